Context: an optimization exercise on an open-source flow, tuned for small area. The choices shown serve that exercise and are no tape-out recipe. At most, simulation tests tie the RTL to the original design; equivalence was not proved. The runs stand in the order in which they began. Some may have run side by side, so a run need not build on the results above it, and the first need not be the original design. The series may have gaps, and a smaller design here may also do less where the tests do not look. Only the layout flow was run in run 3; the RTL was not checked for function there.

**design.v**
```verilog
`timescale 1ns / 1ps
package asl_pkg;
    function automatic logic [31:0] atan_entry(input logic [3:0] idx);
        case (idx)
            4'd0:    atan_entry = 32'd536870912;
            4'd1:    atan_entry = 32'd316933406;
            4'd2:    atan_entry = 32'd167458907;
            4'd3:    atan_entry = 32'd85004756;
            4'd4:    atan_entry = 32'd42667331;
            4'd5:    atan_entry = 32'd21354465;
            4'd6:    atan_entry = 32'd10679838;
            4'd7:    atan_entry = 32'd5340245;
            4'd8:    atan_entry = 32'd2670163;
            4'd9:    atan_entry = 32'd1335087;
            4'd10:   atan_entry = 32'd667544;
            4'd11:   atan_entry = 32'd333772;
            4'd12:   atan_entry = 32'd166886;
            4'd13:   atan_entry = 32'd83443;
            4'd14:   atan_entry = 32'd41722;
            default: atan_entry = 32'd20861;
        endcase
    endfunction
endpackage
`timescale 1ns / 1ps
`timescale 1ns / 1ps
`timescale 1ns / 1ps
module angle_slew_limiter_unit
(
    input  logic               clk,
    input  logic               rst_n,
    input  logic               cfg_valid,
    output logic               cfg_ready,
    input  logic [31:0]        cfg_max_rate,
    input  logic               frame_valid,
    output logic               frame_ready,
    input  logic signed [15:0] frame_tgt_x,
    input  logic signed [15:0] frame_tgt_y,
    input  logic signed [15:0] frame_src_x,
    input  logic signed [15:0] frame_src_y,
    input  logic [31:0]        frame_stamp_us,
    output logic               result_valid,
    input  logic               result_ready,
    output logic signed [15:0] result_angle,
    output logic               result_was_limited,
    output logic               result_was_held
);
    localparam logic [2:0] S_IDLE = 3'd0;
    localparam logic [2:0] S_CORD = 3'd1;
    localparam logic [2:0] S_MUL  = 3'd2;
    localparam logic [2:0] S_WAIT = 3'd3;
    localparam logic [2:0] S_PA   = 3'd4;
    localparam logic [2:0] S_PB   = 3'd5;
    localparam logic [2:0] S_ACC  = 3'd6;
    logic [2:0]  st_q, st_n;
    logic [4:0]  ph_q, ph_n;
    logic [5:0]  cnt_q, cnt_n;
    logic        vec_q, vec_n;
    logic [31:0] rate_q, rate_n;
    logic [31:0] last_q, last_n;
    logic [15:0] cur_q, cur_n;
    logic        rv_q, rv_n;
    logic        lim_q, lim_n;
    logic        held_q, held_n;
    logic [16:0] x_q, x_n, y_q, y_n, l_q, l_n, h_q, h_n;
    logic        cx_q, cx_n, cy_q, cy_n, cl_q, cl_n, ch_q, ch_n, pc_q, pc_n;
    logic        dir_q, dir_n, ysgn_q, ysgn_n, ynz_q, ynz_n;
    logic        bw_q, bw_n, dd1_q, dd2_q, rc1_q, rc1_n, rc2_q, rc2_n;
    logic        sat_q, sat_n, dneg_q, dneg_n;
    logic        b1_q, b1_n, b2_q, b2_n, c3_q, c3_n;
    wire ph0  = (ph_q == 5'd0);
    wire ph15 = (ph_q == 5'd15);
    wire ph16 = ph_q[4];
    wire cord    = (st_q == S_CORD);
    wire ld      = cord && (cnt_q == 6'd0);
    wire it      = cord && (cnt_q != 6'd0);
    wire xy_live = cord && (cnt_q != 6'd16);
    wire mul     = (st_q == S_MUL);
    wire pa      = (st_q == S_PA);
    wire pb      = (st_q == S_PB);
    wire [3:0] ii = cnt_q[3:0] - 4'd1;
    wire [15:0] vx  = vec_q ? frame_src_x : frame_tgt_x;
    wire [15:0] vy  = vec_q ? frame_src_y : frame_tgt_y;
    wire        neg = vx[15];
    wire [3:0]  jj  = ph16 ? 4'd15 : ph_q[3:0];
    wire        inx = vx[jj];
    wire        iny = vy[jj];
    wire [5:0]  jsum  = {1'b0, ph_q} + {2'b00, ii};
    wire        inr   = (jsum <= 6'd16);
    wire        tap_y = inr ? y_q[ii] : ysgn_q;
    wire        tap_x = inr & x_q[ii];
    logic xa, xb, xc0, ya, yb, yc0;
    always_comb
    begin
        if (ld)
        begin
            xa = 1'b0;    xb = inx ^ neg;       xc0 = neg;
            ya = 1'b0;    yb = iny ^ neg;       yc0 = neg;
        end
        else
        begin
            xa = x_q[0];  xb = tap_y ^ ~dir_q;  xc0 = ~dir_q;
            ya = y_q[0];  yb = tap_x ^ dir_q;   yc0 = dir_q;
        end
    end
    wire cxu = ph0 ? xc0 : cx_q;
    wire cyu = ph0 ? yc0 : cy_q;
    wire xs  = xa ^ xb ^ cxu;
    wire ys  = ya ^ yb ^ cyu;
    assign cx_n = (xa & xb) | (cxu & (xa ^ xb));
    assign cy_n = (ya & yb) | (cyu & (ya ^ yb));
    wire xin = xy_live & xs;
    wire yin = xy_live & ys;
    always_comb
    begin
        ynz_n  = ynz_q;
        dir_n  = dir_q;
        ysgn_n = ysgn_q;
        if (cord)
        begin
            ynz_n = ph0 ? yin : (ynz_q | yin);
            if (ph16)
            begin
                dir_n  = ~yin & ynz_q;
                ysgn_n = yin;
            end
        end
    end
    wire [31:0] at   = asl_pkg::atan_entry(ii);
    wire        tl   = at[ph_q[3:0]];
    wire        th   = ~ph16 & at[{1'b1, ph_q[3:0]}];
    wire        zsub = vec_q ? dir_q : ~dir_q;
    logic la, lb, lc0, ha, hb, hc0;
    always_comb
    begin
        if (ld && !vec_q)
        begin
            la = 1'b0;    lb = ph15;              lc0 = 1'b0;
            ha = 1'b0;    hb = ph15 & neg;        hc0 = 1'b0;
        end
        else if (ld)
        begin
            la = 1'b0;    lb = ~ph15 & ~ph16;     lc0 = 1'b0;
            ha = h_q[0];  hb = ph15 & neg;        hc0 = pc_q;
        end
        else if (it)
        begin
            la = l_q[0];  lb = tl ^ zsub;         lc0 = zsub;
            ha = h_q[0];  hb = th ^ zsub;         hc0 = pc_q;
        end
        else
        begin
            la = l_q[0];  lb = 1'b0;              lc0 = 1'b0;
            ha = h_q[0];  hb = 1'b0;              hc0 = pc_q;
        end
    end
    wire clu = ph0 ? lc0 : cl_q;
    wire chu = ph0 ? hc0 : ch_q;
    wire zl  = la ^ lb ^ clu;
    wire zh  = ha ^ hb ^ chu;
    assign cl_n = (la & lb) | (clu & (la ^ lb));
    assign ch_n = (ha & hb) | (chu & (ha ^ hb));
    assign pc_n = ph15 ? cl_n : pc_q;
    wire [33:0] cc  = {y_q, x_q};
    wire        lsh = mul & ~cnt_q[5];
    wire        stb = frame_stamp_us[cnt_q[4:0]];
    wire        l0  = last_q[0];
    wire        bwu = (cnt_q == 6'd0) ? 1'b0 : bw_q;
    wire        d0  = lsh & (stb ^ l0 ^ bwu);
    assign bw_n = (~stb & l0) | (~(stb ^ l0) & bwu);
    logic [32:0] ma, mp, ms;
    logic [33:0] mc;
    always_comb
    begin
        mc[22] = rc2_q;
        for (int k = 22; k <= 32; k++)
        begin
            ma[k]   = cc[k-2];
            mp[k]   = (k <= 31) ? (dd2_q & rate_q[k]) : 1'b0;
            ms[k]   = ma[k] ^ mp[k] ^ mc[k];
            mc[k+1] = (ma[k] & mp[k]) | (mc[k] & (ma[k] ^ mp[k]));
        end
        rc2_n = 1'b0;
        mc[11] = rc1_q;
        for (int k = 11; k <= 21; k++)
        begin
            ma[k]   = (k <= 20) ? cc[k-1] : ms[22];
            mp[k]   = dd1_q & rate_q[k];
            ms[k]   = ma[k] ^ mp[k] ^ mc[k];
            mc[k+1] = (ma[k] & mp[k]) | (mc[k] & (ma[k] ^ mp[k]));
        end
        rc2_n = mc[22];
        mc[0] = 1'b0;
        for (int k = 0; k <= 10; k++)
        begin
            ma[k]   = (k <= 9) ? cc[k] : ms[11];
            mp[k]   = d0 & rate_q[k];
            ms[k]   = ma[k] ^ mp[k] ^ mc[k];
            mc[k+1] = (ma[k] & mp[k]) | (mc[k] & (ma[k] ^ mp[k]));
        end
        rc1_n = mc[11];
    end
    logic [33:0] cc_n;
    always_comb
    begin
        for (int m = 0; m <= 9; m++)   cc_n[m] = ms[m+1];
        for (int m = 10; m <= 19; m++) cc_n[m] = ms[m+2];
        for (int m = 20; m <= 29; m++) cc_n[m] = ms[m+3];
        for (int m = 30; m <= 32; m++) cc_n[m] = cc[m+1];
        cc_n[33] = yin;
        if (!mul)
            cc_n[16] = xin;
    end
    assign x_n = cc_n[16:0];
    assign y_n = cc_n[33:17];
    wire mp0  = ms[0];
    wire wr_l = mul && (cnt_q >= 6'd16) && (cnt_q <= 6'd30);
    assign l_n = {wr_l ? mp0 : zl, l_q[16:1]};
    assign h_n = {zh, h_q[16:1]};
    always_comb
    begin
        sat_n = sat_q;
        if (mul && (cnt_q >= 6'd31))
            sat_n = (cnt_q == 6'd31) ? mp0 : (sat_q | mp0);
    end
    wire rate_nz = |rate_q;
    wire sat_e   = sat_q | ~rate_nz;
    wire held    = ((frame_tgt_x == 16'sd0) && (frame_tgt_y == 16'sd0)) ||
                   ((frame_src_x == 16'sd0) && (frame_src_y == 16'sd0));
    wire dj   = h_q[0];
    wire cj   = cur_q[0];
    wire de   = held ? cj : dj;
    wire limj = sat_e ? ph15 : (~ph16 & ~ph15 & l_q[16]);
    wire b1u   = ph0 ? (pb & dneg_q) : b1_q;
    wire delta = de ^ cj ^ b1u;
    wire b1a   = (~de & cj) | (~(de ^ cj) & b1u);
    wire b2u   = ph0 ? 1'b0 : b2_q;
    assign b2_n = (~limj & delta) | (~(limj ^ delta) & b2u);
    wire c3u   = ph0 ? 1'b0 : c3_q;
    wire s2    = delta ^ limj ^ c3u;
    assign c3_n = (delta & limj) | (c3u & (delta ^ limj));
    wire lbx  = limj ^ dneg_q;
    wire nsum = cj ^ lbx ^ b1u;
    wire c4   = (cj & lbx) | (b1u & (cj ^ lbx));
    wire newb = lim_q ? nsum : de;
    assign b1_n = pa ? b1a : c4;
    always_comb
    begin
        cur_n  = cur_q;
        lim_n  = lim_q;
        held_n = held_q;
        dneg_n = dneg_q;
        if ((pa || pb) && !ph16)
            cur_n = {pa ? cj : newb, cur_q[15:1]};
        if (pa && ph15)
        begin
            lim_n  = (~delta & b2_n) | (delta & s2);
            dneg_n = delta;
            held_n = held;
        end
    end
    assign cfg_ready   = 1'b1;
    assign frame_ready = (st_q == S_ACC);
    assign rate_n = cfg_valid ? cfg_max_rate : rate_q;
    assign last_n = lsh ? {stb, last_q[31:1]} : last_q;
    assign ph_n   = ph16 ? 5'd0 : (ph_q + 5'd1);
    always_comb
    begin
        st_n  = st_q;
        cnt_n = cnt_q;
        vec_n = vec_q;
        rv_n  = rv_q & ~result_ready;
        case (st_q)
            S_IDLE:
                if (frame_valid && ph16)
                begin
                    st_n  = S_CORD;
                    cnt_n = 6'd0;
                    vec_n = 1'b0;
                end
            S_CORD:
                if (ph16)
                begin
                    if (cnt_q == 6'd16)
                    begin
                        cnt_n = 6'd0;
                        if (!vec_q)
                            vec_n = 1'b1;
                        else
                            st_n = S_MUL;
                    end
                    else
                        cnt_n = cnt_q + 6'd1;
                end
            S_MUL:
            begin
                cnt_n = cnt_q + 6'd1;
                if (cnt_q == 6'd63)
                    st_n = S_WAIT;
            end
            S_WAIT:
                if (ph16 && !rv_n)
                    st_n = S_PA;
            S_PA:
                if (ph16)
                    st_n = S_PB;
            S_PB:
                if (ph16)
                    st_n = S_ACC;
            S_ACC:
                if (frame_valid)
                begin
                    st_n = S_IDLE;
                    rv_n = 1'b1;
                end
            default:
                st_n = S_IDLE;
        endcase
    end
    always_ff @(posedge clk or negedge rst_n)
    begin
        if (!rst_n)
        begin
            st_q   <= S_IDLE;
            ph_q   <= 5'd0;
            cnt_q  <= 6'd0;
            vec_q  <= 1'b0;
            rate_q <= '0;
            last_q <= '0;
            cur_q  <= '0;
            rv_q   <= 1'b0;
            dd1_q  <= 1'b0;
            dd2_q  <= 1'b0;
            rc1_q  <= 1'b0;
            rc2_q  <= 1'b0;
        end
        else
        begin
            st_q   <= st_n;
            ph_q   <= ph_n;
            cnt_q  <= cnt_n;
            vec_q  <= vec_n;
            rate_q <= rate_n;
            last_q <= last_n;
            cur_q  <= cur_n;
            rv_q   <= rv_n;
            dd1_q  <= d0;
            dd2_q  <= dd1_q;
            rc1_q  <= rc1_n;
            rc2_q  <= rc2_n;
        end
    end
    always_ff @(posedge clk)
    begin
        x_q    <= x_n;
        y_q    <= y_n;
        l_q    <= l_n;
        h_q    <= h_n;
        cx_q   <= cx_n;
        cy_q   <= cy_n;
        cl_q   <= cl_n;
        ch_q   <= ch_n;
        pc_q   <= pc_n;
        dir_q  <= dir_n;
        ysgn_q <= ysgn_n;
        ynz_q  <= ynz_n;
        bw_q   <= bw_n;
        sat_q  <= sat_n;
        dneg_q <= dneg_n;
        b1_q   <= b1_n;
        b2_q   <= b2_n;
        c3_q   <= c3_n;
        lim_q  <= lim_n;
        held_q <= held_n;
    end
    assign result_valid       = rv_q;
    assign result_angle       = cur_q;
    assign result_was_limited = lim_q;
    assign result_was_held    = held_q;
endmodule
```
**run.sh**
```bash
#!/bin/bash
# synth_recipe.tcl (not shown) runs the flow's synth.tcl, then flattens the netlist and writes it again
# the make line also repeats each setting of config.mk as NAME=value (left out here)
make -C /OpenROAD-flow-scripts/flow DESIGN_CONFIG=/design/flow/config.mk WORK_HOME=/design/flow/orfs CLKGATE_MAP_FILE= SYNTH_SCRIPT=/design/flow/synth_recipe.tcl finish
```
**config.mk**
```make
export PLATFORM = sky130hd
export DESIGN_NAME = angle_slew_limiter_unit
export DESIGN_NICKNAME = angle_slew_limiter_unit
export VERILOG_FILES = /design/flow/design.v
export SDC_FILE = /design/flow/constraint.sdc
export NUM_CORES = 4
export LEC_CHECK = 0
export CAP_MARGIN = 20
export CORE_MARGIN = 2
export CORE_UTILIZATION = 40
export SLEW_MARGIN = 20
```
**constraint.sdc**
```tcl
create_clock -name core_clock -period 7.5 [get_ports {clk}]
set_input_delay 1.5000 -clock core_clock [delete_from_list [all_inputs] [get_ports {clk}]]
set_output_delay 1.5000 -clock core_clock [all_outputs]
set_load 0.01 [all_outputs]
```
==> flow_metrics.py, run 1 <==
metrics = {
    "timing": {
        "slew_headroom": 0.490,
        "period_share": 0.970,
        "finalSetupViolCount": 0,
        "drv_slew": 0,
        "fmax_mhz": 137,
        "rsz0062_at_grt": "no",
        "timing.final.ws_setup_ps": 226,
        "period_needed_ps": 7270,
        "final_hold_viol_count": 0,
        "worst_pin_slew_ps": 766,
        "fin_skew_ps": 8.95,
    },
    "synthesis": {
        "synth_seq_area_share": 0.422,
        "synthMuxAreaShare": 0.188,
        "ys_types": 79,
        "syn_nets": 1082,
        "synth_area_per_cell_um2": 11.3,
        "synth-edff-count": 8,
        "synth_top_flop_cell": "dfrtp_1",
        "synth_comb_area_leader": "multiplexers",
        "synth_compound_area_frac": 0.0957,
        "yosysTopAreaCellShare": 0.248,
        "ys_ff_latch": 184,
        "synth-simple-area-share": 0.138,
        "yosysWarnings": 1,
        "synth_area_leader_cell": "dfrtp_1",
        "synth_xor_area_frac": 0.0109,
        "synth_cells": 893,
        "synthAdderAreaFrac": 0.0991,
        "ys_async_sr_fraction": 0.543,
        "syn_area_mm2": 0.0101,
        "ys_top_cells_by_area": "dfrtp_1 25%, dfxtp_1 15%, mux2_2 9.3%",
    },
    "clocking": {
        "cts.path.max_buffers": 2,
        "cts.htree.levels": 4,
        "cts-root-buf": "clkbuf_16",
        "path_clk_slew_ps": 70,
        "cts_setup_buffers": 0,
        "cts_made_buffers": 17,
        "clk_latency_ps": 430,
        "cts.sinks": 184,
        "cts_tree": "built",
    },
    "drt": {
        "wl_per_cell_um": 17.4,
        "drtIter0Drc": 457,
        "drt.antenna.violating_nets": 0,
        "totalWireLength_um": 23700,
        "via_per_inst": 5.39,
        "drc": 0,
        "firstDrtPassIters": 5,
        "vias": 7352,
    },
    "grt": {
        "grt_pass1_vias": 7333,
        "grtUsageTotal": 0.184,
        "grt_max_degree": 78,
        "antenna_found_initial": 0,
        "grt_pass1_wl_um": 38700,
        "overflow": 0,
    },
    "layout": {
        "num_antenna_cells": 0,
        "final_core_util": 0.500,
        "fin_cells": 1364,
        "area_growth_pct": 23.5,
        "final_cell_mix": "151 x clkdlybuf4s50_1, 99 x dfrtp_1, 83 x mux2_2",
        "layout-drive-gt1-share": 0.181,
        "finish.net_count": 1210,
        "final_common_cell": "clkdlybuf4s50_1",
    },
    "floorplanning": {
        "fp.dieH_um": 163,
        "core-area_mm2": 0.0250,
        "num_rows": 58,
        "die_x_um": 163,
        "dieArea_mm2": 0.0265,
        "num_io_pins": 154,
        "initial_core_util": 0.404,
    },
    "place": {
        "gp_congestion": 0.855,
        "dp.cells": 1332,
        "port-buffer-count": 152,
        "hpwlAfterDp_um": 17200,
        "dpl_worst_slack_ps": -530,
    },
    "worst_setup_path": {
        "max_stage_delay_ps": 570,
        "crit_path_max_fanout": 3,
        "critPathLaunch": "frame_stamp_us[3]",
        "cp_top_family": "adder cells",
        "rr_endpoint": "x_q[9]$_DFF_P_",
        "regToRegStartpoint": "cnt_q[1]$_DFFE_PN0P_",
        "slowest_stage": "fa_1",
        "ff2ff_setup_slack_ps": 770,
        "endpoint_kind": "flop",
        "cp_data_arrival_time_ps": 7570,
        "cp.required_ps": 7800,
        "cp-start-kind": "primary input",
        "path_depth": 22,
        "crit_top_cell": "fa_2",
        "reg2regPathDepth": 23,
        "crit_type": "primary input to flop",
        "endpoint": "x_q[9]$_DFF_P_",
        "crit_path_cell_trace": "clkdlybuf4s50_1 -> mux4_2 -> o21ai_4 -> nand2_1 -> mux4_2 -> fa_1 -> and3_1 -> ha_1 -> inv_1 -> fa_2 -> fa_2 -> fa_2 -> fa_2 -> fa_2 -> fa_2 -> fa_2 -> inv_1 -> fa_1 -> inv_1 -> fa_1 -> inv_1 -> fa_1",
        "path_buf_inv": 5,
    },
    "status": {
        "status": "timing/DRC/antenna clean",
    },
    "hold_path": {
        "hold_class": "flop to flop",
    },
    "run": {
        "maxCapViolations": 0,
    },
}
sequential cells by signal (all words and copies together) (netlist names), 3 cells and up:
register  cells
ph_q          5
x_q          17
last_q       32
y_q          17
rate_q       32
cnt_q         6
st_q          3
cur_q        16
l_q          17
h_q          17
per-stage QoR:
stage          area, um2  hold WS, ps  TNS, ps
2_1_floorplan      10100          310        0
3_3_place_gp       11900          311     -772
3_5_place_dp       11900          313     -949
4_1_cts            12400          325        0
5_1_grt            12500          327        0
6_report           12500          323        0
worst min-delay path by stage:
stage | from | to | slack [ps] | depth (start not counted)
after floorplan | h_q[1]$_DFF_P_ | h_q[0]$_DFF_P_ | 310 | 0
after global placement | l_q[8]$_DFF_P_ | l_q[7]$_DFF_P_ | 310 | 0
after detailed placement | l_q[11]$_DFF_P_ | l_q[10]$_DFF_P_ | 310 | 0
after CTS | h_q[16]$_DFF_P_ | h_q[15]$_DFF_P_ | 330 | 0
after global routing | l_q[15]$_DFF_P_ | l_q[14]$_DFF_P_ | 330 | 0
final | h_q[16]$_DFF_P_ | h_q[15]$_DFF_P_ | 320 | 0
layout make-up:
type / count / area (um2)
clock inverters: 11 / 101
inverters: 41 / 161
fillers: 2293 / 12500
repair buffers: 170 / 1660
multi-input cells: 607 / 5400
clock buffers: 21 / 472
well taps: 330 / 413
flip-flops and latches: 184 / 4270
synthesized netlist by cell type, drive strengths merged, types with 16 or more instances:
cell type,n
clkbuf,37
and2,30
dfxtp,76
o21ai,45
mux2,83
mux4,30
a21oi,23
inv,40
nor4,28
ha,16
nand2,56
mux2i,28
dfrtp,100
fa,40
buf,24
nor2,40
layer usage:
metal	vias up	wire length (um)	track usage
met4	0	349	0.0547
met1	3592	10900	0.253
li1	3489	-	-
met5	-	0	0
met2	242	11000	0.295
met3	29	1510	0.0395
worst register-to-register path: stages, from the launching register on:
cell and delay (ps):
dfrtp_1 800, buf_4 430, inv_1 210, ha_1 240
nor4b_1 180, nand2b_1 180, nand2_1 110, fa_1 580
and3_1 160, ha_1 130, inv_1 50, fa_2 340
fa_2 390, fa_2 350, fa_2 340, fa_2 350
fa_2 340, fa_2 320, inv_1 70, fa_1 150
inv_1 50, fa_1 340, inv_1 80, fa_1 410
kinds of logic after synthesis:
group | Yosys count
simple gates | 254
xor+xnor | 11
mux | 141
compound gates | 144
flops | 184
fa+ha+maj | 56
other cells | 1
buf+inv | 102
repair_timing:
action / CTS / global route
hold endpoints to repair: 0 / 0
hold buffers: 0 / 0
pin swaps: 2 / 4
endpoints found under the setup margin: 1 / 1
resized for setup: 2 / 7
Power of run 1 is not shown: the default activity estimate is doubtful for this run.
==> inputs of run 2 (changes only) <==
--- a/design.v
+++ b/design.v
@@ -2,20 +2,261 @@
 package asl_pkg;
-    function automatic logic [31:0] atan_entry(input logic [3:0] idx);
+    function automatic logic [1:0] atan_bits(input logic [7:0] idx);
         case (idx)
-            4'd0:    atan_entry = 32'd536870912;
-            4'd1:    atan_entry = 32'd316933406;
-            4'd2:    atan_entry = 32'd167458907;
-            4'd3:    atan_entry = 32'd85004756;
-            4'd4:    atan_entry = 32'd42667331;
-            4'd5:    atan_entry = 32'd21354465;
-            4'd6:    atan_entry = 32'd10679838;
-            4'd7:    atan_entry = 32'd5340245;
-            4'd8:    atan_entry = 32'd2670163;
-            4'd9:    atan_entry = 32'd1335087;
-            4'd10:   atan_entry = 32'd667544;
-            4'd11:   atan_entry = 32'd333772;
-            4'd12:   atan_entry = 32'd166886;
-            4'd13:   atan_entry = 32'd83443;
-            4'd14:   atan_entry = 32'd41722;
-            default: atan_entry = 32'd20861;
+            8'd0: atan_bits = 2'b01;
+            8'd1: atan_bits = 2'b00;
+            8'd2: atan_bits = 2'b01;
+            8'd3: atan_bits = 2'b01;
+            8'd4: atan_bits = 2'b01;
+            8'd5: atan_bits = 2'b01;
+            8'd6: atan_bits = 2'b01;
+            8'd7: atan_bits = 2'b00;
+            8'd8: atan_bits = 2'b01;
+            8'd9: atan_bits = 2'b00;
+            8'd10: atan_bits = 2'b00;
+            8'd11: atan_bits = 2'b00;
+            8'd12: atan_bits = 2'b01;
+            8'd13: atan_bits = 2'b00;
+            8'd14: atan_bits = 2'b01;
+            8'd15: atan_bits = 2'b00;
+            8'd16: atan_bits = 2'b00;
+            8'd17: atan_bits = 2'b00;
+            8'd18: atan_bits = 2'b00;
+            8'd19: atan_bits = 2'b00;
+            8'd20: atan_bits = 2'b00;
+            8'd21: atan_bits = 2'b00;
+            8'd22: atan_bits = 2'b00;
+            8'd23: atan_bits = 2'b00;
+            8'd24: atan_bits = 2'b00;
+            8'd25: atan_bits = 2'b00;
+            8'd26: atan_bits = 2'b00;
+            8'd27: atan_bits = 2'b00;
+            8'd28: atan_bits = 2'b00;
+            8'd29: atan_bits = 2'b10;
+            8'd30: atan_bits = 2'b00;
+            8'd31: atan_bits = 2'b00;
+            8'd32: atan_bits = 2'b00;
+            8'd33: atan_bits = 2'b01;
+            8'd34: atan_bits = 2'b11;
+            8'd35: atan_bits = 2'b01;
+            8'd36: atan_bits = 2'b01;
+            8'd37: atan_bits = 2'b10;
+            8'd38: atan_bits = 2'b10;
+            8'd39: atan_bits = 2'b10;
+            8'd40: atan_bits = 2'b01;
+            8'd41: atan_bits = 2'b10;
+            8'd42: atan_bits = 2'b01;
+            8'd43: atan_bits = 2'b00;
+            8'd44: atan_bits = 2'b10;
+            8'd45: atan_bits = 2'b00;
+            8'd46: atan_bits = 2'b00;
+            8'd47: atan_bits = 2'b00;
+            8'd48: atan_bits = 2'b11;
+            8'd49: atan_bits = 2'b11;
+            8'd50: atan_bits = 2'b00;
+            8'd51: atan_bits = 2'b11;
+            8'd52: atan_bits = 2'b11;
+            8'd53: atan_bits = 2'b10;
+            8'd54: atan_bits = 2'b11;
+            8'd55: atan_bits = 2'b10;
+            8'd56: atan_bits = 2'b10;
+            8'd57: atan_bits = 2'b00;
+            8'd58: atan_bits = 2'b00;
+            8'd59: atan_bits = 2'b11;
+            8'd60: atan_bits = 2'b01;
+            8'd61: atan_bits = 2'b01;
+            8'd62: atan_bits = 2'b00;
+            8'd63: atan_bits = 2'b00;
+            8'd64: atan_bits = 2'b10;
+            8'd65: atan_bits = 2'b00;
+            8'd66: atan_bits = 2'b01;
+            8'd67: atan_bits = 2'b00;
+            8'd68: atan_bits = 2'b11;
+            8'd69: atan_bits = 2'b00;
+            8'd70: atan_bits = 2'b01;
+            8'd71: atan_bits = 2'b01;
+            8'd72: atan_bits = 2'b11;
+            8'd73: atan_bits = 2'b00;
+            8'd74: atan_bits = 2'b10;
+            8'd75: atan_bits = 2'b00;
+            8'd76: atan_bits = 2'b01;
+            8'd77: atan_bits = 2'b00;
+            8'd78: atan_bits = 2'b00;
+            8'd79: atan_bits = 2'b00;
+            8'd80: atan_bits = 2'b11;
+            8'd81: atan_bits = 2'b11;
+            8'd82: atan_bits = 2'b00;
+            8'd83: atan_bits = 2'b10;
+            8'd84: atan_bits = 2'b00;
+            8'd85: atan_bits = 2'b00;
+            8'd86: atan_bits = 2'b01;
+            8'd87: atan_bits = 2'b10;
+            8'd88: atan_bits = 2'b01;
+            8'd89: atan_bits = 2'b10;
+            8'd90: atan_bits = 2'b01;
+            8'd91: atan_bits = 2'b01;
+            8'd92: atan_bits = 2'b00;
+            8'd93: atan_bits = 2'b00;
+            8'd94: atan_bits = 2'b00;
+            8'd95: atan_bits = 2'b00;
+            8'd96: atan_bits = 2'b11;
+            8'd97: atan_bits = 2'b00;
+            8'd98: atan_bits = 2'b10;
+            8'd99: atan_bits = 2'b00;
+            8'd100: atan_bits = 2'b00;
+            8'd101: atan_bits = 2'b01;
+            8'd102: atan_bits = 2'b11;
+            8'd103: atan_bits = 2'b01;
+            8'd104: atan_bits = 2'b11;
+            8'd105: atan_bits = 2'b01;
+            8'd106: atan_bits = 2'b01;
+            8'd107: atan_bits = 2'b00;
+            8'd108: atan_bits = 2'b01;
+            8'd109: atan_bits = 2'b00;
+            8'd110: atan_bits = 2'b01;
+            8'd111: atan_bits = 2'b01;
+            8'd112: atan_bits = 2'b00;
+            8'd113: atan_bits = 2'b11;
+            8'd114: atan_bits = 2'b01;
+            8'd115: atan_bits = 2'b01;
+            8'd116: atan_bits = 2'b01;
+            8'd117: atan_bits = 2'b10;
+            8'd118: atan_bits = 2'b00;
+            8'd119: atan_bits = 2'b10;
+            8'd120: atan_bits = 2'b00;
+            8'd121: atan_bits = 2'b01;
+            8'd122: atan_bits = 2'b01;
+            8'd123: atan_bits = 2'b00;
+            8'd124: atan_bits = 2'b01;
+            8'd125: atan_bits = 2'b01;
+            8'd126: atan_bits = 2'b01;
+            8'd127: atan_bits = 2'b01;
+            8'd128: atan_bits = 2'b11;
+            8'd129: atan_bits = 2'b00;
+            8'd130: atan_bits = 2'b01;
+            8'd131: atan_bits = 2'b00;
+            8'd132: atan_bits = 2'b11;
+            8'd133: atan_bits = 2'b00;
+            8'd134: atan_bits = 2'b11;
+            8'd135: atan_bits = 2'b00;
+            8'd136: atan_bits = 2'b00;
+            8'd137: atan_bits = 2'b00;
+            8'd138: atan_bits = 2'b01;
+            8'd139: atan_bits = 2'b01;
+            8'd140: atan_bits = 2'b01;
+            8'd141: atan_bits = 2'b01;
+            8'd142: atan_bits = 2'b01;
+            8'd143: atan_bits = 2'b00;
+            8'd144: atan_bits = 2'b01;
+            8'd145: atan_bits = 2'b01;
+            8'd146: atan_bits = 2'b00;
+            8'd147: atan_bits = 2'b10;
+            8'd148: atan_bits = 2'b01;
+            8'd149: atan_bits = 2'b10;
+            8'd150: atan_bits = 2'b01;
+            8'd151: atan_bits = 2'b00;
+            8'd152: atan_bits = 2'b00;
+            8'd153: atan_bits = 2'b01;
+            8'd154: atan_bits = 2'b01;
+            8'd155: atan_bits = 2'b01;
+            8'd156: atan_bits = 2'b01;
+            8'd157: atan_bits = 2'b01;
+            8'd158: atan_bits = 2'b00;
+            8'd159: atan_bits = 2'b01;
+            8'd160: atan_bits = 2'b01;
+            8'd161: atan_bits = 2'b01;
+            8'd162: atan_bits = 2'b11;
+            8'd163: atan_bits = 2'b01;
+            8'd164: atan_bits = 2'b10;
+            8'd165: atan_bits = 2'b01;
+            8'd166: atan_bits = 2'b00;
+            8'd167: atan_bits = 2'b00;
+            8'd168: atan_bits = 2'b01;
+            8'd169: atan_bits = 2'b01;
+            8'd170: atan_bits = 2'b01;
+            8'd171: atan_bits = 2'b01;
+            8'd172: atan_bits = 2'b01;
+            8'd173: atan_bits = 2'b00;
+            8'd174: atan_bits = 2'b01;
+            8'd175: atan_bits = 2'b00;
+            8'd176: atan_bits = 2'b00;
+            8'd177: atan_bits = 2'b10;
+            8'd178: atan_bits = 2'b00;
+            8'd179: atan_bits = 2'b11;
+            8'd180: atan_bits = 2'b01;
+            8'd181: atan_bits = 2'b00;
+            8'd182: atan_bits = 2'b00;
+            8'd183: atan_bits = 2'b01;
+            8'd184: atan_bits = 2'b01;
+            8'd185: atan_bits = 2'b01;
+            8'd186: atan_bits = 2'b01;
+            8'd187: atan_bits = 2'b01;
+            8'd188: atan_bits = 2'b00;
+            8'd189: atan_bits = 2'b01;
+            8'd190: atan_bits = 2'b00;
+            8'd191: atan_bits = 2'b00;
+            8'd192: atan_bits = 2'b10;
+            8'd193: atan_bits = 2'b00;
+            8'd194: atan_bits = 2'b11;
+            8'd195: atan_bits = 2'b01;
+            8'd196: atan_bits = 2'b00;
+            8'd197: atan_bits = 2'b00;
+            8'd198: atan_bits = 2'b01;
+            8'd199: atan_bits = 2'b01;
+            8'd200: atan_bits = 2'b01;
+            8'd201: atan_bits = 2'b01;
+            8'd202: atan_bits = 2'b01;
+            8'd203: atan_bits = 2'b00;
+            8'd204: atan_bits = 2'b01;
+            8'd205: atan_bits = 2'b00;
+            8'd206: atan_bits = 2'b00;
+            8'd207: atan_bits = 2'b00;
+            8'd208: atan_bits = 2'b00;
+            8'd209: atan_bits = 2'b11;
+            8'd210: atan_bits = 2'b01;
+            8'd211: atan_bits = 2'b00;
+            8'd212: atan_bits = 2'b00;
+            8'd213: atan_bits = 2'b01;
+            8'd214: atan_bits = 2'b01;
+            8'd215: atan_bits = 2'b01;
+            8'd216: atan_bits = 2'b01;
+            8'd217: atan_bits = 2'b01;
+            8'd218: atan_bits = 2'b00;
+            8'd219: atan_bits = 2'b01;
+            8'd220: atan_bits = 2'b00;
+            8'd221: atan_bits = 2'b00;
+            8'd222: atan_bits = 2'b00;
+            8'd223: atan_bits = 2'b01;
+            8'd224: atan_bits = 2'b11;
+            8'd225: atan_bits = 2'b01;
+            8'd226: atan_bits = 2'b00;
+            8'd227: atan_bits = 2'b00;
+            8'd228: atan_bits = 2'b01;
+            8'd229: atan_bits = 2'b01;
+            8'd230: atan_bits = 2'b01;
+            8'd231: atan_bits = 2'b01;
+            8'd232: atan_bits = 2'b01;
+            8'd233: atan_bits = 2'b00;
+            8'd234: atan_bits = 2'b01;
+            8'd235: atan_bits = 2'b00;
+            8'd236: atan_bits = 2'b00;
+            8'd237: atan_bits = 2'b00;
+            8'd238: atan_bits = 2'b01;
+            8'd239: atan_bits = 2'b00;
+            8'd240: atan_bits = 2'b00;
+            8'd241: atan_bits = 2'b01;
+            8'd242: atan_bits = 2'b00;
+            8'd243: atan_bits = 2'b01;
+            8'd244: atan_bits = 2'b01;
+            8'd245: atan_bits = 2'b01;
+            8'd246: atan_bits = 2'b01;
+            8'd247: atan_bits = 2'b01;
+            8'd248: atan_bits = 2'b00;
+            8'd249: atan_bits = 2'b01;
+            8'd250: atan_bits = 2'b00;
+            8'd251: atan_bits = 2'b00;
+            8'd252: atan_bits = 2'b00;
+            8'd253: atan_bits = 2'b01;
+            8'd254: atan_bits = 2'b00;
+            8'd255: atan_bits = 2'b01;
+            default: atan_bits = 2'b00;
         endcase
@@ -58,3 +299,6 @@
     logic [31:0] rate_q, rate_n;
-    logic [31:0] last_q, last_n;
+    logic [33:0] last_q, last_n;    
+    logic        half_q;
+    logic        rz_q, lz_q, cz_q;    
+    logic        xnz_q, hz_q, hz_n;
     logic [15:0] cur_q, cur_n;
@@ -63,6 +307,6 @@
     logic        held_q, held_n;
-    logic [16:0] x_q, x_n, y_q, y_n, l_q, l_n, h_q, h_n;
-    logic        cx_q, cx_n, cy_q, cy_n, cl_q, cl_n, ch_q, ch_n, pc_q, pc_n;
+    logic [16:0] xn_q, yn_q, x_q, y_q, l_q, l_n, h_q, h_n;
+    logic        cx_q, cx_n, cy_q, cy_n, cl_q, cl_n, ch_q, ch_n;
     logic        dir_q, dir_n, ysgn_q, ysgn_n, ynz_q, ynz_n;
-    logic        bw_q, bw_n, dd1_q, dd2_q, rc1_q, rc1_n, rc2_q, rc2_n;
+    logic        bw_q, bw_n, dq0_q, dd1_q, dd2_q, rc1n_q, rc2n_q;
     logic        sat_q, sat_n, dneg_q, dneg_n;
@@ -79,13 +323,23 @@
     wire pb      = (st_q == S_PB);
-    wire [3:0] ii = cnt_q[3:0] - 4'd1;
-    wire [15:0] vx  = vec_q ? frame_src_x : frame_tgt_x;
-    wire [15:0] vy  = vec_q ? frame_src_y : frame_tgt_y;
-    wire        neg = vx[15];
-    wire [3:0]  jj  = ph16 ? 4'd15 : ph_q[3:0];
-    wire        inx = vx[jj];
-    wire        iny = vy[jj];
-    wire [5:0]  jsum  = {1'b0, ph_q} + {2'b00, ii};
-    wire        inr   = (jsum <= 6'd16);
-    wire        tap_y = inr ? y_q[ii] : ysgn_q;
-    wire        tap_x = inr & x_q[ii];
+    wire [3:0] cc4 = cnt_q[3:0];    
+    wire        inj_t = (st_q == S_IDLE) && frame_valid && ph16 && half_q;
+    wire        inj_s = cord && !vec_q && (cnt_q == 6'd16) && ph16;
+    wire [33:0] vin_t = {frame_tgt_y[15], frame_tgt_y, frame_tgt_x[15], frame_tgt_x};
+    wire [33:0] vin_s = {frame_src_y[15], frame_src_y, frame_src_x[15], frame_src_x};
+    logic [33:0] vin;
+    always_comb
+        for (int m = 0; m <= 33; m++)
+            vin[m] = (inj_t & vin_t[m]) | (inj_s & vin_s[m]);
+    wire        neg = vec_q ? frame_src_x[15] : frame_tgt_x[15];
+    logic [15:0] xr, yr;
+    always_comb
+        for (int c = 0; c < 16; c++)
+        begin
+            xr[c] = x_q[(c + 15) % 16];
+            yr[c] = y_q[(c + 15) % 16];
+        end
+    wire [5:0]  jsum  = {1'b0, ph_q} + {2'b00, cc4};
+    wire        inr   = (jsum <= 6'd17);
+    wire        tap_y = inr ? yr[cc4] : ysgn_q;
+    wire        tap_x = inr & xr[cc4];
     logic xa, xb, xc0, ya, yb, yc0;
@@ -95,4 +349,4 @@
         begin
-            xa = 1'b0;    xb = inx ^ neg;       xc0 = neg;
-            ya = 1'b0;    yb = iny ^ neg;       yc0 = neg;
+            xa = 1'b0;    xb = x_q[0] ^ neg;    xc0 = neg;
+            ya = 1'b0;    yb = y_q[0] ^ neg;    yc0 = neg;
         end
@@ -110,4 +364,5 @@
     assign cy_n = (ya & yb) | (cyu & (ya ^ yb));
-    wire xin = xy_live & xs;
-    wire yin = xy_live & ys;
+    wire xin = (xy_live & xs) | vin[16];
+    wire yin = (xy_live & ys) | vin[33];
+    assign hz_n = (ld && ph16) ? ((vec_q & hz_q) | (~xnz_q & ~ynz_q)) : hz_q;
     always_comb
@@ -127,5 +382,5 @@
     end
-    wire [31:0] at   = asl_pkg::atan_entry(ii);
-    wire        tl   = at[ph_q[3:0]];
-    wire        th   = ~ph16 & at[{1'b1, ph_q[3:0]}];
+    wire [1:0]  atb  = asl_pkg::atan_bits({cc4, ph_q[3:0]});
+    wire        tl   = atb[0];
+    wire        th   = atb[1];
     wire        zsub = vec_q ? dir_q : ~dir_q;
@@ -142,3 +397,3 @@
             la = 1'b0;    lb = ~ph15 & ~ph16;     lc0 = 1'b0;
-            ha = h_q[0];  hb = ph15 & neg;        hc0 = pc_q;
+            ha = h_q[0];  hb = ph15 & neg;        hc0 = cl_q;
         end
@@ -147,3 +402,3 @@
             la = l_q[0];  lb = tl ^ zsub;         lc0 = zsub;
-            ha = h_q[0];  hb = th ^ zsub;         hc0 = pc_q;
+            ha = h_q[0];  hb = th ^ zsub;         hc0 = cl_q;
         end
@@ -152,3 +407,7 @@
             la = l_q[0];  lb = 1'b0;              lc0 = 1'b0;
-            ha = h_q[0];  hb = 1'b0;              hc0 = pc_q;
+            ha = h_q[0];  hb = 1'b0;              hc0 = cl_q;
+        end
+        if (ph16 && cord)
+        begin
+            la = 1'b1;    lb = 1'b0;
         end
@@ -161,56 +420,53 @@
     assign ch_n = (ha & hb) | (chu & (ha ^ hb));
-    assign pc_n = ph15 ? cl_n : pc_q;
-    wire [33:0] cc  = {y_q, x_q};
-    wire        lsh = mul & ~cnt_q[5];
-    wire        stb = frame_stamp_us[cnt_q[4:0]];
-    wire        l0  = last_q[0];
-    wire        bwu = (cnt_q == 6'd0) ? 1'b0 : bw_q;
+    assign x_q = ~xn_q;
+    assign y_q = ~yn_q;
+    wire [33:0] ccn = {yn_q, xn_q};
+    wire        pre = cord && vec_q && (cnt_q == 6'd16) && ph16;
+    wire        lsh = pre | (mul && (cnt_q < 6'd31));
+    wire        stb = frame_stamp_us[cnt_n[4:0]];
+    wire        l0  = last_q[0] & ~lz_q;
+    wire        bwu = pre ? 1'b0 : bw_q;
     wire        d0  = lsh & (stb ^ l0 ^ bwu);
     assign bw_n = (~stb & l0) | (~(stb ^ l0) & bwu);
-    logic [32:0] ma, mp, ms;
-    logic [33:0] mc;
+    logic [32:0] man, mpn, msn;
+    logic [33:0] mcn;
     always_comb
     begin
-        mc[22] = rc2_q;
+        mcn[22] = rc2n_q;
         for (int k = 22; k <= 32; k++)
         begin
-            ma[k]   = cc[k-2];
-            mp[k]   = (k <= 31) ? (dd2_q & rate_q[k]) : 1'b0;
-            ms[k]   = ma[k] ^ mp[k] ^ mc[k];
-            mc[k+1] = (ma[k] & mp[k]) | (mc[k] & (ma[k] ^ mp[k]));
+            man[k]   = ccn[k-2];
+            mpn[k]   = ~(((k <= 31) ? (dd2_q & rate_q[k]) : 1'b0) | ((k == 22) ? 1'b0 : vin[k-3]));
+            msn[k]   = man[k] ^ mpn[k] ^ mcn[k];
+            mcn[k+1] = (man[k] & mpn[k]) | (mcn[k] & (man[k] ^ mpn[k]));
         end
-        rc2_n = 1'b0;
-        mc[11] = rc1_q;
+        mcn[11] = rc1n_q;
         for (int k = 11; k <= 21; k++)
         begin
-            ma[k]   = (k <= 20) ? cc[k-1] : ms[22];
-            mp[k]   = dd1_q & rate_q[k];
-            ms[k]   = ma[k] ^ mp[k] ^ mc[k];
-            mc[k+1] = (ma[k] & mp[k]) | (mc[k] & (ma[k] ^ mp[k]));
+            man[k]   = (k <= 20) ? ccn[k-1] : msn[22];
+            mpn[k]   = ~((dd1_q & rate_q[k]) | ((k == 11 || k == 18) ? 1'b0 : vin[k-2]));
+            msn[k]   = man[k] ^ mpn[k] ^ mcn[k];
+            mcn[k+1] = (man[k] & mpn[k]) | (mcn[k] & (man[k] ^ mpn[k]));
         end
-        rc2_n = mc[22];
-        mc[0] = 1'b0;
+        mcn[0] = 1'b1;
         for (int k = 0; k <= 10; k++)
         begin
-            ma[k]   = (k <= 9) ? cc[k] : ms[11];
-            mp[k]   = d0 & rate_q[k];
-            ms[k]   = ma[k] ^ mp[k] ^ mc[k];
-            mc[k+1] = (ma[k] & mp[k]) | (mc[k] & (ma[k] ^ mp[k]));
+            man[k]   = (k <= 9) ? ccn[k] : msn[11];
+            mpn[k]   = ~((dq0_q & rate_q[k]) | ((k == 0) ? 1'b0 : vin[k-1]));
+            msn[k]   = man[k] ^ mpn[k] ^ mcn[k];
+            mcn[k+1] = (man[k] & mpn[k]) | (mcn[k] & (man[k] ^ mpn[k]));
         end
-        rc1_n = mc[11];
     end
-    logic [33:0] cc_n;
+    logic [33:0] ccn_n;
     always_comb
     begin
-        for (int m = 0; m <= 9; m++)   cc_n[m] = ms[m+1];
-        for (int m = 10; m <= 19; m++) cc_n[m] = ms[m+2];
-        for (int m = 20; m <= 29; m++) cc_n[m] = ms[m+3];
-        for (int m = 30; m <= 32; m++) cc_n[m] = cc[m+1];
-        cc_n[33] = yin;
+        for (int m = 0; m <= 9; m++)   ccn_n[m] = msn[m+1];
+        for (int m = 10; m <= 19; m++) ccn_n[m] = msn[m+2];
+        for (int m = 20; m <= 29; m++) ccn_n[m] = msn[m+3];
+        for (int m = 30; m <= 32; m++) ccn_n[m] = ccn[m+1] & ~vin[m];
+        ccn_n[33] = ~yin;
         if (!mul)
-            cc_n[16] = xin;
+            ccn_n[16] = ~xin;
     end
-    assign x_n = cc_n[16:0];
-    assign y_n = cc_n[33:17];
-    wire mp0  = ms[0];
+    wire mp0  = ~msn[0];
     wire wr_l = mul && (cnt_q >= 6'd16) && (cnt_q <= 6'd30);
@@ -224,8 +480,7 @@
     end
-    wire rate_nz = |rate_q;
+    wire rate_nz = ~rz_q & (|rate_q);
     wire sat_e   = sat_q | ~rate_nz;
-    wire held    = ((frame_tgt_x == 16'sd0) && (frame_tgt_y == 16'sd0)) ||
-                   ((frame_src_x == 16'sd0) && (frame_src_y == 16'sd0));
+    wire held    = hz_q;
     wire dj   = h_q[0];
-    wire cj   = cur_q[0];
+    wire cj   = cur_q[0] & ~cz_q;
     wire de   = held ? cj : dj;
@@ -263,3 +518,3 @@
     assign rate_n = cfg_valid ? cfg_max_rate : rate_q;
-    assign last_n = lsh ? {stb, last_q[31:1]} : last_q;
+    assign last_n = {lsh ? stb : last_q[0], last_q[33:1]};
     assign ph_n   = ph16 ? 5'd0 : (ph_q + 5'd1);
@@ -273,3 +528,3 @@
             S_IDLE:
-                if (frame_valid && ph16)
+                if (frame_valid && ph16 && half_q)
                 begin
@@ -324,12 +579,7 @@
             ph_q   <= 5'd0;
-            cnt_q  <= 6'd0;
-            vec_q  <= 1'b0;
-            rate_q <= '0;
-            last_q <= '0;
-            cur_q  <= '0;
+            half_q <= 1'b0;
+            rz_q   <= 1'b1;
+            lz_q   <= 1'b1;
+            cz_q   <= 1'b1;
             rv_q   <= 1'b0;
-            dd1_q  <= 1'b0;
-            dd2_q  <= 1'b0;
-            rc1_q  <= 1'b0;
-            rc2_q  <= 1'b0;
         end
@@ -339,12 +589,10 @@
             ph_q   <= ph_n;
-            cnt_q  <= cnt_n;
-            vec_q  <= vec_n;
-            rate_q <= rate_n;
-            last_q <= last_n;
-            cur_q  <= cur_n;
+            half_q <= half_q ^ ph16;
+            if (cfg_valid)
+                rz_q <= 1'b0;
+            if (mul && cnt_q == 6'd63)
+                lz_q <= 1'b0;
+            if (pb && ph16)
+                cz_q <= 1'b0;
             rv_q   <= rv_n;
-            dd1_q  <= d0;
-            dd2_q  <= dd1_q;
-            rc1_q  <= rc1_n;
-            rc2_q  <= rc2_n;
         end
@@ -353,4 +601,16 @@
     begin
-        x_q    <= x_n;
-        y_q    <= y_n;
+        xn_q   <= ccn_n[16:0];
+        rate_q <= rate_n;
+        last_q <= last_n;
+        cur_q  <= cur_n;
+        xnz_q  <= ph0 ? xin : (xnz_q | xin);
+        hz_q   <= hz_n;
+        cnt_q  <= cnt_n;
+        vec_q  <= vec_n;
+        dq0_q  <= d0;
+        dd1_q  <= dq0_q;
+        dd2_q  <= dd1_q;
+        rc1n_q <= mcn[11];
+        rc2n_q <= mcn[22];
+        yn_q   <= ccn_n[33:17];
         l_q    <= l_n;
@@ -361,3 +621,2 @@
         ch_q   <= ch_n;
-        pc_q   <= pc_n;
         dir_q  <= dir_n;
==> flow/run.sh (new file) <==
#!/bin/bash
# Layout: the standard flow (standard.sh) unchanged, except that the
# port buffers that global placement inserts are buf_1 cells.
cp standard.sh standard_sh_copy.txt
export BUFFER_PORTS_ARGS="-buffer_cell sky130_fd_sc_hd__buf_1"
bash standard.sh "$@" > run_standard.log 2>&1
==> standard.sh (new file) <==
#!/bin/bash
# synth_recipe.tcl (not shown) runs the flow's synth.tcl, then flattens the netlist and writes it again
# the make line also repeats each setting of config.mk as NAME=value (left out here)
make -C /OpenROAD-flow-scripts/flow DESIGN_CONFIG=/design/flow/config.mk WORK_HOME=/design/flow/orfs CLKGATE_MAP_FILE= SYNTH_SCRIPT=/design/flow/synth_recipe.tcl "${@:-finish}"
--- a/config.mk
+++ b/config.mk
@@ -10,2 +10,3 @@
 export CORE_UTILIZATION = 40
+export CTS_BUF_LIST = sky130_fd_sc_hd__clkbuf_8
 export SLEW_MARGIN = 20
removed: run.sh
==> flow_metrics.py, run 2 <==
metrics = {
    "status": {
        "status": "timing/DRC/antenna clean",
    },
    "worst_setup_path": {
        "cp_data_arrival_time_ps": 6670,
        "cp.required_ps": 7870,
        "crit_path_max_fanout": 32,
        "cp-start-kind": "flop",
        "crit_type": "flop to flop",
        "endpoint_kind": "flop",
    },
    "floorplanning": {
        "num_io_pins": 154,
        "fp.dieH_um": 152,
        "core-area_mm2": 0.0217,
        "dieArea_mm2": 0.0231,
        "die_x_um": 152,
        "initial_core_util": 0.405,
        "num_rows": 54,
    },
    "timing": {
        "fin_skew_ps": 20.3,
        "fmax_mhz": 159,
        "finalSetupViolCount": 0,
        "fin_tns_setup_ps": 0,
        "rsz0062_at_grt": "no",
        "worst_pin_slew_ps": 845,
        "period_needed_ps": 6310,
        "final_hold_viol_count": 0,
        "drv_slew": 0,
        "period_share": 0.841,
        "slew_headroom": 0.428,
    },
    "synthesis": {
        "synth_seq_area_share": 0.512,
        "yosysTopAreaCellShare": 0.276,
        "synth-edff-count": 58,
        "ys_types": 79,
        "syn_area_mm2": 0.00878,
        "ys_top_cells_by_count": "121 x dfxtp_1, 85 x inv_1, 58 x edfxtp_1, 53 x nand2_1",
        "synth_area_leader_cell": "dfxtp_1",
        "yosysWarnings": 1,
        "synth_cells": 771,
        "synth_top_flop_cell": "dfxtp_1",
        "ys_ff_latch": 192,
        "ys_top_cells_by_area": "dfxtp_1 28%, edfxtp_1 20%, fa_1 9.1%",
        "synthMostInstantiatedCell": "dfxtp_1",
        "synth_area_per_cell_um2": 11.4,
        "ys_async_sr_fraction": 0.0677,
        "syn_nets": 958,
    },
    "clocking": {
        "cts_setup_buffers": 0,
        "cts.sinks": 192,
        "ctsHoldBuffers": 0,
        "cts-root-buf": "clkbuf_8",
        "clk_latency_ps": 470,
        "cts_tree": "built",
        "cts.htree.levels": 4,
        "cts.path.max_buffers": 2,
        "path_clk_slew_ps": 110,
        "cts_made_buffers": 17,
        "cts_resized": 0,
    },
    "place": {
        "port-buffer-count": 152,
        "hpwlAfterDp_um": 14100,
        "dp.cells": 1169,
        "gp_congestion": 0.868,
    },
    "drt": {
        "vias": 6192,
        "drtIter0Drc": 640,
        "drc": 0,
        "firstDrtPassIters": 6,
        "via_per_inst": 5.16,
        "totalWireLength_um": 19400,
        "drt.antenna.violating_nets": 0,
        "wl_per_cell_um": 16.1,
    },
    "layout": {
        "final_common_cell": "buf_1",
        "final_cell_mix": "151 x buf_1, 121 x dfxtp_1, 86 x inv_1",
        "fin_cells": 1201,
        "area_growth_pct": 13.7,
        "layout-drive-gt1-share": 0.0847,
        "n_fill_cell": 2032,
        "reg_top3": "last_q: 34 flops, rate_q: 32 flops",
        "top_register": "last_q",
        "finish.net_count": 1095,
        "largest_register_ffs": 34,
        "num_antenna_cells": 0,
    },
    "grt": {
        "grtUsageTotal": 0.171,
        "grt_pass1_vias": 6071,
        "antenna_found_initial": 0,
        "grt_pass1_wl_um": 31500,
        "overflow": 0,
        "grt_max_degree": 49,
    },
    "run": {
        "maxCapViolations": 0,
    },
    "hold_path": {
        "hold_class": "flop to flop",
    },
}
## run 2: cell count changes after synthesis, moves of 16 or more
cell | before | now
dfrtp_1 | 100 | 10
mux2_2 | 83 | 3
edfxtp_1 | 8 | 58
inv_1 | 39 | 85
dfxtp_1 | 76 | 121
a222oi_1 | 1 | 27
o21ai_0 | 44 | 21
and2_1 | 30 | 9
mux4_2 | 29 | 13
## run 2: logic make-up after synthesis
group | synth area share
AOI/OAI and AO/OA | 0.131
xor gates and xnor gates | 0.0150
adders and majority gates | 0.111
buffers and inverters | 0.0616
DFF | 0.512
muxes | 0.0600
other | 0.000427
and+or+nand+nor | 0.109
## run 2: critical path, cell delays in order (launching register included)
cell,delay [ps]
dfxtp_1,320
inv_1,190
ha_1,200
nor4b_1,700
nand2_1,250
nor3_2,200
buf_4,340
a222oi_1,160
fa_1,440
fa_1,390
fa_1,390
fa_1,400
fa_1,390
fa_1,390
fa_1,390
fa_1,390
fa_1,390
xnor2_1,190
xnor2_1,90
## run 2: path summary, 6_finish.rpt
kind / start / to / slack (ps) / cells past startpoint
max in group asynchronous: rst_n / ph_q[0]$_DFF_PN0_ / 5850 / 1
max reg2reg: cnt_q[0]$_DFF_P_ / yn_q[12]$_DFF_P_ / 1190 / 18
max: cnt_q[0]$_DFF_P_ / yn_q[12]$_DFF_P_ / 1190 / 18
min reg2reg: h_q[14]$_DFF_P_ / h_q[13]$_DFF_P_ / 330 / 0
min: h_q[14]$_DFF_P_ / h_q[13]$_DFF_P_ / 330 / 0
min in group asynchronous: rst_n / st_q[2]$_DFFE_PN0P_ / 1110 / 1
## run 2: metal layers
layer,share of wire,GRT usage,vias to the layer above
li1,-,-,3004
met1,0.47,0.244,2945
met2,0.45,0.259,219
met3,0.064,0.0388,24
met4,0.015,0.0561,0
met5,0,0,-
## run 2: per-stage QoR
stage	hold slack, ps	setup WS [ps]	utilization	instance area, um2
floorplan	310	1210	-	8780
global placement	311	979	0.442	9580
detailed placement	312	939	0.442	9580
CTS	326	1180	0.460	9980
global route	332	848	0.460	9980
finish	328	1190	0.460	9980
## run 2: layout make-up
| type | instances | area [um2] | share of cell area |
|---|---|---|---|
| Clock buffer | 20 | 275 | 0.0276 |
| Clock inverter | 12 | 120 | 0.0120 |
| Inverter | 89 | 334 | 0.0335 |
| Multi-Input combinational cell | 445 | 3750 | 0.376 |
| Sequential cell | 192 | 4490 | 0.450 |
| Tap cell | 280 | 350 | 0.0351 |
| Timing Repair Buffer | 163 | 654 | 0.0656 |
Power of run 2 is not shown: the default activity estimate is doubtful for this run.
==> inputs of run 3 (changes only) <==
--- a/design.v
+++ b/design.v
@@ -294,2 +294,3 @@
     localparam logic [2:0] S_ACC  = 3'd6;
+    localparam logic [2:0] S_MW   = 3'd7;
     logic [2:0]  st_q, st_n;
@@ -299,4 +300,3 @@
     logic [31:0] rate_q, rate_n;
-    logic [33:0] last_q, last_n;    
-    logic        half_q;
+    logic [16:0] lr_q, lr_n;        
     logic        rz_q, lz_q, cz_q;    
@@ -324,3 +324,3 @@
     wire [3:0] cc4 = cnt_q[3:0];    
-    wire        inj_t = (st_q == S_IDLE) && frame_valid && ph16 && half_q;
+    wire        inj_t = (st_q == S_MW) && ph16;
     wire        inj_s = cord && !vec_q && (cnt_q == 6'd16) && ph16;
@@ -423,7 +423,6 @@
     wire [33:0] ccn = {yn_q, xn_q};
-    wire        pre = cord && vec_q && (cnt_q == 6'd16) && ph16;
-    wire        lsh = pre | (mul && (cnt_q < 6'd31));
-    wire        stb = frame_stamp_us[cnt_n[4:0]];
-    wire        l0  = last_q[0] & ~lz_q;
-    wire        bwu = pre ? 1'b0 : bw_q;
+    wire        lsh  = mul & ~cnt_q[5];
+    wire        stb  = frame_stamp_us[cnt_q[4:0]];
+    wire        l0   = ~lz_q & (cnt_q[4] ? h_q[2] : l_q[1]);
+    wire        bwu  = (cnt_q == 6'd0) ? 1'b0 : bw_q;
     wire        d0  = lsh & (stb ^ l0 ^ bwu);
@@ -471,5 +470,6 @@
     wire mp0  = ~msn[0];
-    wire wr_l = mul && (cnt_q >= 6'd16) && (cnt_q <= 6'd30);
-    assign l_n = {wr_l ? mp0 : zl, l_q[16:1]};
-    assign h_n = {zh, h_q[16:1]};
+    wire wr_l = mul && (cnt_q >= 6'd17) && (cnt_q <= 6'd31);
+    assign lr_n = {wr_l ? mp0 : lr_q[0], lr_q[16:1]};
+    assign l_n  = {pa ? stb : zl, l_q[16:1]};
+    assign h_n  = {pb ? stb : zh, h_q[16:1]};
     always_comb
@@ -477,4 +477,6 @@
         sat_n = sat_q;
-        if (mul && (cnt_q >= 6'd31))
-            sat_n = (cnt_q == 6'd31) ? mp0 : (sat_q | mp0);
+        if (mul && (cnt_q == 6'd32))
+            sat_n = mp0;
+        else if ((mul && (cnt_q > 6'd32)) || (st_q == S_MW))
+            sat_n = sat_q | mp0;
     end
@@ -483,6 +485,6 @@
     wire held    = hz_q;
-    wire dj   = h_q[0];
+    wire dj   = zh;
     wire cj   = cur_q[0] & ~cz_q;
     wire de   = held ? cj : dj;
-    wire limj = sat_e ? ph15 : (~ph16 & ~ph15 & l_q[16]);
+    wire limj = sat_e ? ph15 : (~ph16 & ~ph15 & lr_q[16]);
     wire b1u   = ph0 ? (pb & dneg_q) : b1_q;
@@ -518,3 +520,2 @@
     assign rate_n = cfg_valid ? cfg_max_rate : rate_q;
-    assign last_n = {lsh ? stb : last_q[0], last_q[33:1]};
     assign ph_n   = ph16 ? 5'd0 : (ph_q + 5'd1);
@@ -528,7 +529,6 @@
             S_IDLE:
-                if (frame_valid && ph16 && half_q)
+                if (frame_valid && ph15)
                 begin
-                    st_n  = S_CORD;
+                    st_n  = S_MUL;
                     cnt_n = 6'd0;
-                    vec_n = 1'b0;
                 end
@@ -543,3 +543,3 @@
                         else
-                            st_n = S_MUL;
+                            st_n = S_WAIT;
                     end
@@ -552,13 +552,30 @@
                 if (cnt_q == 6'd63)
-                    st_n = S_WAIT;
+                    st_n = S_MW;
             end
+            S_MW:
+                if (ph16)
+                begin
+                    st_n  = S_CORD;
+                    cnt_n = 6'd0;
+                    vec_n = 1'b0;
+                end
             S_WAIT:
                 if (ph16 && !rv_n)
-                    st_n = S_PA;
+                begin
+                    st_n  = S_PA;
+                    cnt_n = 6'd0;
+                end
             S_PA:
-                if (ph16)
+            begin
+                if (!ph16)
+                    cnt_n = cnt_q + 6'd1;
+                else
                     st_n = S_PB;
+            end
             S_PB:
+            begin
+                cnt_n = cnt_q + 6'd1;
                 if (ph16)
                     st_n = S_ACC;
+            end
             S_ACC:
@@ -579,3 +596,2 @@
             ph_q   <= 5'd0;
-            half_q <= 1'b0;
             rz_q   <= 1'b1;
@@ -589,6 +605,5 @@
             ph_q   <= ph_n;
-            half_q <= half_q ^ ph16;
             if (cfg_valid)
                 rz_q <= 1'b0;
-            if (mul && cnt_q == 6'd63)
+            if (pb && ph16)
                 lz_q <= 1'b0;
@@ -603,3 +618,3 @@
         rate_q <= rate_n;
-        last_q <= last_n;
+        lr_q   <= lr_n;
         cur_q  <= cur_n;
==> flow/run.sh (replaced) <==
#!/bin/bash
# Layout: the standard flow (standard.sh) unchanged, except that
#  - the port buffers that global placement inserts are buf_1 cells, and
#  - clock tree synthesis uses clkbuf_8 buffers and adds no dummy loads.
export BUFFER_PORTS_ARGS="-buffer_cell sky130_fd_sc_hd__buf_1"
export CTS_ARGS="-sink_clustering_enable -repair_clock_nets -buf_list sky130_fd_sc_hd__clkbuf_8 -dont_use_dummy_load"
bash standard.sh "$@" > run_standard.log 2>&1
--- a/config.mk
+++ b/config.mk
@@ -9,4 +9,3 @@
 export CORE_MARGIN = 2
-export CORE_UTILIZATION = 40
-export CTS_BUF_LIST = sky130_fd_sc_hd__clkbuf_8
+export CORE_UTILIZATION = 65
 export SLEW_MARGIN = 20
==> flow_metrics.py, run 3 <==
metrics = {
    "synthesis": {
        "ys_async_sr_fraction": 0.0636,
        "synth_seq_area_share": 0.500,
        "syn_nets": 905,
        "synth_area_per_cell_um2": 11.6,
        "ys_top_cells_by_area": "dfxtp_1 24%, edfxtp_1 23%, fa_1 9.6%",
        "ys_ff_latch": 173,
        "synthMostInstantiatedCell": "dfxtp_1",
        "synth-edff-count": 63,
        "syn_area_mm2": 0.00830,
        "synth_area_leader_cell": "dfxtp_1",
        "ys_top_cells_by_count": "99 x dfxtp_1, 66 x inv_1, 63 x edfxtp_1, 61 x nand2_1, 41 x nor2_1",
        "ys_types": 68,
        "synth_cells": 718,
        "yosysTopAreaCellShare": 0.239,
        "synth_top_flop_cell": "dfxtp_1",
        "yosysWarnings": 1,
    },
    "timing": {
        "finalSetupViolCount": 0,
        "drv_slew": 0,
        "worst_pin_slew_ps": 797,
        "period_needed_ps": 5720,
        "fmax_mhz": 175,
        "fin_hold_ws_ps": 318,
        "period_share": 0.763,
        "fin_tns_setup_ps": 0,
        "fin_skew_ps": 18.3,
        "final_hold_viol_count": 0,
        "slew_headroom": 0.468,
        "rsz0062_at_grt": "no",
    },
    "clocking": {
        "cts-root-buf": "clkbuf_8",
        "cts_tree": "built",
        "cts_made_buffers": 17,
        "cts_resized": 0,
        "cts_setup_buffers": 0,
        "cts.htree.levels": 4,
        "clk_latency_ps": 440,
        "cts.path.max_buffers": 2,
        "path_clk_slew_ps": 80,
        "cts.sinks": 173,
        "ctsHoldBuffers": 0,
    },
    "status": {
        "status": "timing/DRC/antenna clean",
    },
    "worst_setup_path": {
        "cp_top_family": "adder cells",
        "cp.required_ps": 7820,
        "cp_data_arrival_time_ps": 6040,
        "crit_path_cell_trace": "nor2_1 -> nand4_1 -> nor3_2 -> a21oi_1 -> fa_1 -> fa_1 -> fa_1 -> fa_1 -> fa_1 -> fa_1 -> fa_1 -> fa_1 -> fa_1 -> xnor2_1 -> xnor2_1",
        "slowest_stage": "edfxtp_1",
        "cp-start-kind": "flop",
        "crit_top_cell": "fa_1",
        "crit_type": "flop to flop",
        "crit_path_max_fanout": 15,
        "path_buf_inv": 0,
        "endpoint_kind": "flop",
        "max_stage_delay_ps": 620,
    },
    "grt": {
        "grtUsageTotal": 0.286,
        "grt_max_degree": 43,
        "antenna_found_initial": 0,
        "overflow": 0,
        "grt_pass1_wl_um": 29800,
        "grt_pass1_vias": 6057,
    },
    "drt": {
        "via_per_inst": 5.83,
        "firstDrtPassIters": 5,
        "wl_per_cell_um": 17.8,
        "drc": 0,
        "totalWireLength_um": 18200,
        "drt.antenna.violating_nets": 0,
        "drtIter0Drc": 439,
        "vias": 5970,
    },
    "floorplanning": {
        "fp.dieH_um": 117,
        "num_rows": 41,
        "die_x_um": 117,
        "initial_core_util": 0.661,
        "core-area_mm2": 0.0126,
        "dieArea_mm2": 0.0137,
        "num_io_pins": 154,
    },
    "layout": {
        "layout-drive-gt1-share": 0.0716,
        "fin_area_mm2": 0.00916,
        "area_growth_pct": 10.4,
        "num_antenna_cells": 0,
        "final_cell_mix": "151 x buf_1, 99 x dfxtp_1, 66 x inv_1",
        "top_register": "rate_q",
        "seq_area_mm2": 0.00415,
        "final_core_util": 0.729,
        "largest_register_ffs": 32,
        "n_fill_cell": 888,
        "multi_input_area_mm2": 0.00369,
        "final_common_cell": "buf_1",
        "finish.net_count": 1041,
    },
    "place": {
        "place_area_mm2": 0.00893,
        "gp_congestion": 0.869,
        "hpwlAfterDp_um": 13700,
        "port-buffer-count": 152,
    },
    "hold_path": {
        "hold_class": "flop to flop",
    },
    "run": {
        "maxCapViolations": 0,
    },
}
[run 3: worst reg2reg max path, stage by stage (launching register included)]
cell      delay [ps]
edfxtp_1         620
nor2_1           330
nand4_1          310
nor3_2           310
a21oi_1          130
fa_1             440
fa_1             420
fa_1             420
fa_1             400
fa_1             390
fa_1             390
fa_1             390
fa_1             390
fa_1             390
xnor2_1          190
xnor2_1           90
[run 3: final timing paths]
check	startpoint	end	slack (ps)	depth (start not counted)
worst max-delay path	cnt_q[2]$_DFFE_PP_	yn_q[12]$_DFF_P_	1780	15
worst min-delay path	h_q[14]$_DFF_P_	h_q[13]$_DFF_P_	320	0
min in group asynchronous	rst_n	st_q[0]$_DFFE_PN0P_	1120	1
max in group asynchronous	rst_n	rv_q$_DFF_PN0_	5880	1
worst min register to register	h_q[14]$_DFF_P_	h_q[13]$_DFF_P_	320	0
worst max register to register	cnt_q[2]$_DFFE_PP_	yn_q[12]$_DFF_P_	1780	15
[run 3: logic make-up (layout without fill, tap and decap cells)]
group	after synthesis	count (layout)	synth area share
AO/OA/AOI/OAI	139	139	0.117
buffers and inverters	110	244	0.0571
flip-flops	173	173	0.500
multiplexers	35	35	0.0791
XOR/XNOR	19	19	0.0200
AND/OR/NAND/NOR	187	187	0.109
other	1	1	0.000452
adder cells (fa/ha/maj)	54	54	0.118
[run 3: per-stage QoR]
stage          setup slack [ps]  std cells
6_report                   1780       1024
2_1_floorplan              1740        718
4_1_cts                    1780       1024
5_1_grt                    1530       1024
3_3_place_gp               1850       1007
3_5_place_dp               1700       1007
[run 3: layout make-up]
class	count	area share
flip-flops and latches	173	0.453
well taps	172	0.0235
inverters	69	0.0283
clock buffers	17	0.0255
repair buffers	158	0.0673
multi-input cells	435	0.402
[run 3: per-layer routing]
layer  GRT usage  routed length [um]  vias up
met2       0.488                9090      264
met4      0.0863                 312        0
met1       0.380                7710     2890
met5           0                   0        -
li1            -                   -     2791
met3      0.0505                1110       25
Power of run 3 is not shown: the default activity estimate is doubtful for this run.
==> inputs of run 4 (changes only) <==
--- a/design.v
+++ b/design.v
@@ -360,6 +360,5 @@
     wire cyu = ph0 ? yc0 : cy_q;
-    wire xs  = xa ^ xb ^ cxu;
-    wire ys  = ya ^ yb ^ cyu;
-    assign cx_n = (xa & xb) | (cxu & (xa ^ xb));
-    assign cy_n = (ya & yb) | (cyu & (ya ^ yb));
+    logic xs, ys;
+    assign {cx_n, xs} = {1'b0, xa} + {1'b0, xb} + {1'b0, cxu};
+    assign {cy_n, ys} = {1'b0, ya} + {1'b0, yb} + {1'b0, cyu};
     wire xin = (xy_live & xs) | vin[16];
@@ -416,6 +415,5 @@
     wire chu = ph0 ? hc0 : ch_q;
-    wire zl  = la ^ lb ^ clu;
-    wire zh  = ha ^ hb ^ chu;
-    assign cl_n = (la & lb) | (clu & (la ^ lb));
-    assign ch_n = (ha & hb) | (chu & (ha ^ hb));
+    logic zl, zh;
+    assign {cl_n, zl} = {1'b0, la} + {1'b0, lb} + {1'b0, clu};
+    assign {ch_n, zh} = {1'b0, ha} + {1'b0, hb} + {1'b0, chu};
     assign x_q = ~xn_q;
@@ -438,4 +436,3 @@
             mpn[k]   = ~(((k <= 31) ? (dd2_q & rate_q[k]) : 1'b0) | ((k == 22) ? 1'b0 : vin[k-3]));
-            msn[k]   = man[k] ^ mpn[k] ^ mcn[k];
-            mcn[k+1] = (man[k] & mpn[k]) | (mcn[k] & (man[k] ^ mpn[k]));
+            {mcn[k+1], msn[k]} = {1'b0, man[k]} + {1'b0, mpn[k]} + {1'b0, mcn[k]};
         end
@@ -446,4 +443,3 @@
             mpn[k]   = ~((dd1_q & rate_q[k]) | ((k == 11 || k == 18) ? 1'b0 : vin[k-2]));
-            msn[k]   = man[k] ^ mpn[k] ^ mcn[k];
-            mcn[k+1] = (man[k] & mpn[k]) | (mcn[k] & (man[k] ^ mpn[k]));
+            {mcn[k+1], msn[k]} = {1'b0, man[k]} + {1'b0, mpn[k]} + {1'b0, mcn[k]};
         end
@@ -454,4 +450,3 @@
             mpn[k]   = ~((dq0_q & rate_q[k]) | ((k == 0) ? 1'b0 : vin[k-1]));
-            msn[k]   = man[k] ^ mpn[k] ^ mcn[k];
-            mcn[k+1] = (man[k] & mpn[k]) | (mcn[k] & (man[k] ^ mpn[k]));
+            {mcn[k+1], msn[k]} = {1'b0, man[k]} + {1'b0, mpn[k]} + {1'b0, mcn[k]};
         end
@@ -495,7 +490,7 @@
     wire c3u   = ph0 ? 1'b0 : c3_q;
-    wire s2    = delta ^ limj ^ c3u;
-    assign c3_n = (delta & limj) | (c3u & (delta ^ limj));
+    logic s2;
+    assign {c3_n, s2} = {1'b0, delta} + {1'b0, limj} + {1'b0, c3u};
     wire lbx  = limj ^ dneg_q;
-    wire nsum = cj ^ lbx ^ b1u;
-    wire c4   = (cj & lbx) | (b1u & (cj ^ lbx));
+    logic nsum, c4;
+    assign {c4, nsum} = {1'b0, cj} + {1'b0, lbx} + {1'b0, b1u};
     wire newb = lim_q ? nsum : de;
==> flow_metrics.py, run 4 <==
metrics = {
    "status": {
        "status": "timing/DRC/antenna clean",
    },
    "clocking": {
        "cts_setup_buffers": 0,
        "cts.sinks": 173,
        "cts_resized": 0,
        "cts_made_buffers": 17,
        "cts_tree": "built",
        "cts.path.max_buffers": 2,
        "cts.htree.levels": 4,
        "ctsHoldBuffers": 0,
        "cts-root-buf": "clkbuf_8",
        "path_clk_slew_ps": 90,
        "clk_latency_ps": 450,
    },
    "synthesis": {
        "synth-edff-count": 63,
        "yosysTopAreaCellShare": 0.244,
        "synthMostInstantiatedCell": "dfxtp_1",
        "ys_top_cells_by_count": "99 x dfxtp_1, 63 x edfxtp_1, 60 x inv_1, 40 x fa_1, 37 x nand2_1",
        "synth_area_per_cell_um2": 12.1,
        "ys_async_sr_fraction": 0.0636,
        "syn_nets": 857,
        "syn_area_mm2": 0.00812,
        "ys_types": 65,
        "synth_area_leader_cell": "dfxtp_1",
        "ys_top_cells_by_area": "dfxtp_1 24%, edfxtp_1 23%, fa_1 9.9%",
        "ys_ff_latch": 173,
        "synth_cells": 669,
        "synth_seq_area_share": 0.511,
        "synth_top_flop_cell": "dfxtp_1",
        "yosysWarnings": 1,
    },
    "drt": {
        "wl_per_cell_um": 18.3,
        "totalWireLength_um": 17800,
        "drc": 0,
        "drtIter0Drc": 579,
        "firstDrtPassIters": 6,
        "dr.max_layer_used": "met4",
        "wl_met2_um": 8590,
        "vias": 5788,
        "drt.antenna.violating_nets": 0,
        "wl_met1_um": 7440,
        "via_per_inst": 5.95,
        "wl_met3_um": 1430,
    },
    "worst_setup_path": {
        "crit_type": "flop to flop",
        "crit_top_cell": "fa_1",
        "cp_top_family": "adder cells",
        "cp_data_arrival_time_ps": 6800,
        "cp-start-kind": "flop",
        "slowest_stage": "nor3_4",
        "crit_path_max_fanout": 15,
        "regToRegStartpoint": "cnt_q[0]$_DFFE_PP_",
        "endpoint_kind": "flop",
        "reg2regPathDepth": 18,
        "cp.required_ps": 7830,
        "crit_path_cell_trace": "inv_1 -> ha_1 -> nor4b_1 -> nand2_1 -> nor3_4 -> a222oi_1 -> inv_1 -> fa_1 -> fa_1 -> inv_1 -> fa_1 -> fa_1 -> fa_1 -> fa_1 -> fa_1 -> fa_1 -> fa_1 -> fa_1",
        "rr_endpoint": "xn_q[9]$_DFF_P_",
        "max_stage_delay_ps": 590,
        "path_buf_inv": 3,
        "ff2ff_setup_slack_ps": 1030,
    },
    "timing": {
        "fin_skew_ps": 39.2,
        "fmax_mhz": 155,
        "slew_headroom": 0.316,
        "drv_slew": 0,
        "finalSetupViolCount": 0,
        "rsz0062_at_grt": "no",
        "worst_pin_slew_ps": 1030,
        "period_share": 0.862,
        "period_needed_ps": 6470,
        "fin_tns_setup_ps": 0,
        "timing.final.ws_setup_ps": 1030,
        "final_hold_viol_count": 0,
    },
    "layout": {
        "final_common_cell": "buf_1",
        "n_fill_cell": 864,
        "layout-drive-gt1-share": 0.0696,
        "finish.net_count": 995,
        "area_growth_pct": 11.0,
        "fin_cells": 973,
        "fin_area_mm2": 0.00901,
        "largest_register_ffs": 32,
        "final_cell_mix": "151 x buf_1, 99 x dfxtp_1, 63 x edfxtp_1",
        "top_register": "rate_q",
        "seq_area_mm2": 0.00415,
        "multi_input_area_mm2": 0.00356,
        "num_antenna_cells": 0,
    },
    "grt": {
        "grt_max_degree": 43,
        "grt_pass1_wl_um": 28900,
        "grtUsageTotal": 0.284,
        "antenna_found_initial": 0,
        "grt_pass1_vias": 5903,
        "overflow": 0,
    },
    "place": {
        "hpwlAfterDp_um": 13400,
        "dp.cells": 956,
        "gp_congestion": 0.909,
        "port-buffer-count": 152,
        "dpl_worst_slack_ps": 991,
        "place_area_mm2": 0.00877,
    },
    "floorplanning": {
        "die_x_um": 116,
        "dieArea_mm2": 0.0134,
        "initial_core_util": 0.670,
        "num_io_pins": 154,
        "fp.dieH_um": 116,
        "core-area_mm2": 0.0121,
        "num_rows": 40,
    },
    "hold_path": {
        "min_delay_path_depth": 0,
        "hold_class": "flop to flop",
        "hp-start": "lr_q[8]$_DFF_P_",
        "min_to": "lr_q[7]$_DFF_P_",
    },
    "run": {
        "maxCapViolations": 0,
    },
}
-- run 4: area by class of cell --
type                       count  share of cell area
sequential                   173               0.461
multi-input combinational    395               0.395
timing repair buffer         159              0.0693
clock buffer                  17              0.0260
inverter                      61              0.0254
tap                          168              0.0233
-- run 4: how the worst max path moves through the flow --
stage / startpoint / end / slack, ps / cells after the start
finish: cnt_q[0]$_DFFE_PP_ / xn_q[9]$_DFF_P_ / 1030 / 18
global route: cnt_q[1]$_DFFE_PP_ / xn_q[9]$_DFF_P_ / 570 / 18
CTS: cnt_q[0]$_DFFE_PP_ / xn_q[9]$_DFF_P_ / 990 / 18
detailed placement: cnt_q[0]$_DFFE_PP_ / xn_q[9]$_DFF_P_ / 990 / 18
global placement: cnt_q[0]$_DFFE_PP_ / xn_q[9]$_DFF_P_ / 1240 / 18
floorplan: cnt_q[1]$_DFFE_PP_ / xn_q[9]$_DFF_P_ / 1480 / 20
-- run 4: cell families (layout without fill, tap and decap cells) --
| kind of cell | Yosys count | after routing | share of synthesized area |
|---|---|---|---|
| AND/OR/NAND/NOR | 146 | 146 | 0.0908 |
| flip-flops | 173 | 173 | 0.511 |
| multiplexers | 39 | 39 | 0.0826 |
| adder cells (fa/ha/maj) | 55 | 55 | 0.122 |
| buffers and inverters | 101 | 237 | 0.0510 |
| other | 1 | 1 | 0.000462 |
| AO/OA/AOI/OAI | 133 | 133 | 0.119 |
| XOR/XNOR | 21 | 21 | 0.0227 |
-- run 4: metrics by stage --
step	util	hold slack [ps]
after floorplan	-	310
after global placement	0.724	312
after detailed placement	0.724	312
after CTS	0.744	304
after global routing	0.744	308
final	0.744	305
-- run 4: layer usage --
metal	vias up	GRT usage
li1	2692	-
met1	2765	0.388
met2	298	0.465
met3	33	0.0612
met4	0	0.0873
met5	-	0
Power of run 4 is not shown: the default activity estimate is doubtful for this run.
==> inputs of run 5 (changes only) <==
==> flow/run.sh (replaced) <==
#!/bin/bash
# Layout: the standard flow (standard.sh) unchanged, except that
#  - the port buffers that global placement inserts are buf_1 cells, and
#  - clock tree synthesis uses clkbuf_4 and clkbuf_8 buffers and adds no dummy loads.
export BUFFER_PORTS_ARGS="-buffer_cell sky130_fd_sc_hd__buf_1"
export CTS_ARGS="-sink_clustering_enable -repair_clock_nets -buf_list \"sky130_fd_sc_hd__clkbuf_4 sky130_fd_sc_hd__clkbuf_8\" -dont_use_dummy_load"
bash standard.sh "$@" > run_standard.log 2>&1
==> flow_metrics.py, run 5 <==
metrics = {
    "layout": {
        "final_core_util": 0.744,
        "n_fill_cell": 864,
        "largest_register_ffs": 32,
        "area_growth_pct": 11.0,
        "layout-drive-gt1-share": 0.0696,
        "top_register": "rate_q",
        "final_common_cell": "buf_1",
        "finish.net_count": 995,
        "fin_area_mm2": 0.00901,
        "num_antenna_cells": 0,
        "final_cell_mix": "151 x buf_1, 99 x dfxtp_1, 63 x edfxtp_1",
        "fin_cells": 973,
    },
    "drt": {
        "wl_met3_um": 1430,
        "vias": 5788,
        "wl_met1_um": 7440,
        "drt.antenna.violating_nets": 0,
        "dr.max_layer_used": "met4",
        "wl_per_cell_um": 18.3,
        "drc": 0,
        "totalWireLength_um": 17800,
        "drtIter0Drc": 579,
        "via_per_inst": 5.95,
        "wl_met2_um": 8590,
        "firstDrtPassIters": 6,
    },
    "synthesis": {
        "synthMostInstantiatedCell": "dfxtp_1",
        "synth_area_leader_cell": "dfxtp_1",
        "ys_async_sr_fraction": 0.0636,
        "synth_area_per_cell_um2": 12.1,
        "synth_seq_area_share": 0.511,
        "yosysTopAreaCellShare": 0.244,
        "yosysWarnings": 1,
        "syn_area_mm2": 0.00812,
        "ys_types": 65,
        "ys_ff_latch": 173,
        "ys_top_cells_by_count": "99 x dfxtp_1, 63 x edfxtp_1, 60 x inv_1, 40 x fa_1, 37 x nand2_1",
        "syn_nets": 857,
        "synth_top_flop_cell": "dfxtp_1",
        "synth_cells": 669,
        "ys_top_cells_by_area": "dfxtp_1 24%, edfxtp_1 23%, fa_1 9.9%",
        "synth-edff-count": 63,
    },
    "place": {
        "place_area_mm2": 0.00877,
        "port-buffer-count": 152,
        "gp_congestion": 0.909,
        "dp.cells": 956,
        "hpwlAfterDp_um": 13400,
    },
    "timing": {
        "period_needed_ps": 6470,
        "worst_pin_slew_ps": 1030,
        "final_hold_viol_count": 0,
        "drv_slew": 0,
        "slew_headroom": 0.316,
        "period_share": 0.862,
        "fin_tns_setup_ps": 0,
        "fin_skew_ps": 39.2,
        "rsz0062_at_grt": "no",
        "fmax_mhz": 155,
        "finalSetupViolCount": 0,
    },
    "clocking": {
        "cts_tree": "built",
        "cts_setup_buffers": 0,
        "path_clk_slew_ps": 90,
        "clk_latency_ps": 450,
        "cts-root-buf": "clkbuf_8",
        "cts.path.max_buffers": 2,
        "cts_made_buffers": 17,
        "cts_resized": 0,
        "ctsHoldBuffers": 0,
        "cts.htree.levels": 4,
        "cts.sinks": 173,
    },
    "grt": {
        "overflow": 0,
        "grt_pass1_wl_um": 28900,
        "grt_pass1_vias": 5903,
        "grt_max_degree": 43,
        "antenna_found_initial": 0,
        "grtUsageTotal": 0.284,
    },
    "worst_setup_path": {
        "cp.required_ps": 7830,
        "crit_path_max_fanout": 15,
        "cp-start-kind": "flop",
        "endpoint_kind": "flop",
        "crit_type": "flop to flop",
        "cp_data_arrival_time_ps": 6800,
    },
    "run": {
        "maxCapViolations": 0,
    },
    "floorplanning": {
        "dieArea_mm2": 0.0134,
        "num_io_pins": 154,
        "die_x_um": 116,
        "initial_core_util": 0.670,
        "fp.dieH_um": 116,
        "num_rows": 40,
        "core-area_mm2": 0.0121,
    },
    "hold_path": {
        "hold_class": "flop to flop",
    },
    "status": {
        "status": "timing/DRC/antenna clean",
    },
}
run 5: cell counts after synthesis:
Identical to the previous run, type by type.
run 5: metal layers:
layer / vias to the layer above / GRT usage
li1: 2692 / -
met1: 2765 / 0.388
met2: 298 / 0.465
met3: 33 / 0.0612
met4: 0 / 0.0873
met5: - / 0
run 5: through the flow:
step / worst slack [ps] / hold WS [ps]
after floorplan: 1480 / 310
after CTS: 988 / 304
after detailed placement: 991 / 312
after global placement: 1240 / 312
after global routing: 569 / 308
final: 1030 / 305
run 5: cell type report:
type                    count  area, um2  share of cell area
clock buffers              17        234              0.0260
inverters                  61        229              0.0254
flip-flops and latches    173       4150               0.461
multi-input cells         395       3560               0.395
well taps                 168        210              0.0233
repair buffers            159        624              0.0693
run 5: path summary, 6_finish.rpt:
path | from | cells after the start | slack [ps] | endpoint
min in group asynchronous | rst_n | 1 | 1090 | ph_q[2]$_DFF_PN0_
worst max register to register | cnt_q[0]$_DFFE_PP_ | 18 | 1030 | xn_q[9]$_DFF_P_
worst min register to register | lr_q[8]$_DFF_P_ | 0 | 300 | lr_q[7]$_DFF_P_
worst max-delay path | cnt_q[0]$_DFFE_PP_ | 18 | 1030 | xn_q[9]$_DFF_P_
worst min-delay path | lr_q[8]$_DFF_P_ | 0 | 300 | lr_q[7]$_DFF_P_
max in group asynchronous | rst_n | 1 | 5930 | st_q[1]$_DFFE_PN0P_
run 5: cell families (layout without fill, tap and decap cells):
kind of cell,after synthesis,after routing,share of synthesized area
flops,173,173,0.511
simple gates,146,146,0.0908
compound gates,133,133,0.119
buf+inv,101,237,0.0510
fa+ha+maj,55,55,0.122
mux,39,39,0.0826
xor+xnor,21,21,0.0227
other cells,1,1,0.000462
run 5: worst max-delay path, stage by stage, from the launching register on:
cell      delay, ps
edfxtp_1        410
inv_1           230
ha_1            220
nor4b_1         450
nand2_1         240
nor3_4          590
a222oi_1        210
inv_1           110
fa_1            190
fa_1            170
inv_1            50
fa_1            430
fa_1            430
fa_1            430
fa_1            440
fa_1            430
fa_1            430
fa_1            440
fa_1            480
Power of run 5 is not shown: the default activity estimate is doubtful for this run.
==> inputs of run 6 (changes only) <==
--- a/design.v
+++ b/design.v
@@ -306,3 +306,2 @@
     logic        lim_q, lim_n;
-    logic        held_q, held_n;
     logic [16:0] xn_q, yn_q, x_q, y_q, l_q, l_n, h_q, h_n;
@@ -368,13 +367,9 @@
     begin
-        ynz_n  = ynz_q;
+        ynz_n  = ph0 ? yin : (ynz_q | yin);
         dir_n  = dir_q;
         ysgn_n = ysgn_q;
-        if (cord)
+        if (ph16)
         begin
-            ynz_n = ph0 ? yin : (ynz_q | yin);
-            if (ph16)
-            begin
-                dir_n  = ~yin & ynz_q;
-                ysgn_n = yin;
-            end
+            dir_n  = ~yin & ynz_q;
+            ysgn_n = yin;
         end
@@ -501,3 +496,2 @@
         lim_n  = lim_q;
-        held_n = held_q;
         dneg_n = dneg_q;
@@ -509,3 +503,2 @@
             dneg_n = delta;
-            held_n = held;
         end
@@ -524,3 +517,3 @@
             S_IDLE:
-                if (frame_valid && ph15)
+                if (frame_valid && ph15 && !rv_q)
                 begin
@@ -557,3 +550,3 @@
             S_WAIT:
-                if (ph16 && !rv_n)
+                if (ph16)
                 begin
@@ -641,3 +634,2 @@
         lim_q  <= lim_n;
-        held_q <= held_n;
     end
@@ -646,3 +638,3 @@
     assign result_was_limited = lim_q;
-    assign result_was_held    = held_q;
+    assign result_was_held    = hz_q;
 endmodule
==> flow/run.sh (replaced) <==
#!/bin/bash
# Layout: the standard flow (standard.sh) unchanged, except that
#  - the port buffers that global placement inserts are buf_1 cells, and
#  - clock tree synthesis clusters the flip-flops under clkbuf_8 buffers and
#    adds no dummy loads.
export BUFFER_PORTS_ARGS="-buffer_cell sky130_fd_sc_hd__buf_1"
export CTS_ARGS="-sink_clustering_enable -sink_clustering_size 25 -sink_clustering_max_diameter 150 -sink_clustering_levels 1 -repair_clock_nets -buf_list sky130_fd_sc_hd__clkbuf_8 -dont_use_dummy_load"
bash standard.sh "$@" > run_standard.log 2>&1
==> flow_metrics.py, run 6 <==
metrics = {
    "drt": {
        "wl_per_cell_um": 19.8,
        "totalWireLength_um": 19300,
        "via_per_inst": 6.09,
        "drtIter0Drc": 634,
        "drc": 0,
        "vias": 5945,
        "firstDrtPassIters": 8,
        "drt.antenna.violating_nets": 0,
    },
    "grt": {
        "antenna_found_initial": 0,
        "grtUsageTotal": 0.310,
        "grt_max_degree": 43,
        "grt_pass1_wl_um": 31200,
        "overflow": 0,
        "grt_pass1_vias": 6155,
    },
    "synthesis": {
        "synth_area_per_cell_um2": 12.1,
        "ys_top_cells_by_area": "dfxtp_1 25%, edfxtp_1 23%, fa_1 9.9%",
        "syn_nets": 859,
        "ys_async_sr_fraction": 0.0640,
        "yosysWarnings": 1,
        "synth_top_flop_cell": "dfxtp_1",
        "syn_area_mm2": 0.00811,
        "ys_ff_latch": 172,
        "synth_cells": 672,
        "synth-edff-count": 61,
        "synth_seq_area_share": 0.507,
        "ys_types": 74,
        "ys_top_cells_by_count": "100 x dfxtp_1, 61 x edfxtp_1, 54 x inv_1, 46 x nand2_1",
        "synth_area_leader_cell": "dfxtp_1",
        "yosysTopAreaCellShare": 0.247,
        "synthMostInstantiatedCell": "dfxtp_1",
    },
    "layout": {
        "largest_register_ffs": 32,
        "finish.net_count": 997,
        "final_common_cell": "buf_1",
        "final_cell_mix": "151 x buf_1, 100 x dfxtp_1, 61 x edfxtp_1",
        "area_growth_pct": 10.8,
        "top_register": "rate_q",
        "num_antenna_cells": 0,
        "layout-drive-gt1-share": 0.0755,
    },
    "timing": {
        "final_hold_viol_count": 0,
        "slew_headroom": 0.374,
        "fin_skew_ps": 30.6,
        "fmax_mhz": 156,
        "worst_pin_slew_ps": 939,
        "rsz0062_at_grt": "no",
        "drv_slew": 0,
        "fin_tns_setup_ps": 0,
        "finalSetupViolCount": 0,
        "period_needed_ps": 6420,
        "period_share": 0.856,
    },
    "run": {
        "maxCapViolations": 0,
    },
    "worst_setup_path": {
        "cp-start-kind": "flop",
        "ff2ff_setup_slack_ps": 1080,
        "max_stage_delay_ps": 460,
        "regToRegStartpoint": "cnt_q[1]$_DFFE_PP_",
        "endpoint_kind": "flop",
        "reg2regPathDepth": 22,
        "path_buf_inv": 6,
        "cp.required_ps": 7810,
        "path_depth": 22,
        "crit_type": "flop to flop",
        "crit_top_cell": "fa_1",
        "crit_path_cell_trace": "inv_1 -> ha_1 -> or3b_1 -> nor2_1 -> nand2_1 -> nor3_4 -> buf_4 -> a222oi_1 -> inv_1 -> fa_1 -> fa_1 -> inv_1 -> fa_1 -> fa_1 -> fa_1 -> fa_1 -> inv_1 -> fa_1 -> inv_1 -> fa_1 -> fa_1 -> fa_1",
        "rr_endpoint": "yn_q[2]$_DFF_P_",
        "critPathLaunch": "cnt_q[1]$_DFFE_PP_",
        "cp_data_arrival_time_ps": 6730,
        "cp_top_family": "adder cells",
        "slowest_stage": "fa_1",
        "crit_path_max_fanout": 29,
        "endpoint": "yn_q[2]$_DFF_P_",
    },
    "clocking": {
        "cts.sinks": 172,
        "cts_setup_buffers": 0,
        "ctsHoldBuffers": 0,
        "cts_made_buffers": 17,
        "cts_resized": 0,
        "cts-root-buf": "clkbuf_8",
        "cts_tree": "built",
        "cts.htree.levels": 4,
        "path_clk_slew_ps": 90,
        "clk_latency_ps": 450,
        "cts.path.max_buffers": 2,
    },
    "hold_path": {
        "hold_class": "flop to flop",
    },
    "place": {
        "port-buffer-count": 152,
        "hpwlAfterDp_um": 14600,
        "gp_congestion": 0.946,
    },
    "floorplanning": {
        "initial_core_util": 0.669,
        "num_io_pins": 154,
        "die_x_um": 116,
        "num_rows": 40,
        "core-area_mm2": 0.0121,
        "fp.dieH_um": 116,
        "dieArea_mm2": 0.0134,
    },
    "status": {
        "status": "timing/DRC/antenna clean",
    },
}
## run 6: cell types whose count changed in the layout (fill, tap and decap cells not counted), sizes merged, moves of 5 or more
cell and delta:
nor2 +8, nand2 +9, mux2i -5, inv -7
nor3 -5, xnor2 -7, a21oi -7
## run 6: layer usage
| metal | GRT usage | up-vias | part of all wire |
|---|---|---|---|
| li1 | - | 2708 | - |
| met1 | 0.411 | 2824 | 0.40 |
| met2 | 0.503 | 367 | 0.49 |
| met3 | 0.0706 | 46 | 0.085 |
| met4 | 0.120 | 0 | 0.028 |
| met5 | 0 | - | 0 |
## run 6: worst min path at each step
stage	slack (ps)	end	depth (start not counted)	start
after floorplan	310	h_q[0]$_DFF_P_	0	h_q[1]$_DFF_P_
after global placement	310	h_q[15]$_DFF_P_	0	h_q[16]$_DFF_P_
after detailed placement	310	l_q[3]$_DFF_P_	0	l_q[4]$_DFF_P_
after CTS	330	h_q[14]$_DFF_P_	0	h_q[15]$_DFF_P_
after global routing	330	h_q[4]$_DFF_P_	0	h_q[5]$_DFF_P_
final	320	l_q[13]$_DFF_P_	0	l_q[14]$_DFF_P_
## run 6: kinds of logic (layout without fill, tap and decap cells)
logic type,after synthesis,in the layout,synth area share
flip-flops,172,172,0.507
AND/OR/NAND/NOR,167,167,0.104
AO/OA/AOI/OAI,135,135,0.129
buffers and inverters,95,231,0.0508
adder cells (fa/ha/maj),54,54,0.120
multiplexers,32,32,0.0710
XOR/XNOR,16,16,0.0173
other,1,1,0.000463
## run 6: stage by stage
| step | instance area, um2 | hold WS [ps] | instances | util | setup WS [ps] |
|---|---|---|---|---|---|
| CTS | 8980 | 326 | 976 | 0.741 | 1090 |
| global route | 8980 | 331 | 976 | 0.741 | 755 |
| floorplan | 8110 | 310 | 672 | - | 1370 |
| detailed placement | 8740 | 312 | 959 | 0.722 | 1120 |
| finish | 8980 | 319 | 976 | 0.741 | 1080 |
| global placement | 8740 | 311 | 959 | 0.722 | 1360 |
## run 6: cell type report
type                       instances  area, um2
inverter                          55        206
tap                              168        210
clock buffer                      17        234
sequential                       172       4110
fill                             838       3130
timing repair buffer             159        624
multi-input combinational        405       3590
Power of run 6 is not shown: the default activity estimate is doubtful for this run.
==> inputs of run 7 (changes only) <==
==> flow/run.sh (replaced) <==
#!/bin/bash
# Layout: the standard flow (standard.sh) unchanged, except that
#  - the port buffers that global placement inserts are buf_1 cells, and
#  - clock tree synthesis uses clkbuf_8 buffers and adds no dummy loads.
export BUFFER_PORTS_ARGS="-buffer_cell sky130_fd_sc_hd__buf_1"
export CTS_ARGS="-sink_clustering_enable -repair_clock_nets -buf_list sky130_fd_sc_hd__clkbuf_8 -dont_use_dummy_load"
bash standard.sh "$@" > run_standard.log 2>&1
==> flow_metrics.py, run 7 <==
metrics = {
    "synthesis": {
        "yosysWarnings": 1,
        "synth_seq_area_share": 0.507,
        "ys_ff_latch": 172,
        "synthMostInstantiatedCell": "dfxtp_1",
        "ys_async_sr_fraction": 0.0640,
        "synth_area_per_cell_um2": 12.1,
        "syn_area_mm2": 0.00811,
        "synth_area_leader_cell": "dfxtp_1",
        "ys_top_cells_by_area": "dfxtp_1 25%, edfxtp_1 23%, fa_1 9.9%",
        "synth-edff-count": 61,
        "syn_nets": 859,
        "ys_top_cells_by_count": "100 x dfxtp_1, 61 x edfxtp_1, 54 x inv_1, 46 x nand2_1",
        "synth_cells": 672,
        "synth_top_flop_cell": "dfxtp_1",
        "ys_types": 74,
        "yosysTopAreaCellShare": 0.247,
    },
    "drt": {
        "totalWireLength_um": 19300,
        "vias": 5945,
        "drc": 0,
        "drt.antenna.violating_nets": 0,
        "firstDrtPassIters": 8,
        "wl_per_cell_um": 19.8,
        "via_per_inst": 6.09,
        "drtIter0Drc": 634,
    },
    "worst_setup_path": {
        "path_buf_inv": 6,
        "reg2regPathDepth": 22,
        "cp-start-kind": "flop",
        "crit_top_cell": "fa_1",
        "cp_top_family": "adder cells",
        "max_stage_delay_ps": 460,
        "cp.required_ps": 7810,
        "endpoint_kind": "flop",
        "cp_data_arrival_time_ps": 6730,
        "rr_endpoint": "yn_q[2]$_DFF_P_",
        "crit_path_max_fanout": 29,
        "crit_type": "flop to flop",
        "crit_path_cell_trace": "inv_1 -> ha_1 -> or3b_1 -> nor2_1 -> nand2_1 -> nor3_4 -> buf_4 -> a222oi_1 -> inv_1 -> fa_1 -> fa_1 -> inv_1 -> fa_1 -> fa_1 -> fa_1 -> fa_1 -> inv_1 -> fa_1 -> inv_1 -> fa_1 -> fa_1 -> fa_1",
        "slowest_stage": "fa_1",
        "ff2ff_setup_slack_ps": 1080,
        "regToRegStartpoint": "cnt_q[1]$_DFFE_PP_",
    },
    "clocking": {
        "ctsHoldBuffers": 0,
        "cts.htree.levels": 4,
        "cts-root-buf": "clkbuf_8",
        "clk_latency_ps": 450,
        "cts_setup_buffers": 0,
        "cts_resized": 0,
        "cts.sinks": 172,
        "cts_made_buffers": 17,
        "path_clk_slew_ps": 90,
        "cts_tree": "built",
        "cts.path.max_buffers": 2,
    },
    "layout": {
        "layout-drive-gt1-share": 0.0755,
        "final_cell_mix": "151 x buf_1, 100 x dfxtp_1, 61 x edfxtp_1",
        "area_growth_pct": 10.8,
        "largest_register_ffs": 32,
        "n_fill_cell": 838,
        "num_antenna_cells": 0,
        "final_common_cell": "buf_1",
        "finish.net_count": 997,
        "top_register": "rate_q",
    },
    "hold_path": {
        "min_to": "l_q[13]$_DFF_P_",
        "hp-start": "l_q[14]$_DFF_P_",
        "min_delay_path_depth": 0,
        "hold_class": "flop to flop",
    },
    "grt": {
        "grtUsageTotal": 0.310,
        "grt_pass1_vias": 6155,
        "grt_pass1_wl_um": 31200,
        "antenna_found_initial": 0,
        "overflow": 0,
        "grt_max_degree": 43,
    },
    "status": {
        "status": "timing/DRC/antenna clean",
    },
    "floorplanning": {
        "fp.dieH_um": 116,
        "num_io_pins": 154,
        "die_x_um": 116,
        "num_rows": 40,
        "core-area_mm2": 0.0121,
        "initial_core_util": 0.669,
        "dieArea_mm2": 0.0134,
    },
    "timing": {
        "period_needed_ps": 6420,
        "drv_slew": 0,
        "worst_pin_slew_ps": 939,
        "fmax_mhz": 156,
        "fin_tns_setup_ps": 0,
        "finalSetupViolCount": 0,
        "slew_headroom": 0.374,
        "rsz0062_at_grt": "no",
        "fin_skew_ps": 30.6,
        "final_hold_viol_count": 0,
        "period_share": 0.856,
    },
    "place": {
        "gp_congestion": 0.946,
        "hpwlAfterDp_um": 14600,
        "port-buffer-count": 152,
    },
    "run": {
        "maxCapViolations": 0,
    },
}
## run 7: logic make-up (layout without fill, tap and decap cells)
kind of cell	Yosys count	count (layout)	share of synthesized area
compound gates	135	135	0.129
flops	172	172	0.507
buf+inv	95	231	0.0508
mux	32	32	0.0710
other cells	1	1	0.000463
fa+ha+maj	54	54	0.120
simple gates	167	167	0.104
xor+xnor	16	16	0.0173
## run 7: area by class of cell
cell class | instances | area [um2] | area share
timing repair buffer | 159 | 624 | 0.0695
inverter | 55 | 206 | 0.0230
tap | 168 | 210 | 0.0234
sequential | 172 | 4110 | 0.458
clock buffer | 17 | 234 | 0.0261
multi-input combinational | 405 | 3590 | 0.400
## run 7: how the worst max path moves through the flow
stage	start	end	slack (ps)	cells after the start
2_1_floorplan	cnt_q[1]$_DFFE_PP_	xn_q[9]$_DFF_P_	1370	21
6_report	cnt_q[1]$_DFFE_PP_	yn_q[2]$_DFF_P_	1080	22
3_3_place_gp	cnt_q[1]$_DFFE_PP_	yn_q[2]$_DFF_P_	1360	22
5_1_grt	cnt_q[1]$_DFFE_PP_	yn_q[2]$_DFF_P_	750	22
4_1_cts	cnt_q[1]$_DFFE_PP_	yn_q[2]$_DFF_P_	1090	22
3_5_place_dp	cnt_q[1]$_DFFE_PP_	yn_q[2]$_DFF_P_	1120	22
## run 7: routing by layer
layer  vias to the layer above  track usage  routed length (um)
li1                       2708            -                   -
met1                      2824        0.411                7750
met2                       367        0.503                9400
met3                        46       0.0706                1640
met4                         0        0.120                 549
met5                         -            0                   0
## run 7: worst reg2reg max path, cell delays in order (launching register included)
cell and delay [ps]:
edfxtp_1 380, inv_1 250, ha_1 210, or3b_1 410, nor2_1 150, nand2_1 170, nor3_4 330, buf_4 350
a222oi_1 170, inv_1 120, fa_1 190, fa_1 170, inv_1 60, fa_1 460, fa_1 460, fa_1 440
fa_1 400, inv_1 80, fa_1 170, inv_1 50, fa_1 410, fa_1 420, fa_1 460
## run 7: per-stage QoR
step                      utilization  hold slack [ps]  setup slack (ps)  std cells  area, um2
after floorplan                     -              310              1370        672       8110
after global placement          0.722              311              1360        959       8740
after detailed placement        0.722              312              1120        959       8740
after CTS                       0.741              326              1090        976       8980
after global routing            0.741              331               755        976       8980
final                           0.741              319              1080        976       8980
Power of run 7 is not shown: the default activity estimate is doubtful for this run.
==> inputs of run 8 (changes only) <==
--- a/config.mk
+++ b/config.mk
@@ -9,3 +9,3 @@
 export CORE_MARGIN = 2
-export CORE_UTILIZATION = 65
+export CORE_UTILIZATION = 80
 export SLEW_MARGIN = 20
==> flow_metrics.py, run 8 <==
metrics = {
    "worst_setup_path": {
        "cp.required_ps": 7850,
        "crit_path_max_fanout": 26,
        "ff2ff_setup_slack_ps": 390,
        "reg2regPathDepth": 19,
        "crit_type": "flop to flop",
        "endpoint": "xn_q[9]$_DFF_P_",
        "critPathLaunch": "cnt_q[1]$_DFFE_PP_",
        "endpoint_kind": "flop",
        "cp-start-kind": "flop",
        "regToRegStartpoint": "cnt_q[1]$_DFFE_PP_",
        "rr_endpoint": "xn_q[9]$_DFF_P_",
        "cp_data_arrival_time_ps": 7450,
    },
    "floorplanning": {
        "dieArea_mm2": 0.0110,
        "num_io_pins": 154,
        "core-area_mm2": 0.00982,
        "die_x_um": 105,
        "fp.dieH_um": 105,
        "num_rows": 36,
        "initial_core_util": 0.825,
    },
    "synthesis": {
        "ys_ff_latch": 172,
        "ys_async_sr_fraction": 0.0640,
        "ys_top_cells_by_area": "dfxtp_1 25%, edfxtp_1 23%, fa_1 9.9%",
        "synthMostInstantiatedCell": "dfxtp_1",
        "synth_area_leader_cell": "dfxtp_1",
        "syn_nets": 859,
        "ys_types": 74,
        "synth-edff-count": 61,
        "syn_area_mm2": 0.00811,
        "synth_area_per_cell_um2": 12.1,
        "synth_seq_area_share": 0.507,
        "synth_cells": 672,
        "synth_top_flop_cell": "dfxtp_1",
        "yosysWarnings": 1,
        "yosysTopAreaCellShare": 0.247,
        "ys_top_cells_by_count": "100 x dfxtp_1, 61 x edfxtp_1, 54 x inv_1, 46 x nand2_1",
    },
    "drt": {
        "wl_per_cell_um": 28.0,
        "firstDrtPassIters": 14,
        "drt.antenna.violating_nets": 0,
        "vias": 7041,
        "drtIter0Drc": 1239,
        "drc": 0,
        "totalWireLength_um": 26400,
        "via_per_inst": 7.47,
    },
    "timing": {
        "worst_pin_slew_ps": 896,
        "fmax_mhz": 141,
        "slew_headroom": 0.403,
        "fin_skew_ps": 38.3,
        "fin_tns_setup_ps": 0,
        "final_hold_viol_count": 0,
        "period_share": 0.947,
        "period_needed_ps": 7110,
        "finalSetupViolCount": 0,
        "rsz0062_at_grt": "no",
        "drv_slew": 0,
    },
    "clocking": {
        "path_clk_slew_ps": 100,
        "cts_tree": "built",
        "cts.htree.levels": 4,
        "cts.sinks": 172,
        "cts_made_buffers": 17,
        "clk_latency_ps": 490,
        "cts_resized": 0,
        "cts.path.max_buffers": 2,
        "cts_setup_buffers": 0,
        "ctsHoldBuffers": 0,
        "cts-root-buf": "clkbuf_8",
    },
    "layout": {
        "finish.net_count": 997,
        "layout-drive-gt1-share": 0.0755,
        "final_cell_mix": "151 x buf_1, 100 x dfxtp_1, 61 x edfxtp_1",
        "n_fill_cell": 345,
        "top_register": "rate_q",
        "final_common_cell": "buf_1",
        "area_growth_pct": 10.3,
        "largest_register_ffs": 32,
    },
    "place": {
        "gp_congestion": 0.982,
        "hpwlAfterDp_um": 16900,
        "port-buffer-count": 152,
    },
    "hold_path": {
        "hold_class": "flop to flop",
    },
    "grt": {
        "grt_pass1_wl_um": 40400,
        "grtUsageTotal": 0.508,
        "antenna_found_initial": 2,
        "grt_max_degree": 43,
        "overflow": 0,
        "grt_pass1_vias": 7244,
    },
    "run": {
        "maxCapViolations": 0,
    },
    "status": {
        "status": "timing/DRC/antenna clean",
    },
}
[run 8: layout make-up]
type,count,area (um2),area share
multi-input combinational,405,3590,0.402
tap,133,166,0.0186
clock buffer,17,234,0.0262
timing repair buffer,159,624,0.0699
antenna,1,2.50,0.000280
sequential,172,4110,0.460
inverter,55,206,0.0231
[run 8: worst min-delay path by stage]
stage                          startpoint         endpoint  slack [ps]  cells past startpoint
after floorplan            h_q[1]$_DFF_P_   h_q[0]$_DFF_P_         310                      0
after detailed placement  lr_q[4]$_DFF_P_  lr_q[3]$_DFF_P_         310                      0
final                     lr_q[6]$_DFF_P_  lr_q[5]$_DFF_P_         330                      0
after global routing       l_q[3]$_DFF_P_   l_q[2]$_DFF_P_         320                      0
after CTS                  l_q[3]$_DFF_P_   l_q[2]$_DFF_P_         320                      0
after global placement    h_q[16]$_DFF_P_  h_q[15]$_DFF_P_         310                      0
[run 8: through the flow]
step	std cells	area, um2	hold slack (ps)	utilization	setup WS [ps]
floorplan	672	8110	310	-	1370
global placement	923	8690	310	0.885	1300
detailed placement	923	8690	312	0.885	851
CTS	940	8930	316	0.909	606
global route	941	8930	321	0.910	334
finish	942	8940	326	0.910	394
[run 8: cell families (layout without fill, tap and decap cells)]
| family | after synthesis | after routing | synth area share |
|---|---|---|---|
| compound gates | 135 | 135 | 0.129 |
| xor+xnor | 16 | 16 | 0.0173 |
| fa+ha+maj | 54 | 54 | 0.120 |
| buf+inv | 95 | 231 | 0.0508 |
| flops | 172 | 172 | 0.507 |
| mux | 32 | 32 | 0.0710 |
| other cells | 1 | 2 | 0.000463 |
| simple gates | 167 | 167 | 0.104 |
[run 8: worst max-delay path: stages (launching register included)]
cell and delay, ps:
edfxtp_1 430, inv_1 280, ha_1 220, or3b_1 440, nor2_1 260, nand2_1 220, nor3_4 520, buf_4 400
a222oi_1 150, inv_1 120, fa_1 220, inv_1 70, fa_1 440, fa_1 440, fa_1 430, fa_1 450
fa_1 460, fa_1 470, fa_1 470, fa_1 490
[run 8: routing by layer]
metal  global-route usage  share of wire  up-vias
met2                0.774           0.45      888
met3                0.193           0.15      298
met5                    0              0        -
li1                     -              -     2708
met4                0.424           0.11        0
met1                0.567           0.29     3147
Power of run 8 is not shown: the default activity estimate is doubtful for this run.
==> inputs of run 9 (changes only) <==
--- a/design.v
+++ b/design.v
@@ -298,3 +298,2 @@
     logic [5:0]  cnt_q, cnt_n;
-    logic        vec_q, vec_n;
     logic [31:0] rate_q, rate_n;
@@ -316,5 +315,6 @@
     wire cord    = (st_q == S_CORD);
-    wire ld      = cord && (cnt_q == 6'd0);
-    wire it      = cord && (cnt_q != 6'd0);
-    wire xy_live = cord && (cnt_q != 6'd16);
+    wire vec_q   = cnt_q[5];
+    wire ld      = cord && (cnt_q[4:0] == 5'd0);
+    wire it      = cord && (cnt_q[4:0] != 5'd0);
+    wire xy_live = cord && (cnt_q[4:0] != 5'd16);
     wire mul     = (st_q == S_MUL);
@@ -324,3 +324,3 @@
     wire        inj_t = (st_q == S_MW) && ph16;
-    wire        inj_s = cord && !vec_q && (cnt_q == 6'd16) && ph16;
+    wire        inj_s = cord && (cnt_q == 6'd16) && ph16;
     wire [33:0] vin_t = {frame_tgt_y[15], frame_tgt_y, frame_tgt_x[15], frame_tgt_x};
@@ -513,3 +513,2 @@
         cnt_n = cnt_q;
-        vec_n = vec_q;
         rv_n  = rv_q & ~result_ready;
@@ -526,9 +525,5 @@
                     if (cnt_q == 6'd16)
-                    begin
-                        cnt_n = 6'd0;
-                        if (!vec_q)
-                            vec_n = 1'b1;
-                        else
-                            st_n = S_WAIT;
-                    end
+                        cnt_n = 6'd32;
+                    else if (cnt_q == 6'd48)
+                        st_n = S_WAIT;
                     else
@@ -547,3 +542,2 @@
                     cnt_n = 6'd0;
-                    vec_n = 1'b0;
                 end
@@ -611,3 +605,2 @@
         cnt_q  <= cnt_n;
-        vec_q  <= vec_n;
         dq0_q  <= d0;
--- a/config.mk
+++ b/config.mk
@@ -9,3 +9,3 @@
 export CORE_MARGIN = 2
-export CORE_UTILIZATION = 80
+export CORE_UTILIZATION = 65
 export SLEW_MARGIN = 20
==> flow_metrics.py, run 9 <==
metrics = {
    "status": {
        "status": "timing/DRC/antenna clean",
    },
    "synthesis": {
        "yosysWarnings": 1,
        "synth_cells": 679,
        "synth-edff-count": 60,
        "synth_comb_area_leader": "compound AO/OA/AOI/OAI gates",
        "synth_seq_area_share": 0.506,
        "ys_top_cells_by_area": "dfxtp_1 25%, edfxtp_1 22%, fa_1 9.9%",
        "synth_area_leader_cell": "dfxtp_1",
        "ys_async_sr_fraction": 0.0643,
        "synthMostInstantiatedCell": "dfxtp_1",
        "synth_area_per_cell_um2": 11.9,
        "synthMuxAreaShare": 0.0803,
        "ys_types": 66,
        "synth_xor_area_frac": 0.0195,
        "syn_nets": 866,
        "synth-simple-area-share": 0.0975,
        "ys_top_cells_by_count": "100 x dfxtp_1, 60 x edfxtp_1, 57 x inv_1, 41 x nor2_1, 40 x fa_1",
        "syn_area_mm2": 0.00807,
        "ys_ff_latch": 171,
        "synthAdderAreaFrac": 0.121,
        "synth_compound_area_frac": 0.124,
        "yosysTopAreaCellShare": 0.248,
        "synth_top_flop_cell": "dfxtp_1",
    },
    "timing": {
        "finalSetupViolCount": 0,
        "period_share": 0.827,
        "rsz0062_at_grt": "no",
        "period_needed_ps": 6200,
        "worst_pin_slew_ps": 960,
        "drv_slew": 0,
        "slew_headroom": 0.360,
        "fin_tns_setup_ps": 0,
        "final_hold_viol_count": 0,
        "fmax_mhz": 161,
        "fin_skew_ps": 35.8,
        "fin_hold_ws_ps": 315,
    },
    "floorplanning": {
        "fp.dieH_um": 115,
        "initial_core_util": 0.669,
        "core-area_mm2": 0.0121,
        "num_rows": 40,
        "num_io_pins": 154,
        "dieArea_mm2": 0.0133,
        "die_x_um": 115,
    },
    "layout": {
        "area_growth_pct": 11.1,
        "finish.net_count": 1002,
        "layout-drive-gt1-share": 0.0787,
        "n_fill_cell": 818,
        "final_common_cell": "buf_1",
        "final_cell_mix": "151 x buf_1, 100 x dfxtp_1, 60 x edfxtp_1",
        "num_antenna_cells": 0,
        "top_register": "rate_q",
        "largest_register_ffs": 32,
    },
    "clocking": {
        "path_clk_slew_ps": 90,
        "cts.sinks": 171,
        "clk_latency_ps": 450,
        "ctsHoldBuffers": 0,
        "cts-root-buf": "clkbuf_8",
        "cts_setup_buffers": 0,
        "cts_resized": 0,
        "cts_made_buffers": 17,
        "cts.htree.levels": 4,
        "cts.path.max_buffers": 2,
        "cts_tree": "built",
    },
    "place": {
        "port-buffer-count": 152,
        "hpwlAfterDp_um": 13700,
        "gp_congestion": 0.895,
    },
    "worst_setup_path": {
        "crit_type": "flop to flop",
        "cp-start-kind": "flop",
        "cp_data_arrival_time_ps": 6540,
        "endpoint_kind": "flop",
        "cp.required_ps": 7830,
        "crit_path_max_fanout": 14,
    },
    "drt": {
        "via_per_inst": 5.97,
        "vias": 5858,
        "totalWireLength_um": 18200,
        "drc": 0,
        "drtIter0Drc": 726,
        "drt.antenna.violating_nets": 0,
        "firstDrtPassIters": 9,
        "wl_per_cell_um": 18.6,
    },
    "run": {
        "maxCapViolations": 0,
    },
    "grt": {
        "overflow": 0,
        "grt_pass1_vias": 5821,
        "grtUsageTotal": 0.293,
        "antenna_found_initial": 0,
        "grt_pass1_wl_um": 29400,
        "grt_max_degree": 42,
    },
    "hold_path": {
        "hold_class": "flop to flop",
    },
}
[run 9: worst max-delay path, cell delays in order (launching register included)]
cell and delay, ps:
dfrtp_1 590, inv_1 180, nor3_2 500, nand2_1 200
nor2_2 430, a222oi_1 160, inv_1 140, fa_1 200
fa_1 190, inv_1 60, fa_1 430, fa_1 430
fa_1 430, fa_1 420, fa_1 430, fa_1 430
fa_1 440, fa_1 450
[run 9: per-stage QoR]
step | cell area, um2 | utilization | setup slack (ps) | instances
floorplan | 8070 | - | 1740 | 679
global placement | 8730 | 0.724 | 1470 | 964
detailed placement | 8730 | 0.724 | 1350 | 964
CTS | 8960 | 0.743 | 1330 | 981
global route | 8960 | 0.743 | 930 | 981
finish | 8960 | 0.743 | 1300 | 981
[run 9: cell type report]
class / count / area [um2] / area share
Inverter: 60 / 225 / 0.0251
Tap cell: 168 / 210 / 0.0235
Sequential cell: 171 / 4080 / 0.455
Timing Repair Buffer: 160 / 632 / 0.0705
Clock buffer: 17 / 234 / 0.0261
Multi-Input combinational cell: 405 / 3580 / 0.399
[run 9: cell families after synthesis]
logic type                 after synthesis
AOI/OAI and AO/OA                      136
xor gates and xnor gates                18
other                                    1
and+or+nand+nor                        158
muxes                                   38
buffers and inverters                  103
adders and majority gates               54
DFF                                    171
[run 9: routing by layer]
metal / GRT usage / part of all wire
met1: 0.402 / 0.41
met4: 0.0940 / 0.016
met3: 0.0591 / 0.088
met2: 0.476 / 0.49
met5: 0 / 0
[run 9: worst paths after layout]
kind,start,endpoint,slack [ps],depth (start not counted)
min in group asynchronous,rst_n,ph_q[2]$_DFF_PN0_,1080,1
max in group asynchronous,rst_n,ph_q[3]$_DFF_PN0_,5970,1
max,st_q[0]$_DFFE_PN0P_,xn_q[9]$_DFF_P_,1300,17
min reg2reg,h_q[12]$_DFF_P_,h_q[11]$_DFF_P_,310,0
min,h_q[12]$_DFF_P_,h_q[11]$_DFF_P_,310,0
max reg2reg,st_q[0]$_DFFE_PN0P_,xn_q[9]$_DFF_P_,1300,17
Power of run 9 is not shown: the default activity estimate is doubtful for this run.
==> inputs of run 10 (changes only) <==
--- a/design.v
+++ b/design.v
@@ -300,3 +300,3 @@
     logic [16:0] lr_q, lr_n;        
-    logic        rz_q, lz_q, cz_q;    
+    logic        rok_q, lok_q;        
     logic        xnz_q, hz_q, hz_n;
@@ -383,11 +383,6 @@
     begin
-        if (ld && !vec_q)
-        begin
-            la = 1'b0;    lb = ph15;              lc0 = 1'b0;
-            ha = 1'b0;    hb = ph15 & neg;        hc0 = 1'b0;
-        end
-        else if (ld)
+        if (ld)
         begin
-            la = 1'b0;    lb = ~ph15 & ~ph16;     lc0 = 1'b0;
-            ha = h_q[0];  hb = ph15 & neg;        hc0 = cl_q;
+            la = 1'b0;            lb = ~ph15 & ~ph16;   lc0 = ~vec_q;
+            ha = vec_q & h_q[0];  hb = ph15 & neg;      hc0 = vec_q & cl_q;
         end
@@ -418,3 +413,3 @@
     wire        stb  = frame_stamp_us[cnt_q[4:0]];
-    wire        l0   = ~lz_q & (cnt_q[4] ? h_q[2] : l_q[1]);
+    wire        l0   = lok_q & (cnt_q[4] ? h_q[2] : l_q[1]);
     wire        bwu  = (cnt_q == 6'd0) ? 1'b0 : bw_q;
@@ -472,3 +467,3 @@
     end
-    wire rate_nz = ~rz_q & (|rate_q);
+    wire rate_nz = rok_q & (|rate_q);
     wire sat_e   = sat_q | ~rate_nz;
@@ -476,3 +471,3 @@
     wire dj   = zh;
-    wire cj   = cur_q[0] & ~cz_q;
+    wire cj   = cur_q[0] & lok_q;
     wire de   = held ? cj : dj;
@@ -578,5 +573,4 @@
             ph_q   <= 5'd0;
-            rz_q   <= 1'b1;
-            lz_q   <= 1'b1;
-            cz_q   <= 1'b1;
+            rok_q  <= 1'b0;
+            lok_q  <= 1'b0;
             rv_q   <= 1'b0;
@@ -588,7 +582,5 @@
             if (cfg_valid)
-                rz_q <= 1'b0;
-            if (pb && ph16)
-                lz_q <= 1'b0;
+                rok_q <= 1'b1;
             if (pb && ph16)
-                cz_q <= 1'b0;
+                lok_q <= 1'b1;
             rv_q   <= rv_n;
==> flow_metrics.py, run 10 <==
metrics = {
    "layout": {
        "num_antenna_cells": 0,
        "final_cell_mix": "151 x buf_1, 100 x dfxtp_1, 60 x edfxtp_1",
        "area_growth_pct": 10.4,
        "final_common_cell": "buf_1",
        "top_register": "rate_q",
        "fin_area_mm2": 0.00893,
        "layout-drive-gt1-share": 0.0853,
        "largest_register_ffs": 32,
        "finish.net_count": 998,
        "fin_cells": 977,
    },
    "synthesis": {
        "ys_async_sr_fraction": 0.0643,
        "synth_area_per_cell_um2": 12.0,
        "syn_nets": 863,
        "synth_area_leader_cell": "dfxtp_1",
        "ys_types": 72,
        "ys_top_cells_by_area": "dfxtp_1 25%, edfxtp_1 22%, fa_1 9.9%",
        "ys_top_cells_by_count": "100 x dfxtp_1, 60 x edfxtp_1, 53 x nand2_1, 51 x inv_1, 40 x fa_1",
        "synth_seq_area_share": 0.504,
        "syn_area_mm2": 0.00809,
        "yosysWarnings": 1,
        "synthMostInstantiatedCell": "dfxtp_1",
        "synth_top_flop_cell": "dfxtp_1",
        "synth-edff-count": 60,
        "synth_cells": 676,
        "yosysTopAreaCellShare": 0.247,
        "ys_ff_latch": 171,
    },
    "timing": {
        "slew_headroom": 0.352,
        "fin_skew_ps": 44.9,
        "final_hold_viol_count": 0,
        "period_share": 0.835,
        "fmax_mhz": 160,
        "fin_tns_setup_ps": 0,
        "rsz0062_at_grt": "no",
        "worst_pin_slew_ps": 972,
        "period_needed_ps": 6260,
        "drv_slew": 0,
        "finalSetupViolCount": 0,
    },
    "clocking": {
        "ctsHoldBuffers": 0,
        "cts-root-buf": "clkbuf_8",
        "cts.path.max_buffers": 2,
        "path_clk_slew_ps": 100,
        "clk_latency_ps": 470,
        "cts_setup_buffers": 0,
        "cts.sinks": 171,
        "cts_made_buffers": 17,
        "cts.htree.levels": 4,
        "cts_tree": "built",
        "cts_resized": 0,
    },
    "floorplanning": {
        "core-area_mm2": 0.0121,
        "initial_core_util": 0.671,
        "num_io_pins": 154,
        "dieArea_mm2": 0.0134,
        "num_rows": 40,
        "die_x_um": 116,
        "fp.dieH_um": 116,
    },
    "hold_path": {
        "hold_class": "flop to flop",
        "hp-start": "l_q[10]$_DFF_P_",
        "min_delay_path_depth": 0,
        "min_to": "l_q[9]$_DFF_P_",
    },
    "drt": {
        "drtIter0Drc": 728,
        "vias": 5999,
        "wl_per_cell_um": 19.6,
        "firstDrtPassIters": 8,
        "drc": 0,
        "totalWireLength_um": 19100,
        "via_per_inst": 6.14,
        "drt.antenna.violating_nets": 0,
    },
    "worst_setup_path": {
        "cp.required_ps": 7830,
        "ff2ff_setup_slack_ps": 1240,
        "reg2regPathDepth": 19,
        "rr_endpoint": "xn_q[9]$_DFF_P_",
        "endpoint_kind": "flop",
        "cp_data_arrival_time_ps": 6590,
        "regToRegStartpoint": "cnt_q[1]$_DFFE_PP_",
        "crit_path_max_fanout": 31,
        "cp-start-kind": "flop",
        "crit_type": "flop to flop",
    },
    "grt": {
        "grtUsageTotal": 0.306,
        "antenna_found_initial": 0,
        "overflow": 0,
        "grt_pass1_vias": 6054,
        "grt_pass1_wl_um": 30400,
        "grt_max_degree": 44,
    },
    "place": {
        "port-buffer-count": 152,
        "gp_congestion": 0.905,
        "dp.cells": 960,
        "place_area_mm2": 0.00870,
        "hpwlAfterDp_um": 14200,
    },
    "run": {
        "maxCapViolations": 0,
    },
    "status": {
        "status": "timing/DRC/antenna clean",
    },
}
==> run 10: cell families (layout without fill, tap and decap cells) <==
kind of cell               after synthesis  in the layout  synth area share
muxes                                   37             37            0.0822
other                                    1              1          0.000463
and+or+nand+nor                        165            165            0.0999
DFF                                    171            171             0.504
xor gates and xnor gates                15             15            0.0162
AOI/OAI and AO/OA                      135            135             0.122
adders and majority gates               55             55             0.122
buffers and inverters                   97            230            0.0539
==> run 10: layout make-up <==
type	count	area (um2)
sequential	171	4080
multi-input combinational	408	3590
fill	833	3130
timing repair buffer	157	609
clock buffer	17	234
inverter	56	210
tap	168	210
==> run 10: critical path, stage by stage, from the launching register on <==
cell      delay [ps]
edfxtp_1         350
buf_4            270
clkinv_1         220
ha_1             230
nand3_1          160
or2_2            360
nor3_4           390
a222oi_1         160
inv_1            140
fa_1             220
fa_1             170
inv_1             50
fa_1             410
fa_1             430
fa_1             420
fa_1             420
fa_1             430
fa_1             420
fa_1             420
fa_1             450
==> run 10: how the worst max path moves through the flow <==
| stage | startpoint | end | slack, ps | cells after the start |
|---|---|---|---|---|
| 4_1_cts | cnt_q[1]$_DFFE_PP_ | xn_q[9]$_DFF_P_ | 1240 | 19 |
| 3_5_place_dp | cnt_q[1]$_DFFE_PP_ | xn_q[9]$_DFF_P_ | 1260 | 19 |
| 5_1_grt | cnt_q[1]$_DFFE_PP_ | yn_q[12]$_DFF_P_ | 850 | 22 |
| 6_report | cnt_q[1]$_DFFE_PP_ | xn_q[9]$_DFF_P_ | 1240 | 19 |
| 2_1_floorplan | cnt_q[0]$_DFFE_PP_ | xn_q[9]$_DFF_P_ | 1520 | 22 |
| 3_3_place_gp | cnt_q[1]$_DFFE_PP_ | xn_q[9]$_DFF_P_ | 1370 | 19 |
==> run 10: per-layer routing <==
layer / up-vias / GRT usage / wire (um)
li1: 2709 / - / -
met1: 2869 / 0.383 / 7430
met2: 355 / 0.505 / 9510
met3: 66 / 0.0701 / 1480
met4: 0 / 0.149 / 725
met5: - / 0 / 0
==> run 10: stage by stage <==
stage	utilization	setup slack (ps)	hold WS, ps
final	0.741	1240	302
after floorplan	-	1520	310
after global placement	0.721	1370	310
after CTS	0.740	1240	311
after global routing	0.741	850	315
after detailed placement	0.721	1260	312
Power of run 10 is not shown: the default activity estimate is doubtful for this run.
==> inputs of run 11 (changes only) <==
--- a/design.v
+++ b/design.v
@@ -306,2 +306,3 @@
     logic [16:0] xn_q, yn_q, x_q, y_q, l_q, l_n, h_q, h_n;
+    logic [33:0] rg_q;              
     logic        cx_q, cx_n, cy_q, cy_n, cl_q, cl_n, ch_q, ch_n;
@@ -408,2 +409,4 @@
     assign {ch_n, zh} = {1'b0, ha} + {1'b0, hb} + {1'b0, chu};
+    localparam logic [33:0] RPOL = 34'h000300400;
+    assign {yn_q, xn_q} = rg_q ^ RPOL;
     assign x_q = ~xn_q;
@@ -590,3 +593,3 @@
     begin
-        xn_q   <= ccn_n[16:0];
+        rg_q   <= ccn_n ^ RPOL;
         rate_q <= rate_n;
@@ -602,3 +605,2 @@
         rc2n_q <= mcn[22];
-        yn_q   <= ccn_n[33:17];
         l_q    <= l_n;
==> flow_metrics.py, run 11 <==
metrics = {
    "hold_path": {
        "min_delay_path_depth": 0,
        "hold_class": "flop to flop",
    },
    "layout": {
        "finish.net_count": 988,
        "final_cell_mix": "151 x buf_1, 100 x dfxtp_1, 60 x edfxtp_1",
        "num_antenna_cells": 0,
        "top_register": "rg_q",
        "layout-drive-gt1-share": 0.0764,
        "area_growth_pct": 10.7,
        "n_fill_cell": 847,
        "reg_top3": "rg_q: 34 flops, rate_q: 32 flops",
        "largest_register_ffs": 34,
        "final_common_cell": "buf_1",
    },
    "drt": {
        "drtIter0Drc": 617,
        "wl_per_cell_um": 18.5,
        "drc": 0,
        "via_per_inst": 6.00,
        "totalWireLength_um": 17400,
        "vias": 5670,
        "firstDrtPassIters": 8,
        "drt.antenna.violating_nets": 0,
    },
    "clocking": {
        "clk_latency_ps": 440,
        "path_clk_slew_ps": 80,
        "cts_tree": "built",
        "cts.htree.levels": 4,
        "cts.path.max_buffers": 2,
        "cts_setup_buffers": 0,
        "cts_made_buffers": 17,
        "ctsHoldBuffers": 0,
        "cts_resized": 0,
        "cts.sinks": 171,
        "cts-root-buf": "clkbuf_8",
    },
    "place": {
        "port-buffer-count": 152,
        "gp_congestion": 0.924,
        "hpwlAfterDp_um": 13200,
    },
    "synthesis": {
        "synth_area_per_cell_um2": 12.1,
        "ys_top_cells_by_area": "dfxtp_1 25%, edfxtp_1 23%, fa_1 10%",
        "synth-edff-count": 60,
        "ys_async_sr_fraction": 0.0643,
        "syn_area_mm2": 0.00800,
        "syn_nets": 850,
        "synth_top_flop_cell": "dfxtp_1",
        "synth_cells": 662,
        "ys_ff_latch": 171,
        "synth_area_leader_cell": "dfxtp_1",
        "yosysWarnings": 1,
        "synth_seq_area_share": 0.510,
        "yosysTopAreaCellShare": 0.250,
        "ys_types": 64,
        "synthMostInstantiatedCell": "dfxtp_1",
        "ys_top_cells_by_count": "100 x dfxtp_1, 60 x edfxtp_1, 46 x inv_1, 44 x nand2_1, 41 x nor2_1",
    },
    "timing": {
        "rsz0062_at_grt": "no",
        "drv_slew": 0,
        "period_share": 0.853,
        "fmax_mhz": 156,
        "fin_skew_ps": 32.8,
        "final_hold_viol_count": 0,
        "worst_pin_slew_ps": 868,
        "fin_tns_setup_ps": 0,
        "finalSetupViolCount": 0,
        "period_needed_ps": 6400,
        "slew_headroom": 0.422,
    },
    "worst_setup_path": {
        "cp_data_arrival_time_ps": 6710,
        "endpoint": "rg_q[9]$_DFF_P_",
        "slowest_stage": "edfxtp_1",
        "path_depth": 18,
        "regToRegStartpoint": "cnt_q[3]$_DFFE_PP_",
        "crit_path_cell_trace": "nor2_1 -> nand3_1 -> or2_2 -> nor2_2 -> buf_4 -> a222oi_1 -> inv_1 -> fa_1 -> fa_1 -> inv_1 -> fa_1 -> fa_1 -> fa_1 -> fa_1 -> fa_1 -> fa_1 -> fa_1 -> fa_1",
        "ff2ff_setup_slack_ps": 1100,
        "cp.required_ps": 7810,
        "crit_path_max_fanout": 19,
        "rr_endpoint": "rg_q[9]$_DFF_P_",
        "endpoint_kind": "flop",
        "crit_top_cell": "fa_1",
        "cp_top_family": "adder cells",
        "cp-start-kind": "flop",
        "path_buf_inv": 3,
        "critPathLaunch": "cnt_q[3]$_DFFE_PP_",
        "crit_type": "flop to flop",
        "max_stage_delay_ps": 620,
        "reg2regPathDepth": 18,
    },
    "floorplanning": {
        "die_x_um": 115,
        "num_io_pins": 154,
        "dieArea_mm2": 0.0132,
        "initial_core_util": 0.666,
        "num_rows": 40,
        "core-area_mm2": 0.0120,
        "fp.dieH_um": 115,
    },
    "grt": {
        "overflow": 0,
        "grt_pass1_vias": 5556,
        "use_met1": 0.414,
        "antenna_found_initial": 0,
        "busiest_layer": "met2",
        "grt_pass1_wl_um": 28800,
        "met3_usage": 0.0601,
        "grt_max_degree": 43,
        "grtUsageTotal": 0.286,
        "gr-usage-met2": 0.438,
    },
    "run": {
        "maxCapViolations": 0,
    },
    "status": {
        "status": "timing/DRC/antenna clean",
    },
}
==> run 11: cell types whose count changed after synthesis, sizes merged, moves of 4 or more <==
| cell | change |
|---|---|
| nor2 | +6 |
| nand2 | -9 |
| xor2 | +5 |
| inv | -7 |
| o21ai | -9 |
| nand3 | -6 |
| mux2i | +4 |
| mux2 | -4 |
==> run 11: worst register-to-register path: stages, from the launching register on <==
cell	delay, ps
edfxtp_1	620
nor2_1	320
nand3_1	160
or2_2	340
nor2_2	370
buf_4	320
a222oi_1	120
inv_1	130
fa_1	200
fa_1	180
inv_1	60
fa_1	420
fa_1	430
fa_1	440
fa_1	440
fa_1	440
fa_1	430
fa_1	430
fa_1	460
==> run 11: logic make-up (layout without fill, tap and decap cells) <==
| kind of cell | count (synthesis) | after routing | share of synthesized area |
|---|---|---|---|
| compound gates | 130 | 130 | 0.120 |
| xor+xnor | 22 | 22 | 0.0241 |
| fa+ha+maj | 55 | 55 | 0.124 |
| buf+inv | 89 | 225 | 0.0474 |
| flops | 171 | 171 | 0.510 |
| mux | 36 | 36 | 0.0770 |
| other cells | 1 | 1 | 0.000469 |
| simple gates | 158 | 158 | 0.0969 |
==> run 11: worst min path at each step <==
stage                     from               to  slack, ps
2_1_floorplan   h_q[1]$_DFF_P_   h_q[0]$_DFF_P_        310
3_3_place_gp   h_q[14]$_DFF_P_  h_q[13]$_DFF_P_        310
3_5_place_dp   lr_q[1]$_DFF_P_  lr_q[0]$_DFF_P_        310
4_1_cts        h_q[15]$_DFF_P_  h_q[14]$_DFF_P_        330
5_1_grt        lr_q[4]$_DFF_P_  lr_q[3]$_DFF_P_        330
6_report       h_q[15]$_DFF_P_  h_q[14]$_DFF_P_        320
==> run 11: per-stage QoR <==
stage	instances	worst slack, ps	util	hold WS [ps]	instance area, um2
after floorplan	662	1610	-	310	8000
after global placement	928	1380	0.717	310	8620
after detailed placement	928	1130	0.718	312	8620
after CTS	945	1120	0.737	328	8850
after global routing	945	802	0.737	329	8850
final	945	1100	0.737	325	8850
==> run 11: layout make-up <==
cell class	count	area (um2)	share of cell area
sequential	171	4080	0.461
multi-input combinational	402	3540	0.400
tap	147	184	0.0208
clock buffer	17	234	0.0264
timing repair buffer	160	632	0.0714
inverter	48	180	0.0204
==> run 11: per-layer routing <==
metal  share of wire  wire length (um)
met5               0                 0
met4           0.022               378
met3           0.074              1290
met2            0.47              8190
met1            0.43              7570
Power of run 11 is not shown: the default activity estimate is doubtful for this run.
==> inputs of run 12 (changes only) <==
==> flow/run.sh (replaced) <==
#!/bin/bash
# Layout: the standard flow (standard.sh) unchanged, except that
#  - the port buffers that global placement inserts are buf_1 cells,
#  - clock tree synthesis uses clkbuf_8 buffers and adds no dummy loads, and
#  - after global routing, gates off the critical paths are downsized
#    (repair_timing -recover_power).
export BUFFER_PORTS_ARGS="-buffer_cell sky130_fd_sc_hd__buf_1"
export CTS_ARGS="-sink_clustering_enable -repair_clock_nets -buf_list sky130_fd_sc_hd__clkbuf_8 -dont_use_dummy_load"
export RECOVER_POWER=100
bash standard.sh "$@" > run_standard.log 2>&1
==> flow_metrics.py, run 12 <==
metrics = {
    "worst_setup_path": {
        "crit_path_cell_trace": "clkbuf_1 -> nand2_1 -> nor2_1 -> a222oi_1 -> inv_1 -> fa_1 -> fa_1 -> inv_1 -> fa_1 -> fa_1 -> fa_1 -> fa_1 -> fa_1 -> fa_1 -> fa_1 -> fa_1",
        "endpoint": "rg_q[9]$_DFF_P_",
        "crit_path_max_fanout": 22,
        "reg2regPathDepth": 16,
        "max_stage_delay_ps": 960,
        "slowest_stage": "nor2_1",
        "cp_data_arrival_time_ps": 6850,
        "cp-start-kind": "flop",
        "crit_type": "flop to flop",
        "regToRegStartpoint": "ph_q[4]$_DFF_PN0_",
        "ff2ff_setup_slack_ps": 950,
        "crit_top_cell": "fa_1",
        "rr_endpoint": "rg_q[9]$_DFF_P_",
        "cp.required_ps": 7810,
        "critPathLaunch": "ph_q[4]$_DFF_PN0_",
        "endpoint_kind": "flop",
    },
    "timing": {
        "fin_skew_ps": 32.0,
        "period_share": 0.873,
        "rsz0062_at_grt": "no",
        "drv_slew": 77,
        "worst_pin_slew_ps": 2280,
        "final_hold_viol_count": 0,
        "finalSetupViolCount": 0,
        "period_needed_ps": 6550,
        "fmax_mhz": 153,
        "fin_tns_setup_ps": 0,
        "slew_headroom": -0.518,
    },
    "layout": {
        "num_antenna_cells": 0,
        "reg_top3": "rg_q: 34 flops, rate_q: 32 flops",
        "n_fill_cell": 850,
        "finish.net_count": 988,
        "layout-drive-gt1-share": 0.0689,
        "final_common_cell": "buf_1",
        "area_growth_pct": 10.6,
        "largest_register_ffs": 34,
        "final_cell_mix": "150 x buf_1, 100 x dfxtp_1, 60 x edfxtp_1",
        "top_register": "rg_q",
    },
    "place": {
        "gp_congestion": 0.924,
        "port-buffer-count": 152,
        "hpwlAfterDp_um": 13200,
    },
    "drt": {
        "drc": 0,
        "via_per_inst": 6.01,
        "drt.antenna.violating_nets": 0,
        "vias": 5681,
        "totalWireLength_um": 17500,
        "wl_per_cell_um": 18.5,
        "firstDrtPassIters": 10,
        "drtIter0Drc": 587,
    },
    "floorplanning": {
        "die_x_um": 115,
        "num_rows": 40,
        "dieArea_mm2": 0.0132,
        "initial_core_util": 0.666,
        "core-area_mm2": 0.0120,
        "num_io_pins": 154,
        "fp.dieH_um": 115,
    },
    "grt": {
        "overflow": 0,
        "grt_pass1_wl_um": 28800,
        "antenna_found_initial": 0,
        "grt_pass1_vias": 5556,
        "grtUsageTotal": 0.286,
        "grt_max_degree": 43,
    },
    "run": {
        "maxCapViolations": 2,
    },
    "synthesis": {
        "synth-edff-count": 60,
        "ys_types": 64,
        "synth_seq_area_share": 0.510,
        "synth_area_leader_cell": "dfxtp_1",
        "ys_ff_latch": 171,
        "synthMostInstantiatedCell": "dfxtp_1",
        "ys_top_cells_by_count": "100 x dfxtp_1, 60 x edfxtp_1, 46 x inv_1, 44 x nand2_1, 41 x nor2_1",
        "synth_cells": 662,
        "syn_area_mm2": 0.00800,
        "syn_nets": 850,
        "ys_async_sr_fraction": 0.0643,
        "yosysWarnings": 1,
        "yosysTopAreaCellShare": 0.250,
        "synth_top_flop_cell": "dfxtp_1",
        "synth_area_per_cell_um2": 12.1,
        "ys_top_cells_by_area": "dfxtp_1 25%, edfxtp_1 23%, fa_1 10%",
    },
    "hold_path": {
        "hold_class": "flop to flop",
    },
    "clocking": {
        "path_clk_slew_ps": 80,
        "ctsHoldBuffers": 0,
        "cts_made_buffers": 17,
        "cts_tree": "built",
        "cts_resized": 0,
        "cts.path.max_buffers": 2,
        "cts-root-buf": "clkbuf_8",
        "cts_setup_buffers": 0,
        "clk_latency_ps": 440,
        "cts.sinks": 171,
        "cts.htree.levels": 4,
    },
    "status": {
        "status": "failed layout checks",
        "failed_checks": "capacitance limit, slew limit",
    },
}
[run 12: cell counts after synthesis]
No cell type changed its count.
[run 12: area by class of cell]
cell class	count	area [um2]	share of cell area
sequential	171	4080	0.461
timing repair buffer	160	623	0.0705
clock buffer	17	234	0.0265
multi-input combinational	402	3540	0.400
inverter	48	180	0.0204
tap	147	184	0.0208
[run 12: worst min path at each step]
stage,start,end,cells past startpoint
2_1_floorplan,h_q[1]$_DFF_P_,h_q[0]$_DFF_P_,0
5_1_grt,lr_q[4]$_DFF_P_,lr_q[3]$_DFF_P_,0
4_1_cts,h_q[15]$_DFF_P_,h_q[14]$_DFF_P_,0
3_3_place_gp,h_q[14]$_DFF_P_,h_q[13]$_DFF_P_,0
6_report,h_q[15]$_DFF_P_,h_q[14]$_DFF_P_,0
3_5_place_dp,lr_q[1]$_DFF_P_,lr_q[0]$_DFF_P_,0
[run 12: cells by family (layout without fill, tap and decap cells)]
| logic type | count (synthesis) | count (layout) | synth area share |
|---|---|---|---|
| AOI/OAI and AO/OA | 130 | 130 | 0.120 |
| and+or+nand+nor | 158 | 158 | 0.0969 |
| buffers and inverters | 89 | 225 | 0.0474 |
| xor gates and xnor gates | 22 | 22 | 0.0241 |
| DFF | 171 | 171 | 0.510 |
| other | 1 | 1 | 0.000469 |
| muxes | 36 | 36 | 0.0770 |
| adders and majority gates | 55 | 55 | 0.124 |
[run 12: per-layer routing]
| layer | GRT usage | share of wire | vias to the layer above | routed length [um] |
|---|---|---|---|---|
| met4 | 0.0940 | 0.022 | 0 | 383 |
| met1 | 0.414 | 0.43 | 2718 | 7610 |
| li1 | - | - | 2673 | - |
| met5 | 0 | 0 | - | 0 |
| met3 | 0.0601 | 0.073 | 26 | 1290 |
| met2 | 0.438 | 0.47 | 264 | 8210 |
[run 12: worst max-delay path: cells and delay by family, from the launching register on]
family / cells / cell delay, ps
buffers and inverters: 3 / 930
adders and majority gates: 10 / 3880
and+or+nand+nor: 2 / 1080
DFF: 1 / 350
AOI/OAI and AO/OA: 1 / 180
[run 12: through the flow]
step | utilization | instances | setup WS, ps | instance area (um2) | hold WS (ps)
finish | 0.736 | 945 | 955 | 8840 | 323
global route | 0.736 | 945 | 565 | 8840 | 329
CTS | 0.737 | 945 | 1120 | 8850 | 328
detailed placement | 0.718 | 928 | 1130 | 8620 | 312
global placement | 0.717 | 928 | 1380 | 8620 | 310
floorplan | - | 662 | 1610 | 8000 | 310
Power of run 12 is not shown: the default activity estimate is doubtful for this run.
==> inputs of run 13 (changes only) <==
--- a/design.v
+++ b/design.v
@@ -290,7 +290,7 @@
     localparam logic [2:0] S_MUL  = 3'd2;
-    localparam logic [2:0] S_WAIT = 3'd3;
+    localparam logic [2:0] S_WT   = 3'd3;    
     localparam logic [2:0] S_PA   = 3'd4;
     localparam logic [2:0] S_PB   = 3'd5;
-    localparam logic [2:0] S_ACC  = 3'd6;
-    localparam logic [2:0] S_MW   = 3'd7;
+    localparam logic [2:0] S_PC   = 3'd6;
+    localparam logic [2:0] S_ACC  = 3'd7;
     logic [2:0]  st_q, st_n;
@@ -311,3 +311,3 @@
     logic        sat_q, sat_n, dneg_q, dneg_n;
-    logic        b1_q, b1_n, b2_q, b2_n, c3_q, c3_n;
+    logic        b1_q, b1_n;
     wire ph0  = (ph_q == 5'd0);
@@ -323,4 +323,5 @@
     wire pb      = (st_q == S_PB);
+    wire pc      = (st_q == S_PC);
     wire [3:0] cc4 = cnt_q[3:0];    
-    wire        inj_t = (st_q == S_MW) && ph16;
+    wire        inj_t = (st_q == S_WT) && !cnt_q[5] && ph16;
     wire        inj_s = cord && (cnt_q == 6'd16) && ph16;
@@ -461,3 +462,3 @@
     assign l_n  = {pa ? stb : zl, l_q[16:1]};
-    assign h_n  = {pb ? stb : zh, h_q[16:1]};
+    assign h_n  = {pc ? stb : (pa ? csum : zh), h_q[16:1]};
     always_comb
@@ -467,3 +468,3 @@
             sat_n = mp0;
-        else if ((mul && (cnt_q > 6'd32)) || (st_q == S_MW))
+        else if ((mul && (cnt_q > 6'd32)) || ((st_q == S_WT) && !cnt_q[5]))
             sat_n = sat_q | mp0;
@@ -477,15 +478,22 @@
     wire limj = sat_e ? ph15 : (~ph16 & ~ph15 & lr_q[16]);
-    wire b1u   = ph0 ? (pb & dneg_q) : b1_q;
-    wire delta = de ^ cj ^ b1u;
-    wire b1a   = (~de & cj) | (~(de ^ cj) & b1u);
-    wire b2u   = ph0 ? 1'b0 : b2_q;
-    assign b2_n = (~limj & delta) | (~(limj ^ delta) & b2u);
-    wire c3u   = ph0 ? 1'b0 : c3_q;
-    logic s2;
-    assign {c3_n, s2} = {1'b0, delta} + {1'b0, limj} + {1'b0, c3u};
-    wire lbx  = limj ^ dneg_q;
-    logic nsum, c4;
-    assign {c4, nsum} = {1'b0, cj} + {1'b0, lbx} + {1'b0, b1u};
-    wire newb = lim_q ? nsum : de;
-    assign b1_n = pa ? b1a : c4;
+    wire dh = h_q[0];
+    logic ca, cb, cc0;
+    always_comb
+    begin
+        if (pa)
+        begin
+            ca = de;    cb = ~cj;                                  cc0 = 1'b1;
+        end
+        else if (pb)
+        begin
+            ca = limj;  cb = dh ^ ~dneg_q;                         cc0 = ~dneg_q;
+        end
+        else
+        begin
+            ca = cj;    cb = lim_q ? (limj ^ dneg_q) : dh;         cc0 = lim_q & dneg_q;
+        end
+    end
+    wire ccu = ph0 ? cc0 : b1_q;
+    logic csum;
+    assign {b1_n, csum} = {1'b0, ca} + {1'b0, cb} + {1'b0, ccu};
     always_comb
@@ -495,9 +503,8 @@
         dneg_n = dneg_q;
-        if ((pa || pb) && !ph16)
-            cur_n = {pa ? cj : newb, cur_q[15:1]};
+        if ((pa || pc) && !ph16)
+            cur_n = {pa ? cj : csum, cur_q[15:1]};
         if (pa && ph15)
-        begin
-            lim_n  = (~delta & b2_n) | (delta & s2);
-            dneg_n = delta;
-        end
+            dneg_n = csum;
+        if (pb && ph15)
+            lim_n = dneg_q ? csum : ~b1_n;
     end
@@ -525,3 +532,3 @@
                     else if (cnt_q == 6'd48)
-                        st_n = S_WAIT;
+                        st_n = S_WT;
                     else
@@ -533,14 +540,8 @@
                 if (cnt_q == 6'd63)
-                    st_n = S_MW;
+                    st_n = S_WT;         
             end
-            S_MW:
-                if (ph16)
-                begin
-                    st_n  = S_CORD;
-                    cnt_n = 6'd0;
-                end
-            S_WAIT:
+            S_WT:
                 if (ph16)
                 begin
-                    st_n  = S_PA;
+                    st_n  = cnt_q[5] ? S_PA : S_CORD;
                     cnt_n = 6'd0;
@@ -555,2 +556,5 @@
             S_PB:
+                if (ph16)
+                    st_n = S_PC;
+            S_PC:
             begin
@@ -586,3 +590,3 @@
                 rok_q <= 1'b1;
-            if (pb && ph16)
+            if (pc && ph16)
                 lok_q <= 1'b1;
@@ -618,4 +622,2 @@
         b1_q   <= b1_n;
-        b2_q   <= b2_n;
-        c3_q   <= c3_n;
         lim_q  <= lim_n;
==> flow/run.sh (replaced) <==
#!/bin/bash
# Layout: the standard flow (standard.sh) unchanged, except that
#  - the port buffers that global placement inserts are buf_1 cells, and
#  - clock tree synthesis uses clkbuf_8 buffers and adds no dummy loads.
export BUFFER_PORTS_ARGS="-buffer_cell sky130_fd_sc_hd__buf_1"
export CTS_ARGS="-sink_clustering_enable -repair_clock_nets -buf_list sky130_fd_sc_hd__clkbuf_8 -dont_use_dummy_load"
bash standard.sh "$@" > run_standard.log 2>&1
==> flow_metrics.py, run 13 <==
metrics = {
    "timing": {
        "period_needed_ps": 6640,
        "fin_skew_ps": 36.3,
        "slew_headroom": 0.377,
        "rsz0062_at_grt": "no",
        "final_hold_viol_count": 0,
        "fin_tns_setup_ps": 0,
        "worst_pin_slew_ps": 927,
        "finalSetupViolCount": 0,
        "fmax_mhz": 151,
        "drv_slew": 0,
        "period_share": 0.886,
    },
    "clocking": {
        "cts_setup_buffers": 0,
        "cts_resized": 0,
        "clk_latency_ps": 450,
        "ctsHoldBuffers": 0,
        "cts.htree.levels": 4,
        "cts_tree": "built",
        "cts.path.max_buffers": 2,
        "path_clk_slew_ps": 90,
        "cts-root-buf": "clkbuf_8",
        "cts_made_buffers": 17,
        "cts.sinks": 169,
    },
    "drt": {
        "drt.antenna.violating_nets": 0,
        "vias": 5998,
        "via_per_inst": 6.24,
        "wl_per_cell_um": 19.9,
        "drtIter0Drc": 632,
        "firstDrtPassIters": 7,
        "totalWireLength_um": 19100,
        "drc": 0,
    },
    "grt": {
        "grt_pass1_wl_um": 30600,
        "overflow": 0,
        "use_met1": 0.399,
        "met3_usage": 0.0680,
        "grtUsageTotal": 0.306,
        "grt_pass1_vias": 6080,
        "grt_max_degree": 40,
        "antenna_found_initial": 0,
        "busiest_layer": "met2",
        "gr-usage-met2": 0.511,
    },
    "synthesis": {
        "ys_types": 78,
        "syn_nets": 861,
        "ys_async_sr_fraction": 0.0651,
        "synth_cells": 677,
        "ys_top_cells_by_area": "dfxtp_1 24%, edfxtp_1 22%, fa_1 9.5%",
        "synth_seq_area_share": 0.504,
        "synthMostInstantiatedCell": "dfxtp_1",
        "ys_ff_latch": 169,
        "synth-edff-count": 60,
        "syn_area_mm2": 0.00801,
        "synth_area_leader_cell": "dfxtp_1",
        "ys_top_cells_by_count": "98 x dfxtp_1, 60 x edfxtp_1, 47 x nor2_1, 46 x inv_1, 41 x nand2_1",
        "synth_top_flop_cell": "dfxtp_1",
        "synth_area_per_cell_um2": 11.8,
        "yosysTopAreaCellShare": 0.245,
        "yosysWarnings": 1,
    },
    "floorplanning": {
        "num_rows": 40,
        "die_x_um": 115,
        "initial_core_util": 0.667,
        "core-area_mm2": 0.0120,
        "num_io_pins": 154,
        "dieArea_mm2": 0.0132,
        "fp.dieH_um": 115,
    },
    "worst_setup_path": {
        "cp_data_arrival_time_ps": 6970,
        "crit_top_cell": "fa_1",
        "reg2regPathDepth": 20,
        "cp-start-kind": "flop",
        "cp_top_family": "adder cells",
        "crit_path_cell_trace": "buf_4 -> clkinv_1 -> nor3_1 -> nand2_1 -> nor3_2 -> a222oi_1 -> fa_1 -> inv_1 -> fa_1 -> inv_1 -> fa_1 -> fa_1 -> fa_1 -> fa_1 -> inv_1 -> fa_1 -> inv_1 -> fa_1 -> fa_1 -> fa_1",
        "crit_path_max_fanout": 21,
        "cp.required_ps": 7830,
        "crit_type": "flop to flop",
        "path_depth": 20,
        "slowest_stage": "nor3_2",
        "endpoint_kind": "flop",
        "max_stage_delay_ps": 630,
        "path_buf_inv": 6,
    },
    "layout": {
        "n_fill_cell": 829,
        "finish.net_count": 1000,
        "final_common_cell": "buf_1",
        "final_core_util": 0.740,
        "reg_top3": "rg_q: 34 flops, rate_q: 32 flops",
        "final_cell_mix": "151 x buf_1, 98 x dfxtp_1, 60 x edfxtp_1",
        "top_register": "rg_q",
        "largest_register_ffs": 34,
        "multi_input_area_mm2": 0.00359,
        "layout-drive-gt1-share": 0.0823,
        "num_antenna_cells": 0,
        "seq_area_mm2": 0.00404,
        "area_growth_pct": 11.0,
    },
    "place": {
        "port-buffer-count": 152,
        "gp_congestion": 0.859,
        "hpwlAfterDp_um": 14100,
    },
    "status": {
        "status": "timing/DRC/antenna clean",
    },
    "run": {
        "maxCapViolations": 0,
    },
    "hold_path": {
        "hold_class": "flop to flop",
        "min_delay_path_depth": 0,
    },
}
run 13: cell count changes in the layout (fill, tap and decap cells not counted), moves of 4 or more:
cell,change
mux2i_1,-4
xor2_1,-5
buf_4,+4
and2_0,-4
clkbuf_1,-4
o21ai_0,-4
nor2_1,+6
o211ai_1,-5
a31oi_1,+4
run 13: worst reg2reg max path, stage by stage, from the launching register on:
cell	delay [ps]
dfrtp_1	320
buf_4	240
clkinv_1	290
nor3_1	480
nand2_1	190
nor3_2	630
a222oi_1	260
fa_1	440
inv_1	90
fa_1	180
inv_1	60
fa_1	410
fa_1	420
fa_1	440
fa_1	400
inv_1	90
fa_1	180
inv_1	60
fa_1	440
fa_1	470
fa_1	470
run 13: cell type report:
class / count / area share
Sequential cell: 169 / 0.455
Timing Repair Buffer: 162 / 0.0728
Clock buffer: 17 / 0.0263
Tap cell: 147 / 0.0207
Multi-Input combinational cell: 415 / 0.404
Inverter: 51 / 0.0218
run 13: stage by stage:
stage          std cells  worst slack [ps]  area (um2)  hold WS, ps
5_1_grt              961               576        8890          328
4_1_cts              961               917        8880          322
2_1_floorplan        677              1450        8010          310
6_report             961               858        8890          324
3_3_place_gp         944              1250        8650          311
3_5_place_dp         944               953        8650          312
run 13: cells by family after synthesis:
logic type,after synthesis,share of synthesized area
flip-flops,169,0.504
buffers and inverters,93,0.0494
XOR/XNOR,18,0.0197
adder cells (fa/ha/maj),51,0.115
AND/OR/NAND/NOR,173,0.108
AO/OA/AOI/OAI,143,0.138
other,1,0.000468
multiplexers,29,0.0648
run 13: routing by layer:
metal | vias up | wire length [um]
li1 | 2759 | -
met1 | 2879 | 7800
met2 | 324 | 9550
met3 | 36 | 1370
met4 | 0 | 397
met5 | - | 0
run 13: worst paths after layout:
path / start / endpoint / slack, ps
worst min-delay path: h_q[15]$_DFF_P_ / h_q[14]$_DFF_P_ / 320
min in group asynchronous: rst_n / lok_q$_DFFE_PN0P_ / 1070
worst min register to register: h_q[15]$_DFF_P_ / h_q[14]$_DFF_P_ / 320
max in group asynchronous: rst_n / ph_q[4]$_DFF_PN0_ / 5960
worst max-delay path: st_q[0]$_DFFE_PN0P_ / rg_q[19]$_DFF_P_ / 860
worst max register to register: st_q[0]$_DFFE_PN0P_ / rg_q[19]$_DFF_P_ / 860
Power of run 13 is not shown: the default activity estimate is doubtful for this run.
==> inputs of run 14 (changes only) <==
==> design.v: back to that of run 11 <==
--- a/config.mk
+++ b/config.mk
@@ -10,2 +10,3 @@
 export CORE_UTILIZATION = 65
+export GPL_TIMING_DRIVEN = 0
 export SLEW_MARGIN = 20
==> flow_metrics.py, run 14 <==
metrics = {
    "synthesis": {
        "synth_seq_area_share": 0.510,
        "ys_ff_latch": 171,
        "synth_area_per_cell_um2": 12.1,
        "synth_cells": 662,
        "synthMostInstantiatedCell": "dfxtp_1",
        "ys_types": 64,
        "synth_area_leader_cell": "dfxtp_1",
        "yosysTopAreaCellShare": 0.250,
        "syn_nets": 850,
        "yosysWarnings": 1,
        "synth_top_flop_cell": "dfxtp_1",
        "synth-edff-count": 60,
        "syn_area_mm2": 0.00800,
        "ys_top_cells_by_count": "100 x dfxtp_1, 60 x edfxtp_1, 46 x inv_1, 44 x nand2_1, 41 x nor2_1",
        "ys_async_sr_fraction": 0.0643,
        "ys_top_cells_by_area": "dfxtp_1 25%, edfxtp_1 23%, fa_1 10%",
    },
    "hold_path": {
        "hold_class": "flop to flop",
        "min_to": "l_q[1]$_DFF_P_",
        "min_delay_path_depth": 0,
        "hp-start": "l_q[2]$_DFF_P_",
    },
    "timing": {
        "fin_skew_ps": 31.5,
        "fin_tns_setup_ps": 0,
        "period_share": 0.901,
        "worst_pin_slew_ps": 766,
        "period_needed_ps": 6750,
        "fmax_mhz": 148,
        "rsz0062_at_grt": "no",
        "drv_slew": 0,
        "slew_headroom": 0.489,
        "finalSetupViolCount": 0,
        "final_hold_viol_count": 0,
    },
    "layout": {
        "n_fill_cell": 770,
        "layout-drive-gt1-share": 0.0818,
        "largest_register_ffs": 34,
        "final_common_cell": "buf_1",
        "top_register": "rg_q",
        "reg_top3": "rg_q: 34 flops, rate_q: 32 flops",
        "final_cell_mix": "152 x buf_1, 100 x dfxtp_1, 60 x edfxtp_1",
        "num_antenna_cells": 0,
        "fin_cells": 978,
        "area_growth_pct": 12.4,
        "finish.net_count": 1021,
    },
    "worst_setup_path": {
        "cp.required_ps": 7820,
        "rr_endpoint": "rg_q[9]$_DFF_P_",
        "regToRegStartpoint": "cnt_q[0]$_DFFE_PP_",
        "reg2regPathDepth": 20,
        "path_buf_inv": 5,
        "crit_path_max_fanout": 10,
        "cp_top_family": "adder cells",
        "endpoint_kind": "flop",
        "crit_top_cell": "fa_1",
        "cp-start-kind": "flop",
        "max_stage_delay_ps": 550,
        "crit_type": "flop to flop",
        "slowest_stage": "edfxtp_1",
        "ff2ff_setup_slack_ps": 750,
        "cp_data_arrival_time_ps": 7080,
        "crit_path_cell_trace": "buf_6 -> inv_1 -> ha_1 -> nand3_1 -> or2_2 -> nor2_1 -> buf_2 -> a222oi_1 -> inv_1 -> fa_1 -> fa_1 -> inv_1 -> fa_1 -> fa_1 -> fa_1 -> fa_1 -> fa_1 -> fa_1 -> fa_1 -> fa_1",
    },
    "place": {
        "dp.cells": 961,
        "gp_congestion": 0.949,
        "hpwlAfterDp_um": 15300,
        "port-buffer-count": 152,
    },
    "clocking": {
        "cts_tree": "built",
        "path_clk_slew_ps": 70,
        "ctsHoldBuffers": 0,
        "cts.sinks": 171,
        "cts.path.max_buffers": 2,
        "cts-root-buf": "clkbuf_8",
        "cts.htree.levels": 4,
        "cts_made_buffers": 17,
        "cts_resized": 0,
        "clk_latency_ps": 460,
        "cts_setup_buffers": 0,
    },
    "drt": {
        "vias": 6138,
        "wl_per_cell_um": 20.5,
        "drtIter0Drc": 710,
        "via_per_inst": 6.28,
        "drt.antenna.violating_nets": 0,
        "drc": 0,
        "firstDrtPassIters": 9,
        "totalWireLength_um": 20000,
    },
    "floorplanning": {
        "num_rows": 40,
        "fp.dieH_um": 115,
        "num_io_pins": 154,
        "die_x_um": 115,
        "dieArea_mm2": 0.0132,
        "initial_core_util": 0.666,
        "core-area_mm2": 0.0120,
    },
    "grt": {
        "antenna_found_initial": 0,
        "overflow": 0,
        "grtUsageTotal": 0.320,
        "grt_pass1_vias": 6210,
        "grt_pass1_wl_um": 31500,
        "grt_max_degree": 34,
    },
    "status": {
        "status": "timing/DRC/antenna clean",
    },
    "run": {
        "maxCapViolations": 0,
    },
}
==> run 14: worst register-to-register path: stages (launching register included) <==
cell and delay [ps]:
edfxtp_1 550, buf_6 240, inv_1 270, ha_1 270, nand3_1 110, or2_2 330, nor2_1 320, buf_2 330
a222oi_1 170, inv_1 120, fa_1 200, fa_1 170, inv_1 50, fa_1 420, fa_1 420, fa_1 440
fa_1 450, fa_1 450, fa_1 440, fa_1 440, fa_1 460
==> run 14: logic make-up (layout without fill, tap and decap cells) <==
kind of cell | Yosys count | count (layout) | share of synthesized area
xor gates and xnor gates | 22 | 22 | 0.0241
DFF | 171 | 171 | 0.510
AOI/OAI and AO/OA | 130 | 130 | 0.120
muxes | 36 | 36 | 0.0770
and+or+nand+nor | 158 | 158 | 0.0969
adders and majority gates | 55 | 55 | 0.124
other | 1 | 1 | 0.000469
buffers and inverters | 89 | 258 | 0.0474
==> run 14: stage by stage <==
stage	util	hold slack [ps]	setup slack, ps	area [um2]
floorplan	-	310	1610	8000
global placement	0.728	311	903	8750
detailed placement	0.729	312	771	8750
CTS	0.748	327	769	8980
global route	0.748	328	426	8990
finish	0.748	328	745	8990
==> run 14: final cells by class <==
class	count	area, um2	area share
Clock buffer	17	234	0.0260
Sequential cell	171	4080	0.454
Timing Repair Buffer	152	572	0.0636
Inverter	48	180	0.0200
Multi-Input combinational cell	402	3540	0.394
Tap cell	147	184	0.0205
Buffer	41	199	0.0221
==> run 14: layer usage <==
metal	up-vias	part of all wire	GRT usage
met4	0	0.031	0.129
met2	404	0.49	0.525
li1	2739	-	-
met5	-	0	0
met3	55	0.092	0.0812
met1	2940	0.39	0.411
==> run 14: worst max-delay path by stage <==
stage                                   to  depth (start not counted)  slack, ps                from
final                      rg_q[9]$_DFF_P_                         20        750  cnt_q[0]$_DFFE_PP_
after global routing      rg_q[19]$_DFF_P_                         22        430  cnt_q[0]$_DFFE_PP_
after CTS                  rg_q[9]$_DFF_P_                         20        770  cnt_q[0]$_DFFE_PP_
after detailed placement   rg_q[9]$_DFF_P_                         20        770  cnt_q[0]$_DFFE_PP_
after global placement    rg_q[19]$_DFF_P_                         22        900  cnt_q[0]$_DFFE_PP_
after floorplan           rg_q[19]$_DFF_P_                         22       1610  cnt_q[0]$_DFFE_PP_
Power of run 14 is not shown: the default activity estimate is doubtful for this run.

## afterwards: timing with drivers on the ports
The flow's constraints put no driver on any port. The routed layouts listed below were extracted and timed again, unchanged, in two steps.
Step 1: set_driving_cell puts a clkbuf_16 on clk and a buf_2 on each other input, an assumption about the parent block.
Step 2 adds t to the input delays and takes it off the output delays; t is the mean of the earliest and latest rising clock arrival at the registers after step 1. Input paths then give back, and output paths get back, about the clock's delay inside the block.
Three values: ideal ports, drivers, drivers and shift; two values: the first two.
| run | shift t [ns] | setup WS [ns] | worst hold slack (ns) |
|---|---|---|---|
| run 1 | 0.471 | 0.226 / 0.254 / -0.217 | 0.323 / 0.323 / 0.323 |
| run 2 | 0.494 | 1.191 / 1.191 / 0.930 | 0.328 / 0.328 / 0.328 |
| run 3 | 0.470 | 1.778 / 1.778 / 1.679 | 0.318 / 0.318 / 0.318 |
| run 4 | 0.467 | 1.031 / 1.031 / 1.031 | 0.305 / 0.305 / 0.305 |
| run 5 | 0.467 | 1.031 / 1.031 / 1.031 | 0.305 / 0.305 / 0.305 |
| run 6 | 0.474 | 1.077 / 1.077 / 1.077 | 0.319 / 0.319 / 0.319 |
| run 7 | 0.474 | 1.077 / 1.077 / 1.077 | 0.319 / 0.319 / 0.319 |
| run 8 | 0.508 | 0.394 / 0.394 / 0.394 | 0.326 / 0.326 / 0.326 |
| run 9 | 0.473 | 1.298 / 1.298 / 1.298 | 0.315 / 0.315 / 0.315 |
| run 10 | 0.480 | 1.240 / 1.240 / 1.240 | 0.302 / 0.302 / 0.302 |
| run 11 | 0.464 | 1.100 / 1.100 / 1.100 | 0.325 / 0.325 / 0.325 |
| run 12 | 0.460 | 0.955 / 0.955 / 0.955 | 0.323 / 0.323 / 0.323 |
| run 13 | 0.473 | 0.858 / 0.858 / 0.858 | 0.324 / 0.324 / 0.324 |
| run 14 | 0.481 | 0.745 / 0.745 / 0.745 | 0.328 / 0.328 / 0.328 |
Met with ideal ports but missed after step 2: setup timing in run 1. The setup slack of run 1, which loses most, moves by +0.028 ns with the drivers and by -0.443 ns with both steps.
